This is an optimization exercise on Yosys and OpenROAD, whose aim is small area, a short achievable clock period and few clock cycles per item, not a production implementation. In this exercise RTL edits were held to simulation tests only and were not proved equivalent to the original. The runs stand in the order in which they began. Some may have run side by side, so a run need not build on the results above it, and the first need not be the original design. Some runs may be left out. An edit can pass the tests and still lose a function that they never use. No activity file was given, so power comes from the tool's default toggle rates.

## flow/design.v

```verilog
package eftl_pkg;
	localparam int MAX_FRAMES_DEF = 64;
	localparam int MODE_W   = 3;
	localparam int SLOT_W   = 6;
	localparam int DUR_W    = 16;
	localparam int TIME_W   = 19;
	localparam int IDX_W    = 6;
	localparam int TOTAL_W  = 22;
	localparam int STATUS_W = 2;
	localparam int CURVE_W  = 3;
	localparam int IN_W  = 48;
	localparam int OUT_W = 48;
	localparam logic [MODE_W-1:0] MODE_APPEND = 3'd0;
	localparam logic [MODE_W-1:0] MODE_SET    = 3'd1;
	localparam logic [MODE_W-1:0] MODE_CLEAR  = 3'd2;
	localparam logic [MODE_W-1:0] MODE_SETALL = 3'd3;
	localparam logic [MODE_W-1:0] MODE_QUERY  = 3'd4;
	localparam logic [MODE_W-1:0] MODE_READ   = 3'd5;
	localparam logic [CURVE_W-1:0] CURVE_EASE_IN  = 3'd1;
	localparam logic [CURVE_W-1:0] CURVE_EASE_OUT = 3'd2;
	localparam logic [CURVE_W-1:0] CURVE_SMOOTH   = 3'd3;
	localparam logic [STATUS_W-1:0] ST_OK    = 2'd0;
	localparam logic [STATUS_W-1:0] ST_RANGE = 2'd1;
	localparam logic [STATUS_W-1:0] ST_FULL  = 2'd2;
	localparam logic [STATUS_W-1:0] ST_EMPTY = 2'd3;
	localparam logic [DUR_W-1:0]   MIN_SET_MS = 16'd10;
	localparam logic [16:0]        Q16_ONE    = 17'h10000;
	localparam logic [17:0]        Q16_THREE  = 18'd196608;
	localparam logic [TOTAL_W-1:0] SUM_MAX    = 22'h3FFFFF;
endpackage
module eftl_mul #(
	parameter int A_W = 18,
	parameter int B_W = 23
) (
	input  logic                 clk,
	input  logic                 en,
	input  logic [A_W-1:0]       a,
	input  logic [B_W-1:0]       b,
	output logic [A_W+B_W-1:0]   p
);
	always_ff @(posedge clk) begin
		if (en) begin
			p <= (A_W+B_W)'(a) * (A_W+B_W)'(b);
		end
	end
endmodule
module eftl_ram #(
	parameter int DEPTH = 64,
	parameter int ADDR_W = 6,
	parameter int DATA_W = 16
) (
	input  logic              clk,
	input  logic              we,
	input  logic [ADDR_W-1:0] waddr,
	input  logic [DATA_W-1:0] wdata,
	input  logic              re,
	input  logic [ADDR_W-1:0] raddr,
	output logic [DATA_W-1:0] rdata
);
	logic [DATA_W-1:0] mem [DEPTH];
	always_ff @(posedge clk) begin
		if (we) begin
			mem[waddr] <= wdata;
		end
	end
	always_ff @(posedge clk) begin
		if (re) begin
			rdata <= mem[raddr];
		end
	end
endmodule
module eased_frame_time_lookup_unit #(
	parameter int MAX_FRAMES = eftl_pkg::MAX_FRAMES_DEF
) (
	input  logic                          clk,
	input  logic                          arst_n,
	input  logic                          cfg_we,
	input  logic [eftl_pkg::CURVE_W-1:0]  cfg_wdata,    
	input  logic                          s_tvalid,
	output logic                          s_tready,
	input  logic [eftl_pkg::IN_W-1:0]     s_tdata,
	output logic                          m_tvalid,
	input  logic                          m_tready,
	output logic [eftl_pkg::OUT_W-1:0]    m_tdata
);
	localparam int CNT_W = $clog2(MAX_FRAMES + 1);
	localparam int AW    = $clog2(MAX_FRAMES);
	localparam int SW    = eftl_pkg::DUR_W + CNT_W;
	localparam int CW    = (CNT_W > eftl_pkg::SLOT_W) ? CNT_W : eftl_pkg::SLOT_W;
	localparam int SWX   = (SW > eftl_pkg::TOTAL_W) ? SW : eftl_pkg::TOTAL_W;
	localparam int MA    = 18;
	localparam int MB    = (SW > 18) ? SW : 18;
	localparam int PW    = MA + MB;
	localparam logic [3:0] S_IDLE   = 4'd0;
	localparam logic [3:0] S_OUT    = 4'd1;
	localparam logic [3:0] S_SETW   = 4'd2;
	localparam logic [3:0] S_RD     = 4'd3;
	localparam logic [3:0] S_SWEEP  = 4'd4;
	localparam logic [3:0] S_SUM    = 4'd5;
	localparam logic [3:0] S_SQ     = 4'd6;
	localparam logic [3:0] S_CRV    = 4'd7;
	localparam logic [3:0] S_SMOOTH = 4'd8;
	localparam logic [3:0] S_TGT    = 4'd9;
	localparam logic [3:0] S_SCAN   = 4'd10;
	logic [3:0]          state_q;
	logic [eftl_pkg::CURVE_W-1:0]  curve_q;
	logic [CNT_W-1:0]    count_q;
	logic [SW-1:0]       sum_q;
	logic [AW-1:0]       slot_q;
	logic [eftl_pkg::DUR_W-1:0]    dur_q;
	logic [16:0]         t_q;
	logic [CNT_W-1:0]    ptr_q;
	logic [CNT_W-1:0]    idx_q;
	logic [SW-1:0]       acc_q;
	logic [eftl_pkg::IDX_W-1:0]    res_idx_q;
	logic [eftl_pkg::DUR_W-1:0]    res_dur_q;
	logic [eftl_pkg::STATUS_W-1:0] res_status_q;
	logic                m_tvalid_q;
	logic [eftl_pkg::IDX_W-1:0]    out_idx_q;
	logic [eftl_pkg::DUR_W-1:0]    out_dur_q;
	logic [eftl_pkg::TOTAL_W-1:0]  out_total_q;
	logic [eftl_pkg::STATUS_W-1:0] out_status_q;
	logic [eftl_pkg::MODE_W-1:0]   in_mode;
	logic [eftl_pkg::SLOT_W-1:0]   in_slot;
	logic [eftl_pkg::DUR_W-1:0]    in_dur;
	logic [eftl_pkg::TIME_W-1:0]   in_time;
	logic                accept;
	logic                out_load;
	logic [CW-1:0]       slot_cw;
	logic [CW-1:0]       count_cw;
	logic                slot_bad;
	logic [CNT_W-1:0]    last_idx;
	logic [16:0]         t_clamp;
	logic [16:0]         p_hi;
	logic [16:0]         curve_c;
	logic [17:0]         smooth_f;
	logic [SW-1:0]       acc_n;
	logic [PW-1:0]       cmp_rhs;
	logic                hit;
	logic [CW-1:0]       idx_cw;
	logic [SWX-1:0]      sum_x;
	logic [eftl_pkg::TOTAL_W-1:0]  total_sat;
	logic                ram_we;
	logic [AW-1:0]       ram_waddr;
	logic [eftl_pkg::DUR_W-1:0]    ram_wdata;
	logic                ram_re;
	logic [AW-1:0]       ram_raddr;
	logic [eftl_pkg::DUR_W-1:0]    ram_rdata;
	logic                mul_en;
	logic [MA-1:0]       mul_a;
	logic [MB-1:0]       mul_b;
	logic [PW-1:0]       mul_p;
	eftl_ram #(
		.DEPTH  (MAX_FRAMES),
		.ADDR_W (AW),
		.DATA_W (eftl_pkg::DUR_W)
	) u_ram (
		.clk   (clk),
		.we    (ram_we),
		.waddr (ram_waddr),
		.wdata (ram_wdata),
		.re    (ram_re),
		.raddr (ram_raddr),
		.rdata (ram_rdata)
	);
	eftl_mul #(
		.A_W (MA),
		.B_W (MB)
	) u_mul (
		.clk (clk),
		.en  (mul_en),
		.a   (mul_a),
		.b   (mul_b),
		.p   (mul_p)
	);
	assign in_mode = s_tdata[2:0];
	assign in_slot = s_tdata[8:3];
	assign in_dur  = s_tdata[24:9];
	assign in_time = s_tdata[43:25];
	assign s_tready = (state_q == S_IDLE);
	assign accept   = s_tvalid && s_tready;
	assign out_load = (state_q == S_OUT) && (!m_tvalid_q || m_tready);
	assign slot_cw  = CW'(in_slot);
	assign count_cw = CW'(count_q);
	assign slot_bad = (slot_cw >= count_cw);
	assign last_idx = count_q - CNT_W'(1);
	always_comb begin
		if (in_time[eftl_pkg::TIME_W-1]) begin
			t_clamp = '0;
		end else if (in_time[17:0] > 18'(eftl_pkg::Q16_ONE)) begin
			t_clamp = eftl_pkg::Q16_ONE;
		end else begin
			t_clamp = in_time[16:0];
		end
	end
	assign p_hi     = mul_p[32:16];
	assign smooth_f = eftl_pkg::Q16_THREE - {t_q, 1'b0};
	always_comb begin
		case (curve_q)
			eftl_pkg::CURVE_EASE_IN:  curve_c = p_hi;
			eftl_pkg::CURVE_EASE_OUT: curve_c = eftl_pkg::Q16_ONE - p_hi;
			default:        curve_c = t_q;
		endcase
	end
	assign acc_n   = acc_q + SW'(ram_rdata);
	assign cmp_rhs = {{(PW - SW - 16){1'b0}}, acc_n, 16'h0000};
	assign hit     = (mul_p <= cmp_rhs);
	assign idx_cw  = CW'(idx_q);
	assign sum_x     = SWX'(sum_q);
	assign total_sat = (sum_x > SWX'(eftl_pkg::SUM_MAX)) ? eftl_pkg::SUM_MAX : sum_x[eftl_pkg::TOTAL_W-1:0];
	always_comb begin
		ram_we    = 1'b0;
		ram_waddr = slot_q;
		ram_wdata = dur_q;
		ram_re    = 1'b0;
		ram_raddr = ptr_q[AW-1:0];
		mul_en    = 1'b0;
		mul_a     = '0;
		mul_b     = '0;
		case (state_q)
			S_IDLE: begin
				if (accept) begin
					if (in_mode == eftl_pkg::MODE_APPEND && count_q < CNT_W'(MAX_FRAMES)) begin
						ram_we    = 1'b1;
						ram_waddr = count_q[AW-1:0];
						ram_wdata = in_dur;
					end
					if ((in_mode == eftl_pkg::MODE_SET || in_mode == eftl_pkg::MODE_READ) && !slot_bad) begin
						ram_re    = 1'b1;
						ram_raddr = slot_cw[AW-1:0];
					end
				end
			end
			S_SETW: begin
				ram_we = 1'b1;
			end
			S_SWEEP: begin
				ram_we    = 1'b1;
				ram_waddr = ptr_q[AW-1:0];
				if (ptr_q == '0) begin
					mul_en = 1'b1;
					mul_a  = MA'(dur_q);
					mul_b  = MB'(count_q);
				end
			end
			S_SQ: begin
				mul_en = 1'b1;
				if (curve_q == eftl_pkg::CURVE_EASE_OUT) begin
					mul_a = MA'(eftl_pkg::Q16_ONE - t_q);
					mul_b = MB'(eftl_pkg::Q16_ONE - t_q);
				end else begin
					mul_a = MA'(t_q);
					mul_b = MB'(t_q);
				end
			end
			S_CRV: begin
				mul_en = 1'b1;
				if (curve_q == eftl_pkg::CURVE_SMOOTH) begin
					mul_a = smooth_f;
					mul_b = MB'(p_hi);
				end else begin
					mul_a = MA'(curve_c);
					mul_b = MB'(sum_q);
				end
			end
			S_SMOOTH: begin
				mul_en = 1'b1;
				mul_a  = MA'(p_hi);
				mul_b  = MB'(sum_q);
			end
			S_TGT: begin
				ram_re    = 1'b1;
				ram_raddr = '0;
			end
			S_SCAN: begin
				ram_re = (ptr_q < count_q);
			end
			default: begin
			end
		endcase
	end
	always_ff @(posedge clk or negedge arst_n) begin
		if (!arst_n) begin
			state_q      <= S_IDLE;
			curve_q      <= '0;
			count_q      <= '0;
			sum_q        <= '0;
			m_tvalid_q   <= 1'b0;
			slot_q       <= '0;
			dur_q        <= '0;
			t_q          <= '0;
			ptr_q        <= '0;
			idx_q        <= '0;
			acc_q        <= '0;
			res_idx_q    <= '0;
			res_dur_q    <= '0;
			res_status_q <= eftl_pkg::ST_OK;
			out_idx_q    <= '0;
			out_dur_q    <= '0;
			out_total_q  <= '0;
			out_status_q <= eftl_pkg::ST_OK;
		end else begin
			if (cfg_we) begin
				curve_q <= cfg_wdata;
			end
			if (out_load) begin
				m_tvalid_q <= 1'b1;
			end else if (m_tvalid_q && m_tready) begin
				m_tvalid_q <= 1'b0;
			end
			case (state_q)
				S_IDLE: begin
					if (accept) begin
						res_idx_q    <= '0;
						res_dur_q    <= '0;
						res_status_q <= eftl_pkg::ST_OK;
						slot_q       <= slot_cw[AW-1:0];
						dur_q        <= in_dur;
						t_q          <= t_clamp;
						ptr_q        <= '0;
						state_q      <= S_OUT;
						case (in_mode)
							eftl_pkg::MODE_APPEND: begin
								if (count_q >= CNT_W'(MAX_FRAMES)) begin
									res_status_q <= eftl_pkg::ST_FULL;
								end else begin
									count_q <= count_q + CNT_W'(1);
									sum_q   <= sum_q + SW'(in_dur);
								end
							end
							eftl_pkg::MODE_SET: begin
								if (slot_bad) begin
									res_status_q <= eftl_pkg::ST_RANGE;
								end else begin
									state_q <= S_SETW;
								end
							end
							eftl_pkg::MODE_CLEAR: begin
								count_q <= '0;
								sum_q   <= '0;
							end
							eftl_pkg::MODE_SETALL: begin
								dur_q <= (in_dur < eftl_pkg::MIN_SET_MS) ? eftl_pkg::MIN_SET_MS : in_dur;
								if (count_q != '0) begin
									state_q <= S_SWEEP;
								end
							end
							eftl_pkg::MODE_QUERY: begin
								if (count_q == '0) begin
									res_status_q <= eftl_pkg::ST_EMPTY;
								end else if (curve_q == eftl_pkg::CURVE_EASE_IN ||
										curve_q == eftl_pkg::CURVE_EASE_OUT ||
										curve_q == eftl_pkg::CURVE_SMOOTH) begin
									state_q <= S_SQ;
								end else begin
									state_q <= S_CRV;
								end
							end
							eftl_pkg::MODE_READ: begin
								if (slot_bad) begin
									res_status_q <= eftl_pkg::ST_RANGE;
								end else begin
									state_q <= S_RD;
								end
							end
							default: begin
							end
						endcase
					end
				end
				S_SETW: begin
					sum_q   <= sum_q - SW'(ram_rdata) + SW'(dur_q);
					state_q <= S_OUT;
				end
				S_RD: begin
					res_dur_q <= ram_rdata;
					state_q   <= S_OUT;
				end
				S_SWEEP: begin
					if (ptr_q == last_idx) begin
						state_q <= S_SUM;
					end else begin
						ptr_q <= ptr_q + CNT_W'(1);
					end
				end
				S_SUM: begin
					sum_q   <= mul_p[SW-1:0];
					state_q <= S_OUT;
				end
				S_SQ: begin
					state_q <= S_CRV;
				end
				S_CRV: begin
					state_q <= (curve_q == eftl_pkg::CURVE_SMOOTH) ? S_SMOOTH : S_TGT;
				end
				S_SMOOTH: begin
					state_q <= S_TGT;
				end
				S_TGT: begin
					ptr_q   <= CNT_W'(1);
					idx_q   <= '0;
					acc_q   <= '0;
					state_q <= S_SCAN;
				end
				S_SCAN: begin
					ptr_q <= ptr_q + CNT_W'(1);
					if (hit || idx_q == last_idx) begin
						res_idx_q <= idx_cw[eftl_pkg::IDX_W-1:0];
						state_q   <= S_OUT;
					end else begin
						idx_q <= idx_q + CNT_W'(1);
						acc_q <= acc_n;
					end
				end
				S_OUT: begin
					if (out_load) begin
						out_idx_q    <= res_idx_q;
						out_dur_q    <= res_dur_q;
						out_total_q  <= total_sat;
						out_status_q <= res_status_q;
						state_q      <= S_IDLE;
					end
				end
				default: begin
					state_q <= S_IDLE;
				end
			endcase
		end
	end
	assign m_tvalid = m_tvalid_q;
	assign m_tdata  = {2'b00, out_status_q, out_total_q, out_dur_q, out_idx_q};
endmodule
```

## flow/constraint.sdc

```tcl
create_clock -name core_clock -period 10.0 [get_ports {clk}]
set_input_delay 2.0000 -clock core_clock [delete_from_list [all_inputs] [get_ports {clk}]]
set_output_delay 2.0000 -clock core_clock [all_outputs]
set_load 0.01 [all_outputs]
```

## flow/config.mk

```make
export PLATFORM = sky130hd
export DESIGN_NAME = eased_frame_time_lookup_unit
export DESIGN_NICKNAME = eased_frame_time_lookup_unit
export VERILOG_FILES = /design/flow/design.v
export SDC_FILE = /design/flow/constraint.sdc
export NUM_CORES = 4
export LEC_CHECK = 0
export CAP_MARGIN = 20
export CORE_MARGIN = 2
export CORE_UTILIZATION = 40
export SLEW_MARGIN = 20
```

## flow/run.sh

```bash
#!/bin/bash
# synth_recipe.tcl (not shown) runs the flow's synth.tcl, then flattens the netlist and writes it again
# the make line also repeats each setting of config.mk as NAME=value (left out here)
make -C /OpenROAD-flow-scripts/flow DESIGN_CONFIG=/design/flow/config.mk WORK_HOME=/design/flow/orfs CLKGATE_MAP_FILE= SYNTH_SCRIPT=/design/flow/synth_recipe.tcl finish
```

==> summary.md, run 1 <==
| Metric | Value |
|---|---|
| Initial antenna violation count | `12` |
| Post-CTS setup repair buffer count | `0` |
| Worst-path cell with the longest stage delay | `nand2_1` |
| Crit path DAT | `slightly below 10 ns` |
| Tcrit/Tclk final | `a little over nine tenths` |
| Hold-fix buffers at CTS | `0` |
| Count leader, synth | `nand2_1` |
| Outcome | `finished clean` |
| Gpl congestion | `0.953` |
| Power per Cell Area | `roughly 250 mW/mm^2` |
| Yosys top cell area share | `47.0%` |
| Share of cells above drive strength 1 | `approximately 7.7%` |
| Root Driver | `clkbuf_16` |
| Ys Warns | `3` |
| CP Class | `reg -> reg` |
| Hold Vio Cnt, Final | `0` |
| I/O Buffers | `99` |
| Worst-path clk slew | `0.07 ns` |
| First-pass GRT wire length | `310000 microns` |
| Synth cell types | `83` |
| Hold path cells | `2` |
| Largest net degree at the start of global routing | `between 100 and 150` |
| Gate Count Post-Synth | `~6.2k` |
| Final Slew Violations | `0` |
| Area grow syn2layout | `13.1%` |
| Register area share after synthesis | `a little over half` |
| Detailed Route WL | `210000 microns` |
| Tot GR Track Use | `between 20% and 30%` |
| Crit end category | `flip-flop` |
| Core ar. | `approximately 0.17 sq mm` |
| Wire length per cell | `between 20 and 25 microns` |
| Max Cap Violations | `0` |
| DRT iter0 DRCs | `between 4k and 5k` |
| Chip Width | `420 microns` |
| # IOs | `~110` |
| CP Max Fanout | `19` |
| Worst relative slew slack | `20.9%` |
| Worst R2R End | `u_mul.p[38]` |
| Leak | `between 0.03 and 0.04 uW` |
| RSZ-0062 raised after global routing | `no` |
| R2R Path Start | `u_mul.p[17]` |
| TNS Setup | `0 ns` |
| Tightest Pin Transition | `between 1 and 1.5 ns` |
| Flop2flop setup slack | `0.54 ns` |
| Hold EP | `out_dur_q[9]` |
| Initial cell density of the core | `roughly two fifths` |
| ANT nets after route | `0` |
| CP Launch Type | `flip-flop` |
| Max VDD drop | `between 300 and 400 uV` |
| Num rows | `about 150` |
| Max stage delay on crit path | `just under 0.7 ns` |
| Nets | `between 6k and 7k` |
| Number of CTS-inserted buffers | `approximately 130` |
| # resized after CTS | `0` |
| DRC | `0` |
| Mapped cell area | `0.0691 sq mm` |
| Detailed placement HPWL | `approximately 140000 microns` |
| Count of state elements after synthesis | `about 1.3k` |
| First-pass detailed-route iteration total | `9` |
| Hold_sp | `out_dur_q[9]` |
| Post-synth EDFFs | `around 1.1k` |
| Vias per cell | `5.52` |
| Yosys top cell by area | `edfxtp_1` |
| Total number of vias | `around 48k` |
| Area contributors post-synth | `edfxtp_1 47%, fa_1 10%, nand2_1 7.4%` |
| # clock sinks | `between 1k and 1.5k` |
| Final min period | `roughly 9.5 ns` |
| CTS tree | `done` |
| Synth cell count leaders | `1358 x nand2_1, 1081 x edfxtp_1, 507 x inv_1, 367 x nor2_1, 354 x fa_1` |
| Max Freq | `106 MHz` |
| Chip height | `~420 microns` |
| Fraction of synthesis flops using an asynchronous set or reset pin | `between 10 and 15%` |
| Class of the worst hold path | `reg -> reg` |
| Final Skew | `approximately 0.043 ns` |
| Reg2Reg Depth | `28` |
| Worst endpoint required time | `roughly 10 ns` |
| Worst skew pair latency | `approximately 0.8 ns` |
| Die ar. | `about 0.18 sq mm` |
| DP Area | `about 0.074 sq mm` |
| Syn_area_per_cell | `roughly 11 sq um` |
| Synth Flop Type | `edfxtp_1` |
| Most used cell, CP | `fa_1` |
| Design area | `0.0782 sq mm` |
| Vias in the first global route | `roughly 47k` |
| Total gr overflow | `0` |
| Final setup fails | `0` |
| CTS Buffer Depth | `3` |
| CTS H-tree depth | `4` |
-- registers in the layout, summed over array words and instances (netlist names), 16 cells and up --
register	count
u_mul.p	41
t_q	17
res_dur_q	16
acc_q	23
sum_q	23
out_dur_q	16
out_total_q	22
dur_q	16
u_ram.mem	1024
u_ram.rdata	16
-- worst max-delay path by stage --
stage | from | end | depth (start not counted)
after floorplan | u_mul.p[16] | u_mul.p[38] | 30
after global placement | u_mul.p[16] | u_mul.p[39] | 28
after detailed placement | u_mul.p[16] | u_mul.p[39] | 30
final | u_mul.p[17] | u_mul.p[38] | 28
after CTS | u_mul.p[16] | u_mul.p[38] | 31
after global routing | t_q[0] | u_mul.p[38] | 28
-- through the flow --
stage	worst slack [ns]	util, %	power (uW)	cells	hold WS (ns)
after CTS	0.701	45.5	19900	8760	0.478
after detailed placement	0.748	43.0	15000	8519	0.464
after global routing	0.0522	45.6	20900	8762	0.497
final	0.539	45.6	19900	8763	0.478
after floorplan	1.71	-	12100	6201	0.438
after global placement	0.724	43.0	14800	8518	0.460
-- final cells by class --
| class | count | area, sq um |
|---|---|---|
| diodes | 3 | 7.51 |
| clock buffers | 170 | 3570 |
| clock inverters | 71 | 757 |
| fillers | 15745 | 93400 |
| inverters | 510 | 1910 |
| multi-input cells | 4121 | 29300 |
| flip-flops and latches | 1265 | 37100 |
| well taps | 2310 | 2890 |
| repair buffers | 313 | 2660 |
-- cell families after synthesis --
| group | Yosys count | synth area share, % |
|---|---|---|
| buffers and inverters | 815 | 4.60 |
| multiplexers | 208 | 3.08 |
| AO/OA/AOI/OAI | 911 | 8.58 |
| adder cells (fa/ha/maj) | 574 | 14.2 |
| other | 1 | 0.00543 |
| AND/OR/NAND/NOR | 2288 | 14.1 |
| flip-flops | 1265 | 53.6 |
| XOR/XNOR | 138 | 1.75 |
-- metal layers --
metal  share of wire, %  track usage [%]
met1                 41             31.2
met2                 48             39.3
met3                6.4             2.93
met4                5.1             11.4
met5                  0                0
-- report_power, final --
| group | total [uW] | internal, uW | switching [uW] |
|---|---|---|---|
| registers | 7360 | 6790 | 568 |
| clock network | 4950 | 2820 | 2130 |
| logic | 7600 | 2380 | 5220 |
-- placed cells by master, fill, tap and decap left out, types with 18 or more instances in the layout --
master           synthesis  routed
clkdlybuf4s50_1          0      98
a31oi_1                 43      42
xnor2_1                 85      85
o21ai_0                120     100
ha_1                   220     220
a221oi_1                31      30
clkinv_1                 2      30
or3_1                   39      39
o22ai_1                 89      89
nand2_1               1358    1357
xor2_1                  53      53
dfrtp_1                184     184
buf_4                    5     207
nor4_1                  50      50
clkbuf_1               231      31
inv_1                  507     507
a2111oi_0               26      24
a22oi_1                 32      32
and3_1                  22      22
nor2b_1                 19      18
nand3_1                225     225
a22o_1                  20      20
nand2b_1                36      36
mux2i_1                197     193
a21oi_1                319     317
nor2_1                 367     354
nor3_1                  57      54
clkbuf_16                0     137
a21o_1                  42      42
fa_1                   354     354
edfxtp_1              1081    1081
nand4_1                 28      28
o22a_1                  30      30
-- worst max-delay path: cells and delay by family, from the launching register on --
kind | cells | cell delay [ns]
adder cells (fa/ha/maj) | 7 | 3.28
AND/OR/NAND/NOR | 6 | 2.39
AO/OA/AOI/OAI | 10 | 2.39
flip-flops | 1 | 0.56
buffers and inverters | 4 | 0.37
XOR/XNOR | 1 | 0.17
Testbench counts, summed over its fixed seeds: cycles 97,067, items 5,826.
==> run 2, diff against run 1 <==
==> flow/design.v (replaced) <==
package eftl_pkg;
	localparam int MAX_FRAMES_DEF = 64;
	localparam int MODE_W   = 3;
	localparam int SLOT_W   = 6;
	localparam int DUR_W    = 16;
	localparam int TIME_W   = 19;
	localparam int IDX_W    = 6;
	localparam int TOTAL_W  = 22;
	localparam int STATUS_W = 2;
	localparam int CURVE_W  = 3;
	localparam int IN_W  = 48;
	localparam int OUT_W = 48;
	localparam logic [MODE_W-1:0] MODE_APPEND = 3'd0;
	localparam logic [MODE_W-1:0] MODE_SET    = 3'd1;
	localparam logic [MODE_W-1:0] MODE_CLEAR  = 3'd2;
	localparam logic [MODE_W-1:0] MODE_SETALL = 3'd3;
	localparam logic [MODE_W-1:0] MODE_QUERY  = 3'd4;
	localparam logic [MODE_W-1:0] MODE_READ   = 3'd5;
	localparam logic [CURVE_W-1:0] CURVE_EASE_IN  = 3'd1;
	localparam logic [CURVE_W-1:0] CURVE_EASE_OUT = 3'd2;
	localparam logic [CURVE_W-1:0] CURVE_SMOOTH   = 3'd3;
	localparam logic [STATUS_W-1:0] ST_OK    = 2'd0;
	localparam logic [STATUS_W-1:0] ST_RANGE = 2'd1;
	localparam logic [STATUS_W-1:0] ST_FULL  = 2'd2;
	localparam logic [STATUS_W-1:0] ST_EMPTY = 2'd3;
	localparam logic [DUR_W-1:0]   MIN_SET_MS = 16'd10;
	localparam logic [16:0]        Q16_ONE    = 17'h10000;
	localparam logic [17:0]        Q16_THREE  = 18'd196608;
	localparam logic [TOTAL_W-1:0] SUM_MAX    = 22'h3FFFFF;
endpackage
module eftl_mul #(
	parameter int W = 32
) (
	input  logic [16*W-1:0] rows,
	output logic [W-1:0]    s,
	output logic [W-1:0]    c
);
	function automatic logic [W-1:0] fs(input logic [W-1:0] x, input logic [W-1:0] y,
			input logic [W-1:0] z);
		fs = x ^ y ^ z;
	endfunction
	function automatic logic [W-1:0] fc(input logic [W-1:0] x, input logic [W-1:0] y,
			input logic [W-1:0] z);
		fc = ((x & y) | (x & z) | (y & z)) << 1;
	endfunction
	logic [W-1:0] r  [16];
	logic [W-1:0] l1 [11];
	logic [W-1:0] l2 [8];
	logic [W-1:0] l3 [6];
	logic [W-1:0] l4 [4];
	logic [W-1:0] l5 [3];
	always_comb begin
		for (int i = 0; i < 16; i++) begin
			r[i] = rows[i*W +: W];
		end
		for (int k = 0; k < 5; k++) begin
			l1[2*k] = fs(r[3*k], r[3*k+1], r[3*k+2]);
			l1[2*k+1] = fc(r[3*k], r[3*k+1], r[3*k+2]);
		end
		l1[10] = r[15];
		for (int k = 0; k < 3; k++) begin
			l2[2*k] = fs(l1[3*k], l1[3*k+1], l1[3*k+2]);
			l2[2*k+1] = fc(l1[3*k], l1[3*k+1], l1[3*k+2]);
		end
		l2[6] = l1[9];
		l2[7] = l1[10];
		for (int k = 0; k < 2; k++) begin
			l3[2*k] = fs(l2[3*k], l2[3*k+1], l2[3*k+2]);
			l3[2*k+1] = fc(l2[3*k], l2[3*k+1], l2[3*k+2]);
		end
		l3[4] = l2[6];
		l3[5] = l2[7];
		for (int k = 0; k < 2; k++) begin
			l4[2*k] = fs(l3[3*k], l3[3*k+1], l3[3*k+2]);
			l4[2*k+1] = fc(l3[3*k], l3[3*k+1], l3[3*k+2]);
		end
		l5[0] = fs(l4[0], l4[1], l4[2]);
		l5[1] = fc(l4[0], l4[1], l4[2]);
		l5[2] = l4[3];
		s = fs(l5[0], l5[1], l5[2]);
		c = fc(l5[0], l5[1], l5[2]);
	end
endmodule
module eftl_ram #(
	parameter int DEPTH = 64,
	parameter int ADDR_W = 6,
	parameter int DATA_W = 16
) (
	input  logic              clk,
	input  logic              we,
	input  logic [ADDR_W-1:0] waddr,
	input  logic [DATA_W-1:0] wdata,
	input  logic              re,
	input  logic [ADDR_W-1:0] raddr,
	output logic [DATA_W-1:0] rdata
);
	logic [DATA_W-1:0] mem [DEPTH];
	always_ff @(posedge clk) begin
		if (we) begin
			mem[waddr] <= wdata;
		end
	end
	always_ff @(posedge clk) begin
		if (re) begin
			rdata <= mem[raddr];
		end
	end
endmodule
module eased_frame_time_lookup_unit #(
	parameter int MAX_FRAMES = eftl_pkg::MAX_FRAMES_DEF
) (
	input  logic                          clk,
	input  logic                          arst_n,
	input  logic                          cfg_we,
	input  logic [eftl_pkg::CURVE_W-1:0]  cfg_wdata,
	input  logic                          s_tvalid,
	output logic                          s_tready,
	input  logic [eftl_pkg::IN_W-1:0]     s_tdata,
	output logic                          m_tvalid,
	input  logic                          m_tready,
	output logic [eftl_pkg::OUT_W-1:0]    m_tdata
);
	localparam int RW = 46;    
	logic          out_v_q, skid_v_q;
	logic [RW-1:0] out_d_q, skid_d_q;
	logic          hold;
	logic          r_v;
	logic [RW-1:0] r_d;
	assign hold     = skid_v_q;
	assign s_tready = !skid_v_q;
	always_ff @(posedge clk or negedge arst_n) begin
		if (!arst_n) begin
			out_v_q  <= 1'b0;
			skid_v_q <= 1'b0;
		end else if (!hold) begin
			if (!out_v_q || m_tready) begin
				out_v_q <= r_v;
			end else if (r_v) begin
				skid_v_q <= 1'b1;
			end
		end else if (m_tready) begin
			skid_v_q <= 1'b0;
		end
	end
	always_ff @(posedge clk) begin
		if (!hold) begin
			if (!out_v_q || m_tready) begin
				out_d_q <= r_d;
			end else begin
				skid_d_q <= r_d;
			end
		end else if (m_tready) begin
			out_d_q <= skid_d_q;
		end
	end
	assign m_tvalid = out_v_q;
	assign m_tdata  = {2'b00, out_d_q};
	logic [2:0] curve_q;
	always_ff @(posedge clk or negedge arst_n) begin
		if (!arst_n) begin
			curve_q <= '0;
		end else if (cfg_we) begin
			curve_q <= cfg_wdata;
		end
	end
	logic        v0;
	logic [43:0] req0;
	logic [1:0]  crv0;    
	always_ff @(posedge clk or negedge arst_n) begin
		if (!arst_n) begin
			v0 <= 1'b0;
		end else if (!hold) begin
			v0 <= s_tvalid;
		end
	end
	always_ff @(posedge clk) begin
		if (!hold) begin
			req0 <= s_tdata[43:0];
			crv0 <= (curve_q[2]) ? 2'd0 : curve_q[1:0];
		end
	end
	logic [2:0]  mode0;
	logic [5:0]  slot0;
	logic [15:0] dur0;
	logic [18:0] time0;
	assign mode0 = req0[2:0];
	assign slot0 = req0[8:3];
	assign dur0  = req0[24:9];
	assign time0 = req0[43:25];
	logic [6:0]  count_q;
	logic        full0, empty0, slot_bad0;
	logic        app0, set0, clr0, sa0, qry0, rd0;
	logic [1:0]  st0;
	logic [16:0] t0, x0;
	logic [15:0] wd0;
	assign full0     = count_q[6];
	assign empty0    = (count_q == 7'd0);
	assign slot_bad0 = ({1'b0, slot0} >= count_q);
	assign app0 = v0 && mode0 == 3'd0 && !full0;
	assign set0 = v0 && mode0 == 3'd1 && !slot_bad0;
	assign clr0 = v0 && mode0 == 3'd2;
	assign sa0  = v0 && mode0 == 3'd3 && !empty0;
	assign qry0 = v0 && mode0 == 3'd4 && !empty0;
	assign rd0  = v0 && mode0 == 3'd5 && !slot_bad0;
	always_comb begin
		st0 = eftl_pkg::ST_OK;
		case (mode0)
			3'd0: if (full0) st0 = eftl_pkg::ST_FULL;
			3'd1: if (slot_bad0) st0 = eftl_pkg::ST_RANGE;
			3'd4: if (empty0) st0 = eftl_pkg::ST_EMPTY;
			3'd5: if (slot_bad0) st0 = eftl_pkg::ST_RANGE;
			default: ;
		endcase
	end
	always_comb begin
		if (time0[18]) begin
			t0 = '0;
		end else if (time0[17:0] > 18'h10000) begin
			t0 = 17'h10000;
		end else begin
			t0 = time0[16:0];
		end
	end
	assign x0  = (crv0 == 2'd2) ? (17'h10000 - t0) : t0;
	assign wd0 = (mode0 == 3'd3 && dur0 < 16'd10) ? 16'd10 : dur0;
	always_ff @(posedge clk or negedge arst_n) begin
		if (!arst_n) begin
			count_q <= '0;
		end else if (!hold) begin
			if (clr0) begin
				count_q <= '0;
			end else if (app0) begin
				count_q <= count_q + 7'd1;
			end
		end
	end
	logic        v1, v2, v3, v4, v5, v6, v7, v8, v9;
	logic        app1, app2, app3, app4, app5, app6, app7, app8;
	logic        set1, set2, set3, set4, set5, set6, set7, set8;
	logic        clr1, clr2, clr3, clr4, clr5;
	logic        sa1, sa2, sa3, sa4, sa5, sa6, sa7, sa8;
	logic        qry1, qry2, qry3, qry4, qry5, qry6, qry7, qry8, qry9;
	logic        rd1, rd2, rd3, rd4, rd5, rd6, rd7, rd8, rd9;
	logic [1:0]  st1, st2, st3, st4, st5, st6, st7, st8, st9;
	logic [5:0]  wa1, wa2, wa3, wa4, wa5, wa6, wa7, wa8;
	logic [6:0]  cnt1;
	logic [2:0]  lst2, lst3, lst4, lst5, lst6, lst7;    
	logic [1:0]  crv1, crv2;
	logic [16:0] a1, a2, a3, a4;    
	logic [15:0] h2;           
	logic [15:0] g2;           
	logic        cy2;
	logic [16:0] b3;           
	logic [18:0] f3, f4;       
	logic        sm3, sm4;
	logic [31:0] ms4, mc4;     
	logic [16:0] a5;           
	logic [21:0] b5;           
	logic [37:0] ms6, mc6;     
	logic        cf6;
	logic [21:0] tot6, tot7, tot8, tot9;
	logic [32:0] u7;           
	logic [21:0] t8;           
	logic [21:0] bs8;          
	logic [7:0]  oh8;          
	logic [2:0]  grp9;
	logic [15:0] e9a, e9b, e9c, e9d;   
	logic [16:0] p9a, p9b, p9c;        
	logic [18:0] r9;
	always_ff @(posedge clk or negedge arst_n) begin
		if (!arst_n) begin
			v1 <= 1'b0; v2 <= 1'b0; v3 <= 1'b0; v4 <= 1'b0; v5 <= 1'b0;
			v6 <= 1'b0; v7 <= 1'b0; v8 <= 1'b0; v9 <= 1'b0;
		end else if (!hold) begin
			v1 <= v0; v2 <= v1; v3 <= v2; v4 <= v3; v5 <= v4;
			v6 <= v5; v7 <= v6; v8 <= v7; v9 <= v8;
		end
	end
	logic [16*32-1:0] sq_rows;
	logic [31:0]      sq_s, sq_c;
	logic [16:0]      sq_lo;
	always_comb begin
		sq_rows = '0;
		for (int i = 0; i < 16; i++) begin
			sq_rows[i*32 + 2*i] = a1[i];
			for (int j = i + 1; j < 16; j++) begin
				sq_rows[i*32 + i + j + 1] = a1[i] & a1[j];
			end
		end
	end
	eftl_mul #(.W(32)) u_sq (.rows(sq_rows), .s(sq_s), .c(sq_c));
	assign sq_lo = {1'b0, sq_s[15:0]} + {1'b0, sq_c[15:0]};
	logic [16:0] s2;
	logic [16:0] cp2;
	logic [18:0] s3x2;
	logic        sm2;
	assign s2   = a2[16] ? 17'h10000 : {1'b0, h2 + g2 + 16'(cy2)};
	assign s3x2 = {1'b0, s2, 1'b0} + {2'b0, s2};
	assign sm2  = (crv2 == 2'd3) && !a2[16];
	always_comb begin
		case (crv2)
			2'd1:    cp2 = s2;
			2'd2:    cp2 = 17'h10000 - s2;
			2'd3:    cp2 = 17'h10000;    
			default: cp2 = a2;
		endcase
	end
	logic [16*32-1:0] sm_rows;
	logic [31:0]      sm_s, sm_c;
	always_comb begin
		for (int i = 0; i < 16; i++) begin
			sm_rows[i*32 +: 32] = b3[i] ? (32'(a3[15:0]) << i) : 32'd0;
		end
	end
	eftl_mul #(.W(32)) u_sm (.rows(sm_rows), .s(sm_s), .c(sm_c));
	logic [15:0] tab [MAX_FRAMES];
	logic [16:0] lo4;
	logic [18:0] cu4, cw4, cx4;
	logic [21:0] pc4;
	logic [16:0] c4;
	logic [15:0] old4;
	logic [15:0] wd5, wd6, wd7, wd8;
	assign lo4 = {2'b0, ms4[14:0]} + {2'b0, mc4[14:0]} + 17'h7FFF;
	assign cu4 = f4 ^ ~{2'b0, ms4[31:15]} ^ ~{2'b0, mc4[31:15]};
	assign cw4 = {((f4 & ~{2'b0, ms4[31:15]}) | (f4 & ~{2'b0, mc4[31:15]}) |
		(~{2'b0, ms4[31:15]} & ~{2'b0, mc4[31:15]})), !lo4[16]};
	assign cx4 = cu4 + cw4 + 19'(!lo4[16] && !lo4[15]);
	assign c4  = sm4 ? cx4[16:0] : f4[16:0];
	assign pc4 = ms4[21:0] + mc4[21:0];
	assign wd5 = a5[15:0];
	assign wd6 = ms6[15:0];
	assign wd7 = u7[15:0];
	assign wd8 = t8[15:0];
	always_comb begin
		old4 = tab[wa4];
		if (v8 && ((set8 || app8) && wa8 == wa4 || sa8)) old4 = wd8;
		if (v7 && ((set7 || app7) && wa7 == wa4 || sa7)) old4 = wd7;
		if (v6 && ((set6 || app6) && wa6 == wa4 || sa6)) old4 = wd6;
		if (v5 && ((set5 || app5) && wa5 == wa4 || sa5)) old4 = wd5;
	end
	logic [21:0]      total_q;
	logic [16*38-1:0] mt_rows;
	logic [37:0]      mt_s, mt_c;
	logic [21:0]      tn5;
	logic [16:0]      dl5;
	always_comb begin
		for (int i = 0; i < 16; i++) begin
			mt_rows[i*38 +: 38] = a5[i] ? (38'(total_q) << i) : 38'd0;
		end
	end
	eftl_mul #(.W(38)) u_mt (.rows(mt_rows), .s(mt_s), .c(mt_c));
	assign dl5 = {1'b0, wd5} - {1'b0, b5[15:0]};
	always_comb begin
		tn5 = total_q;
		if (clr5)      tn5 = '0;
		else if (sa5)  tn5 = b5;
		else if (app5) tn5 = total_q + {6'd0, wd5};
		else if (set5) tn5 = total_q + {6'd0, wd5} - {6'd0, b5[15:0]};
	end
	always_ff @(posedge clk or negedge arst_n) begin
		if (!arst_n) begin
			total_q <= '0;
		end else if (!hold && v5) begin
			total_q <= tn5;
		end
	end
	logic [37:0] tx6;
	logic [21:0] tg6;
	assign tx6 = ms6 + mc6 + 38'hFFFF;
	assign tg6 = cf6 ? tot6 : tx6[37:16];
	logic [21:0] gp [8];
	logic [16:0] dl7;
	logic [7:0]  lt7;
	logic [7:0]  oh7;
	logic [2:0]  grp7;
	logic [21:0] base7;
	logic [21:0] d8, d24, d40, d56;
	assign dl7 = u7[32:16];
	always_comb begin
		for (int j = 0; j < 8; j++) begin
			lt7[j] = (gp[j] < u7[21:0]) && (3'(j) < lst7);
		end
		oh7[0] = !lt7[0];
		for (int j = 1; j < 8; j++) begin
			oh7[j] = lt7[j-1] && !lt7[j];
		end
		grp7 = 3'd0;
		for (int j = 0; j < 8; j++) begin
			if (lt7[j]) grp7 = 3'(j + 1);
		end
		base7 = '0;
		for (int j = 1; j < 8; j++) begin
			base7 = base7 | (oh7[j] ? gp[j-1] : 22'd0);
		end
	end
	assign d8  = {3'd0, wd7, 3'd0};
	assign d24 = d8 + {d8[20:0], 1'b0};
	assign d40 = d8 + {d8[19:0], 2'b0};
	assign d56 = {d8[18:0], 3'b0} - d8;
	always_ff @(posedge clk) begin
		if (!hold && v7) begin
			for (int j = 0; j < 8; j++) begin
				if (app7 && wa7[5:3] == 3'(j)) begin
					gp[j] <= tot7;
				end else if (set7 && wa7[5:3] <= 3'(j)) begin
					gp[j] <= gp[j] + {{5{dl7[16]}}, dl7};
				end else if (sa7) begin
					if (3'(j) < lst7) begin
						case (j)
							0: gp[j] <= d8;
							1: gp[j] <= {d8[20:0], 1'b0};
							2: gp[j] <= d24;
							3: gp[j] <= {d8[19:0], 2'b0};
							4: gp[j] <= d40;
							5: gp[j] <= {d24[20:0], 1'b0};
							6: gp[j] <= d56;
							default: gp[j] <= {d8[18:0], 3'b0};
						endcase
					end else begin
						gp[j] <= tot7;
					end
				end
			end
		end
	end
	logic [15:0] ge8 [8];
	always_comb begin
		for (int k = 0; k < 8; k++) begin
			ge8[k] = '0;
			for (int j = 0; j < 8; j++) begin
				ge8[k] = ge8[k] | (oh8[j] ? tab[8*j + k] : 16'd0);
			end
		end
	end
	always_ff @(posedge clk) begin
		if (!hold && v8) begin
			for (int i = 0; i < MAX_FRAMES; i++) begin
				if (sa8 || ((app8 || set8) && wa8 == 6'(i))) begin
					tab[i] <= wd8;
				end
			end
		end
	end
	logic [20:0] nr9;
	logic [20:0] sk9 [7];
	logic [6:0]  lt9;
	logic [2:0]  k9;
	logic [5:0]  idx9;
	logic [15:0] rdd9;
	function automatic logic [20:0] sum5(input logic [20:0] a, input logic [20:0] b,
			input logic [20:0] c, input logic [20:0] d, input logic [20:0] e);
		logic [20:0] u1, w1, u2, w2, u3, w3;
		u1 = a ^ b ^ c;
		w1 = ((a & b) | (a & c) | (b & c)) << 1;
		u2 = u1 ^ w1 ^ d;
		w2 = ((u1 & w1) | (u1 & d) | (w1 & d)) << 1;
		u3 = u2 ^ w2 ^ e;
		w3 = ((u2 & w2) | (u2 & e) | (w2 & e)) << 1;
		sum5 = u3 + w3 + 21'd1;
	endfunction
	assign nr9 = {2'b11, ~r9};
	always_comb begin
		sk9[0] = sum5(21'(e9a), 21'd0,     21'd0,     21'd0,     nr9);
		sk9[1] = sum5(21'(p9a), 21'd0,     21'd0,     21'd0,     nr9);
		sk9[2] = sum5(21'(p9a), 21'(e9b),  21'd0,     21'd0,     nr9);
		sk9[3] = sum5(21'(p9a), 21'(p9b),  21'd0,     21'd0,     nr9);
		sk9[4] = sum5(21'(p9a), 21'(p9b),  21'(e9c),  21'd0,     nr9);
		sk9[5] = sum5(21'(p9a), 21'(p9b),  21'(p9c),  21'd0,     nr9);
		sk9[6] = sum5(21'(p9a), 21'(p9b),  21'(p9c),  21'(e9d),  nr9);
		for (int k = 0; k < 7; k++) begin
			lt9[k] = sk9[k][20];
		end
		k9 = 3'd0;
		for (int k = 0; k < 7; k++) begin
			if (lt9[k]) k9 = 3'(k + 1);
		end
	end
	assign idx9 = qry9 ? {grp9, k9} : 6'd0;
	assign rdd9 = rd9 ? e9a : 16'd0;
	assign r_v = v9;
	assign r_d = {st9, tot9, rdd9, idx9};
	always_ff @(posedge clk) begin
		if (!hold) begin
			app1 <= app0; set1 <= set0; clr1 <= clr0; sa1 <= sa0; qry1 <= qry0; rd1 <= rd0;
			st1 <= st0; wa1 <= app0 ? count_q[5:0] : slot0; cnt1 <= count_q;
			crv1 <= crv0; a1 <= qry0 ? x0 : {1'b0, wd0};
			app2 <= app1; set2 <= set1; clr2 <= clr1; sa2 <= sa1; qry2 <= qry1; rd2 <= rd1;
			st2 <= st1; wa2 <= wa1; lst2 <= 3'((cnt1 - 7'd1) >> 3);
			crv2 <= crv1; a2 <= a1;
			h2 <= qry1 ? sq_s[31:16] : {9'd0, cnt1}; g2 <= sq_c[31:16]; cy2 <= sq_lo[16];
			app3 <= app2; set3 <= set2; clr3 <= clr2; sa3 <= sa2; qry3 <= qry2; rd3 <= rd2;
			st3 <= st2; wa3 <= wa2; lst3 <= lst2;
			a3 <= a2; b3 <= qry2 ? s2 : {1'b0, h2};
			f3 <= sm2 ? s3x2 : {2'b0, cp2}; sm3 <= sm2;
			app4 <= app3; set4 <= set3; clr4 <= clr3; sa4 <= sa3; qry4 <= qry3; rd4 <= rd3;
			st4 <= st3; wa4 <= wa3; lst4 <= lst3;
			a4 <= a3; f4 <= f3; sm4 <= sm3;
			ms4 <= sm_s; mc4 <= sm_c;
			app5 <= app4; set5 <= set4; clr5 <= clr4; sa5 <= sa4; qry5 <= qry4; rd5 <= rd4;
			st5 <= st4; wa5 <= wa4; lst5 <= lst4;
			a5 <= qry4 ? c4 : a4;
			b5 <= sa4 ? pc4 : {6'd0, old4};
			app6 <= app5; set6 <= set5; sa6 <= sa5; qry6 <= qry5; rd6 <= rd5;
			st6 <= st5; wa6 <= wa5; lst6 <= lst5;
			tot6 <= tn5; cf6 <= a5[16];
			ms6 <= qry5 ? mt_s : {5'd0, dl5, wd5}; mc6 <= mt_c;
			app7 <= app6; set7 <= set6; sa7 <= sa6; qry7 <= qry6; rd7 <= rd6;
			st7 <= st6; wa7 <= wa6; lst7 <= lst6;
			tot7 <= tot6;
			u7 <= qry6 ? {11'd0, tg6} : ms6[32:0];
			app8 <= app7; set8 <= set7; sa8 <= sa7; qry8 <= qry7; rd8 <= rd7;
			st8 <= st7; wa8 <= qry7 ? {grp7, 3'd0} : wa7;
			tot8 <= tot7;
			t8 <= qry7 ? u7[21:0] : {6'd0, wd7}; bs8 <= base7;
			for (int j = 0; j < 8; j++) begin
				oh8[j] <= qry7 ? oh7[j] : (wa7[5:3] == 3'(j));
			end
			qry9 <= qry8; rd9 <= rd8; st9 <= st8; tot9 <= tot8;
			grp9 <= wa8[5:3]; r9 <= 19'(t8 - bs8);
			e9a <= rd8 ? ge8[wa8[2:0]] : ge8[0];
			e9b <= ge8[2];
			e9c <= ge8[4];
			e9d <= ge8[6];
			p9a <= {1'b0, ge8[0]} + {1'b0, ge8[1]};
			p9b <= {1'b0, ge8[2]} + {1'b0, ge8[3]};
			p9c <= {1'b0, ge8[4]} + {1'b0, ge8[5]};
		end
	end
endmodule
--- a/flow/config.mk
+++ b/flow/config.mk
@@ -8,4 +8,5 @@
 export CAP_MARGIN = 20
 export CORE_MARGIN = 2
 export CORE_UTILIZATION = 40
+export SETUP_SLACK_MARGIN = 5
 export SLEW_MARGIN = 20
==> run 2 against run 1 <==
  * Via count increased by 120%
  * Sequential share of layout area is 6.1 points lower
  * Cell area rose by 97%
  * Critical path type unchanged
  * Area after synthesis increased by 98%
  * Flip-flop and latch count grew 858
==> summary.md, run 2 <==
| Metric | Value |
|---|---|
| Root Driver | `clkbuf_16` |
| I/O Buffers | `between 90 and 100` |
| Die ar. | `0.346 sq mm` |
| Register area share after synthesis | `approximately 47%` |
| Ys Warns | `19` |
| Worst skew pair latency | `about 1.0 ns` |
| First-pass detailed-route iteration total | `10` |
| Synth cell count leaders | `2079 x edfxtp_1, 1122 x inv_1, 1089 x ha_1, 1053 x a22oi_1, 728 x fa_1` |
| CTS H-tree depth | `4` |
| Gpl congestion | `1.04` |
| CP Class | `reg -> reg` |
| Worst endpoint required time | `between 10 and 15 ns` |
| Max reg flops | `between 1k and 1.5k` |
| Number of CTS-inserted buffers | `243` |
| Max Cap Violations | `0` |
| CP Launch Type | `flip-flop` |
| Area contributors post-synth | `edfxtp_1 46%, fa_1 11%, ha_1 10%` |
| Max Freq | `about 200 MHz` |
| Detailed placement HPWL | `about 380000 microns` |
| Vias in the first global route | `104k` |
| Synth cell types | `between 90 and 100` |
| Final setup fails | `0` |
| Initial antenna violation count | `32` |
| Tightest Pin Transition | `1.33 ns` |
| Hold WS | `roughly 0.4 ns` |
| Count of state elements after synthesis | `approximately 2.1k` |
| Area grow syn2layout | `12.5%` |
| Wire length per cell | `between 30 and 40 microns` |
| Detailed Route WL | `approximately 550000 microns` |
| Crit path DAT | `5.76 ns` |
| Worst-path cell with the longest stage delay | `edfxtp_1` |
| Class of the worst hold path | `reg -> reg` |
| Synth Flop Type | `edfxtp_1` |
| TNS Setup | `0 ns` |
| Top reg by flops | `tab` |
| # clock sinks | `2123` |
| Final std cells w/o fill | `between 15k and 20k` |
| Gate Count Post-Synth | `around 12k` |
| Vias per cell | `roughly 6.3` |
| Chip height | `~590 microns` |
| Num rows | `214` |
| CTS Buffer Depth | `4` |
| Biggest regs | `tab: 1024 flops, gp: 154 flops` |
| Crit end category | `flip-flop` |
| Most frequent cells in the layout | `2079 x edfxtp_1, 1113 x inv_1, 1084 x ha_1` |
| Hold Vio Cnt, Final | `0` |
| Post-synth EDFFs | `roughly 2.1k` |
| Register area | `around 0.064 sq mm` |
| Final Slew Violations | `0` |
| Final Skew | `0.133 ns` |
| Final min period | `5.13 ns` |
| Multi-input gate area | `just under 0.07 sq mm` |
| Nets | `around 14k` |
| DRC | `0` |
| CP Max Fanout | `10` |
| DRT iter0 DRCs | `15.9k` |
| Mapped cell area | `0.137 sq mm` |
| Total number of vias | `roughly 110k` |
| Commonest non-fill, non-tap cell in the layout | `edfxtp_1` |
| ANT nets after route | `0` |
| Worst relative slew slack | `between 10% and 20%` |
| Fraction of synthesis flops using an asynchronous set or reset pin | `under 10%` |
| Yosys top cell by area | `edfxtp_1` |
| # IOs | `~110` |
| Count leader, synth | `edfxtp_1` |
| Chip Width | `~590 microns` |
| CTS tree | `done` |
| Tot GR Track Use | `between 30% and 40%` |
| Total gr overflow | `0` |
| Placed insts | `16.2k` |
| First-pass GRT wire length | `around 760000 microns` |
| Tcrit/Tclk final | `around half` |
| Worst-path clk slew | `roughly 0.060 ns` |
| Largest net degree at the start of global routing | `185` |
| Yosys top cell area share | `45.7%` |
| Initial cell density of the core | `between 40% and 50%` |
| Share of cells above drive strength 1 | `a little under a tenth` |
| Fillers | `roughly 31k` |
| Core ar. | `about 0.34 sq mm` |
| Outcome | `finished clean` |
| CP cell instances | `or2_1 -> buf_4 -> nor2_2 -> buf_4 -> a22oi_1 -> nand2_1 -> nor3_1 -> nand4_1 -> o21ai_1 -> o21ai_1 -> mux2i_1 -> o221ai_1` |
| Syn_area_per_cell | `~12 sq um` |
| RSZ-0062 raised after global routing | `yes` |
| Max stage delay on crit path | `between 0.8 and 0.9 ns` |
-- run 2: layer usage --
| metal | track usage (%) | vias up | wire length, microns |
|---|---|---|---|
| met1 | 38.5 | 52663 | 202000 |
| met2 | 46.6 | 7358 | 235000 |
| li1 | - | 43608 | - |
| met4 | 18.5 | 35 | 39700 |
| met3 | 9.95 | 1866 | 70100 |
| met5 | 0.889 | - | 694 |
-- run 2: what timing repair did --
item | in CTS | in global routing
cloned | 1 | 1
pin swaps | 21 | 20
resized for setup | 40 | 65
hold buffers | 0 | 0
setup buffers | 29 | 23
setup endpoints to repair | 46 | 37
-- run 2: path summary, 6_finish.rpt --
check	start	endpoint	slack, ns	cells past startpoint
max	wa4[1]	b5[3]	4.87	12
min	f3[11]	f4[11]	0.41	0
max reg2reg	wa4[1]	b5[3]	4.87	12
min in group asynchronous	arst_n	curve_q[0]	1.32	2
min reg2reg	f3[11]	f4[11]	0.41	0
max in group asynchronous	arst_n	total_q[1]	7.87	2
-- run 2: area by class of cell --
type                            count  share of cell area (%)
Clock buffer                      287                    4.13
Timing Repair Buffer              459                    2.55
Antenna cell                       14                  0.0228
Inverter                         1130                    2.78
Multi-Input combinational cell   7991                    44.2
Clock inverter                    164                    1.23
Sequential cell                  2123                    41.4
Tap cell                         4536                    3.69
-- run 2: kinds of logic after synthesis --
group	synth area share, %
compound gates	13.8
xor+xnor	2.44
fa+ha+maj	20.6
buf+inv	4.51
flops	46.5
mux	1.48
other cells	0.00275
simple gates	10.6
-- run 2: metrics by stage --
step	setup WS (ns)	util (%)	instance area, sq um
global route	4.75	45.2	154000
global placement	4.17	42.5	144000
floorplan	4.88	-	137000
finish	4.87	45.2	154000
detailed placement	4.23	42.5	144000
CTS	4.90	45.1	153000
-- run 2: critical path, delay by kind of cell (launching register included) --
family | cells | cell delay, ns
AOI/OAI and AO/OA | 4 | 1.40
and+or+nand+nor | 5 | 1.33
DFF | 1 | 0.83
buffers and inverters | 2 | 0.70
muxes | 1 | 0.54
Testbench counts for the RTL of run 2, summed over its fixed seeds: cycles 6,128, items 5,826.
Power of run 2 is left out: the tool's default activity adds up to more than one toggle a clock period on the data nets, which glitch-free logic cannot reach.
==> run 3, diff against run 2 <==
--- a/flow/design.v
+++ b/flow/design.v
@@ -251,9 +251,9 @@
 	logic [15:0] g2;           
 	logic        cy2;
 	logic [16:0] b3;           
-	logic [18:0] f3, f4;       
+	logic [17:0] f3, f4;       
 	logic        sm3, sm4;
-	logic [31:0] ms4, mc4;     
+	logic [33:0] ms4, mc4;     
 	logic [16:0] a5;           
 	logic [21:0] b5;           
 	logic [37:0] ms6, mc6;     
@@ -292,10 +292,10 @@
 	assign sq_lo = {1'b0, sq_s[15:0]} + {1'b0, sq_c[15:0]};
 	logic [16:0] s2;
 	logic [16:0] cp2;
-	logic [18:0] s3x2;
+	logic [17:0] f2;
 	logic        sm2;
 	assign s2   = a2[16] ? 17'h10000 : {1'b0, h2 + g2 + 16'(cy2)};
-	assign s3x2 = {1'b0, s2, 1'b0} + {2'b0, s2};
+	assign f2   = 18'd196608 - {a2[16:0], 1'b0};
 	assign sm2  = (crv2 == 2'd3) && !a2[16];
 	always_comb begin
 		case (crv2)
@@ -305,28 +305,21 @@
 			default: cp2 = a2;
 		endcase
 	end
-	logic [16*32-1:0] sm_rows;
-	logic [31:0]      sm_s, sm_c;
+	logic [16*34-1:0] sm_rows;
+	logic [33:0]      sm_s, sm_c;
 	always_comb begin
 		for (int i = 0; i < 16; i++) begin
-			sm_rows[i*32 +: 32] = b3[i] ? (32'(a3[15:0]) << i) : 32'd0;
+			sm_rows[i*34 +: 34] = b3[i] ? (34'(f3) << i) : 34'd0;
 		end
 	end
-	eftl_mul #(.W(32)) u_sm (.rows(sm_rows), .s(sm_s), .c(sm_c));
+	eftl_mul #(.W(34)) u_sm (.rows(sm_rows), .s(sm_s), .c(sm_c));
 	logic [15:0] tab [MAX_FRAMES];
-	logic [16:0] lo4;
-	logic [18:0] cu4, cw4, cx4;
-	logic [21:0] pc4;
+	logic [33:0] sum4;
 	logic [16:0] c4;
 	logic [15:0] old4;
 	logic [15:0] wd5, wd6, wd7, wd8;
-	assign lo4 = {2'b0, ms4[14:0]} + {2'b0, mc4[14:0]} + 17'h7FFF;
-	assign cu4 = f4 ^ ~{2'b0, ms4[31:15]} ^ ~{2'b0, mc4[31:15]};
-	assign cw4 = {((f4 & ~{2'b0, ms4[31:15]}) | (f4 & ~{2'b0, mc4[31:15]}) |
-		(~{2'b0, ms4[31:15]} & ~{2'b0, mc4[31:15]})), !lo4[16]};
-	assign cx4 = cu4 + cw4 + 19'(!lo4[16] && !lo4[15]);
-	assign c4  = sm4 ? cx4[16:0] : f4[16:0];
-	assign pc4 = ms4[21:0] + mc4[21:0];
+	assign sum4 = ms4 + mc4;
+	assign c4   = sm4 ? sum4[32:16] : f4[16:0];
 	assign wd5 = a5[15:0];
 	assign wd6 = ms6[15:0];
 	assign wd7 = u7[15:0];
@@ -343,19 +336,22 @@
 	logic [37:0]      mt_s, mt_c;
 	logic [21:0]      tn5;
 	logic [16:0]      dl5;
+	logic [21:0]      tu5, tw5;
 	always_comb begin
 		for (int i = 0; i < 16; i++) begin
 			mt_rows[i*38 +: 38] = a5[i] ? (38'(total_q) << i) : 38'd0;
 		end
 	end
 	eftl_mul #(.W(38)) u_mt (.rows(mt_rows), .s(mt_s), .c(mt_c));
-	assign dl5 = {1'b0, wd5} - {1'b0, b5[15:0]};
+	assign dl5 = {1'b0, wd5} + b5[16:0] + 17'd1;
+	assign tu5 = total_q ^ {6'd0, wd5} ^ b5;
+	assign tw5 = {((total_q[20:0] & {5'd0, wd5}) | (total_q[20:0] & b5[20:0]) |
+		({5'd0, wd5} & b5[20:0])), set5};
 	always_comb begin
 		tn5 = total_q;
 		if (clr5)      tn5 = '0;
 		else if (sa5)  tn5 = b5;
-		else if (app5) tn5 = total_q + {6'd0, wd5};
-		else if (set5) tn5 = total_q + {6'd0, wd5} - {6'd0, b5[15:0]};
+		else if (app5 || set5) tn5 = tu5 + tw5;
 	end
 	always_ff @(posedge clk or negedge arst_n) begin
 		if (!arst_n) begin
@@ -491,7 +487,7 @@
 			app3 <= app2; set3 <= set2; clr3 <= clr2; sa3 <= sa2; qry3 <= qry2; rd3 <= rd2;
 			st3 <= st2; wa3 <= wa2; lst3 <= lst2;
 			a3 <= a2; b3 <= qry2 ? s2 : {1'b0, h2};
-			f3 <= sm2 ? s3x2 : {2'b0, cp2}; sm3 <= sm2;
+			f3 <= !qry2 ? {2'b0, a2[15:0]} : (sm2 ? f2 : {1'b0, cp2}); sm3 <= sm2;
 			app4 <= app3; set4 <= set3; clr4 <= clr3; sa4 <= sa3; qry4 <= qry3; rd4 <= rd3;
 			st4 <= st3; wa4 <= wa3; lst4 <= lst3;
 			a4 <= a3; f4 <= f3; sm4 <= sm3;
@@ -499,7 +495,7 @@
 			app5 <= app4; set5 <= set4; clr5 <= clr4; sa5 <= sa4; qry5 <= qry4; rd5 <= rd4;
 			st5 <= st4; wa5 <= wa4; lst5 <= lst4;
 			a5 <= qry4 ? c4 : a4;
-			b5 <= sa4 ? pc4 : {6'd0, old4};
+			b5 <= sa4 ? sum4[21:0] : (set4 ? ~{6'd0, old4} : 22'd0);
 			app6 <= app5; set6 <= set5; sa6 <= sa5; qry6 <= qry5; rd6 <= rd5;
 			st6 <= st5; wa6 <= wa5; lst6 <= lst5;
 			tot6 <= tn5; cf6 <= a5[16];
==> run 3 against run 2 <==
  * Worst setup slack lost 0.017 ns
  * Utilization is 0.10 points lower
  * Die area down 1.2%
  * Global-route usage increased by 1.6 points
  * Clock skew down 0.025 ns
  * Wire length is 3.3% higher
  * Critical path type unchanged
  * Highest routed layer unchanged
==> summary.md, run 3 <==
| Metric | Value |
|---|---|
| Met3 GRT Util | `12.3%` |
| Register area | `around 0.064 sq mm` |
| Area contributors post-synth | `edfxtp_1 46%, fa_1 11%, ha_1 9.6%` |
| Register area share after synthesis | `approximately 47%` |
| Final min period | `5.14 ns` |
| Worst relative slew slack | `approximately 8.5%` |
| Tcrit/Tclk final | `around half` |
| Count of state elements after synthesis | `approximately 2.1k` |
| Hold path cells | `0` |
| Chip Width | `about 600 microns` |
| R2R Path Start | `wa4[1]` |
| Area share of and/or/nand/nor cells after synthesis | `about a tenth` |
| Grt met1 use | `between 40% and 50%` |
| Syn_area_per_cell | `roughly 12 sq um` |
| RSZ-0062 raised after global routing | `no` |
| Area grow syn2layout | `12.4%` |
| Outcome | `finished clean` |
| Max Cap Violations | `0` |
| TNS Setup | `0 ns` |
| Die ar. | `0.342 sq mm` |
| Max stage delay on crit path | `between 0.8 and 0.9 ns` |
| Worst skew pair latency | `1.03 ns` |
| Commonest non-fill, non-tap cell in the layout | `edfxtp_1` |
| Num rows | `around 210` |
| Yosys top cell by area | `edfxtp_1` |
| Detailed placement HPWL | `~380000 microns` |
| Fraction of synthesis flops using an asynchronous set or reset pin | `approximately 2.1%` |
| Fillers | `30.3k` |
| Flop2flop setup slack | `slightly below 5 ns` |
| Share of cells above drive strength 1 | `9.09%` |
| Number of CTS-inserted buffers | `238` |
| Gpl congestion | `1.04` |
| CP Max Fanout | `10` |
| Placed insts | `around 16k` |
| CTS tree | `done` |
| Final Slew Violations | `0` |
| Vias per cell | `roughly 6.4` |
| Count leader, synth | `edfxtp_1` |
| Final Skew | `0.108 ns` |
| Synth cell count leaders | `2083 x edfxtp_1, 1039 x ha_1, 948 x inv_1, 803 x a22oi_1, 751 x fa_1` |
| Crit path DAT | `~5.8 ns` |
| Chip height | `approximately 600 microns` |
| Worst endpoint required time | `around 11 ns` |
| CP cell instances | `nand2_1 -> buf_16 -> nor3_4 -> buf_4 -> a22oi_1 -> nand4_1 -> nor4_1 -> a211oi_1 -> a21oi_1 -> o21ai_1 -> mux2_2 -> o221ai_1` |
| CTS Buffer Depth | `4` |
| Reg2Reg Depth | `12` |
| CP Launch Type | `flip-flop` |
| Hold Vio Cnt, Final | `0` |
| Hold-fix buffers at CTS | `0` |
| Worst-path cell with the longest stage delay | `nor3_4` |
| Total gr overflow | `0` |
| Nets | `around 13k` |
| Tot GR Track Use | `between 30% and 40%` |
| XOR/XNOR Fraction of Synth Area | `between 2 and 2.5%` |
| DRC | `0` |
| Hold EP | `lst7[2]` |
| Max reg flops | `slightly above 1k` |
| Most frequent cells in the layout | `2083 x edfxtp_1, 1039 x ha_1, 945 x inv_1` |
| I/O Buffers | `about 100` |
| Post-synth EDFFs | `~2.1k` |
| # IOs | `106` |
| Largest family of logic cells by synthesized area | `adder cells` |
| Compound-Gate Fraction of Synth Area | `around 14%` |
| Multi-input gate area | `around 0.066 sq mm` |
| Gate Count Post-Synth | `around 11k` |
| CTS H-tree depth | `4` |
| Initial cell density of the core | `roughly 40%` |
| Crit end category | `flip-flop` |
| Biggest regs | `tab: 1024 flops, gp: 154 flops` |
| GR Layer Usage met2 | `between 40% and 50%` |
| Core ar. | `around 0.34 sq mm` |
| CP Class | `reg -> reg` |
| Initial antenna violation count | `around 50` |
| Adder-Cell Fraction of Synth Area | `approximately a fifth` |
| Yosys top cell area share | `between 40 and 50%` |
| Class of the worst hold path | `reg -> reg` |
| First-pass GRT wire length | `between 700000 and 800000 microns` |
| Root Driver | `clkbuf_16` |
| DRT iter0 DRCs | `16.2k` |
| Vias in the first global route | `~100k` |
| First-pass detailed-route iteration total | `10` |
| Detailed Route WL | `about 570000 microns` |
| Synth Flop Type | `edfxtp_1` |
| Worst R2R End | `b5[11]` |
| Largest net degree at the start of global routing | `roughly 170` |
| ANT nets after route | `0` |
| Hold_sp | `lst6[2]` |
| # clock sinks | `between 2k and 2.5k` |
| GRT Max-Usage Layer | `met2` |
| Ys Warns | `26` |
| Mapped cell area | `approximately 0.13 sq mm` |
| Synth cell types | `96` |
| Max Freq | `194 MHz` |
| Tightest Pin Transition | `between 1 and 1.5 ns` |
| Wire length per cell | `34.7 microns` |
| Final std cells w/o fill | `about 16k` |
| Worst-path clk slew | `roughly 0.06 ns` |
| Total number of vias | `approximately 100k` |
| Top reg by flops | `tab` |
| Final setup fails | `0` |
| Post-synthesis mux area share | `under 10%` |
run 3: logic make-up (layout without fill, tap and decap cells):
kind of cell,after synthesis,after routing
adder cells (fa/ha/maj),1790,1790
XOR/XNOR,350,350
flip-flops,2127,2127
other,1,35
buffers and inverters,1456,1881
AND/OR/NAND/NOR,2686,2686
AO/OA/AOI/OAI,2761,2761
multiplexers,169,169
run 3: area by class of cell:
type | count | share of cell area (%)
Clock buffer | 282 | 4.11
Tap cell | 4515 | 3.73
Timing Repair Buffer | 493 | 2.80
Clock inverter | 158 | 1.12
Antenna cell | 33 | 0.0545
Inverter | 948 | 2.35
Multi-Input combinational cell | 7758 | 43.8
Sequential cell | 2127 | 42.0
run 3: worst max-delay path by stage:
stage                   from       end  slack (ns)  cells after the start
CTS                   oh8[5]   p9b[15]        5.03                     17
finish                wa4[1]    b5[11]        4.86                     12
detailed placement    oh8[1]   p9c[16]        3.94                     16
floorplan           skid_v_q  gp[5][0]        4.75                      5
global route           a1[1]       cy2        5.00                     19
global placement      oh8[1]   p9c[16]        3.85                     16
run 3: per-stage QoR:
| step | hold slack [ns] | setup WS (ns) | cell area, sq um | utilization [%] |
|---|---|---|---|---|
| after floorplan | 0.400 | 4.75 | 135000 | - |
| after global placement | 0.401 | 3.85 | 143000 | 42.5 |
| after detailed placement | 0.405 | 3.94 | 143000 | 42.5 |
| after CTS | 0.388 | 5.03 | 151000 | 45.0 |
| after global routing | 0.400 | 5.00 | 152000 | 45.1 |
| final | 0.394 | 4.86 | 152000 | 45.1 |
run 3: repair_timing:
action	CTS	global route
pin swaps	7	10
resized for setup	10	10
setup endpoints to repair	16	17
setup buffers	14	30
run 3: routing by layer:
| metal | wire (microns) | share of wire [%] |
|---|---|---|
| met5 | 655 | 0.12 |
| met4 | 43100 | 7.6 |
| met3 | 76600 | 14 |
| met2 | 238000 | 42 |
| met1 | 208000 | 37 |
run 3: critical path: cells and delay by family, from the launching register on:
family	cells	cell delay [ns]
flip-flops	1	0.74
buffers and inverters	2	0.90
AO/OA/AOI/OAI	5	1.41
AND/OR/NAND/NOR	4	1.60
multiplexers	1	0.19
Testbench counts for the RTL of run 3, summed over its fixed seeds: cycles 6,128, items 5,826.
Power of run 3 is left out for the same reason.
==> run 4, diff against run 3 <==
--- a/flow/config.mk
+++ b/flow/config.mk
@@ -7,6 +7,7 @@
 export LEC_CHECK = 0
 export CAP_MARGIN = 20
 export CORE_MARGIN = 2
-export CORE_UTILIZATION = 40
+export CORE_UTILIZATION = 50
+export CTS_BUF_LIST = sky130_fd_sc_hd__clkbuf_8
 export SETUP_SLACK_MARGIN = 5
 export SLEW_MARGIN = 20
==> run 4 against run 3 <==
  * Still clean on timing, DRC and antenna
  * Global-route usage rose by 8.7 points
  * Final cell count fell by 4.3%
  * Clock skew fell by 0.029 ns
  * Fmax rose by 1.3%
  * Critical path type unchanged
  * Critical endpoint is now b5[4]
==> summary.md, run 4 <==
| Metric | Value |
|---|---|
| Outcome | `finished clean` |
| Crit path DAT | `slightly below 6 ns` |
| Biggest regs | `tab: 1024 flops, gp: 154 flops` |
| Root Driver | `clkbuf_8` |
| Wire length per cell | `roughly 37 microns` |
| Die ar. | `around 0.27 sq mm` |
| Final min period | `just over 5 ns` |
| Worst-path cell with the longest stage delay | `buf_4` |
| Detailed placement HPWL | `approximately 390000 microns` |
| CP bufs+invs | `1` |
| DRT iter0 DRCs | `17.7k` |
| Gate Count Post-Synth | `about 11k` |
| Delay-heaviest family, CP | `simple AND/OR/NAND/NOR gates` |
| RSZ-0062 raised after global routing | `yes` |
| Tcrit/Tclk final | `around half` |
| Ys Warns | `26` |
| CP Class | `reg -> reg` |
| Most frequent cells in the layout | `2083 x edfxtp_1, 1052 x inv_1, 1038 x ha_1` |
| Worst skew pair latency | `approximately 1.1 ns` |
| Detailed Route WL | `approximately 570000 microns` |
| Yosys top cell by area | `edfxtp_1` |
| CP Max Fanout | `13` |
| Final setup fails | `0` |
| Number of CTS-inserted buffers | `about 370` |
| Worst-path clk slew | `0.06 ns` |
| TNS Setup | `0 ns` |
| Max Freq | `~200 MHz` |
| Synth cell count leaders | `2083 x edfxtp_1, 1039 x ha_1, 948 x inv_1, 803 x a22oi_1, 751 x fa_1` |
| Worst R2R End | `b5[4]` |
| Yosys top cell area share | `46.4%` |
| Nets | `13.6k` |
| Area grow syn2layout | `11.0%` |
| Total number of vias | `roughly 110k` |
| DRC | `0` |
| Flop2flop setup slack | `4.92 ns` |
| Total gr overflow | `0` |
| Hold-fix buffers at CTS | `0` |
| Area contributors post-synth | `edfxtp_1 46%, fa_1 11%, ha_1 9.6%` |
| Tot GR Track Use | `just over 40%` |
| DP Area | `around 0.14 sq mm` |
| Synth cell types | `96` |
| First-pass detailed-route iteration total | `8` |
| Fraction of synthesis flops using an asynchronous set or reset pin | `roughly 2.1%` |
| Crit end category | `flip-flop` |
| # clock sinks | `about 2.1k` |
| R2R Path Start | `wa4[2]` |
| Design area | `about 0.15 sq mm` |
| Max stage delay on crit path | `between 0.6 and 0.7 ns` |
| CP cell instances | `nand2b_2 -> or3_1 -> nor2_2 -> buf_4 -> a22o_1 -> a221oi_1 -> nand4_1 -> or4_1 -> mux2i_1 -> o21ai_1 -> mux2_2 -> o221ai_1` |
| Vias per cell | `6.81` |
| First-pass GRT wire length | `~780000 microns` |
| Num rows | `between 150 and 200` |
| Mapped cell area | `0.135 sq mm` |
| # IOs | `between 100 and 150` |
| Hold Vio Cnt, Final | `0` |
| Post-synth EDFFs | `roughly 2.1k` |
| CP Depth | `12` |
| Count of state elements after synthesis | `between 2k and 2.5k` |
| ANT nets after route | `0` |
| Core ar. | `approximately 0.27 sq mm` |
| I/O Buffers | `99` |
| Class of the worst hold path | `reg -> reg` |
| Commonest non-fill, non-tap cell in the layout | `edfxtp_1` |
| Vias in the first global route | `~100k` |
| Count leader, synth | `edfxtp_1` |
| CP endpoint | `b5[4]` |
| Worst endpoint required time | `10.81 ns` |
| Final Slew Violations | `0` |
| Max reg flops | `a little over 1k` |
| Max Cap Violations | `0` |
| CTS H-tree depth | `5` |
| Largest net degree at the start of global routing | `172` |
| Tightest Pin Transition | `between 1 and 1.5 ns` |
| Gpl congestion | `around 1.0` |
| CP Launch Type | `flip-flop` |
| CTS Buffer Depth | `4` |
| Initial cell density of the core | `50.3%` |
| Syn_area_per_cell | `between 10 and 15 sq um` |
| Share of cells above drive strength 1 | `10.3%` |
| Reg2Reg Depth | `12` |
| Chip Width | `523 microns` |
| Crit path launch | `wa4[2]` |
| CTS tree | `done` |
| Worst relative slew slack | `approximately 17%` |
| Chip height | `around 520 microns` |
| Initial antenna violation count | `50` |
| Top reg by flops | `tab` |
| Final Skew | `roughly 0.079 ns` |
| Register area share after synthesis | `between 40% and 50%` |
| Synth Flop Type | `edfxtp_1` |
run 4: repair_timing:
action	in CTS	in global routing
resized for setup	19	24
endpoints found under the hold margin	0	0
gates cloned	0	0
pin swaps	8	5
setup buffers	23	36
endpoints found under the setup margin	38	30
run 4: metrics by stage:
| step | util [%] | hold slack (ns) | instances | setup WS, ns |
|---|---|---|---|---|
| after detailed placement | 52.9 | 0.405 | 14850 | 4.12 |
| after global placement | 52.9 | 0.400 | 14850 | 4.07 |
| after floorplan | - | 0.400 | 11341 | 4.75 |
| after global routing | 55.8 | 0.411 | 15585 | 4.93 |
| after CTS | 55.7 | 0.405 | 15545 | 5.02 |
| final | 55.8 | 0.402 | 15613 | 4.92 |
run 4: routing by layer:
layer  GRT usage, %  wire [microns]  vias to the layer above
met1           52.2          210000                    53067
met2           59.4          239000                     8111
met4           24.8           41700                       38
met5              0             283                        -
met3           15.8           81300                     2075
li1               -               -                    43035
run 4: final cells by class:
class | instances | area, sq um
antenna | 32 | 80.1
clock buffer | 389 | 5350
clock inverter | 283 | 1720
fill | 22678 | 118000
inverter | 948 | 3570
multi-input combinational | 7758 | 66600
sequential | 2127 | 63700
tap | 3552 | 4440
timing repair buffer | 524 | 4350
run 4: how the worst min path moves through the flow:
stage                  end  slack [ns]  cells past startpoint  startpoint
global route          app5        0.41                      0        app4
global placement       sa3        0.40                      0         sa2
floorplan           a2[16]        0.40                      0      a1[16]
CTS                    sa2        0.40                      0         sa1
detailed placement  a4[12]        0.40                      0      a3[12]
finish                 sa2        0.40                      0         sa1
run 4: worst reg2reg max path: stages (launching register included):
cell and delay (ns):
edfxtp_1 0.43, nand2b_2 0.39, or3_1 0.52, nor2_2 0.53, buf_4 0.64, a22o_1 0.30
a221oi_1 0.07, nand4_1 0.15, or4_1 0.49, mux2i_1 0.34, o21ai_1 0.50, mux2_2 0.30
o221ai_1 0.12
run 4: cells by family (layout without fill, tap and decap cells):
| kind of cell | count (synthesis) | count (layout) | synth area share [%] |
|---|---|---|---|
| compound gates | 2761 | 2761 | 14.4 |
| xor+xnor | 350 | 350 | 2.27 |
| fa+ha+maj | 1790 | 1790 | 20.8 |
| buf+inv | 1456 | 2144 | 4.09 |
| flops | 2127 | 2127 | 47.2 |
| mux | 169 | 169 | 1.40 |
| other cells | 1 | 34 | 0.00278 |
| simple gates | 2686 | 2686 | 9.88 |
Power of run 4 is left out for the same reason.
==> run 5, diff against run 4 <==
--- a/flow/design.v
+++ b/flow/design.v
@@ -81,6 +81,53 @@
 		c = fc(l5[0], l5[1], l5[2]);
 	end
 endmodule
+module eftl_mul11 #(
+	parameter int W = 32
+) (
+	input  logic [11*W-1:0] rows,
+	output logic [W-1:0]    s,
+	output logic [W-1:0]    c
+);
+	function automatic logic [W-1:0] fs(input logic [W-1:0] x, input logic [W-1:0] y,
+			input logic [W-1:0] z);
+		fs = x ^ y ^ z;
+	endfunction
+	function automatic logic [W-1:0] fc(input logic [W-1:0] x, input logic [W-1:0] y,
+			input logic [W-1:0] z);
+		fc = ((x & y) | (x & z) | (y & z)) << 1;
+	endfunction
+	logic [W-1:0] r  [11];
+	logic [W-1:0] l1 [8];
+	logic [W-1:0] l2 [6];
+	logic [W-1:0] l3 [4];
+	logic [W-1:0] l4 [3];
+	always_comb begin
+		for (int i = 0; i < 11; i++) begin
+			r[i] = rows[i*W +: W];
+		end
+		for (int k = 0; k < 3; k++) begin
+			l1[2*k]   = fs(r[3*k], r[3*k+1], r[3*k+2]);
+			l1[2*k+1] = fc(r[3*k], r[3*k+1], r[3*k+2]);
+		end
+		l1[6] = r[9];
+		l1[7] = r[10];
+		for (int k = 0; k < 2; k++) begin
+			l2[2*k]   = fs(l1[3*k], l1[3*k+1], l1[3*k+2]);
+			l2[2*k+1] = fc(l1[3*k], l1[3*k+1], l1[3*k+2]);
+		end
+		l2[4] = l1[6];
+		l2[5] = l1[7];
+		for (int k = 0; k < 2; k++) begin
+			l3[2*k]   = fs(l2[3*k], l2[3*k+1], l2[3*k+2]);
+			l3[2*k+1] = fc(l2[3*k], l2[3*k+1], l2[3*k+2]);
+		end
+		l4[0] = fs(l3[0], l3[1], l3[2]);
+		l4[1] = fc(l3[0], l3[1], l3[2]);
+		l4[2] = l3[3];
+		s = fs(l4[0], l4[1], l4[2]);
+		c = fc(l4[0], l4[1], l4[2]);
+	end
+endmodule
 module eftl_ram #(
 	parameter int DEPTH = 64,
 	parameter int ADDR_W = 6,
@@ -246,7 +293,7 @@
 	logic [6:0]  cnt1;
 	logic [2:0]  lst2, lst3, lst4, lst5, lst6, lst7;    
 	logic [1:0]  crv1, crv2;
-	logic [16:0] a1, a2, a3, a4;    
+	logic [16:0] a1, a2;       
 	logic [15:0] h2;           
 	logic [15:0] g2;           
 	logic        cy2;
@@ -262,7 +309,7 @@
 	logic [32:0] u7;           
 	logic [21:0] t8;           
 	logic [21:0] bs8;          
-	logic [7:0]  oh8;          
+	logic [7:0]  oh8, oh8b;    
 	logic [2:0]  grp9;
 	logic [15:0] e9a, e9b, e9c, e9d;   
 	logic [16:0] p9a, p9b, p9c;        
@@ -277,6 +324,7 @@
 		end
 	end
 	logic [16*32-1:0] sq_rows;
+	logic [11*32-1:0] sq_rows11;
 	logic [31:0]      sq_s, sq_c;
 	logic [16:0]      sq_lo;
 	always_comb begin
@@ -288,7 +336,15 @@
 			end
 		end
 	end
-	eftl_mul #(.W(32)) u_sq (.rows(sq_rows), .s(sq_s), .c(sq_c));
+	always_comb begin
+		for (int i = 0; i < 5; i++) begin
+			sq_rows11[i*32 +: 32] = sq_rows[i*32 +: 32] | sq_rows[(15-i)*32 +: 32];
+		end
+		for (int i = 5; i < 11; i++) begin
+			sq_rows11[i*32 +: 32] = sq_rows[i*32 +: 32];
+		end
+	end
+	eftl_mul11 #(.W(32)) u_sq (.rows(sq_rows11), .s(sq_s), .c(sq_c));
 	assign sq_lo = {1'b0, sq_s[15:0]} + {1'b0, sq_c[15:0]};
 	logic [16:0] s2;
 	logic [16:0] cp2;
@@ -316,7 +372,11 @@
 	logic [15:0] tab [MAX_FRAMES];
 	logic [33:0] sum4;
 	logic [16:0] c4;
-	logic [15:0] old4;
+	logic [15:0] old3, old4;
+	logic [7:0]  rlo3, rhi3;   
+	logic [4:0]  fw3;          
+	logic [15:0] og3 [8];
+	logic [16:0] dl4;
 	logic [15:0] wd5, wd6, wd7, wd8;
 	assign sum4 = ms4 + mc4;
 	assign c4   = sm4 ? sum4[32:16] : f4[16:0];
@@ -325,33 +385,38 @@
 	assign wd7 = u7[15:0];
 	assign wd8 = t8[15:0];
 	always_comb begin
-		old4 = tab[wa4];
-		if (v8 && ((set8 || app8) && wa8 == wa4 || sa8)) old4 = wd8;
-		if (v7 && ((set7 || app7) && wa7 == wa4 || sa7)) old4 = wd7;
-		if (v6 && ((set6 || app6) && wa6 == wa4 || sa6)) old4 = wd6;
-		if (v5 && ((set5 || app5) && wa5 == wa4 || sa5)) old4 = wd5;
+		old3 = '0;
+		for (int j = 0; j < 8; j++) begin
+			og3[j] = '0;
+			for (int k = 0; k < 8; k++) begin
+				og3[j] = og3[j] | (rlo3[k] ? tab[8*j + k] : 16'd0);
+			end
+			old3 = old3 | (rhi3[j] ? og3[j] : 16'd0);
+		end
+		if (fw3[4]) old3 = wd8;
+		if (fw3[3]) old3 = wd7;
+		if (fw3[2]) old3 = wd6;
+		if (fw3[1]) old3 = wd5;
+		if (fw3[0]) old3 = f4[15:0];
 	end
 	logic [21:0]      total_q;
 	logic [16*38-1:0] mt_rows;
 	logic [37:0]      mt_s, mt_c;
 	logic [21:0]      tn5;
 	logic [16:0]      dl5;
-	logic [21:0]      tu5, tw5;
 	always_comb begin
 		for (int i = 0; i < 16; i++) begin
 			mt_rows[i*38 +: 38] = a5[i] ? (38'(total_q) << i) : 38'd0;
 		end
 	end
 	eftl_mul #(.W(38)) u_mt (.rows(mt_rows), .s(mt_s), .c(mt_c));
-	assign dl5 = {1'b0, wd5} + b5[16:0] + 17'd1;
-	assign tu5 = total_q ^ {6'd0, wd5} ^ b5;
-	assign tw5 = {((total_q[20:0] & {5'd0, wd5}) | (total_q[20:0] & b5[20:0]) |
-		({5'd0, wd5} & b5[20:0])), set5};
+	assign dl5 = b5[16:0];
+	assign dl4 = set4 ? ({1'b0, f4[15:0]} - {1'b0, old4}) : {1'b0, f4[15:0]};
 	always_comb begin
 		tn5 = total_q;
 		if (clr5)      tn5 = '0;
 		else if (sa5)  tn5 = b5;
-		else if (app5 || set5) tn5 = tu5 + tw5;
+		else if (app5 || set5) tn5 = total_q + b5;
 	end
 	always_ff @(posedge clk or negedge arst_n) begin
 		if (!arst_n) begin
@@ -424,7 +489,7 @@
 		for (int k = 0; k < 8; k++) begin
 			ge8[k] = '0;
 			for (int j = 0; j < 8; j++) begin
-				ge8[k] = ge8[k] | (oh8[j] ? tab[8*j + k] : 16'd0);
+				ge8[k] = ge8[k] | (((k < 4) ? oh8[j] : oh8b[j]) ? tab[8*j + k] : 16'd0);
 			end
 		end
 	end
@@ -486,16 +551,25 @@
 			h2 <= qry1 ? sq_s[31:16] : {9'd0, cnt1}; g2 <= sq_c[31:16]; cy2 <= sq_lo[16];
 			app3 <= app2; set3 <= set2; clr3 <= clr2; sa3 <= sa2; qry3 <= qry2; rd3 <= rd2;
 			st3 <= st2; wa3 <= wa2; lst3 <= lst2;
-			a3 <= a2; b3 <= qry2 ? s2 : {1'b0, h2};
+			for (int j = 0; j < 8; j++) begin
+				rlo3[j] <= (wa2[2:0] == 3'(j));
+				rhi3[j] <= (wa2[5:3] == 3'(j));
+			end
+			fw3[0] <= v3 && ((set3 || app3) && wa3 == wa2 || sa3);
+			fw3[1] <= v4 && ((set4 || app4) && wa4 == wa2 || sa4);
+			fw3[2] <= v5 && ((set5 || app5) && wa5 == wa2 || sa5);
+			fw3[3] <= v6 && ((set6 || app6) && wa6 == wa2 || sa6);
+			fw3[4] <= v7 && ((set7 || app7) && wa7 == wa2 || sa7);
+			b3 <= qry2 ? s2 : {1'b0, h2};
 			f3 <= !qry2 ? {2'b0, a2[15:0]} : (sm2 ? f2 : {1'b0, cp2}); sm3 <= sm2;
 			app4 <= app3; set4 <= set3; clr4 <= clr3; sa4 <= sa3; qry4 <= qry3; rd4 <= rd3;
 			st4 <= st3; wa4 <= wa3; lst4 <= lst3;
-			a4 <= a3; f4 <= f3; sm4 <= sm3;
+			f4 <= f3; sm4 <= sm3; old4 <= old3;
 			ms4 <= sm_s; mc4 <= sm_c;
 			app5 <= app4; set5 <= set4; clr5 <= clr4; sa5 <= sa4; qry5 <= qry4; rd5 <= rd4;
 			st5 <= st4; wa5 <= wa4; lst5 <= lst4;
-			a5 <= qry4 ? c4 : a4;
-			b5 <= sa4 ? sum4[21:0] : (set4 ? ~{6'd0, old4} : 22'd0);
+			a5 <= qry4 ? c4 : {1'b0, f4[15:0]};
+			b5 <= sa4 ? sum4[21:0] : {{5{dl4[16]}}, dl4};
 			app6 <= app5; set6 <= set5; sa6 <= sa5; qry6 <= qry5; rd6 <= rd5;
 			st6 <= st5; wa6 <= wa5; lst6 <= lst5;
 			tot6 <= tn5; cf6 <= a5[16];
@@ -509,7 +583,8 @@
 			tot8 <= tot7;
 			t8 <= qry7 ? u7[21:0] : {6'd0, wd7}; bs8 <= base7;
 			for (int j = 0; j < 8; j++) begin
-				oh8[j] <= qry7 ? oh7[j] : (wa7[5:3] == 3'(j));
+				oh8[j]  <= qry7 ? oh7[j] : (wa7[5:3] == 3'(j));
+				oh8b[j] <= qry7 ? oh7[j] : (wa7[5:3] == 3'(j));
 			end
 			qry9 <= qry8; rd9 <= rd8; st9 <= st8; tot9 <= tot8;
 			grp9 <= wa8[5:3]; r9 <= 19'(t8 - bs8);
--- a/flow/config.mk
+++ b/flow/config.mk
@@ -7,7 +7,6 @@
 export LEC_CHECK = 0
 export CAP_MARGIN = 20
 export CORE_MARGIN = 2
-export CORE_UTILIZATION = 50
-export CTS_BUF_LIST = sky130_fd_sc_hd__clkbuf_8
+export CORE_UTILIZATION = 40
 export SETUP_SLACK_MARGIN = 5
 export SLEW_MARGIN = 20
==> run 5 against run 4 <==
  * Die area grew 24%
  * Sequential share of layout area grew 0.065 points
  * Non-clock buffer count fell by 135
  * First-iteration DRC count shrank 16%
  * Worst setup slack improved by 0.037 ns
  * Register-to-register slack better by 0.04 ns
  * Utilization decreased by 11 points
  * Worst hold slack improved by 0.011 ns
  * Synthesized cell count up 0.26%
  * Area after synthesis down 0.36%
  * Global-route usage fell by 13 points
  * Critical endpoint is now bs8[15]
  * Largest cell class unchanged
  * Highest routed layer unchanged
==> summary.md, run 5 <==
| Metric | Value |
|---|---|
| Hold WS | `between 0.4 and 0.5 ns` |
| Initial antenna violation count | `22` |
| RSZ-0062 raised after global routing | `yes` |
| First-pass detailed-route iteration total | `10` |
| Share of cells above drive strength 1 | `under 10%` |
| Worst skew pair latency | `1.03 ns` |
| Mapped cell area | `roughly 0.13 sq mm` |
| Final setup fails | `0` |
| Class of the worst hold path | `reg -> reg` |
| Vias in the first global route | `slightly below 100k` |
| Max Freq | `198 MHz` |
| Die ar. | `approximately 0.34 sq mm` |
| Max reg flops | `1024` |
| Fraction of synthesis flops using an asynchronous set or reset pin | `about 2.1%` |
| TNS Setup | `0 ns` |
| Largest net degree at the start of global routing | `between 100 and 150` |
| Count leader, synth | `edfxtp_1` |
| Gpl congestion | `a little under 1` |
| Detailed placement HPWL | `346000 microns` |
| Biggest regs | `tab: 1024 flops, gp: 154 flops` |
| Crit path DAT | `roughly 5.7 ns` |
| Number of CTS-inserted buffers | `237` |
| CP Launch Type | `flip-flop` |
| Area grow syn2layout | `11.4%` |
| Commonest non-fill, non-tap cell in the layout | `edfxtp_1` |
| Register area share after synthesis | `between 40% and 50%` |
| Worst relative slew slack | `between 10% and 20%` |
| Gate Count Post-Synth | `between 10k and 15k` |
| Outcome | `finished clean` |
| Worst-path clk slew | `about 0.060 ns` |
| First-pass GRT wire length | `slightly above 700000 microns` |
| XOR/XNOR Fraction of Synth Area | `roughly 2.3%` |
| Post-synth EDFFs | `between 2k and 2.5k` |
| Most frequent cells in the layout | `2085 x edfxtp_1, 1125 x a22oi_1, 995 x ha_1` |
| Yosys top cell by area | `edfxtp_1` |
| Synth Flop Type | `edfxtp_1` |
| CTS Buffer Depth | `4` |
| # IOs | `around 110` |
| Top reg by flops | `tab` |
| Core ar. | `about 0.33 sq mm` |
| Num rows | `212` |
| Count of state elements after synthesis | `2129` |
| Yosys top cell area share | `between 40% and 50%` |
| Syn_area_per_cell | `~12 sq um` |
| Root Driver | `clkbuf_16` |
| Vias per cell | `approximately 6.2` |
| Max Cap Violations | `0` |
| Wire length per cell | `approximately 31 microns` |
| CTS H-tree depth | `4` |
| Initial cell density of the core | `40.2%` |
| DRC | `0` |
| Largest family of logic cells by synthesized area | `adder cells` |
| Compound-Gate Fraction of Synth Area | `14.4%` |
| Synth cell types | `100` |
| I/O Buffers | `just under 100` |
| Total number of vias | `roughly 100k` |
| Area contributors post-synth | `edfxtp_1 47%, fa_1 11%, ha_1 9.3%` |
| Tot GR Track Use | `28.6%` |
| Nets | `roughly 13k` |
| CTS tree | `done` |
| Total gr overflow | `0` |
| Fillers | `30.1k` |
| Area share of and/or/nand/nor cells after synthesis | `9.87%` |
| Hold Vio Cnt, Final | `0` |
| Chip Width | `584 microns` |
| CP Max Fanout | `19` |
| Detailed Route WL | `around 500000 microns` |
| Synth cell count leaders | `2085 x edfxtp_1, 1125 x a22oi_1, 995 x ha_1, 931 x inv_1, 763 x nand2_1` |
| # clock sinks | `about 2.1k` |
| Ys Warns | `26` |
| DRT iter0 DRCs | `14.9k` |
| CP Class | `reg -> reg` |
| Tcrit/Tclk final | `around half` |
| Adder-Cell Fraction of Synth Area | `roughly a fifth` |
| Post-synthesis mux area share | `about 1.6%` |
| Final Slew Violations | `0` |
| Crit end category | `flip-flop` |
| ANT nets after route | `0` |
| Final Skew | `0.141 ns` |
| Final min period | `5.04 ns` |
| Tightest Pin Transition | `around 1.3 ns` |
| Worst endpoint required time | `10.65 ns` |
| Chip height | `roughly 580 microns` |
==> run 5: cell types whose count changed after synthesis, sizes merged, moves of 43 or more <==
cell and change:
a22oi +322, a221oi -133, a22o -133, nor2 -68, nand4 +52, clkbuf +45, ha -44, nand2 +43
==> run 5: cell families (layout without fill, tap and decap cells) <==
logic type | Yosys count | in the layout
flops | 2129 | 2129
mux | 190 | 190
simple gates | 2649 | 2649
buf+inv | 1487 | 1761
fa+ha+maj | 1729 | 1729
compound gates | 2825 | 2825
xor+xnor | 359 | 359
other cells | 1 | 12
==> run 5: path summary, 6_finish.rpt <==
| kind | startpoint | endpoint | slack, ns | depth (start not counted) |
|---|---|---|---|---|
| worst max-delay path | u7[14] | bs8[15] | 4.96 | 14 |
| worst min-delay path | tot8[14] | tot9[14] | 0.41 | 0 |
| worst max register to register | u7[14] | bs8[15] | 4.96 | 14 |
| worst min register to register | tot8[14] | tot9[14] | 0.41 | 0 |
| max in group asynchronous | arst_n | skid_v_q | 7.90 | 2 |
| min in group asynchronous | arst_n | curve_q[1] | 1.29 | 2 |
==> run 5: routing by layer <==
metal | part of all wire [%] | wire, microns | vias to the layer above | track usage, %
met1 | 39 | 194000 | 49987 | 37.9
li1 | - | - | 42331 | -
met5 | 0.0046 | 23 | - | 0
met3 | 12 | 57300 | 1389 | 6.93
met4 | 6.6 | 32600 | 4 | 16.0
met2 | 43 | 214000 | 6481 | 42.8
==> run 5: area by class of cell <==
class                           count  area, sq um  area share [%]
Tap cell                         4387         5490            3.67
Multi-Input combinational cell   7754        65500            43.8
Sequential cell                  2129        63700            42.6
Timing Repair Buffer              389         3390            2.26
Clock inverter                    167         1850            1.24
Timing Repair inverter              1         8.76         0.00585
Antenna cell                       10         25.0          0.0167
Inverter                          931         3510            2.35
Clock buffer                      273         6150            4.11
==> run 5: what timing repair did <==
action,4_1_cts,5_1_grt
cloned,1,0
hold buffers,0,0
resized for setup,17,15
endpoints found under the setup margin,12,14
setup buffers,6,18
pin swaps,2,4
==> run 5: stage by stage <==
stage                     setup WS [ns]  utilization [%]  cells  area [sq um]
after floorplan                    4.77                -  11370        134000
after global placement             4.20             42.3  15560        141000
after detailed placement           4.22             42.3  15562        141000
after CTS                          5.02             44.7  16009        149000
after global routing               4.97             44.8  16032        150000
final                              4.96             44.8  16041        150000
==> run 5: critical path, stage by stage (launching register included) <==
cell and delay (ns):
edfxtp_1 0.32, buf_4 0.38, inv_1 0.61, ha_1 0.53
nand4_1 0.10, nor2_1 0.17, o211ai_1 0.11, nor3_1 0.19
a21oi_1 0.09, o21ai_1 0.41, nor2_1 0.17, buf_4 0.25
a222oi_1 0.65, nand2_1 0.33, a221o_1 0.40
Testbench counts for the RTL of run 5, summed over its fixed seeds: cycles 6,128, items 5,826.
Power of run 5 is left out for the same reason.
==> run 6, diff against run 5 <==
--- a/flow/design.v
+++ b/flow/design.v
@@ -128,6 +128,42 @@
 		c = fc(l4[0], l4[1], l4[2]);
 	end
 endmodule
+module eftl_add #(
+	parameter int W = 16
+) (
+	input  logic [W-1:0] a,
+	input  logic [W-1:0] b,
+	input  logic         ci,
+	output logic [W-1:0] y,
+	output logic         co
+);
+	localparam int L = $clog2(W);
+	logic [W-1:0] p0;
+	logic [W-1:0] g [L+1];
+	logic [W-1:0] p [L+1];
+	always_comb begin
+		p0   = a ^ b;
+		g[0] = a & b;
+		p[0] = p0;
+		g[0][0] = (a[0] & b[0]) | (p0[0] & ci);
+		for (int l = 0; l < L; l++) begin
+			for (int i = 0; i < W; i++) begin
+				if (i >= (1 << l)) begin
+					g[l+1][i] = g[l][i] | (p[l][i] & g[l][i - (1 << l)]);
+					p[l+1][i] = p[l][i] & p[l][i - (1 << l)];
+				end else begin
+					g[l+1][i] = g[l][i];
+					p[l+1][i] = p[l][i];
+				end
+			end
+		end
+		y[0] = p0[0] ^ ci;
+		for (int i = 1; i < W; i++) begin
+			y[i] = p0[i] ^ g[L][i-1];
+		end
+		co = g[L][W-1];
+	end
+endmodule
 module eftl_ram #(
 	parameter int DEPTH = 64,
 	parameter int ADDR_W = 6,
@@ -191,10 +227,9 @@
 	end
 	always_ff @(posedge clk) begin
 		if (!hold) begin
+			skid_d_q <= r_d;
 			if (!out_v_q || m_tready) begin
 				out_d_q <= r_d;
-			end else begin
-				skid_d_q <= r_d;
 			end
 		end else if (m_tready) begin
 			out_d_q <= skid_d_q;
@@ -296,7 +331,7 @@
 	logic [16:0] a1, a2;       
 	logic [15:0] h2;           
 	logic [15:0] g2;           
-	logic        cy2;
+	logic [15:0] ls2, lc2;     
 	logic [16:0] b3;           
 	logic [17:0] f3, f4;       
 	logic        sm3, sm4;
@@ -305,6 +340,7 @@
 	logic [21:0] b5;           
 	logic [37:0] ms6, mc6;     
 	logic        cf6;
+	logic [32:0] pw6;          
 	logic [21:0] tot6, tot7, tot8, tot9;
 	logic [32:0] u7;           
 	logic [21:0] t8;           
@@ -326,7 +362,6 @@
 	logic [16*32-1:0] sq_rows;
 	logic [11*32-1:0] sq_rows11;
 	logic [31:0]      sq_s, sq_c;
-	logic [16:0]      sq_lo;
 	always_comb begin
 		sq_rows = '0;
 		for (int i = 0; i < 16; i++) begin
@@ -345,12 +380,14 @@
 		end
 	end
 	eftl_mul11 #(.W(32)) u_sq (.rows(sq_rows11), .s(sq_s), .c(sq_c));
-	assign sq_lo = {1'b0, sq_s[15:0]} + {1'b0, sq_c[15:0]};
 	logic [16:0] s2;
 	logic [16:0] cp2;
 	logic [17:0] f2;
 	logic        sm2;
-	assign s2   = a2[16] ? 17'h10000 : {1'b0, h2 + g2 + 16'(cy2)};
+	logic [31:0] sq2;
+	logic        sq2_co;
+	eftl_add #(.W(32)) u_sqa (.a({h2, ls2}), .b({g2, lc2}), .ci(1'b0), .y(sq2), .co(sq2_co));
+	assign s2   = a2[16] ? 17'h10000 : {1'b0, sq2[31:16]};
 	assign f2   = 18'd196608 - {a2[16:0], 1'b0};
 	assign sm2  = (crv2 == 2'd3) && !a2[16];
 	always_comb begin
@@ -381,7 +418,7 @@
 	assign sum4 = ms4 + mc4;
 	assign c4   = sm4 ? sum4[32:16] : f4[16:0];
 	assign wd5 = a5[15:0];
-	assign wd6 = ms6[15:0];
+	assign wd6 = pw6[15:0];
 	assign wd7 = u7[15:0];
 	assign wd8 = t8[15:0];
 	always_comb begin
@@ -400,13 +437,16 @@
 		if (fw3[0]) old3 = f4[15:0];
 	end
 	logic [21:0]      total_q;
+	logic [21:0]      totn_q;     
+	logic [21:0]      totc5;
+	assign totc5 = ~totn_q;
 	logic [16*38-1:0] mt_rows;
 	logic [37:0]      mt_s, mt_c;
 	logic [21:0]      tn5;
 	logic [16:0]      dl5;
 	always_comb begin
 		for (int i = 0; i < 16; i++) begin
-			mt_rows[i*38 +: 38] = a5[i] ? (38'(total_q) << i) : 38'd0;
+			mt_rows[i*38 +: 38] = a5[i] ? (38'((i < 8) ? total_q : totc5) << i) : 38'd0;
 		end
 	end
 	eftl_mul #(.W(38)) u_mt (.rows(mt_rows), .s(mt_s), .c(mt_c));
@@ -421,8 +461,10 @@
 	always_ff @(posedge clk or negedge arst_n) begin
 		if (!arst_n) begin
 			total_q <= '0;
+			totn_q  <= '1;
 		end else if (!hold && v5) begin
 			total_q <= tn5;
+			totn_q  <= ~tn5;
 		end
 	end
 	logic [37:0] tx6;
@@ -493,6 +535,10 @@
 			end
 		end
 	end
+	logic [16:0] pa8, pb8, pc8;
+	eftl_add #(.W(16)) u_pa (.a(ge8[0]), .b(ge8[1]), .ci(1'b0), .y(pa8[15:0]), .co(pa8[16]));
+	eftl_add #(.W(16)) u_pb (.a(ge8[2]), .b(ge8[3]), .ci(1'b0), .y(pb8[15:0]), .co(pb8[16]));
+	eftl_add #(.W(16)) u_pc (.a(ge8[4]), .b(ge8[5]), .ci(1'b0), .y(pc8[15:0]), .co(pc8[16]));
 	always_ff @(posedge clk) begin
 		if (!hold && v8) begin
 			for (int i = 0; i < MAX_FRAMES; i++) begin
@@ -503,12 +549,14 @@
 		end
 	end
 	logic [20:0] nr9;
-	logic [20:0] sk9 [7];
+	logic [41:0] sk9 [7];
+	logic [20:0] sy9 [7];
+	logic        sc9 [7];
 	logic [6:0]  lt9;
 	logic [2:0]  k9;
 	logic [5:0]  idx9;
 	logic [15:0] rdd9;
-	function automatic logic [20:0] sum5(input logic [20:0] a, input logic [20:0] b,
+	function automatic logic [41:0] sum5(input logic [20:0] a, input logic [20:0] b,
 			input logic [20:0] c, input logic [20:0] d, input logic [20:0] e);
 		logic [20:0] u1, w1, u2, w2, u3, w3;
 		u1 = a ^ b ^ c;
@@ -517,7 +565,7 @@
 		w2 = ((u1 & w1) | (u1 & d) | (w1 & d)) << 1;
 		u3 = u2 ^ w2 ^ e;
 		w3 = ((u2 & w2) | (u2 & e) | (w2 & e)) << 1;
-		sum5 = u3 + w3 + 21'd1;
+		sum5 = {w3, u3};
 	endfunction
 	assign nr9 = {2'b11, ~r9};
 	always_comb begin
@@ -529,13 +577,16 @@
 		sk9[5] = sum5(21'(p9a), 21'(p9b),  21'(p9c),  21'd0,     nr9);
 		sk9[6] = sum5(21'(p9a), 21'(p9b),  21'(p9c),  21'(e9d),  nr9);
 		for (int k = 0; k < 7; k++) begin
-			lt9[k] = sk9[k][20];
+			lt9[k] = sy9[k][20];
 		end
 		k9 = 3'd0;
 		for (int k = 0; k < 7; k++) begin
 			if (lt9[k]) k9 = 3'(k + 1);
 		end
 	end
+	for (genvar k = 0; k < 7; k++) begin : g_cmp9
+		eftl_add #(.W(21)) u_cmp (.a(sk9[k][20:0]), .b(sk9[k][41:21]), .ci(1'b1), .y(sy9[k]), .co(sc9[k]));
+	end
 	assign idx9 = qry9 ? {grp9, k9} : 6'd0;
 	assign rdd9 = rd9 ? e9a : 16'd0;
 	assign r_v = v9;
@@ -548,7 +599,7 @@
 			app2 <= app1; set2 <= set1; clr2 <= clr1; sa2 <= sa1; qry2 <= qry1; rd2 <= rd1;
 			st2 <= st1; wa2 <= wa1; lst2 <= 3'((cnt1 - 7'd1) >> 3);
 			crv2 <= crv1; a2 <= a1;
-			h2 <= qry1 ? sq_s[31:16] : {9'd0, cnt1}; g2 <= sq_c[31:16]; cy2 <= sq_lo[16];
+			h2 <= qry1 ? sq_s[31:16] : {9'd0, cnt1}; g2 <= sq_c[31:16]; ls2 <= sq_s[15:0]; lc2 <= sq_c[15:0];
 			app3 <= app2; set3 <= set2; clr3 <= clr2; sa3 <= sa2; qry3 <= qry2; rd3 <= rd2;
 			st3 <= st2; wa3 <= wa2; lst3 <= lst2;
 			for (int j = 0; j < 8; j++) begin
@@ -573,11 +624,11 @@
 			app6 <= app5; set6 <= set5; sa6 <= sa5; qry6 <= qry5; rd6 <= rd5;
 			st6 <= st5; wa6 <= wa5; lst6 <= lst5;
 			tot6 <= tn5; cf6 <= a5[16];
-			ms6 <= qry5 ? mt_s : {5'd0, dl5, wd5}; mc6 <= mt_c;
+			ms6 <= mt_s; mc6 <= mt_c; pw6 <= {dl5, wd5};
 			app7 <= app6; set7 <= set6; sa7 <= sa6; qry7 <= qry6; rd7 <= rd6;
 			st7 <= st6; wa7 <= wa6; lst7 <= lst6;
 			tot7 <= tot6;
-			u7 <= qry6 ? {11'd0, tg6} : ms6[32:0];
+			u7 <= qry6 ? {11'd0, tg6} : pw6;
 			app8 <= app7; set8 <= set7; sa8 <= sa7; qry8 <= qry7; rd8 <= rd7;
 			st8 <= st7; wa8 <= qry7 ? {grp7, 3'd0} : wa7;
 			tot8 <= tot7;
@@ -592,9 +643,9 @@
 			e9b <= ge8[2];
 			e9c <= ge8[4];
 			e9d <= ge8[6];
-			p9a <= {1'b0, ge8[0]} + {1'b0, ge8[1]};
-			p9b <= {1'b0, ge8[2]} + {1'b0, ge8[3]};
-			p9c <= {1'b0, ge8[4]} + {1'b0, ge8[5]};
+			p9a <= pa8;
+			p9b <= pb8;
+			p9c <= pc8;
 		end
 	end
 endmodule
--- a/flow/config.mk
+++ b/flow/config.mk
@@ -8,5 +8,6 @@
 export CAP_MARGIN = 20
 export CORE_MARGIN = 2
 export CORE_UTILIZATION = 40
+export CTS_BUF_LIST = sky130_fd_sc_hd__clkbuf_8
 export SETUP_SLACK_MARGIN = 5
 export SLEW_MARGIN = 20
==> run 6 against run 5 <==
  * Die area is 1.4% higher
  * Flip-flop and latch count is 71 higher
  * Fmax rose by 0.12%
  * Via count increased by 1.1%
  * Worst setup slack better by 0.0060 ns
==> summary.md, run 6 <==
| Metric | Value |
|---|---|
| CTS tree | `done` |
| Register area share after synthesis | `48.2%` |
| ANT nets after route | `0` |
| Final Slew Violations | `0` |
| Synth cell types | `approximately 90` |
| RSZ-0062 raised after global routing | `no` |
| Initial antenna violation count | `26` |
| Worst skew pair latency | `~1.2 ns` |
| Detailed placement HPWL | `347000 microns` |
| TNS Setup | `0 ns` |
| Worst-path clk slew | `0.06 ns` |
| Synth Flop Type | `edfxtp_1` |
| Vias in the first global route | `102k` |
| CP Class | `reg -> reg` |
| Wire length per cell | `around 30 microns` |
| Class of the worst hold path | `reg -> reg` |
| Vias per cell | `approximately 6.1` |
| Worst R2R End | `bs8[15]` |
| # clock sinks | `between 2k and 2.5k` |
| Max Freq | `between 150 and 200 MHz` |
| Fraction of synthesis flops using an asynchronous set or reset pin | `around 3.0%` |
| Die ar. | `approximately 0.35 sq mm` |
| DRC | `0` |
| Chip Width | `between 500 and 600 microns` |
| CP Launch Type | `flip-flop` |
| Tcrit/Tclk final | `between 50% and 60%` |
| Worst relative slew slack | `between 10% and 20%` |
| First-pass GRT wire length | `approximately 700000 microns` |
| Tot GR Track Use | `between 20% and 30%` |
| Synth cell count leaders | `2134 x edfxtp_1, 1108 x a22oi_1, 995 x ha_1, 975 x inv_1, 732 x fa_1` |
| Biggest regs | `tab: 1024 flops, gp: 154 flops` |
| Hold Vio Cnt, Final | `0` |
| Num rows | `214` |
| Tightest Pin Transition | `between 1 and 1.5 ns` |
| R2R Path Start | `u7[10]` |
| Nets | `approximately 13k` |
| Area grow syn2layout | `11.0%` |
| Count leader, synth | `edfxtp_1` |
| Largest net degree at the start of global routing | `158` |
| Ys Warns | `42` |
| Number of CTS-inserted buffers | `just under 400` |
| Final min period | `slightly above 5 ns` |
| Syn_area_per_cell | `approximately 12 sq um` |
| Root Driver | `clkbuf_8` |
| Yosys top cell by area | `edfxtp_1` |
| Worst endpoint required time | `roughly 11 ns` |
| Initial cell density of the core | `between 40% and 50%` |
| Total gr overflow | `0` |
| Share of cells above drive strength 1 | `8.84%` |
| Crit end category | `flip-flop` |
| CTS Buffer Depth | `4` |
| Area contributors post-synth | `edfxtp_1 47%, fa_1 11%, ha_1 9.1%` |
| Max reg flops | `around 1k` |
| Hold EP | `crv1[0]` |
| Crit path DAT | `around 5.8 ns` |
| CP Max Fanout | `20` |
| Hold_sp | `crv0[0]` |
| Most frequent cells in the layout | `2134 x edfxtp_1, 1107 x a22oi_1, 1040 x inv_1` |
| Detailed Route WL | `between 400000 and 500000 microns` |
| Top reg by flops | `tab` |
| Mapped cell area | `between 0.1 and 0.15 sq mm` |
| Final setup fails | `0` |
| Crit path launch | `u7[10]` |
| Total number of vias | `around 100k` |
| Flop2flop setup slack | `4.96 ns` |
| DRT iter0 DRCs | `~15k` |
| Post-synth EDFFs | `about 2.1k` |
| CTS H-tree depth | `5` |
| Gate Count Post-Synth | `11.4k` |
| # IOs | `~110` |
| Commonest non-fill, non-tap cell in the layout | `edfxtp_1` |
| Max Cap Violations | `0` |
| Chip height | `around 590 microns` |
| First-pass detailed-route iteration total | `9` |
| I/O Buffers | `just under 100` |
| Core ar. | `roughly 0.34 sq mm` |
| Final Skew | `approximately 0.17 ns` |
| Count of state elements after synthesis | `roughly 2.2k` |
| Yosys top cell area share | `a little under half` |
| Outcome | `finished clean` |
| Hold path cells | `0` |
| Gpl congestion | `just under 1` |
| Reg2Reg Depth | `11` |
[run 6: cell count changes after synthesis, moves of 33 or more]
cell,previous run,this run
nand2b_1,78,157
inv_1,931,975
o21ai_0,311,349
mux2_2,132,99
o21ai_1,62,18
nand2_1,763,626
and2_1,483,420
nor2b_1,110,193
edfxtp_1,2085,2134
[run 6: critical path, stage by stage (launching register included)]
cell,delay (ns)
edfxtp_1,0.48
buf_4,0.25
inv_1,0.43
ha_1,0.27
a22oi_1,0.08
nand2_1,0.12
nor2_1,0.08
nor4_1,0.56
a41oi_1,0.47
and2_1,0.60
a222oi_1,0.87
nand3_1,0.44
[run 6: area by class of cell]
| cell class | instances | area [sq um] |
|---|---|---|
| Fill cell | 31146 | 188000 |
| Sequential cell | 2200 | 65800 |
| Multi-Input combinational cell | 7719 | 65300 |
| Tap cell | 4536 | 5680 |
| Clock buffer | 394 | 5420 |
| Inverter | 978 | 3690 |
| Timing Repair Buffer | 367 | 3200 |
| Clock inverter | 305 | 2280 |
| Antenna cell | 22 | 55.1 |
[run 6: cell families (layout without fill, tap and decap cells)]
kind of cell | Yosys count | in the layout | synth area share, %
and+or+nand+nor | 2644 | 2644 | 9.88
buffers and inverters | 1525 | 2044 | 4.21
xor gates and xnor gates | 367 | 367 | 2.36
AOI/OAI and AO/OA | 2824 | 2824 | 14.2
adders and majority gates | 1727 | 1727 | 19.9
DFF | 2200 | 2200 | 48.2
muxes | 155 | 155 | 1.26
other | 1 | 24 | 0.00275
[run 6: what timing repair did]
item | CTS | global route
cloned | 0 | 0
setup buffers | 1 | 7
endpoints found under the setup margin | 11 | 14
gates resized for setup | 3 | 11
hold buffers | 0 | 0
pin swaps | 0 | 3
[run 6: stage by stage]
| step | hold slack, ns | instances | utilization [%] | cell area (sq um) | setup slack (ns) |
|---|---|---|---|---|---|
| 2_1_floorplan | 0.400 | 11444 | - | 136000 | 4.80 |
| 3_3_place_gp | 0.402 | 15790 | 42.2 | 143000 | 4.77 |
| 3_5_place_dp | 0.405 | 15792 | 42.3 | 143000 | 4.86 |
| 4_1_cts | 0.383 | 16492 | 44.5 | 151000 | 4.97 |
| 5_1_grt | 0.412 | 16502 | 44.6 | 151000 | 5.00 |
| 6_report | 0.387 | 16521 | 44.6 | 151000 | 4.96 |
[run 6: worst max path at each step]
stage | to | slack, ns | depth (start not counted)
2_1_floorplan | gp[2][0] | 4.80 | 6
3_3_place_gp | bs8[15] | 4.77 | 15
3_5_place_dp | p9b[16] | 4.86 | 16
4_1_cts | bs8[15] | 4.97 | 8
5_1_grt | p9b[15] | 5.00 | 15
6_report | bs8[15] | 4.96 | 11
[run 6: layer usage]
layer,share of wire [%],GRT usage [%]
met1,39,37.0
met5,0.028,0
met2,44,42.4
met3,12,8.31
met4,5.6,13.4
Testbench counts for the RTL of run 6, summed over its fixed seeds: cycles 6,128, items 5,826.
Power of run 6 is left out for the same reason.
==> run 7, diff against run 6 <==
--- a/flow/design.v
+++ b/flow/design.v
@@ -203,7 +203,7 @@
 	input  logic                          m_tready,
 	output logic [eftl_pkg::OUT_W-1:0]    m_tdata
 );
-	localparam int RW = 46;    
+	localparam int RW = 50;    
 	logic          out_v_q, skid_v_q;
 	logic [RW-1:0] out_d_q, skid_d_q;
 	logic          hold;
@@ -236,7 +236,12 @@
 		end
 	end
 	assign m_tvalid = out_v_q;
-	assign m_tdata  = {2'b00, out_d_q};
+	logic [6:0] olt;
+	logic [2:0] ok;
+	assign olt = out_d_q[6:0];
+	assign ok  = {olt[3], (olt[1] & !olt[3]) | olt[5],
+		(olt[0] & !olt[1]) | (olt[2] & !olt[3]) | (olt[4] & !olt[5]) | olt[6]};
+	assign m_tdata  = {2'b00, out_d_q[49:10], out_d_q[9:7], ok};
 	logic [2:0] curve_q;
 	always_ff @(posedge clk or negedge arst_n) begin
 		if (!arst_n) begin
@@ -342,10 +347,11 @@
 	logic        cf6;
 	logic [32:0] pw6;          
 	logic [21:0] tot6, tot7, tot8, tot9;
-	logic [32:0] u7;           
+	logic [21:0] u7;           
+	logic [32:0] pw7;          
 	logic [21:0] t8;           
-	logic [21:0] bs8;          
-	logic [7:0]  oh8, oh8b;    
+	logic [7:0]  oh8, oh8n;    
+	logic [7:0]  ohb8;         
 	logic [2:0]  grp9;
 	logic [15:0] e9a, e9b, e9c, e9d;   
 	logic [16:0] p9a, p9b, p9c;        
@@ -409,32 +415,34 @@
 	logic [15:0] tab [MAX_FRAMES];
 	logic [33:0] sum4;
 	logic [16:0] c4;
-	logic [15:0] old3, old4;
-	logic [7:0]  rlo3, rhi3;   
+	logic [15:0] old2, old3, old3f, old4;
+	logic [7:0]  rlo2, rhi2;   
 	logic [4:0]  fw3;          
-	logic [15:0] og3 [8];
+	logic [15:0] og2 [8];
 	logic [16:0] dl4;
 	logic [15:0] wd5, wd6, wd7, wd8;
 	assign sum4 = ms4 + mc4;
 	assign c4   = sm4 ? sum4[32:16] : f4[16:0];
 	assign wd5 = a5[15:0];
 	assign wd6 = pw6[15:0];
-	assign wd7 = u7[15:0];
+	assign wd7 = pw7[15:0];
 	assign wd8 = t8[15:0];
 	always_comb begin
-		old3 = '0;
+		old2 = '0;
 		for (int j = 0; j < 8; j++) begin
-			og3[j] = '0;
+			og2[j] = '0;
 			for (int k = 0; k < 8; k++) begin
-				og3[j] = og3[j] | (rlo3[k] ? tab[8*j + k] : 16'd0);
+				og2[j] = og2[j] | (rlo2[k] ? tab[8*j + k] : 16'd0);
 			end
-			old3 = old3 | (rhi3[j] ? og3[j] : 16'd0);
+			old2 = old2 | (rhi2[j] ? og2[j] : 16'd0);
 		end
-		if (fw3[4]) old3 = wd8;
-		if (fw3[3]) old3 = wd7;
-		if (fw3[2]) old3 = wd6;
-		if (fw3[1]) old3 = wd5;
-		if (fw3[0]) old3 = f4[15:0];
+		if (v8 && ((set8 || app8) && wa8 == wa2 || sa8)) old2 = wd8;
+		old3f = old3;
+		if (fw3[4]) old3f = wd8;
+		if (fw3[3]) old3f = wd7;
+		if (fw3[2]) old3f = wd6;
+		if (fw3[1]) old3f = wd5;
+		if (fw3[0]) old3f = f4[15:0];
 	end
 	logic [21:0]      total_q;
 	logic [21:0]      totn_q;     
@@ -476,12 +484,11 @@
 	logic [7:0]  lt7;
 	logic [7:0]  oh7;
 	logic [2:0]  grp7;
-	logic [21:0] base7;
 	logic [21:0] d8, d24, d40, d56;
-	assign dl7 = u7[32:16];
+	assign dl7 = pw7[32:16];
 	always_comb begin
 		for (int j = 0; j < 8; j++) begin
-			lt7[j] = (gp[j] < u7[21:0]) && (3'(j) < lst7);
+			lt7[j] = (gp[j] < u7) && (3'(j) < lst7);
 		end
 		oh7[0] = !lt7[0];
 		for (int j = 1; j < 8; j++) begin
@@ -491,10 +498,6 @@
 		for (int j = 0; j < 8; j++) begin
 			if (lt7[j]) grp7 = 3'(j + 1);
 		end
-		base7 = '0;
-		for (int j = 1; j < 8; j++) begin
-			base7 = base7 | (oh7[j] ? gp[j-1] : 22'd0);
-		end
 	end
 	assign d8  = {3'd0, wd7, 3'd0};
 	assign d24 = d8 + {d8[20:0], 1'b0};
@@ -531,14 +534,28 @@
 		for (int k = 0; k < 8; k++) begin
 			ge8[k] = '0;
 			for (int j = 0; j < 8; j++) begin
-				ge8[k] = ge8[k] | (((k < 4) ? oh8[j] : oh8b[j]) ? tab[8*j + k] : 16'd0);
+				ge8[k] = ge8[k] | (((k < 4) ? oh8[j] : !oh8n[j]) ? tab[8*j + k] : 16'd0);
 			end
 		end
 	end
+	logic [21:0] bs8;
+	always_comb begin
+		bs8 = '0;
+		for (int j = 1; j < 8; j++) begin
+			bs8 = bs8 | (ohb8[j] ? gp[j-1] : 22'd0);
+		end
+	end
 	logic [16:0] pa8, pb8, pc8;
-	eftl_add #(.W(16)) u_pa (.a(ge8[0]), .b(ge8[1]), .ci(1'b0), .y(pa8[15:0]), .co(pa8[16]));
-	eftl_add #(.W(16)) u_pb (.a(ge8[2]), .b(ge8[3]), .ci(1'b0), .y(pb8[15:0]), .co(pb8[16]));
-	eftl_add #(.W(16)) u_pc (.a(ge8[4]), .b(ge8[5]), .ci(1'b0), .y(pc8[15:0]), .co(pc8[16]));
+	function automatic logic [16:0] csel16(input logic [15:0] a, input logic [15:0] b);
+		logic [8:0] lo, h0, h1;
+		lo = {1'b0, a[7:0]} + {1'b0, b[7:0]};
+		h0 = {1'b0, a[15:8]} + {1'b0, b[15:8]};
+		h1 = {1'b0, a[15:8]} + {1'b0, b[15:8]} + 9'd1;
+		csel16 = lo[8] ? {h1, lo[7:0]} : {h0, lo[7:0]};
+	endfunction
+	assign pa8 = csel16(ge8[0], ge8[1]);
+	assign pb8 = csel16(ge8[2], ge8[3]);
+	assign pc8 = csel16(ge8[4], ge8[5]);
 	always_ff @(posedge clk) begin
 		if (!hold && v8) begin
 			for (int i = 0; i < MAX_FRAMES; i++) begin
@@ -553,59 +570,46 @@
 	logic [20:0] sy9 [7];
 	logic        sc9 [7];
 	logic [6:0]  lt9;
-	logic [2:0]  k9;
-	logic [5:0]  idx9;
 	logic [15:0] rdd9;
-	function automatic logic [41:0] sum5(input logic [20:0] a, input logic [20:0] b,
-			input logic [20:0] c, input logic [20:0] d, input logic [20:0] e);
-		logic [20:0] u1, w1, u2, w2, u3, w3;
-		u1 = a ^ b ^ c;
-		w1 = ((a & b) | (a & c) | (b & c)) << 1;
-		u2 = u1 ^ w1 ^ d;
-		w2 = ((u1 & w1) | (u1 & d) | (w1 & d)) << 1;
-		u3 = u2 ^ w2 ^ e;
-		w3 = ((u2 & w2) | (u2 & e) | (w2 & e)) << 1;
-		sum5 = {w3, u3};
+	function automatic logic [41:0] csa3(input logic [20:0] a, input logic [20:0] b,
+			input logic [20:0] c);
+		csa3 = {((a & b) | (a & c) | (b & c)) << 1, a ^ b ^ c};
 	endfunction
 	assign nr9 = {2'b11, ~r9};
 	always_comb begin
-		sk9[0] = sum5(21'(e9a), 21'd0,     21'd0,     21'd0,     nr9);
-		sk9[1] = sum5(21'(p9a), 21'd0,     21'd0,     21'd0,     nr9);
-		sk9[2] = sum5(21'(p9a), 21'(e9b),  21'd0,     21'd0,     nr9);
-		sk9[3] = sum5(21'(p9a), 21'(p9b),  21'd0,     21'd0,     nr9);
-		sk9[4] = sum5(21'(p9a), 21'(p9b),  21'(e9c),  21'd0,     nr9);
-		sk9[5] = sum5(21'(p9a), 21'(p9b),  21'(p9c),  21'd0,     nr9);
-		sk9[6] = sum5(21'(p9a), 21'(p9b),  21'(p9c),  21'(e9d),  nr9);
+		sk9[0] = {nr9, 21'(e9a)};
+		sk9[1] = {nr9, 21'(p9a)};
+		sk9[2] = csa3(21'(p9a), 21'(e9b), nr9);
+		sk9[3] = csa3(21'(p9a), 21'(p9b), nr9);
+		sk9[4] = csa3(sk9[3][20:0], sk9[3][41:21], 21'(e9c));
+		sk9[5] = csa3(sk9[3][20:0], sk9[3][41:21], 21'(p9c));
+		sk9[6] = csa3(sk9[5][20:0], sk9[5][41:21], 21'(e9d));
 		for (int k = 0; k < 7; k++) begin
 			lt9[k] = sy9[k][20];
 		end
-		k9 = 3'd0;
-		for (int k = 0; k < 7; k++) begin
-			if (lt9[k]) k9 = 3'(k + 1);
-		end
 	end
 	for (genvar k = 0; k < 7; k++) begin : g_cmp9
 		eftl_add #(.W(21)) u_cmp (.a(sk9[k][20:0]), .b(sk9[k][41:21]), .ci(1'b1), .y(sy9[k]), .co(sc9[k]));
 	end
-	assign idx9 = qry9 ? {grp9, k9} : 6'd0;
 	assign rdd9 = rd9 ? e9a : 16'd0;
 	assign r_v = v9;
-	assign r_d = {st9, tot9, rdd9, idx9};
+	assign r_d = {st9, tot9, rdd9, qry9 ? grp9 : 3'd0, qry9 ? lt9 : 7'd0};
 	always_ff @(posedge clk) begin
 		if (!hold) begin
 			app1 <= app0; set1 <= set0; clr1 <= clr0; sa1 <= sa0; qry1 <= qry0; rd1 <= rd0;
 			st1 <= st0; wa1 <= app0 ? count_q[5:0] : slot0; cnt1 <= count_q;
 			crv1 <= crv0; a1 <= qry0 ? x0 : {1'b0, wd0};
 			app2 <= app1; set2 <= set1; clr2 <= clr1; sa2 <= sa1; qry2 <= qry1; rd2 <= rd1;
-			st2 <= st1; wa2 <= wa1; lst2 <= 3'((cnt1 - 7'd1) >> 3);
+			st2 <= st1; wa2 <= wa1;
+			for (int j = 0; j < 8; j++) begin
+				rlo2[j] <= (wa1[2:0] == 3'(j));
+				rhi2[j] <= (wa1[5:3] == 3'(j));
+			end lst2 <= 3'((cnt1 - 7'd1) >> 3);
 			crv2 <= crv1; a2 <= a1;
 			h2 <= qry1 ? sq_s[31:16] : {9'd0, cnt1}; g2 <= sq_c[31:16]; ls2 <= sq_s[15:0]; lc2 <= sq_c[15:0];
 			app3 <= app2; set3 <= set2; clr3 <= clr2; sa3 <= sa2; qry3 <= qry2; rd3 <= rd2;
 			st3 <= st2; wa3 <= wa2; lst3 <= lst2;
-			for (int j = 0; j < 8; j++) begin
-				rlo3[j] <= (wa2[2:0] == 3'(j));
-				rhi3[j] <= (wa2[5:3] == 3'(j));
-			end
+			old3 <= old2;
 			fw3[0] <= v3 && ((set3 || app3) && wa3 == wa2 || sa3);
 			fw3[1] <= v4 && ((set4 || app4) && wa4 == wa2 || sa4);
 			fw3[2] <= v5 && ((set5 || app5) && wa5 == wa2 || sa5);
@@ -615,7 +619,7 @@
 			f3 <= !qry2 ? {2'b0, a2[15:0]} : (sm2 ? f2 : {1'b0, cp2}); sm3 <= sm2;
 			app4 <= app3; set4 <= set3; clr4 <= clr3; sa4 <= sa3; qry4 <= qry3; rd4 <= rd3;
 			st4 <= st3; wa4 <= wa3; lst4 <= lst3;
-			f4 <= f3; sm4 <= sm3; old4 <= old3;
+			f4 <= f3; sm4 <= sm3; old4 <= old3f;
 			ms4 <= sm_s; mc4 <= sm_c;
 			app5 <= app4; set5 <= set4; clr5 <= clr4; sa5 <= sa4; qry5 <= qry4; rd5 <= rd4;
 			st5 <= st4; wa5 <= wa4; lst5 <= lst4;
@@ -628,14 +632,15 @@
 			app7 <= app6; set7 <= set6; sa7 <= sa6; qry7 <= qry6; rd7 <= rd6;
 			st7 <= st6; wa7 <= wa6; lst7 <= lst6;
 			tot7 <= tot6;
-			u7 <= qry6 ? {11'd0, tg6} : pw6;
+			u7 <= tg6; pw7 <= pw6;
 			app8 <= app7; set8 <= set7; sa8 <= sa7; qry8 <= qry7; rd8 <= rd7;
 			st8 <= st7; wa8 <= qry7 ? {grp7, 3'd0} : wa7;
 			tot8 <= tot7;
-			t8 <= qry7 ? u7[21:0] : {6'd0, wd7}; bs8 <= base7;
+			t8 <= qry7 ? u7 : {6'd0, wd7};
 			for (int j = 0; j < 8; j++) begin
 				oh8[j]  <= qry7 ? oh7[j] : (wa7[5:3] == 3'(j));
-				oh8b[j] <= qry7 ? oh7[j] : (wa7[5:3] == 3'(j));
+				oh8n[j] <= !(qry7 ? oh7[j] : (wa7[5:3] == 3'(j)));
+				ohb8[j] <= qry7 && oh7[j];
 			end
 			qry9 <= qry8; rd9 <= rd8; st9 <= st8; tot9 <= tot8;
 			grp9 <= wa8[5:3]; r9 <= 19'(t8 - bs8);
--- a/flow/config.mk
+++ b/flow/config.mk
@@ -7,7 +7,7 @@
 export LEC_CHECK = 0
 export CAP_MARGIN = 20
 export CORE_MARGIN = 2
-export CORE_UTILIZATION = 40
+export CORE_UTILIZATION = 50
 export CTS_BUF_LIST = sky130_fd_sc_hd__clkbuf_8
 export SETUP_SLACK_MARGIN = 5
 export SLEW_MARGIN = 20
==> run 7 against run 6 <==
  * Still clean on timing, DRC and antenna
  * Sequential share of layout area up 1.6 points
  * Via count rose by 0.43%
  * Register-to-register slack gained 0.11 ns
  * Synthesized cell count fell by 1.2%
  * Die area fell by 20%
  * Wire length fell by 2.7%
  * Clock skew decreased by 0.065 ns
  * Utilization is 11 points higher
  * Cell area decreased by 1.8%
==> summary.md, run 7 <==
| Metric | Value |
|---|---|
| Outcome | `finished clean` |
| RSZ-0062 raised after global routing | `no` |
| Grt met1 use | `a little under half` |
| Top reg by flops | `tab` |
| Final setup fails | `0` |
| Chip Width | `approximately 520 microns` |
| Worst endpoint required time | `~11 ns` |
| Vias in the first global route | `approximately 100k` |
| Yosys top cell area share | `between 40% and 50%` |
| Hold Vio Cnt, Final | `0` |
| Crit path DAT | `5.71 ns` |
| Max Freq | `just over 200 MHz` |
| CTS tree | `done` |
| Initial cell density of the core | `a little over 50%` |
| Multi-input gate area | `roughly 0.063 sq mm` |
| Commonest non-fill, non-tap cell in the layout | `edfxtp_1` |
| Max Cap Violations | `0` |
| DRC | `0` |
| TNS Setup | `0 ns` |
| Tot GR Track Use | `34.6%` |
| Area grow syn2layout | `9.91%` |
| CTS H-tree depth | `5` |
| Synth cell types | `97` |
| Initial antenna violation count | `27` |
| Nets | `between 10k and 15k` |
| Class of the worst hold path | `reg -> reg` |
| Most frequent cells in the layout | `2176 x edfxtp_1, 1168 x a22oi_1, 983 x inv_1` |
| Max reg flops | `approximately 1.0k` |
| # IOs | `about 110` |
| Chip height | `roughly 520 microns` |
| Final min period | `slightly below 5 ns` |
| CP Max Fanout | `34` |
| Detailed Route WL | `about 480000 microns` |
| CTS Buffer Depth | `4` |
| Syn_area_per_cell | `12.0 sq um` |
| Root Driver | `clkbuf_8` |
| Tightest Pin Transition | `between 1 and 1.5 ns` |
| Total gr overflow | `0` |
| Total number of vias | `between 100k and 150k` |
| Area contributors post-synth | `edfxtp_1 48%, fa_1 10%, ha_1 7.9%` |
| Hold WS | `just under 0.4 ns` |
| Worst relative slew slack | `13.8%` |
| Biggest regs | `tab: 1024 flops, gp: 154 flops` |
| GR Layer Usage met2 | `between 50% and 60%` |
| Share of cells above drive strength 1 | `~8.6%` |
| Gpl congestion | `1.04` |
| Fraction of synthesis flops using an asynchronous set or reset pin | `2.94%` |
| Core ar. | `around 0.27 sq mm` |
| Number of CTS-inserted buffers | `385` |
| Register area | `0.0670 sq mm` |
| Wire length per cell | `approximately 31 microns` |
| Die ar. | `0.275 sq mm` |
| Mapped cell area | `roughly 0.14 sq mm` |
| Vias per cell | `6.62` |
| Crit end category | `flip-flop` |
| Register area share after synthesis | `49.5%` |
| Tcrit/Tclk final | `between 40% and 50%` |
| Met3 GRT Util | `12.4%` |
| First-pass GRT wire length | `688000 microns` |
| Final Skew | `0.106 ns` |
| Count of state elements after synthesis | `2242` |
| CP Launch Type | `flip-flop` |
| Detailed placement HPWL | `approximately 330000 microns` |
| DRT iter0 DRCs | `16.8k` |
| # clock sinks | `2242` |
| GRT Max-Usage Layer | `met2` |
| Worst-path clk slew | `0.07 ns` |
| ANT nets after route | `0` |
| Num rows | `between 150 and 200` |
| Fillers | `22.5k` |
| Largest net degree at the start of global routing | `between 150 and 200` |
| Worst skew pair latency | `about 1.1 ns` |
| Count leader, synth | `edfxtp_1` |
| Yosys top cell by area | `edfxtp_1` |
| Synth Flop Type | `edfxtp_1` |
| Ys Warns | `39` |
| Post-synth EDFFs | `approximately 2.2k` |
| First-pass detailed-route iteration total | `10` |
| Synth cell count leaders | `2176 x edfxtp_1, 1168 x a22oi_1, 886 x inv_1, 856 x ha_1, 688 x fa_1` |
| Final Slew Violations | `0` |
| Gate Count Post-Synth | `~11k` |
| CP Class | `reg -> reg` |
| I/O Buffers | `99` |
## run 7: area by class of cell
type / count / area share, %
Antenna cell: 8 / 0.0135
Clock buffer: 391 / 3.62
Clock inverter: 319 / 1.52
Inverter: 899 / 2.28
Multi-Input combinational cell: 7616 / 42.5
Sequential cell: 2242 / 45.1
Tap cell: 3552 / 2.99
Timing Repair Buffer: 344 / 2.05
## run 7: final timing paths
path | start | end | slack, ns | cells after the start
max | oh8[3] | p9b[16] | 5.07 | 16
min | wa3[1] | wa4[1] | 0.39 | 0
max reg2reg | oh8[3] | p9b[16] | 5.07 | 16
min reg2reg | wa3[1] | wa4[1] | 0.39 | 0
max in group asynchronous | arst_n | skid_v_q | 7.76 | 2
min in group asynchronous | arst_n | curve_q[2] | 0.97 | 1
## run 7: metal layers
metal	vias to the layer above	share of wire, %
met5	-	0.088
met4	47	5.9
met1	50538	37
li1	42422	-
met3	1573	14
met2	7158	42
## run 7: what timing repair did
item | CTS | global route
hold buffers | 0 | 0
setup buffers | 0 | 5
setup endpoints to repair | 0 | 5
resized for setup | 0 | 3
## run 7: cells by family after synthesis
family	Yosys count	synth area share (%)
adder cells (fa/ha/maj)	1544	18.1
other	1	0.00277
XOR/XNOR	393	2.54
multiplexers	142	1.18
AO/OA/AOI/OAI	2871	14.5
flip-flops	2242	49.5
AND/OR/NAND/NOR	2664	10.1
buffers and inverters	1445	4.04
## run 7: metrics by stage
| stage | util (%) | instance area (sq um) | std cells | setup WS, ns |
|---|---|---|---|---|
| after floorplan | - | 135000 | 11303 | 4.65 |
| after global placement | 52.4 | 141000 | 14644 | 5.23 |
| after detailed placement | 52.5 | 141000 | 14644 | 5.07 |
| after CTS | 55.3 | 149000 | 15354 | 5.03 |
| after global routing | 55.3 | 149000 | 15365 | 5.09 |
| final | 55.3 | 149000 | 15371 | 5.07 |
## run 7: critical path, cell delays in order (launching register included)
cell	delay (ns)
edfxtp_1	0.32
buf_4	0.60
buf_4	0.70
a22oi_1	0.20
nand4_1	0.52
ha_1	0.38
a21o_1	0.20
a21oi_1	0.31
o21bai_1	0.13
a21oi_1	0.29
o21bai_1	0.10
a21o_1	0.27
nand4_1	0.17
nor2_1	0.07
nand2_1	0.12
nor2_1	0.07
xnor2_1	0.12
Testbench counts for the RTL of run 7, summed over its fixed seeds: cycles 6,128, items 5,826.
Power of run 7 is left out for the same reason.
==> run 8, diff against run 7 <==
==> flow/flow/run.sh (new file) <==
#!/bin/bash
set -euo pipefail
bash standard.sh SETUP_SLACK_MARGIN=6 finish > standard_flow.log 2>&1
==> flow/standard.sh (new file) <==
#!/bin/bash
# synth_recipe.tcl (not shown) runs the flow's synth.tcl, then flattens the netlist and writes it again
# the make line also repeats each setting of config.mk as NAME=value (left out here)
make -C /OpenROAD-flow-scripts/flow DESIGN_CONFIG=/design/flow/config.mk WORK_HOME=/design/flow/orfs CLKGATE_MAP_FILE= SYNTH_SCRIPT=/design/flow/synth_recipe.tcl "${@:-finish}"
--- a/flow/config.mk
+++ b/flow/config.mk
@@ -9,5 +9,4 @@
 export CORE_MARGIN = 2
 export CORE_UTILIZATION = 50
 export CTS_BUF_LIST = sky130_fd_sc_hd__clkbuf_8
-export SETUP_SLACK_MARGIN = 5
 export SLEW_MARGIN = 20
removed: flow/run.sh
==> run 8 against run 7 <==
  * Critical path type unchanged
  * Utilization up 1.9 points
  * Final cell count increased by 2.4%
  * Cell area is 3.5% higher
  * Area after synthesis stayed put
  * Worst hold slack better by 0.0016 ns
  * Still clean
  * Largest cell class unchanged
==> summary.md, run 8 <==
| Metric | Value |
|---|---|
| Outcome | `finished clean` |
| Yosys top cell area share | `between 40% and 50%` |
| Crit path DAT | `approximately 5.1 ns` |
| Hold path cells | `0` |
| Hold Vio Cnt, Final | `0` |
| Synth cell types | `97` |
| Delay-heaviest family, CP | `adder cells` |
| # IOs | `roughly 110` |
| Share of cells above drive strength 1 | `between 10% and 20%` |
| Number of CTS-inserted buffers | `386` |
| CTS tree | `done` |
| Worst-path clk slew | `about 0.060 ns` |
| CTS H-tree depth | `5` |
| CP Class | `reg -> reg` |
| Core ar. | `between 0.2 and 0.3 sq mm` |
| Worst R2R End | `ms6[16]` |
| Most frequent cells in the layout | `2176 x edfxtp_1, 1164 x a22oi_1, 960 x inv_1` |
| CP cell instances | `buf_6 -> buf_16 -> nor2b_4 -> fa_1 -> inv_2 -> fa_2 -> fa_2 -> fa_2 -> fa_1 -> inv_1 -> fa_1` |
| Initial cell density of the core | `50.4%` |
| Area contributors post-synth | `edfxtp_1 48%, fa_1 10%, ha_1 7.9%` |
| First-pass detailed-route iteration total | `10` |
| Max Freq | `237 MHz` |
| Synth Flop Type | `edfxtp_1` |
| Nets | `around 13k` |
| Met3 GRT Util | `around an eighth` |
| Worst skew pair latency | `1.15 ns` |
| I/O Buffers | `99` |
| Largest net degree at the start of global routing | `141` |
| Synth cell count leaders | `2176 x edfxtp_1, 1168 x a22oi_1, 886 x inv_1, 856 x ha_1, 688 x fa_1` |
| Initial antenna violation count | `45` |
| Total gr overflow | `0` |
| Detailed placement HPWL | `between 300000 and 400000 microns` |
| Gpl congestion | `about 0.99` |
| Vias in the first global route | `between 100k and 150k` |
| Reg2Reg Depth | `11` |
| Post-synth EDFFs | `about 2.2k` |
| Root Driver | `clkbuf_8` |
| GRT Max-Usage Layer | `met2` |
| Area grow syn2layout | `13.7%` |
| Count of state elements after synthesis | `~2.2k` |
| Final Slew Violations | `0` |
| R2R Path Start | `a5[13]` |
| Final min period | `between 4 and 5 ns` |
| Fillers | `~22k` |
| Syn_area_per_cell | `roughly 12 sq um` |
| Worst-path cell with the longest stage delay | `fa_2` |
| CP bufs+invs | `4` |
| Register area share after synthesis | `49.5%` |
| Chip height | `524 microns` |
| Final Skew | `about 0.12 ns` |
| CP Max Fanout | `7` |
| Final setup fails | `0` |
| CP Launch Type | `flip-flop` |
| Hold-fix buffers at CTS | `0` |
| Class of the worst hold path | `reg -> reg` |
| Tcrit/Tclk final | `between 40 and 50%` |
| Crit end category | `flip-flop` |
| Total number of vias | `about 100k` |
| ANT nets after route | `0` |
| DRC | `0` |
| Commonest non-fill, non-tap cell in the layout | `edfxtp_1` |
| RSZ-0062 raised after global routing | `yes` |
| Detailed Route WL | `530000 microns` |
| Tot GR Track Use | `around 38%` |
| Max Cap Violations | `0` |
| Fraction of synthesis flops using an asynchronous set or reset pin | `under 10%` |
| Top reg by flops | `tab` |
| Grt met1 use | `~50%` |
| Biggest regs | `tab: 1024 flops, gp: 154 flops` |
| Vias per cell | `between 6 and 7` |
| Max stage delay on crit path | `approximately 0.56 ns` |
| TNS Setup | `0 ns` |
| Yosys top cell by area | `edfxtp_1` |
| Die ar. | `approximately 0.27 sq mm` |
| Worst relative slew slack | `between 10% and 20%` |
| Wire length per cell | `between 30 and 40 microns` |
| Gate Count Post-Synth | `approximately 11k` |
| Count leader, synth | `edfxtp_1` |
| Ys Warns | `39` |
| Chip Width | `about 520 microns` |
| Flop2flop setup slack | `roughly 5.8 ns` |
| Mapped cell area | `roughly 0.14 sq mm` |
| DRT iter0 DRCs | `between 15k and 20k` |
| Hold EP | `pw7[21]` |
| # clock sinks | `approximately 2.2k` |
| Max reg flops | `1024` |
| Tightest Pin Transition | `approximately 1.3 ns` |
| Hold_sp | `pw6[21]` |
| First-pass GRT wire length | `~730000 microns` |
| Num rows | `190` |
| Worst endpoint required time | `roughly 11 ns` |
| CTS Buffer Depth | `4` |
| GR Layer Usage met2 | `roughly 56%` |
[run 8: cell counts after synthesis]
Identical to the previous run, type by type.
[run 8: per-stage QoR]
stage | instance area (sq um) | setup WS (ns) | hold WS (ns) | instances | util [%]
after floorplan | 135000 | 4.84 | 0.400 | 11303 | -
after global placement | 141000 | 5.11 | 0.402 | 14658 | 52.5
after detailed placement | 141000 | 5.14 | 0.405 | 14662 | 52.5
after CTS | 152000 | 5.76 | 0.382 | 15604 | 56.5
after global routing | 154000 | 5.68 | 0.396 | 15729 | 57.2
final | 154000 | 5.77 | 0.393 | 15745 | 57.3
[run 8: cell families (layout without fill, tap and decap cells)]
group / count (synthesis) / after routing / share of synthesized area [%]
muxes: 142 / 142 / 1.18
other: 1 / 23 / 0.00277
adders and majority gates: 1544 / 1544 / 18.1
xor gates and xnor gates: 393 / 393 / 2.54
AOI/OAI and AO/OA: 2871 / 2872 / 14.5
and+or+nand+nor: 2664 / 2664 / 10.1
buffers and inverters: 1445 / 2313 / 4.04
DFF: 2242 / 2242 / 49.5
[run 8: layer usage]
| layer | routed length [microns] | share of wire, % |
|---|---|---|
| met3 | 70300 | 13 |
| met4 | 29500 | 5.6 |
| met5 | 848 | 0.16 |
| met1 | 203000 | 38 |
| met2 | 226000 | 43 |
[run 8: timing repair]
item	4_1_cts	5_1_grt
cloned	11	12
endpoints found under the setup margin	316	230
setup buffers	232	108
gates resized for setup	278	240
pin swaps	123	173
[run 8: worst max-delay path by stage]
stage,from,endpoint,slack [ns],depth (start not counted)
after global placement,oh8n[2],p9c[16],5.11,18
final,a5[13],ms6[16],5.77,11
after detailed placement,oh8n[2],p9c[16],5.14,18
after global routing,a5[5],ms6[19],5.68,10
after CTS,a5[13],ms6[16],5.76,11
after floorplan,skid_v_q,gp[0][0],4.84,5
[run 8: layout make-up]
cell class,instances,area (sq um),share of cell area [%]
Sequential cell,2242,67000,43.6
Multi-Input combinational cell,7617,64300,41.8
Timing Repair Buffer,710,7150,4.65
Clock buffer,415,5710,3.71
Tap cell,3552,4440,2.89
Inverter,899,3460,2.25
Clock inverter,284,1640,1.06
Timing Repair inverter,5,71.3,0.0464
Antenna cell,21,52.6,0.0342
[run 8: worst register-to-register path, cell delays in order, from the launching register on]
cell and delay (ns):
edfxtp_1 0.46, buf_6 0.18, buf_16 0.16, nor2b_4 0.13
fa_1 0.51, inv_2 0.04, fa_2 0.56, fa_2 0.45
fa_2 0.55, fa_1 0.42, inv_1 0.08, fa_1 0.41
Power of run 8 is left out for the same reason.
==> run 9, diff against run 8 <==
--- a/flow/design.v
+++ b/flow/design.v
@@ -164,6 +164,46 @@
 		co = g[L][W-1];
 	end
 endmodule
+module eftl_mul8 #(
+	parameter int W = 38
+) (
+	input  logic [8*W-1:0] rows,
+	output logic [W-1:0]   s,
+	output logic [W-1:0]   c
+);
+	function automatic logic [W-1:0] fs(input logic [W-1:0] x, input logic [W-1:0] y,
+			input logic [W-1:0] z);
+		fs = x ^ y ^ z;
+	endfunction
+	function automatic logic [W-1:0] fc(input logic [W-1:0] x, input logic [W-1:0] y,
+			input logic [W-1:0] z);
+		fc = ((x & y) | (x & z) | (y & z)) << 1;
+	endfunction
+	logic [W-1:0] r  [8];
+	logic [W-1:0] l1 [6];
+	logic [W-1:0] l2 [4];
+	logic [W-1:0] l3 [3];
+	always_comb begin
+		for (int i = 0; i < 8; i++) begin
+			r[i] = rows[i*W +: W];
+		end
+		for (int k = 0; k < 2; k++) begin
+			l1[2*k]   = fs(r[3*k], r[3*k+1], r[3*k+2]);
+			l1[2*k+1] = fc(r[3*k], r[3*k+1], r[3*k+2]);
+		end
+		l1[4] = r[6];
+		l1[5] = r[7];
+		for (int k = 0; k < 2; k++) begin
+			l2[2*k]   = fs(l1[3*k], l1[3*k+1], l1[3*k+2]);
+			l2[2*k+1] = fc(l1[3*k], l1[3*k+1], l1[3*k+2]);
+		end
+		l3[0] = fs(l2[0], l2[1], l2[2]);
+		l3[1] = fc(l2[0], l2[1], l2[2]);
+		l3[2] = l2[3];
+		s = fs(l3[0], l3[1], l3[2]);
+		c = fc(l3[0], l3[1], l3[2]);
+	end
+endmodule
 module eftl_ram #(
 	parameter int DEPTH = 64,
 	parameter int ADDR_W = 6,
@@ -339,6 +379,8 @@
 	logic [15:0] ls2, lc2;     
 	logic [16:0] b3;           
 	logic [17:0] f3, f4;       
+	logic [19:0] f3x3;         
+	logic [17:0] fx2;
 	logic        sm3, sm4;
 	logic [33:0] ms4, mc4;     
 	logic [16:0] a5;           
@@ -395,6 +437,7 @@
 	eftl_add #(.W(32)) u_sqa (.a({h2, ls2}), .b({g2, lc2}), .ci(1'b0), .y(sq2), .co(sq2_co));
 	assign s2   = a2[16] ? 17'h10000 : {1'b0, sq2[31:16]};
 	assign f2   = 18'd196608 - {a2[16:0], 1'b0};
+	assign fx2  = !qry2 ? {2'b0, a2[15:0]} : f2;
 	assign sm2  = (crv2 == 2'd3) && !a2[16];
 	always_comb begin
 		case (crv2)
@@ -404,14 +447,19 @@
 			default: cp2 = a2;
 		endcase
 	end
-	logic [16*34-1:0] sm_rows;
+	logic [8*34-1:0]  sm_rows;
 	logic [33:0]      sm_s, sm_c;
 	always_comb begin
-		for (int i = 0; i < 16; i++) begin
-			sm_rows[i*34 +: 34] = b3[i] ? (34'(f3) << i) : 34'd0;
+		for (int i = 0; i < 8; i++) begin
+			case (b3[2*i +: 2])
+				2'd1:    sm_rows[i*34 +: 34] = 34'(f3) << (2 * i);
+				2'd2:    sm_rows[i*34 +: 34] = 34'({f3, 1'b0}) << (2 * i);
+				2'd3:    sm_rows[i*34 +: 34] = 34'(f3x3) << (2 * i);
+				default: sm_rows[i*34 +: 34] = 34'd0;
+			endcase
 		end
 	end
-	eftl_mul #(.W(34)) u_sm (.rows(sm_rows), .s(sm_s), .c(sm_c));
+	eftl_mul8 #(.W(34)) u_sm (.rows(sm_rows), .s(sm_s), .c(sm_c));
 	logic [15:0] tab [MAX_FRAMES];
 	logic [33:0] sum4;
 	logic [16:0] c4;
@@ -445,19 +493,24 @@
 		if (fw3[0]) old3f = f4[15:0];
 	end
 	logic [21:0]      total_q;
-	logic [21:0]      totn_q;     
-	logic [21:0]      totc5;
-	assign totc5 = ~totn_q;
-	logic [16*38-1:0] mt_rows;
+	logic [23:0]      tot3_q;     
+	logic [23:0]      tn3x5;
+	logic [23:0]      b5x;
+	logic [8*38-1:0]  mt_rows;
 	logic [37:0]      mt_s, mt_c;
 	logic [21:0]      tn5;
 	logic [16:0]      dl5;
 	always_comb begin
-		for (int i = 0; i < 16; i++) begin
-			mt_rows[i*38 +: 38] = a5[i] ? (38'((i < 8) ? total_q : totc5) << i) : 38'd0;
+		for (int i = 0; i < 8; i++) begin
+			case (a5[2*i +: 2])
+				2'd1:    mt_rows[i*38 +: 38] = 38'(total_q) << (2 * i);
+				2'd2:    mt_rows[i*38 +: 38] = 38'({total_q, 1'b0}) << (2 * i);
+				2'd3:    mt_rows[i*38 +: 38] = 38'(tot3_q) << (2 * i);
+				default: mt_rows[i*38 +: 38] = 38'd0;
+			endcase
 		end
 	end
-	eftl_mul #(.W(38)) u_mt (.rows(mt_rows), .s(mt_s), .c(mt_c));
+	eftl_mul8 #(.W(38)) u_mt (.rows(mt_rows), .s(mt_s), .c(mt_c));
 	assign dl5 = b5[16:0];
 	assign dl4 = set4 ? ({1'b0, f4[15:0]} - {1'b0, old4}) : {1'b0, f4[15:0]};
 	always_comb begin
@@ -466,13 +519,20 @@
 		else if (sa5)  tn5 = b5;
 		else if (app5 || set5) tn5 = total_q + b5;
 	end
+	assign b5x = sa5 ? {2'b00, b5} : {{2{b5[21]}}, b5};
+	always_comb begin
+		tn3x5 = tot3_q;
+		if (clr5)      tn3x5 = '0;
+		else if (sa5)  tn3x5 = b5x + {b5x[22:0], 1'b0};
+		else if (app5 || set5) tn3x5 = tot3_q + b5x + {b5x[22:0], 1'b0};
+	end
 	always_ff @(posedge clk or negedge arst_n) begin
 		if (!arst_n) begin
 			total_q <= '0;
-			totn_q  <= '1;
+			tot3_q  <= '0;
 		end else if (!hold && v5) begin
 			total_q <= tn5;
-			totn_q  <= ~tn5;
+			tot3_q  <= tn3x5;
 		end
 	end
 	logic [37:0] tx6;
@@ -617,6 +677,7 @@
 			fw3[4] <= v7 && ((set7 || app7) && wa7 == wa2 || sa7);
 			b3 <= qry2 ? s2 : {1'b0, h2};
 			f3 <= !qry2 ? {2'b0, a2[15:0]} : (sm2 ? f2 : {1'b0, cp2}); sm3 <= sm2;
+			f3x3 <= {2'b0, fx2} + {1'b0, fx2, 1'b0};
 			app4 <= app3; set4 <= set3; clr4 <= clr3; sa4 <= sa3; qry4 <= qry3; rd4 <= rd3;
 			st4 <= st3; wa4 <= wa3; lst4 <= lst3;
 			f4 <= f3; sm4 <= sm3; old4 <= old3f;
==> run 9 against run 8 <==
  * Sequential share of layout area up 0.92 points
  * Clock skew up 0.018 ns
  * Worst hold slack worse by 0.014 ns
  * Largest cell class unchanged
==> summary.md, run 9 <==
| Metric | Value |
|---|---|
| Final Util | `a little under three fifths` |
| Final Slew Violations | `0` |
| Num rows | `191` |
| Detailed Route WL | `roughly 520000 microns` |
| Outcome | `finished clean` |
| Area grow syn2layout | `11.9%` |
| Vias in the first global route | `~100k` |
| Final min period | `between 4 and 5 ns` |
| Commonest non-fill, non-tap cell in the layout | `edfxtp_1` |
| CP Launch Type | `flip-flop` |
| Core ar. | `0.271 sq mm` |
| Final setup fails | `0` |
| Gate Count Post-Synth | `~11k` |
| # IOs | `106` |
| First-pass detailed-route iteration total | `11` |
| Yosys top cell area share | `48.5%` |
| Tcrit/Tclk final | `a little over 40%` |
| Ys Warns | `35` |
| CTS Buffer Depth | `4` |
| Worst endpoint required time | `~11 ns` |
| Max Cap Violations | `0` |
| Max reg flops | `1024` |
| Most frequent cells in the layout | `2199 x edfxtp_1, 1219 x a22oi_1, 879 x ha_1` |
| Initial antenna violation count | `29` |
| Final Skew | `about 0.13 ns` |
| Largest net degree at the start of global routing | `between 150 and 200` |
| Synth cell types | `104` |
| Chip Width | `526 microns` |
| Design area | `0.152 sq mm` |
| Register area | `0.0677 sq mm` |
| First-pass GRT wire length | `roughly 730000 microns` |
| CTS tree | `done` |
| Root Driver | `clkbuf_8` |
| Count of state elements after synthesis | `about 2.3k` |
| Nets | `~13k` |
| CTS H-tree depth | `5` |
| ANT nets after route | `0` |
| # clock sinks | `~2.3k` |
| Die ar. | `between 0.2 and 0.3 sq mm` |
| RSZ-0062 raised after global routing | `yes` |
| Post-synth EDFFs | `between 2k and 2.5k` |
| DRC | `0` |
| Worst-path clk slew | `0.07 ns` |
| Hold-fix buffers at CTS | `0` |
| Total gr overflow | `0` |
| Mapped cell area | `~0.14 sq mm` |
| TNS Setup | `0 ns` |
| Class of the worst hold path | `reg -> reg` |
| Chip height | `approximately 530 microns` |
| Tot GR Track Use | `a little over a third` |
| Total number of vias | `about 110k` |
| Syn_area_per_cell | `12.0 sq um` |
| Multi-input gate area | `approximately 0.064 sq mm` |
| Hold Vio Cnt, Final | `0` |
| Share of cells above drive strength 1 | `14.1%` |
| Initial cell density of the core | `between 50% and 60%` |
| Number of CTS-inserted buffers | `about 390` |
| CP Class | `reg -> reg` |
| Synth Flop Type | `edfxtp_1` |
| Max Freq | `approximately 240 MHz` |
| Vias per cell | `slightly below 7` |
| Detailed placement HPWL | `between 300000 and 400000 microns` |
| DP Area | `between 0.1 and 0.15 sq mm` |
| Worst skew pair latency | `between 1 and 1.5 ns` |
| Register area share after synthesis | `49.8%` |
| Fraction of synthesis flops using an asynchronous set or reset pin | `~3.0%` |
| Yosys top cell by area | `edfxtp_1` |
| Fillers | `22.8k` |
| Crit path DAT | `just under 5 ns` |
| Gpl congestion | `roughly 1` |
| I/O Buffers | `99` |
| CP Max Fanout | `27` |
| Wire length per cell | `about 34 microns` |
| Crit end category | `flip-flop` |
| Worst relative slew slack | `15.9%` |
| Synth cell count leaders | `2199 x edfxtp_1, 1227 x a22oi_1, 888 x ha_1, 752 x inv_1, 556 x a21oi_1` |
| Area contributors post-synth | `edfxtp_1 49%, ha_1 8.2%, a22oi_1 6.8%` |
| Tightest Pin Transition | `around 1.3 ns` |
| Biggest regs | `tab: 1024 flops, gp: 154 flops` |
| DRT iter0 DRCs | `about 16k` |
| Count leader, synth | `edfxtp_1` |
| Top reg by flops | `tab` |
-- run 9: layer usage --
metal | vias to the layer above | track usage (%) | wire [microns]
li1 | 44310 | - | -
met1 | 52504 | 47.8 | 198000
met2 | 7259 | 53.9 | 223000
met3 | 1624 | 12.5 | 69700
met4 | 28 | 18.8 | 32200
met5 | - | 0.277 | 400
-- run 9: final cells by class --
type,instances,area share (%)
Clock inverter,304,1.35
Antenna cell,25,0.0411
Timing Repair Buffer,551,3.31
Tap cell,3570,2.93
Inverter,764,1.91
Timing Repair inverter,2,0.0115
Sequential cell,2267,44.5
Multi-Input combinational cell,7714,42.3
Clock buffer,406,3.67
-- run 9: timing repair --
action / in CTS / in global routing
gates cloned: 3 / 8
setup endpoints to repair: 526 / 165
pin swaps: 28 / 64
setup buffers: 118 / 72
resized for setup: 129 / 152
-- run 9: worst max-delay path, cell delays in order, from the launching register on --
cell      delay (ns)
edfxtp_1        0.59
buf_4           0.39
inv_1           0.15
nand2_1         0.21
nor2_2          0.66
a21oi_1         0.16
nor2_2          0.91
buf_4           0.61
-- run 9: stage by stage --
step	hold slack, ns	instances	setup slack, ns
floorplan	0.400	11372	5.15
global placement	0.402	14664	5.19
detailed placement	0.405	14666	5.16
CTS	0.387	15497	5.89
global route	0.401	15583	5.88
finish	0.379	15603	5.89
-- run 9: path summary, 6_finish.rpt --
check                       start           to  slack [ns]  depth (start not counted)
max in group asynchronous  arst_n   total_q[0]        7.95                          2
min in group asynchronous  arst_n    tot3_q[9]        0.93                          1
min reg2reg                   rd4          rd5        0.38                          0
min                           rd4          rd5        0.38                          0
max reg2reg                wa8[2]  tab[51][15]        5.89                          7
max                        wa8[2]  tab[51][15]        5.89                          7
-- run 9: kinds of logic (layout without fill, tap and decap cells) --
family	count (synthesis)	in the layout	synth area share (%)
adders and majority gates	1310	1310	14.4
DFF	2267	2267	49.8
xor gates and xnor gates	438	438	2.82
and+or+nand+nor	2149	2152	7.94
muxes	512	512	4.22
AOI/OAI and AO/OA	3299	3300	17.0
buffers and inverters	1395	2027	3.86
other	1	27	0.00276
Testbench counts for the RTL of run 9, summed over its fixed seeds: cycles 6,128, items 5,826.
Power of run 9 is left out for the same reason.

re-timing with driven ports:
The results above use ideal ports. As a check the final layouts listed here were re-extracted and re-timed, cells and wires unchanged.
Step 1 assumes that a clkbuf_16 drives the clock port and a buf_2 every other input.
Step 2 adds t to the input delays and takes it off the output delays; t is the mean of the earliest and latest rising clock arrival at the registers after step 1. Input paths then give back, and output paths get back, about the clock's delay inside the block.
Three values: no drivers, after step 1, after step 2; two values: the first two.
run	t (ns)	setup WS [ns]	hold WS [ns]	clock arrival spread, ns	pins driven straight from the clock port
run 1	0.840	0.539 / 0.539 / 0.539	0.478 / 0.478 / 0.478	0.043 / 0.044	1
run 2	1.075	4.872 / 4.872 / 4.872	0.407 / 0.407 / 0.407	0.144 / 0.143	1
run 3	1.062	4.855 / 4.855 / 4.855	0.394 / 0.394 / 0.394	0.140 / 0.139	1
run 4	1.193	4.921 / 4.921 / 4.921	0.402 / 0.402 / 0.402	0.084 / 0.084	1
run 5	1.068	4.957 / 4.957 / 4.957	0.413 / 0.413 / 0.413	0.148 / 0.148	1
run 6	1.224	4.963 / 4.963 / 4.963	0.387 / 0.387 / 0.387	0.207 / 0.207	1
run 7	1.161	5.073 / 5.073 / 5.073	0.392 / 0.392 / 0.392	0.126 / 0.126	1
run 8	1.188	5.775 / 5.775 / 5.775	0.393 / 0.393 / 0.393	0.125 / 0.125	1
run 9	1.207	5.894 / 5.894 / 5.894	0.379 / 0.379 / 0.379	0.140 / 0.140	1
After both steps setup and hold are still met in every run listed.
